Context: an optimization exercise on an open-source flow, tuned for a short achievable clock period and few clock cycles per item. The choices shown serve that exercise and are no tape-out recipe.
The RTL was checked by simulation tests, not by an equivalence proof against the original design.
The runs stand in the order in which they began. Some may have run side by side, so a run need not build on the results above it, and the first need not be the original design.
Some runs may be left out. An edit can pass the tests and still lose a function that they never use.
Power and IR drop assume default switching activity.

==> flow/design.v <==
package pipe_divider_pkg;
    localparam int MAX_W = 64;
    function automatic integer nstages(input integer d_width, input integer steps_per_stage);
        nstages = d_width / steps_per_stage;
    endfunction
    function automatic integer stage_bits(input integer d_width);
        stage_bits = 3 * d_width + 5;
    endfunction
    function automatic logic [MAX_W+1:0] div_step(
        input logic [MAX_W:0]   rem,
        input logic             dbit,
        input logic [MAX_W-1:0] divisor
    );
        logic [MAX_W+1:0] shifted;
        logic [MAX_W+1:0] diff;
        shifted = {rem, dbit};
        diff    = shifted - {2'b00, divisor};
        div_step = diff[MAX_W+1] ? {shifted[MAX_W:0], 1'b0} : {diff[MAX_W:0], 1'b1};
    endfunction
endpackage
module pipe_divider_stage
#(
    parameter int D_WIDTH = 16,
    parameter int STEPS   = 1
) (
    input  logic                           clk,
    input  logic                           rst,
    input  logic                           stall,
    input  logic [pipe_divider_pkg::stage_bits(D_WIDTH)-1:0] d,
    output logic [pipe_divider_pkg::stage_bits(D_WIDTH)-1:0] q
);
    typedef struct packed {
        logic               valid;
        logic               dz;
        logic               qsign;
        logic               rsign;
        logic [D_WIDTH:0]   partial_rem;
        logic [D_WIDTH-1:0] quot_shift;
        logic [D_WIDTH-1:0] divisor;
    } stage_t;
    stage_t cur;
    stage_t nxt;
    logic   qbit;
    logic [pipe_divider_pkg::MAX_W:0]   rem_ext;
    logic [pipe_divider_pkg::MAX_W-1:0] div_ext;
    logic [pipe_divider_pkg::MAX_W+1:0] step_out;
    assign cur = d;
    always_comb begin
        nxt  = cur;
        qbit = 1'b0;
        for (int i = 0; i < STEPS; i++) begin
            rem_ext = {(pipe_divider_pkg::MAX_W + 1){1'b0}};
            div_ext = {pipe_divider_pkg::MAX_W{1'b0}};
            rem_ext[D_WIDTH:0]   = nxt.partial_rem;
            div_ext[D_WIDTH-1:0] = nxt.divisor;
            step_out = pipe_divider_pkg::div_step(rem_ext, nxt.quot_shift[D_WIDTH-1], div_ext);
            {nxt.partial_rem, qbit} = step_out[D_WIDTH+1:0];
            nxt.quot_shift = {nxt.quot_shift[D_WIDTH-2:0], qbit};
        end
    end
    always_ff @(posedge clk or posedge rst)
        if (rst)
            q <= '0;
        else if (!stall)
            q <= nxt;
endmodule
module pipe_divider
#(
    parameter int D_WIDTH         = 32,
    parameter int STEPS_PER_STAGE = 1
) (
    input  logic               clk,
    input  logic               rst,
    input  logic               in_valid,
    output logic               in_ready,
    input  logic [D_WIDTH-1:0] dividend,
    input  logic [D_WIDTH-1:0] divisor,
    output logic               out_valid,
    input  logic               out_ready,
    output logic [D_WIDTH-1:0] quotient,
    output logic [D_WIDTH-1:0] remainder,
    output logic               div_by_zero
);
    if (STEPS_PER_STAGE < 1 || D_WIDTH < 2 || D_WIDTH > pipe_divider_pkg::MAX_W || D_WIDTH % STEPS_PER_STAGE != 0) begin : g_bad_cfg
        $error("pipe_divider: need 2 <= D_WIDTH <= 64 and STEPS_PER_STAGE dividing D_WIDTH");
    end
    localparam int NSTAGES = pipe_divider_pkg::nstages(D_WIDTH, STEPS_PER_STAGE);
    localparam int SW      = pipe_divider_pkg::stage_bits(D_WIDTH);
    typedef struct packed {
        logic               valid;
        logic               dz;
        logic               qsign;
        logic               rsign;
        logic [D_WIDTH:0]   partial_rem;
        logic [D_WIDTH-1:0] quot_shift;
        logic [D_WIDTH-1:0] divisor;
    } stage_t;
    logic [SW-1:0]      pipe [NSTAGES+1];
    stage_t             head;
    stage_t             last;
    logic               stall;
    logic               qs;
    logic               rs;
    logic [D_WIDTH-1:0] mag_a;
    logic [D_WIDTH-1:0] mag_b;
    logic [D_WIDTH-1:0] q_mag;
    logic [D_WIDTH-1:0] r_mag;
    logic               unused_last;
    assign last      = pipe[NSTAGES];
    assign stall     = last.valid && !out_ready;
    assign in_ready  = !stall;
    assign out_valid = last.valid;
    assign qs    = dividend[D_WIDTH-1] ^ divisor[D_WIDTH-1];
    assign rs    = dividend[D_WIDTH-1];
    assign mag_a = rs ? -dividend : dividend;
    assign mag_b = divisor[D_WIDTH-1] ? -divisor : divisor;
    always_ff @(posedge clk or posedge rst)
        if (rst)
            head <= '0;
        else if (!stall)
            head <= {in_valid && in_ready, divisor == '0, qs, rs,
                     {(D_WIDTH + 1){1'b0}}, mag_a, mag_b};
    assign pipe[0] = head;
    for (genvar k = 0; k < NSTAGES; k++) begin : g_stage
        pipe_divider_stage #(
            .D_WIDTH(D_WIDTH),
            .STEPS  (STEPS_PER_STAGE)
        ) u_stage (
            .clk  (clk),
            .rst  (rst),
            .stall(stall),
            .d    (pipe[k]),
            .q    (pipe[k+1])
        );
    end
    assign q_mag       = last.quot_shift;
    assign r_mag       = last.partial_rem[D_WIDTH-1:0];
    assign div_by_zero = last.dz;
    assign quotient  = last.dz ? '1 : last.qsign ? -q_mag : q_mag;
    assign remainder = last.rsign ? -r_mag : r_mag;
    assign unused_last = ^{last.qsign, last.rsign, last.divisor, last.partial_rem[D_WIDTH]};
endmodule
==> flow/run.sh <==
#!/bin/bash
# synth_recipe.tcl (not shown) runs the flow's synth.tcl, then flattens the netlist and writes it again
# the make line also repeats each setting of config.mk as NAME=value (left out here)
make -C /OpenROAD-flow-scripts/flow DESIGN_CONFIG=/design/flow/config.mk WORK_HOME=/design/flow/orfs CLKGATE_MAP_FILE= SYNTH_SCRIPT=/design/flow/synth_recipe.tcl finish
==> flow/config.mk <==
export PLATFORM = sky130hd
export DESIGN_NAME = pipe_divider
export DESIGN_NICKNAME = pipe_divider
export VERILOG_FILES = /design/flow/design.v
export SDC_FILE = /design/flow/constraint.sdc
export NUM_CORES = 4
export LEC_CHECK = 0
export CAP_MARGIN = 20
export CORE_MARGIN = 2
export CORE_UTILIZATION = 35
export GPL_ROUTABILITY_DRIVEN = 1
export SLEW_MARGIN = 20
==> flow/constraint.sdc <==
create_clock -name core_clock -period 8.0 [get_ports {clk}]
set_input_delay 1.6000 -clock core_clock [delete_from_list [all_inputs] [get_ports {clk}]]
set_output_delay 1.6000 -clock core_clock [all_outputs]
set_load 0.01 [all_outputs]
==> flow_summary_export.csv, run 1 <==
group,metric,value,unit
sta,fin_crit,6.258,ns
sta,worst_slew_pin_slew,1.017,ns
routing,remaining_drc_errors,0,
floorplan,core_area,516000,um2
sta,final-hold-violation-count,0,
sta,drv_slew,0,
final_layout,area_growth,11.57,%
clock_network,htree_levels,5,
logic_synthesis,ys_types,100,
worst_setup_path,worst-path-buf-inv,2,
sta,tns,0,ns
clock_network,cts_tree,"built",
place,port_buffers,134,
routing,firstDrtPassIters,5,
worst_setup_path,cp_slowest_cell,"clkdlybuf4s50_1",
global_routing,grt_first_pass_wirelength,734100,um
routing,wl,440600,um
logic_synthesis,netlist_instances,21648,
routing,ant_nets,0,
global_routing,grt_overflow,0,
floorplan,start_util,35.09,%
worst_setup_path,crit_type,"reg -> out",
floorplan,num_io_pins,135,
logic_synthesis,synth_flop_cell,"dfrtp_1",
worst_setup_path,start_kind,"register",
worst_setup_path,arrival,4.66,ns
clock_network,postCtsSetupBuffers,0,
logic_synthesis,ys_ff_latch,3266,
final_layout,nets,22405,
global_routing,antenna_found_initial,2,
worst_hold_path,holdCritPathClass,"reg -> reg",
logic_synthesis,async_flop_share,100.0,%
sta,rsz0062_at_grt,"no",
worst_setup_path,critPathRequiredTime,6.40,ns
global_routing,grt_pass1_vias,137824,
place,place_hpwl,314300,um
routing,vias_per_cell,5.004,
logic_synthesis,yosys_warnings,4,
clock_network,worstSkewPairLatency,1.01,ns
logic_synthesis,syn_area,181100,um2
global_routing,grt_start_max_net_pins,215,
worst_setup_path,slowest_delay,0.55,ns
clock_network,numCtsBuffers,366,
run_status,status,"complete, no violations",
clock_network,clockBufferDepth,4,
sta,setup_viol,0,
worst_setup_path,crit_family,"simple AND/OR/NAND/NOR gates",
sta,max_freq,0.1598,GHz
place,gp_congestion,0.8809,
worst_setup_path,path_cells,"inv_1 > ha_1 > nand2_1 > or3_1 > nand2b_1 > nand2b_4 > or4_1 > or4_4 > or4_4 > o31ai_4 > xnor2_1 > clkdlybuf4s50_1",
logic_synthesis,avgSynthCellArea,8.364,um2
run,maxCapViolations,0,
clock_network,numClockSinks,3266,
final_layout,final_cell_mix,"nand2_1 (5695), dfrtp_1 (3266), o21ai_0 (1903)",
floorplan,die_w,723.3,um
clock_network,ctsResizeCount,0,
sta,finalCritPeriodShare,78.23,%
worst_setup_path,worstPathMaxFanout,4,
routing,drt_iter0_drc,9927,
floorplan,rows,264,
clock_network,clk_pin_slew,0.06,ns
clock_network,postCtsHoldBufs,0,
routing,routedWlPerCell,15.44,um
routing,via_count,142758,
logic_synthesis,synth_top_area_cell,"dfrtp_1",
final_layout,mostFrequentLayoutCell,"nand2_1",
floorplan,die_h,723.3,um
floorplan,fp.dieArea,523100,um2
worst_setup_path,endpoint_kind,"output port",
sta,fin_skew,0.08937,ns
worst_setup_path,crit_top_cell,"or4_4",
worst_setup_path,r2r_setup_slack,2.93,ns
clock_network,root_buffer,"clkbuf_16",
sta,maxSlewHeadroom,32.18,%
logic_synthesis,synth_enable_flop_cells,0,
logic_synthesis,synth_top_area_share,45.14,%
logic_synthesis,synth_nets,22745,
global_routing,track_usage,16.54,%
final_layout,drive_gt1_share,4.216,%
logic_synthesis,synth.area.top_cells,"dfrtp_1 (45%), nand2_1 (12%), ha_1 (6.9%)",
logic_synthesis,yosysSeqAreaShare,45.14,%
## routing by layer
metal	wire length [um]	up-vias	global-route usage, %	part of all wire (%)
met5	0	-	0	0
met3	14690	585	1.638	3.3
met1	214200	67952	23.66	49
met2	201700	2022	26.97	46
met4	9974	0	3.799	2.3
li1	-	72199	-	-
## cell usage after synthesis (all sizes together), types with 236 or more instances
| library cell | number |
|---|---|
| xor2 | 366 |
| a31oi | 299 |
| inv | 1293 |
| nor2 | 1489 |
| ha | 998 |
| nand3 | 236 |
| nand2 | 5695 |
| a21o | 530 |
| o21ai | 1924 |
| mux2i | 275 |
| dfrtp | 3266 |
| a21oi | 1662 |
| clkbuf | 892 |
| xnor2 | 562 |
## layout make-up
class                           count  area, um2
Sequential cell                  3266      81730
Antenna cell                        4      10.01
Clock inverter                    146       2095
Multi-Input combinational cell  16088      90810
Clock buffer                      524      10750
Fill cell                       52692     313900
Timing Repair Buffer              293       3100
Inverter                         1293       4865
Tap cell                         6916       8653
## flip-flops by register name (all words and copies together) (netlist names)
signal,flops
g_stage.u_stage.q,3198
head,68
## through the flow
stage	cell area (um2)	setup WS [ns]	utilization, %	hold slack [ns]	cells
floorplan	181100	-39.07	-	0.4300	21648
global placement	189100	2.595	36.65	0.4480	27854
detailed placement	189100	2.616	36.65	0.4543	27855
CTS	202000	1.613	39.14	0.4423	28525
global route	202000	1.463	39.15	0.4658	28528
finish	202000	1.742	39.15	0.4449	28530
## final timing paths
kind                       cells past startpoint                      start                         to
setup reg to reg                              14  g_stage[26].u_stage.q[63]  g_stage[27].u_stage.q[92]
min in group asynchronous                      3                        rst  g_stage[30].u_stage.q[92]
hold reg to reg                                2   g_stage[9].u_stage.q[98]  g_stage[10].u_stage.q[98]
max in group asynchronous                      5                        rst  g_stage[6].u_stage.q[100]
hold / removal                                 2   g_stage[9].u_stage.q[98]  g_stage[10].u_stage.q[98]
setup / recovery                              12  g_stage[31].u_stage.q[64]              remainder[28]
## cells by family after synthesis
logic type / after synthesis / synth area share (%)
mux: 290 / 1.614
buf+inv: 2294 / 4.830
simple gates: 8466 / 19.16
compound gates: 5375 / 17.53
xor+xnor: 928 / 4.489
flops: 3266 / 45.14
fa+ha+maj: 1029 / 7.239
## worst reg2reg max path: stages, from the launching register on
cell and delay, ns:
dfrtp_1 0.37, inv_1 0.07, ha_1 0.17, inv_1 0.06, fa_1 0.42, a21o_1 0.21, a21oi_1 0.22, o21bai_1 0.16
a2111oi_0 0.80, nor3_1 0.28, o21ai_0 0.51, a311oi_1 0.22, or3_2 0.87, nand2_1 0.46, o21ai_0 0.15
Testbench counts, summed over its fixed seeds: cycles 52,808, items 1,600.
Power of run 1 is not shown: the default activity estimate is doubtful for this run.
==> inputs of run 2 (changes only) <==
==> flow/design.v (replaced) <==
module pipe_divider (
    input  logic        clk,
    input  logic        rst,
    input  logic        in_valid,
    output logic        in_ready,
    input  logic [31:0] dividend,
    input  logic [31:0] divisor,
    output logic        out_valid,
    input  logic        out_ready,
    output logic [31:0] quotient,
    output logic [31:0] remainder,
    output logic        div_by_zero
);
    logic              ov;         
    logic              iter;       
    logic [32:0]       pr;         
    logic [31:0]       as_q;       
    logic              sa;         
    logic              qneg;       
    logic              dz;
    logic [31:0]       q;          
    logic [31:0]       qm;         
    logic [31:0]       qo;         
    logic [2:0]        cnt;        
    logic signed [35:0] my1;    
    logic signed [35:0] my2;    
    logic signed [35:0] my3;    
    logic signed [35:0] my4;    
    logic signed [35:0] my5;    
    logic signed [35:0] my6;    
    logic signed [35:0] my7;    
    logic signed [35:0] my8;    
    logic signed [35:0] my9;    
    logic signed [35:0] my10;    
    logic signed [35:0] my11;    
    logic signed [35:0] my12;    
    logic signed [35:0] my13;    
    logic signed [35:0] my14;    
    logic signed [35:0] my15;    
    logic acc;
    assign in_ready    = !iter && (!ov || out_ready);
    assign acc         = in_valid && in_ready;
    assign out_valid   = ov;
    assign quotient    = qo;
    assign remainder   = pr[31:0] + {31'd0, sa};
    assign div_by_zero = dz;
    logic a_s, a_qneg, a_dz;
    logic signed [32:0] dd;        
    assign a_s    = dividend[31];
    assign a_qneg = dividend[31] ^ divisor[31];
    assign a_dz   = divisor == 32'd0;
    assign dd     = {divisor[31], divisor};
    logic [8:0] t;
    assign t[8] = 1'b0;
    logic signed [34:0] ta0, tb0, tp0, tm0;
    logic tl0, tpp0, tpm0;
    assign ta0 = {{3{dividend[31]}}, dividend[31:0]};
    assign tb0 = {{2{dd[32]}}, dd};
    assign tp0 = ta0 + tb0;
    assign tm0 = ta0 - tb0;
    assign tl0 = 1'b1;
    assign tpp0 = a_s ? (tp0[34] || (tl0 && ((ta0 ^ tb0) == ((ta0 | tb0) << 1)))) : !tp0[34];
    assign tpm0 = a_s ? (tm0[34] || (tl0 && (ta0 == tb0))) : !tm0[34];
    assign t[0] = a_qneg ? tpp0 : tpm0;
    logic signed [34:0] ta1, tb1, tp1, tm1;
    logic tl1, tpp1, tpm1;
    assign ta1 = {{7{dividend[31]}}, dividend[31:4]};
    assign tb1 = {{2{dd[32]}}, dd};
    assign tp1 = ta1 + tb1;
    assign tm1 = ta1 - tb1;
    assign tl1 = dividend[3:0] == 4'd0;
    assign tpp1 = a_s ? (tp1[34] || (tl1 && ((ta1 ^ tb1) == ((ta1 | tb1) << 1)))) : !tp1[34];
    assign tpm1 = a_s ? (tm1[34] || (tl1 && (ta1 == tb1))) : !tm1[34];
    assign t[1] = a_qneg ? tpp1 : tpm1;
    logic signed [34:0] ta2, tb2, tp2, tm2;
    logic tl2, tpp2, tpm2;
    assign ta2 = {{11{dividend[31]}}, dividend[31:8]};
    assign tb2 = {{2{dd[32]}}, dd};
    assign tp2 = ta2 + tb2;
    assign tm2 = ta2 - tb2;
    assign tl2 = dividend[7:0] == 8'd0;
    assign tpp2 = a_s ? (tp2[34] || (tl2 && ((ta2 ^ tb2) == ((ta2 | tb2) << 1)))) : !tp2[34];
    assign tpm2 = a_s ? (tm2[34] || (tl2 && (ta2 == tb2))) : !tm2[34];
    assign t[2] = a_qneg ? tpp2 : tpm2;
    logic signed [34:0] ta3, tb3, tp3, tm3;
    logic tl3, tpp3, tpm3;
    assign ta3 = {{15{dividend[31]}}, dividend[31:12]};
    assign tb3 = {{2{dd[32]}}, dd};
    assign tp3 = ta3 + tb3;
    assign tm3 = ta3 - tb3;
    assign tl3 = dividend[11:0] == 12'd0;
    assign tpp3 = a_s ? (tp3[34] || (tl3 && ((ta3 ^ tb3) == ((ta3 | tb3) << 1)))) : !tp3[34];
    assign tpm3 = a_s ? (tm3[34] || (tl3 && (ta3 == tb3))) : !tm3[34];
    assign t[3] = a_qneg ? tpp3 : tpm3;
    logic signed [34:0] ta4, tb4, tp4, tm4;
    logic tl4, tpp4, tpm4;
    assign ta4 = {{19{dividend[31]}}, dividend[31:16]};
    assign tb4 = {{2{dd[32]}}, dd};
    assign tp4 = ta4 + tb4;
    assign tm4 = ta4 - tb4;
    assign tl4 = dividend[15:0] == 16'd0;
    assign tpp4 = a_s ? (tp4[34] || (tl4 && ((ta4 ^ tb4) == ((ta4 | tb4) << 1)))) : !tp4[34];
    assign tpm4 = a_s ? (tm4[34] || (tl4 && (ta4 == tb4))) : !tm4[34];
    assign t[4] = a_qneg ? tpp4 : tpm4;
    logic signed [34:0] ta5, tb5, tp5, tm5;
    logic tl5, tpp5, tpm5;
    assign ta5 = {{23{dividend[31]}}, dividend[31:20]};
    assign tb5 = {{2{dd[32]}}, dd};
    assign tp5 = ta5 + tb5;
    assign tm5 = ta5 - tb5;
    assign tl5 = dividend[19:0] == 20'd0;
    assign tpp5 = a_s ? (tp5[34] || (tl5 && ((ta5 ^ tb5) == ((ta5 | tb5) << 1)))) : !tp5[34];
    assign tpm5 = a_s ? (tm5[34] || (tl5 && (ta5 == tb5))) : !tm5[34];
    assign t[5] = a_qneg ? tpp5 : tpm5;
    logic signed [34:0] ta6, tb6, tp6, tm6;
    logic tl6, tpp6, tpm6;
    assign ta6 = {{27{dividend[31]}}, dividend[31:24]};
    assign tb6 = {{2{dd[32]}}, dd};
    assign tp6 = ta6 + tb6;
    assign tm6 = ta6 - tb6;
    assign tl6 = dividend[23:0] == 24'd0;
    assign tpp6 = a_s ? (tp6[34] || (tl6 && ((ta6 ^ tb6) == ((ta6 | tb6) << 1)))) : !tp6[34];
    assign tpm6 = a_s ? (tm6[34] || (tl6 && (ta6 == tb6))) : !tm6[34];
    assign t[6] = a_qneg ? tpp6 : tpm6;
    logic signed [34:0] ta7, tb7, tp7, tm7;
    logic tl7, tpp7, tpm7;
    assign ta7 = {{31{dividend[31]}}, dividend[31:28]};
    assign tb7 = {{2{dd[32]}}, dd};
    assign tp7 = ta7 + tb7;
    assign tm7 = ta7 - tb7;
    assign tl7 = dividend[27:0] == 28'd0;
    assign tpp7 = a_s ? (tp7[34] || (tl7 && ((ta7 ^ tb7) == ((ta7 | tb7) << 1)))) : !tp7[34];
    assign tpm7 = a_s ? (tm7[34] || (tl7 && (ta7 == tb7))) : !tm7[34];
    assign t[7] = a_qneg ? tpp7 : tpm7;
    logic nsel0; assign nsel0 = !t[0] || a_dz;
    logic nsel1; assign nsel1 = t[0] && !t[1] && !a_dz;
    logic nsel2; assign nsel2 = t[1] && !t[2] && !a_dz;
    logic nsel3; assign nsel3 = t[2] && !t[3] && !a_dz;
    logic nsel4; assign nsel4 = t[3] && !t[4] && !a_dz;
    logic nsel5; assign nsel5 = t[4] && !t[5] && !a_dz;
    logic nsel6; assign nsel6 = t[5] && !t[6] && !a_dz;
    logic nsel7; assign nsel7 = t[6] && !t[7] && !a_dz;
    logic nsel8; assign nsel8 = t[7] && !t[8] && !a_dz;
    logic signed [32:0] ae;
    assign ae = {{1{dividend[31]}}, dividend} - {32'd0, dividend[31]};
    logic [32:0] pr_acc;
    logic [31:0] as_acc;
    logic [2:0] cnt_acc;
    logic signed [32:0] aesh0; assign aesh0 = ae >>> 0;
    logic signed [32:0] aesh1; assign aesh1 = ae >>> 4;
    logic [32:0] aesl1; assign aesl1 = ae << 28;
    logic signed [32:0] aesh2; assign aesh2 = ae >>> 8;
    logic [32:0] aesl2; assign aesl2 = ae << 24;
    logic signed [32:0] aesh3; assign aesh3 = ae >>> 12;
    logic [32:0] aesl3; assign aesl3 = ae << 20;
    logic signed [32:0] aesh4; assign aesh4 = ae >>> 16;
    logic [32:0] aesl4; assign aesl4 = ae << 16;
    logic signed [32:0] aesh5; assign aesh5 = ae >>> 20;
    logic [32:0] aesl5; assign aesl5 = ae << 12;
    logic signed [32:0] aesh6; assign aesh6 = ae >>> 24;
    logic [32:0] aesl6; assign aesl6 = ae << 8;
    logic signed [32:0] aesh7; assign aesh7 = ae >>> 28;
    logic [32:0] aesl7; assign aesl7 = ae << 4;
    logic signed [32:0] aesh8; assign aesh8 = ae >>> 32;
    logic [32:0] aesl8; assign aesl8 = ae << 0;
    assign pr_acc = ({33{nsel0}} & aesh0[32:0])
                  | ({33{nsel1}} & aesh1[32:0])
                  | ({33{nsel2}} & aesh2[32:0])
                  | ({33{nsel3}} & aesh3[32:0])
                  | ({33{nsel4}} & aesh4[32:0])
                  | ({33{nsel5}} & aesh5[32:0])
                  | ({33{nsel6}} & aesh6[32:0])
                  | ({33{nsel7}} & aesh7[32:0])
                  | ({33{nsel8}} & aesh8[32:0]);
    assign as_acc = ({32{nsel1}} & aesl1[31:0])
                  | ({32{nsel2}} & aesl2[31:0])
                  | ({32{nsel3}} & aesl3[31:0])
                  | ({32{nsel4}} & aesl4[31:0])
                  | ({32{nsel5}} & aesl5[31:0])
                  | ({32{nsel6}} & aesl6[31:0])
                  | ({32{nsel7}} & aesl7[31:0])
                  | ({32{nsel8}} & aesl8[31:0]);
    assign cnt_acc = ({3{nsel1}} & 3'd0)
                   | ({3{nsel2}} & 3'd1)
                   | ({3{nsel3}} & 3'd2)
                   | ({3{nsel4}} & 3'd3)
                   | ({3{nsel5}} & 3'd4)
                   | ({3{nsel6}} & 3'd5)
                   | ({3{nsel7}} & 3'd6)
                   | ({3{nsel8}} & 3'd7);
    logic signed [35:0] dx;
    assign dx = {{4{divisor[31]}}, divisor};
    logic signed [35:0] md1;
    assign md1 = dx;
    logic signed [35:0] md2;
    assign md2 = (dx <<< 1);
    logic signed [35:0] md3;
    assign md3 = (dx <<< 2) - dx;
    logic signed [35:0] md4;
    assign md4 = (dx <<< 2);
    logic signed [35:0] md5;
    assign md5 = dx + (dx <<< 2);
    logic signed [35:0] md6;
    assign md6 = (dx <<< 3) - (dx <<< 1);
    logic signed [35:0] md7;
    assign md7 = (dx <<< 3) - dx;
    logic signed [35:0] md8;
    assign md8 = (dx <<< 3);
    logic signed [35:0] md9;
    assign md9 = dx + (dx <<< 3);
    logic signed [35:0] md10;
    assign md10 = (dx <<< 1) + (dx <<< 3);
    logic signed [35:0] md11;
    logic signed [35:0] md11_s, md11_m, md11_c;
    assign md11_s = dx ^ (dx <<< 1) ^ (dx <<< 3);
    assign md11_m = (dx & (dx <<< 1)) | (dx & (dx <<< 3)) | ((dx <<< 1) & (dx <<< 3));
    assign md11_c = {md11_m[34:0], 1'b0};
    assign md11 = md11_s + md11_c;
    logic signed [35:0] md12;
    assign md12 = (dx <<< 4) - (dx <<< 2);
    logic signed [35:0] md13;
    logic signed [35:0] md13_s, md13_m, md13_c;
    assign md13_s = dx ^ (dx <<< 2) ^ (dx <<< 3);
    assign md13_m = (dx & (dx <<< 2)) | (dx & (dx <<< 3)) | ((dx <<< 2) & (dx <<< 3));
    assign md13_c = {md13_m[34:0], 1'b0};
    assign md13 = md13_s + md13_c;
    logic signed [35:0] md14;
    assign md14 = (dx <<< 4) - (dx <<< 1);
    logic signed [35:0] md15;
    assign md15 = (dx <<< 4) - dx;
    logic signed [37:0] pin;    
    assign pin = {pr[32], pr, as_q[31:28]};
    logic [16:1] p;             
    assign p[16] = 1'b0;
    logic signed [37:0] mx1, s1;
    assign mx1 = {{2{my1[35]}}, my1};
    assign s1 = ({pin, 1'b1} + {mx1, !qneg}) >>> 1;
    assign p[1] = sa ? s1[37] : !s1[37];
    logic signed [37:0] mx2, s2;
    assign mx2 = {{2{my2[35]}}, my2};
    assign s2 = ({pin, 1'b1} + {mx2, !qneg}) >>> 1;
    assign p[2] = sa ? s2[37] : !s2[37];
    logic signed [37:0] mx3, s3;
    assign mx3 = {{2{my3[35]}}, my3};
    assign s3 = ({pin, 1'b1} + {mx3, !qneg}) >>> 1;
    assign p[3] = sa ? s3[37] : !s3[37];
    logic signed [37:0] mx4, s4;
    assign mx4 = {{2{my4[35]}}, my4};
    assign s4 = ({pin, 1'b1} + {mx4, !qneg}) >>> 1;
    assign p[4] = sa ? s4[37] : !s4[37];
    logic signed [37:0] mx5, s5;
    assign mx5 = {{2{my5[35]}}, my5};
    assign s5 = ({pin, 1'b1} + {mx5, !qneg}) >>> 1;
    assign p[5] = sa ? s5[37] : !s5[37];
    logic signed [37:0] mx6, s6;
    assign mx6 = {{2{my6[35]}}, my6};
    assign s6 = ({pin, 1'b1} + {mx6, !qneg}) >>> 1;
    assign p[6] = sa ? s6[37] : !s6[37];
    logic signed [37:0] mx7, s7;
    assign mx7 = {{2{my7[35]}}, my7};
    assign s7 = ({pin, 1'b1} + {mx7, !qneg}) >>> 1;
    assign p[7] = sa ? s7[37] : !s7[37];
    logic signed [37:0] mx8, s8;
    assign mx8 = {{2{my8[35]}}, my8};
    assign s8 = ({pin, 1'b1} + {mx8, !qneg}) >>> 1;
    assign p[8] = sa ? s8[37] : !s8[37];
    logic signed [37:0] mx9, s9;
    assign mx9 = {{2{my9[35]}}, my9};
    assign s9 = ({pin, 1'b1} + {mx9, !qneg}) >>> 1;
    assign p[9] = sa ? s9[37] : !s9[37];
    logic signed [37:0] mx10, s10;
    assign mx10 = {{2{my10[35]}}, my10};
    assign s10 = ({pin, 1'b1} + {mx10, !qneg}) >>> 1;
    assign p[10] = sa ? s10[37] : !s10[37];
    logic signed [37:0] mx11, s11;
    assign mx11 = {{2{my11[35]}}, my11};
    assign s11 = ({pin, 1'b1} + {mx11, !qneg}) >>> 1;
    assign p[11] = sa ? s11[37] : !s11[37];
    logic signed [37:0] mx12, s12;
    assign mx12 = {{2{my12[35]}}, my12};
    assign s12 = ({pin, 1'b1} + {mx12, !qneg}) >>> 1;
    assign p[12] = sa ? s12[37] : !s12[37];
    logic signed [37:0] mx13, s13;
    assign mx13 = {{2{my13[35]}}, my13};
    assign s13 = ({pin, 1'b1} + {mx13, !qneg}) >>> 1;
    assign p[13] = sa ? s13[37] : !s13[37];
    logic signed [37:0] mx14, s14;
    assign mx14 = {{2{my14[35]}}, my14};
    assign s14 = ({pin, 1'b1} + {mx14, !qneg}) >>> 1;
    assign p[14] = sa ? s14[37] : !s14[37];
    logic signed [37:0] mx15, s15;
    assign mx15 = {{2{my15[35]}}, my15};
    assign s15 = ({pin, 1'b1} + {mx15, !qneg}) >>> 1;
    assign p[15] = sa ? s15[37] : !s15[37];
    logic dsel0; assign dsel0 = !p[1];
    logic dsel1; assign dsel1 = p[1] && !p[2];
    logic dsel2; assign dsel2 = p[2] && !p[3];
    logic dsel3; assign dsel3 = p[3] && !p[4];
    logic dsel4; assign dsel4 = p[4] && !p[5];
    logic dsel5; assign dsel5 = p[5] && !p[6];
    logic dsel6; assign dsel6 = p[6] && !p[7];
    logic dsel7; assign dsel7 = p[7] && !p[8];
    logic dsel8; assign dsel8 = p[8] && !p[9];
    logic dsel9; assign dsel9 = p[9] && !p[10];
    logic dsel10; assign dsel10 = p[10] && !p[11];
    logic dsel11; assign dsel11 = p[11] && !p[12];
    logic dsel12; assign dsel12 = p[12] && !p[13];
    logic dsel13; assign dsel13 = p[13] && !p[14];
    logic dsel14; assign dsel14 = p[14] && !p[15];
    logic dsel15; assign dsel15 = p[15] && !p[16];
    logic [32:0] pr_it;
    logic [3:0] dig;
    assign pr_it = ({33{dsel0}} & pin[32:0])
                 | ({33{dsel1}} & s1[32:0])
                 | ({33{dsel2}} & s2[32:0])
                 | ({33{dsel3}} & s3[32:0])
                 | ({33{dsel4}} & s4[32:0])
                 | ({33{dsel5}} & s5[32:0])
                 | ({33{dsel6}} & s6[32:0])
                 | ({33{dsel7}} & s7[32:0])
                 | ({33{dsel8}} & s8[32:0])
                 | ({33{dsel9}} & s9[32:0])
                 | ({33{dsel10}} & s10[32:0])
                 | ({33{dsel11}} & s11[32:0])
                 | ({33{dsel12}} & s12[32:0])
                 | ({33{dsel13}} & s13[32:0])
                 | ({33{dsel14}} & s14[32:0])
                 | ({33{dsel15}} & s15[32:0])
                 ;
    assign dig[0] = dsel1 | dsel3 | dsel5 | dsel7 | dsel9 | dsel11 | dsel13 | dsel15;
    assign dig[1] = dsel2 | dsel3 | dsel6 | dsel7 | dsel10 | dsel11 | dsel14 | dsel15;
    assign dig[2] = dsel4 | dsel5 | dsel6 | dsel7 | dsel12 | dsel13 | dsel14 | dsel15;
    assign dig[3] = dsel8 | dsel9 | dsel10 | dsel11 | dsel12 | dsel13 | dsel14 | dsel15;
    logic [31:0] q_it, qm_it;
    assign q_it  = {q[27:0], dig};
    assign qm_it = dsel0 ? {qm[27:0], {4{1'b1}}} : {q[27:0], dig - 4'd1};
    always_ff @(posedge clk or posedge rst)
        if (rst) begin
            ov   <= 1'b0;
            iter <= 1'b0;
        end else begin
            if (acc) begin
                ov   <= nsel0;
                iter <= !nsel0;
            end else if (iter) begin
                if (cnt == 3'd0) begin
                    iter <= 1'b0;
                    ov   <= 1'b1;
                end
            end else if (out_ready) begin
                ov <= 1'b0;
            end
        end
    always_ff @(posedge clk)
        if (acc) begin
            pr   <= pr_acc;
            as_q <= as_acc;
            cnt  <= cnt_acc;
            sa   <= a_s;
            qneg <= a_qneg;
            dz   <= a_dz;
            q    <= 32'd0;
            qm   <= 32'hFFFF_FFFF;
            qo   <= a_dz ? 32'hFFFF_FFFF : 32'd0;
            my1 <= md1 ^ {36{!a_qneg}};
            my2 <= md2 ^ {36{!a_qneg}};
            my3 <= md3 ^ {36{!a_qneg}};
            my4 <= md4 ^ {36{!a_qneg}};
            my5 <= md5 ^ {36{!a_qneg}};
            my6 <= md6 ^ {36{!a_qneg}};
            my7 <= md7 ^ {36{!a_qneg}};
            my8 <= md8 ^ {36{!a_qneg}};
            my9 <= md9 ^ {36{!a_qneg}};
            my10 <= md10 ^ {36{!a_qneg}};
            my11 <= md11 ^ {36{!a_qneg}};
            my12 <= md12 ^ {36{!a_qneg}};
            my13 <= md13 ^ {36{!a_qneg}};
            my14 <= md14 ^ {36{!a_qneg}};
            my15 <= md15 ^ {36{!a_qneg}};
        end else if (iter) begin
            pr   <= pr_it;
            as_q <= as_q << 4;
            cnt  <= cnt - 3'd1;
            q    <= q_it;
            qm   <= qm_it;
            qo   <= qneg ? ~qm_it : q_it;
        end
endmodule
--- a/flow/config.mk
+++ b/flow/config.mk
@@ -5,8 +5,12 @@
 export SDC_FILE = /design/flow/constraint.sdc
 export NUM_CORES = 4
 export LEC_CHECK = 0
+export ABC_CLOCK_PERIOD_IN_PS = 4000
 export CAP_MARGIN = 20
 export CORE_MARGIN = 2
-export CORE_UTILIZATION = 35
+export CORE_UTILIZATION = 40
 export GPL_ROUTABILITY_DRIVEN = 1
+export GPL_TIMING_DRIVEN = 1
+export SETUP_SLACK_MARGIN = 5
 export SLEW_MARGIN = 20
+export TNS_END_PERCENT = 100
==> run 2 against run 1 <==
Final area down 52%. Critical path depth up 12. Flip-flop and latch count down 2840. Synthesized cell count down 62%. Critical endpoint is now qo[2]. Register-to-register slack worse by 0.15 ns. Non-clock buffer count up 1070. Critical path type is now reg -> reg. Highest routed layer is now met5. Core utilization up 17 points. Sequential share of layout area down 28 points.
==> flow_summary_export.csv, run 2 <==
group,metric,value,unit
worst_hold_path,holdPathStages,2,
routing,firstDrtPassIters,9,
pwr,combPwrFrac,80.2,%
worst_setup_path,crit_type,"reg -> reg",
logic_synthesis,async_flop_share,0.4695,%
global_routing,track_usage,41.63,%
clock_network,htree_levels,2,
routing,ant_nets,0,
sta,max_freq,0.1914,GHz
floorplan,fp.dieArea,176300,um2
sta,drv_slew,0,
final_layout,regMostFlops,"my15",
place,gp_congestion,1.039,
worst_setup_path,worst-path-buf-inv,8,
final_layout,fill_cells,15072,
logic_synthesis,synth_top_area_share,22.37,%
worst_hold_path,holdCritPathClass,"reg -> reg",
logic_synthesis,yosysMostFrequentCell,"ha_1",
worst_setup_path,path_cells,"buf_6 > fa_2 > a211oi_2 > buf_4 > o21ai_4 > a31oi_4 > o21ai_4 > a32o_2 > or4_4 > nand4_1 > buf_12 > nand3_4 > nor2b_4 > buf_8 > and2_4 > buf_12 > nand2_4 > buf_8 > inv_6 > ha_4 > buf_6 > mux2_4 > a221oi_2 > nor2_1",
logic_synthesis,ys_ff_latch,426,
worst_setup_path,arrival,5.67,ns
sta,finalCritPeriodShare,65.31,%
clock_network,worstSkewPairLatency,0.73,ns
sta,setup_viol,0,
sta,fin_skew,0.05846,ns
logic_synthesis,synth_top_area_cell,"ha_1",
logic_synthesis,ys_top_cells_by_count,"ha_1 (1237), a21oi_1 (783), xnor2_1 (700)",
worst_setup_path,endpoint_kind,"register",
worst_setup_path,slowest_delay,0.57,ns
place,dp.cells,10780,
worst_setup_path,path_depth,24,
routing,drt_iter0_drc,8619,
final_layout,nets,10810,
place,place_hpwl,278700,um
floorplan,start_util,40.29,%
final_layout,top_regs,"my15 x36, my13 x35, my11 x34",
final_layout,final_cell_mix,"ha_1 (1071), buf_4 (747), a21oi_1 (621)",
routing,via_count,76161,
floorplan,num_io_pins,135,
pwr,switching_share,53.88,%
pwr,clockPowerShare,7.8,%
floorplan,rows,152,
pwr,power,34.60,mW
sta,tns,0,ns
floorplan,die_w,419.9,um
logic_synthesis,ys_types,104,
routing,vias_per_cell,6.450,
sta,final-hold-violation-count,0,
final_layout,fin_cells,11808,
worst_setup_path,reg2regPathDepth,24,
clock_network,cts_tree,"built",
final_layout,mostFrequentLayoutCell,"ha_1",
final_layout,regArea,12220,um2
final_layout,drive_gt1_share,28.65,%
run,maxCapViolations,0,
clock_network,numCtsBuffers,55,
pwr,ir_drop,421.9,uV
clock_network,clockBufferDepth,3,
pwr,p_int,15.96,mW
global_routing,grt_first_pass_wirelength,527900,um
clock_network,clk_pin_slew,0.06,ns
logic_synthesis,synth_nets,9597,
logic_synthesis,syn_area,69200,um2
pwr,netSwitchingPower,18.64,mW
global_routing,grt_start_max_net_pins,83,
logic_synthesis,synth_flop_cell,"edfxtp_1",
clock_network,numClockSinks,426,
global_routing,grt_overflow,0,
run_status,status,"complete, no violations",
sta,rsz0062_at_grt,"yes",
sta,worst_slew_pin_slew,1.215,ns
final_layout,largest_reg_flops,36,
worst_setup_path,critPathRequiredTime,8.44,ns
global_routing,antenna_found_initial,23,
floorplan,core_area,171700,um2
final_layout,multiInputGateArea,64400,um2
logic_synthesis,netlist_instances,8227,
logic_synthesis,synth.area.top_cells,"ha_1 (22%), edfxtp_1 (16%), xnor2_1 (8.9%)",
worst_setup_path,cp_slowest_cell,"edfxtp_1",
place,port_buffers,134,
clock_network,root_buffer,"clkbuf_16",
logic_synthesis,yosys_warnings,1,
pwr,seq_power_share,12.0,%
worst_setup_path,worstPathMaxFanout,2,
floorplan,die_h,419.9,um
logic_synthesis,avgSynthCellArea,8.411,um2
worst_setup_path,start_kind,"register",
pwr,power_leakage,39.42,nW
logic_synthesis,synth_enable_flop_cells,368,
routing,remaining_drc_errors,0,
worst_setup_path,crit_family,"compound AO/OA/AOI/OAI gates",
logic_synthesis,yosysSeqAreaShare,17.66,%
sta,fin_crit,5.225,ns
pwr,powerDensity,356.2,nW/um2
sta,maxSlewHeadroom,18.43,%
routing,wl,386200,um
routing,routedWlPerCell,32.71,um
global_routing,grt_pass1_vias,73437,
final_layout,area_growth,40.36,%
[run 2: changes by cell type after synthesis, sizes merged, moves of 173 or more]
cell	change
edfxtp	+368
nand2	-5108
o21ai	-1431
dfrtp	-3264
a21oi	-878
clkbuf	-730
a21o	-201
inv	-969
a31oi	-173
mux2i	-259
ha	+239
nor2	-948
[run 2: metrics by stage]
stage / setup WS (ns) / util, % / hold WS (ns) / cell area, um2
floorplan: 2.941 / - / 0.4497 / 69760
global placement: 0.7089 / 44.01 / 0.4624 / 75570
detailed placement: 0.6474 / 44.01 / 0.4715 / 75580
CTS: 2.906 / 53.66 / 0.4801 / 92150
global route: 2.779 / 56.55 / 0.5071 / 97110
finish: 2.775 / 56.55 / 0.4809 / 97120
[run 2: worst min-delay path, delay by kind of cell, from the launching register on]
family / cells / cell delay [ns]
flip-flops: 1 / 0.32
AO/OA/AOI/OAI: 1 / 0.06
AND/OR/NAND/NOR: 1 / 0.05
[run 2: cell families (layout without fill, tap and decap cells)]
kind of cell             after synthesis  in the layout  synth area share, %
flip-flops                           426            426                17.66
multiplexers                          24             24               0.3616
buffers and inverters                541           1799                2.994
adder cells (fa/ha/maj)             1302           1302                24.25
other                                  0             12                    0
XOR/XNOR                            1062           1062                13.44
AND/OR/NAND/NOR                     2092           2093                14.70
AO/OA/AOI/OAI                       2780           2780                26.59
[run 2: worst paths after layout]
check | end | slack (ns) | startpoint
hold reg to reg | q[24] | 0.48 | q[24]
min in group asynchronous | ov | 1.08 | rst
hold / removal | q[24] | 0.48 | q[24]
setup reg to reg | qo[2] | 2.78 | as_q[28]
max in group asynchronous | iter | 6.80 | rst
setup / recovery | qo[2] | 2.78 | as_q[28]
[run 2: layout make-up]
| type | instances | share of cell area [%] |
|---|---|---|
| Timing Repair inverter | 7 | 0.07601 |
| Clock inverter | 38 | 0.4187 |
| Sequential cell | 426 | 12.58 |
| Antenna cell | 12 | 0.03092 |
| Multi-Input combinational cell | 7261 | 66.31 |
| Clock buffer | 65 | 1.510 |
| Inverter | 326 | 1.518 |
| Tap cell | 2310 | 2.976 |
| Timing Repair Buffer | 1363 | 14.58 |
[run 2: power by group through the flow]
| stage | clock [mW] | combinational [mW] | sequential [mW] |
|---|---|---|---|
| floorplan | 0 | 13.0 | 4.00 |
| global placement | 0 | 20.8 | 4.37 |
| detailed placement | 0 | 20.9 | 4.38 |
| CTS | 2.71 | 25.3 | 4.09 |
| global route | 2.78 | 28.8 | 4.17 |
| finish | 2.71 | 27.7 | 4.15 |
[run 2: repair_timing]
action,in CTS,in global routing
gates cloned,37,3
hold endpoints to repair,0,0
setup endpoints to repair,789,607
setup buffers,640,233
hold buffers,0,0
pin swaps,532,478
resized for setup,2147,595
[run 2: per-layer routing]
metal | track usage, % | share of wire [%] | up-vias
li1 | - | - | 33338
met1 | 50.22 | 38 | 37080
met2 | 65.61 | 44 | 4395
met3 | 7.523 | 8.9 | 1338
met4 | 32.02 | 9.7 | 10
met5 | 0 | 0.017 | -
Testbench counts for the RTL of run 2, summed over its fixed seeds: cycles 4,637, items 1,600.
==> inputs of run 3 (changes only) <==
--- a/flow/config.mk
+++ b/flow/config.mk
@@ -8,9 +8,10 @@
 export ABC_CLOCK_PERIOD_IN_PS = 4000
 export CAP_MARGIN = 20
 export CORE_MARGIN = 2
-export CORE_UTILIZATION = 40
+export CORE_UTILIZATION = 35
 export GPL_ROUTABILITY_DRIVEN = 1
 export GPL_TIMING_DRIVEN = 1
+export PLACE_DENSITY = 0.45
 export SETUP_SLACK_MARGIN = 5
 export SLEW_MARGIN = 20
 export TNS_END_PERCENT = 100
==> run 3 against run 2 <==
First-iteration DRC count is 2.7% lower. Global-route usage down 3.1 points. Setup slack better by 0.079 ns. Fmax rose by 1.5%. Clock power grew 2%. Worst hold slack better by 0.0011 ns. Area after synthesis unchanged. Non-clock buffer count is 169 higher. Critical endpoint is now pr[2]. Largest cell class unchanged. Highest routed layer unchanged.
==> flow_summary_export.csv, run 3 <==
group,metric,value,unit
run_status,status,"complete, no violations",
final_layout,regArea,12220,um2
global_routing,antenna_found_initial,24,
worst_hold_path,holdPathStages,2,
logic_synthesis,yosysSeqAreaShare,17.66,%
logic_synthesis,yosysMostFrequentCell,"ha_1",
worst_setup_path,worstPathMaxFanout,7,
routing,wl,411300,um
global_routing,met3_usage,6.199,%
logic_synthesis,async_flop_share,0.4695,%
floorplan,num_io_pins,135,
sta,finalCritPeriodShare,64.32,%
global_routing,busiest_layer,"met2",
routing,routedWlPerCell,33.42,um
clock_network,numClockSinks,426,
worst_hold_path,holdCritPathClass,"reg -> reg",
worst_setup_path,path_depth,18,
final_layout,final_util,51.03,%
logic_synthesis,yosys_warnings,1,
final_layout,top_regs,"my15 x36, my13 x35, my11 x34",
logic_synthesis,synth.area.top_cells,"ha_1 (22%), edfxtp_1 (16%), xnor2_1 (8.9%)",
sta,setup_viol,0,
final_layout,drive_gt1_share,31.30,%
logic_synthesis,netlist_instances,8227,
global_routing,grt_start_max_net_pins,99,
floorplan,start_util,35.16,%
worst_setup_path,crit_type,"in -> reg",
place,gp_congestion,1.055,
run,maxCapViolations,0,
final_layout,final_cell_mix,"ha_1 (1013), buf_4 (835), a21oi_1 (600)",
sta,tns,0,ns
pwr,power_leakage,40.48,nW
worst_setup_path,cp_slowest_cell,"a221oi_2",
sta,rsz0062_at_grt,"yes",
floorplan,die_w,448.6,um
final_layout,mostFrequentLayoutCell,"ha_1",
global_routing,grt_pass1_vias,72906,
worst_setup_path,worst-path-buf-inv,4,
clock_network,clockBufferDepth,3,
final_layout,regMostFlops,"my15",
sta,drv_slew,0,
worst_setup_path,reg2regPathDepth,23,
sta,fin_crit,5.145,ns
routing,firstDrtPassIters,7,
sta,max_freq,0.1944,GHz
pwr,powerDensity,357.1,nW/um2
floorplan,fp.dieArea,201300,um2
logic_synthesis,synth_top_area_share,22.37,%
final_layout,nets,10983,
final_layout,fill_cells,18291,
clock_network,postCtsHoldBufs,0,
logic_synthesis,ys_types,104,
global_routing,grt_first_pass_wirelength,557100,um
sta,maxSlewHeadroom,14.63,%
routing,vias_per_cell,6.208,
worst_setup_path,start_kind,"primary input",
clock_network,htree_levels,2,
logic_synthesis,synth_nets,9597,
place,port_buffers,134,
worst_setup_path,arrival,5.56,ns
worst_setup_path,slowest_delay,0.45,ns
clock_network,cts_tree,"built",
logic_synthesis,synth_flop_cell,"edfxtp_1",
global_routing,track_usage,38.51,%
routing,drt_iter0_drc,8382,
pwr,ir_drop,244.4,uV
clock_network,root_buffer,"clkbuf_16",
logic_synthesis,syn_area,69200,um2
logic_synthesis,synth_enable_flop_cells,368,
sta,final-hold-violation-count,0,
floorplan,core_area,196800,um2
sta,fin_skew,0.03812,ns
clock_network,clk_pin_slew,0.07,ns
logic_synthesis,ys_ff_latch,426,
worst_setup_path,path_cells,"buf_8 > clkinvlp_4 > ha_4 > nor4b_4 > and3b_2 > and3_4 > nand3_2 > or4_4 > o41ai_2 > a21oi_1 > o31a_1 > nor3b_4 > buf_12 > buf_12 > a22oi_2 > o211ai_1 > a221oi_2 > a21oi_1",
sta,worst_slew_pin_slew,1.271,ns
logic_synthesis,ys_top_cells_by_count,"ha_1 (1237), a21oi_1 (783), xnor2_1 (700)",
global_routing,grt_use_met2,60.67,%
global_routing,grt_use_met1,49.65,%
routing,ant_nets,0,
worst_setup_path,endpoint_kind,"register",
final_layout,fin_cells,12307,
clock_network,numCtsBuffers,57,
worst_setup_path,crit_family,"simple AND/OR/NAND/NOR gates",
logic_synthesis,synth_top_area_cell,"ha_1",
final_layout,multiInputGateArea,65360,um2
worst_setup_path,critPathRequiredTime,8.41,ns
final_layout,area_growth,45.14,%
place,place_hpwl,300100,um
floorplan,rows,163,
routing,remaining_drc_errors,0,
clock_network,worstSkewPairLatency,0.70,ns
logic_synthesis,avgSynthCellArea,8.411,um2
place,dp.cells,11099,
floorplan,die_h,448.6,um
global_routing,grt_overflow,0,
final_layout,largest_reg_flops,36,
routing,via_count,76400,
==> run 3: routing by layer <==
layer	vias up	wire length (um)
met2	3802	179000
met4	10	31930
met1	37935	166200
li1	33683	-
met5	-	80
met3	970	34090
==> run 3: path summary, 6_finish.rpt <==
check                            startpoint  endpoint  slack (ns)
min in group asynchronous               rst        ov        1.09
worst max register to register     as_q[28]     qo[2]        2.89
max in group asynchronous               rst      iter        6.78
worst max-delay path            divisor[28]     pr[2]        2.85
worst min-delay path                  q[27]     q[27]        0.48
worst min register to register        q[27]     q[27]        0.48
==> run 3: area by class of cell <==
type	count	area share, %
multi-input combinational	7264	65.08
timing repair buffer	1532	15.97
sequential	426	12.17
tap	2640	3.289
clock buffer	75	1.590
inverter	326	1.502
clock inverter	30	0.3027
timing repair inverter	6	0.08347
antenna	8	0.01993
==> run 3: report_power, final <==
group | internal [mW] | switching, mW
combinational | 11.5 | 17.3
sequential | 3.47 | 0.821
clock | 1.54 | 1.23
total | 16.5 | 19.3
==> run 3: logic make-up after synthesis <==
kind of cell | after synthesis | synth area share (%)
multiplexers | 24 | 0.3616
AO/OA/AOI/OAI | 2780 | 26.59
AND/OR/NAND/NOR | 2092 | 14.70
buffers and inverters | 541 | 2.994
flip-flops | 426 | 17.66
XOR/XNOR | 1062 | 13.44
adder cells (fa/ha/maj) | 1302 | 24.25
==> run 3: worst register-to-register path, cell delays in order, from the launching register on <==
cell and delay [ns]:
edfxtp_1 0.43, buf_6 0.15, inv_4 0.03, fa_2 0.43, nand2b_4 0.22, buf_12 0.15, a21oi_4 0.15, o41ai_4 0.09
buf_4 0.16, o311a_4 0.36, o31ai_4 0.20, buf_6 0.16, a21o_1 0.21, a311oi_2 0.12, buf_4 0.18, a211oi_4 0.35
buf_6 0.20, nor2_1 0.06, buf_4 0.14, nand4_1 0.25, buf_6 0.22, mux2_4 0.32, a221oi_2 0.23, nor2_1 0.06
==> run 3: through the flow <==
step	power (mW)	hold slack [ns]	cell area (um2)	setup slack [ns]
finish	35.87	0.4820	100400	2.855
detailed placement	25.93	0.4753	75890	0.3291
global placement	25.97	0.4648	75890	0.4017
CTS	33.00	0.4824	95100	2.845
global route	37.19	0.5121	100400	2.860
floorplan	16.97	0.4497	69760	2.941
==> run 3: what timing repair did <==
| action | CTS | global route |
|---|---|---|
| endpoints found under the setup margin | 800 | 438 |
| setup buffers | 793 | 252 |
| cloned | 36 | 12 |
| pin swaps | 651 | 514 |
| resized for setup | 2302 | 656 |
==> inputs of run 4 (changes only) <==
==> flow/design.v (replaced) <==
module pipe_divider (
    input  logic        clk,
    input  logic        rst,
    input  logic        in_valid,
    output logic        in_ready,
    input  logic [31:0] dividend,
    input  logic [31:0] divisor,
    output logic        out_valid,
    input  logic        out_ready,
    output logic [31:0] quotient,
    output logic [31:0] remainder,
    output logic        div_by_zero
);
    logic              ov;         
    logic              iter;       
    logic [32:0]       pr;         
    logic [34:0]       as_q;       
    logic              sa;         
    logic              qneg;       
    logic              dz;
    logic [31:0]       q;          
    logic [31:0]       qm;         
    logic [31:0]       qo;         
    logic [2:0]        cnt;        
    logic signed [36:0] my1;    
    logic signed [36:0] my2;    
    logic signed [36:0] my3;    
    logic signed [36:0] my4;    
    logic signed [36:0] my5;    
    logic signed [36:0] my6;    
    logic signed [36:0] my7;    
    logic signed [36:0] my8;    
    logic signed [36:0] my9;    
    logic signed [36:0] my10;    
    logic signed [36:0] my11;    
    logic signed [36:0] my12;    
    logic signed [36:0] my13;    
    logic signed [36:0] my14;    
    logic signed [36:0] my15;    
    logic signed [36:0] my16;    
    logic signed [36:0] my17;    
    logic signed [36:0] my18;    
    logic signed [36:0] my19;    
    logic signed [36:0] my20;    
    logic signed [36:0] my21;    
    logic signed [36:0] my22;    
    logic signed [36:0] my23;    
    logic signed [36:0] my24;    
    logic signed [36:0] my25;    
    logic signed [36:0] my26;    
    logic signed [36:0] my27;    
    logic signed [36:0] my28;    
    logic signed [36:0] my29;    
    logic signed [36:0] my30;    
    logic signed [36:0] my31;    
    logic acc;
    assign in_ready    = !iter && (!ov || out_ready);
    assign acc         = in_valid && in_ready;
    assign out_valid   = ov;
    assign quotient    = qo;
    assign remainder   = pr[31:0] + {31'd0, sa};
    assign div_by_zero = dz;
    logic a_s, a_qneg, a_dz;
    logic signed [32:0] dd;        
    assign a_s    = dividend[31];
    assign a_qneg = dividend[31] ^ divisor[31];
    assign a_dz   = divisor == 32'd0;
    assign dd     = {divisor[31], divisor};
    logic [7:0] t;
    assign t[7] = 1'b0;
    logic signed [34:0] ta0, tb0, tp0, tm0;
    logic tl0, tpp0, tpm0;
    assign ta0 = {{3{dividend[31]}}, dividend[31:0]};
    assign tb0 = {{2{dd[32]}}, dd};
    assign tp0 = ta0 + tb0;
    assign tm0 = ta0 - tb0;
    assign tl0 = 1'b1;
    assign tpp0 = a_s ? (tp0[34] || (tl0 && ((ta0 ^ tb0) == ((ta0 | tb0) << 1)))) : !tp0[34];
    assign tpm0 = a_s ? (tm0[34] || (tl0 && (ta0 == tb0))) : !tm0[34];
    assign t[0] = a_qneg ? tpp0 : tpm0;
    logic signed [34:0] ta1, tb1, tp1, tm1;
    logic tl1, tpp1, tpm1;
    assign ta1 = {{8{dividend[31]}}, dividend[31:5]};
    assign tb1 = {{2{dd[32]}}, dd};
    assign tp1 = ta1 + tb1;
    assign tm1 = ta1 - tb1;
    assign tl1 = dividend[4:0] == 5'd0;
    assign tpp1 = a_s ? (tp1[34] || (tl1 && ((ta1 ^ tb1) == ((ta1 | tb1) << 1)))) : !tp1[34];
    assign tpm1 = a_s ? (tm1[34] || (tl1 && (ta1 == tb1))) : !tm1[34];
    assign t[1] = a_qneg ? tpp1 : tpm1;
    logic signed [34:0] ta2, tb2, tp2, tm2;
    logic tl2, tpp2, tpm2;
    assign ta2 = {{13{dividend[31]}}, dividend[31:10]};
    assign tb2 = {{2{dd[32]}}, dd};
    assign tp2 = ta2 + tb2;
    assign tm2 = ta2 - tb2;
    assign tl2 = dividend[9:0] == 10'd0;
    assign tpp2 = a_s ? (tp2[34] || (tl2 && ((ta2 ^ tb2) == ((ta2 | tb2) << 1)))) : !tp2[34];
    assign tpm2 = a_s ? (tm2[34] || (tl2 && (ta2 == tb2))) : !tm2[34];
    assign t[2] = a_qneg ? tpp2 : tpm2;
    logic signed [34:0] ta3, tb3, tp3, tm3;
    logic tl3, tpp3, tpm3;
    assign ta3 = {{18{dividend[31]}}, dividend[31:15]};
    assign tb3 = {{2{dd[32]}}, dd};
    assign tp3 = ta3 + tb3;
    assign tm3 = ta3 - tb3;
    assign tl3 = dividend[14:0] == 15'd0;
    assign tpp3 = a_s ? (tp3[34] || (tl3 && ((ta3 ^ tb3) == ((ta3 | tb3) << 1)))) : !tp3[34];
    assign tpm3 = a_s ? (tm3[34] || (tl3 && (ta3 == tb3))) : !tm3[34];
    assign t[3] = a_qneg ? tpp3 : tpm3;
    logic signed [34:0] ta4, tb4, tp4, tm4;
    logic tl4, tpp4, tpm4;
    assign ta4 = {{23{dividend[31]}}, dividend[31:20]};
    assign tb4 = {{2{dd[32]}}, dd};
    assign tp4 = ta4 + tb4;
    assign tm4 = ta4 - tb4;
    assign tl4 = dividend[19:0] == 20'd0;
    assign tpp4 = a_s ? (tp4[34] || (tl4 && ((ta4 ^ tb4) == ((ta4 | tb4) << 1)))) : !tp4[34];
    assign tpm4 = a_s ? (tm4[34] || (tl4 && (ta4 == tb4))) : !tm4[34];
    assign t[4] = a_qneg ? tpp4 : tpm4;
    logic signed [34:0] ta5, tb5, tp5, tm5;
    logic tl5, tpp5, tpm5;
    assign ta5 = {{28{dividend[31]}}, dividend[31:25]};
    assign tb5 = {{2{dd[32]}}, dd};
    assign tp5 = ta5 + tb5;
    assign tm5 = ta5 - tb5;
    assign tl5 = dividend[24:0] == 25'd0;
    assign tpp5 = a_s ? (tp5[34] || (tl5 && ((ta5 ^ tb5) == ((ta5 | tb5) << 1)))) : !tp5[34];
    assign tpm5 = a_s ? (tm5[34] || (tl5 && (ta5 == tb5))) : !tm5[34];
    assign t[5] = a_qneg ? tpp5 : tpm5;
    logic signed [34:0] ta6, tb6, tp6, tm6;
    logic tl6, tpp6, tpm6;
    assign ta6 = {{33{dividend[31]}}, dividend[31:30]};
    assign tb6 = {{2{dd[32]}}, dd};
    assign tp6 = ta6 + tb6;
    assign tm6 = ta6 - tb6;
    assign tl6 = dividend[29:0] == 30'd0;
    assign tpp6 = a_s ? (tp6[34] || (tl6 && ((ta6 ^ tb6) == ((ta6 | tb6) << 1)))) : !tp6[34];
    assign tpm6 = a_s ? (tm6[34] || (tl6 && (ta6 == tb6))) : !tm6[34];
    assign t[6] = a_qneg ? tpp6 : tpm6;
    logic nsel0; assign nsel0 = !t[0] || a_dz;
    logic nsel1; assign nsel1 = t[0] && !t[1] && !a_dz;
    logic nsel2; assign nsel2 = t[1] && !t[2] && !a_dz;
    logic nsel3; assign nsel3 = t[2] && !t[3] && !a_dz;
    logic nsel4; assign nsel4 = t[3] && !t[4] && !a_dz;
    logic nsel5; assign nsel5 = t[4] && !t[5] && !a_dz;
    logic nsel6; assign nsel6 = t[5] && !t[6] && !a_dz;
    logic nsel7; assign nsel7 = t[6] && !t[7] && !a_dz;
    logic signed [35:0] ae;
    assign ae = {{4{dividend[31]}}, dividend} - {35'd0, dividend[31]};
    logic [32:0] pr_acc;
    logic [34:0] as_acc;
    logic [2:0] cnt_acc;
    logic signed [35:0] aesh0; assign aesh0 = ae >>> 0;
    logic signed [35:0] aesh1; assign aesh1 = ae >>> 5;
    logic [35:0] aesl1; assign aesl1 = ae << 30;
    logic signed [35:0] aesh2; assign aesh2 = ae >>> 10;
    logic [35:0] aesl2; assign aesl2 = ae << 25;
    logic signed [35:0] aesh3; assign aesh3 = ae >>> 15;
    logic [35:0] aesl3; assign aesl3 = ae << 20;
    logic signed [35:0] aesh4; assign aesh4 = ae >>> 20;
    logic [35:0] aesl4; assign aesl4 = ae << 15;
    logic signed [35:0] aesh5; assign aesh5 = ae >>> 25;
    logic [35:0] aesl5; assign aesl5 = ae << 10;
    logic signed [35:0] aesh6; assign aesh6 = ae >>> 30;
    logic [35:0] aesl6; assign aesl6 = ae << 5;
    logic signed [35:0] aesh7; assign aesh7 = ae >>> 35;
    logic [35:0] aesl7; assign aesl7 = ae << 0;
    assign pr_acc = ({33{nsel0}} & aesh0[32:0])
                  | ({33{nsel1}} & aesh1[32:0])
                  | ({33{nsel2}} & aesh2[32:0])
                  | ({33{nsel3}} & aesh3[32:0])
                  | ({33{nsel4}} & aesh4[32:0])
                  | ({33{nsel5}} & aesh5[32:0])
                  | ({33{nsel6}} & aesh6[32:0])
                  | ({33{nsel7}} & aesh7[32:0]);
    assign as_acc = ({35{nsel1}} & aesl1[34:0])
                  | ({35{nsel2}} & aesl2[34:0])
                  | ({35{nsel3}} & aesl3[34:0])
                  | ({35{nsel4}} & aesl4[34:0])
                  | ({35{nsel5}} & aesl5[34:0])
                  | ({35{nsel6}} & aesl6[34:0])
                  | ({35{nsel7}} & aesl7[34:0]);
    assign cnt_acc = ({3{nsel1}} & 3'd0)
                   | ({3{nsel2}} & 3'd1)
                   | ({3{nsel3}} & 3'd2)
                   | ({3{nsel4}} & 3'd3)
                   | ({3{nsel5}} & 3'd4)
                   | ({3{nsel6}} & 3'd5)
                   | ({3{nsel7}} & 3'd6);
    logic signed [36:0] dx;
    assign dx = {{5{divisor[31]}}, divisor};
    logic signed [36:0] md1;
    assign md1 = dx;
    logic signed [36:0] md2;
    assign md2 = (dx <<< 1);
    logic signed [36:0] md3;
    assign md3 = (dx <<< 2) - dx;
    logic signed [36:0] md4;
    assign md4 = (dx <<< 2);
    logic signed [36:0] md5;
    assign md5 = dx + (dx <<< 2);
    logic signed [36:0] md6;
    assign md6 = (dx <<< 3) - (dx <<< 1);
    logic signed [36:0] md7;
    assign md7 = (dx <<< 3) - dx;
    logic signed [36:0] md8;
    assign md8 = (dx <<< 3);
    logic signed [36:0] md9;
    assign md9 = dx + (dx <<< 3);
    logic signed [36:0] md10;
    assign md10 = (dx <<< 1) + (dx <<< 3);
    logic signed [36:0] md11;
    logic signed [36:0] md11_s, md11_m, md11_c;
    assign md11_s = dx ^ (dx <<< 1) ^ (dx <<< 3);
    assign md11_m = (dx & (dx <<< 1)) | (dx & (dx <<< 3)) | ((dx <<< 1) & (dx <<< 3));
    assign md11_c = {md11_m[35:0], 1'b0};
    assign md11 = md11_s + md11_c;
    logic signed [36:0] md12;
    assign md12 = (dx <<< 4) - (dx <<< 2);
    logic signed [36:0] md13;
    logic signed [36:0] md13_s, md13_m, md13_c;
    assign md13_s = dx ^ (dx <<< 2) ^ (dx <<< 3);
    assign md13_m = (dx & (dx <<< 2)) | (dx & (dx <<< 3)) | ((dx <<< 2) & (dx <<< 3));
    assign md13_c = {md13_m[35:0], 1'b0};
    assign md13 = md13_s + md13_c;
    logic signed [36:0] md14;
    assign md14 = (dx <<< 4) - (dx <<< 1);
    logic signed [36:0] md15;
    assign md15 = (dx <<< 4) - dx;
    logic signed [36:0] md16;
    assign md16 = (dx <<< 4);
    logic signed [36:0] md17;
    assign md17 = dx + (dx <<< 4);
    logic signed [36:0] md18;
    assign md18 = (dx <<< 1) + (dx <<< 4);
    logic signed [36:0] md19;
    logic signed [36:0] md19_s, md19_m, md19_c;
    assign md19_s = dx ^ (dx <<< 1) ^ (dx <<< 4);
    assign md19_m = (dx & (dx <<< 1)) | (dx & (dx <<< 4)) | ((dx <<< 1) & (dx <<< 4));
    assign md19_c = {md19_m[35:0], 1'b0};
    assign md19 = md19_s + md19_c;
    logic signed [36:0] md20;
    assign md20 = (dx <<< 2) + (dx <<< 4);
    logic signed [36:0] md21;
    logic signed [36:0] md21_s, md21_m, md21_c;
    assign md21_s = dx ^ (dx <<< 2) ^ (dx <<< 4);
    assign md21_m = (dx & (dx <<< 2)) | (dx & (dx <<< 4)) | ((dx <<< 2) & (dx <<< 4));
    assign md21_c = {md21_m[35:0], 1'b0};
    assign md21 = md21_s + md21_c;
    logic signed [36:0] md22;
    logic signed [36:0] md22_s, md22_m, md22_c;
    assign md22_s = (dx <<< 1) ^ (dx <<< 2) ^ (dx <<< 4);
    assign md22_m = ((dx <<< 1) & (dx <<< 2)) | ((dx <<< 1) & (dx <<< 4)) | ((dx <<< 2) & (dx <<< 4));
    assign md22_c = {md22_m[35:0], 1'b0};
    assign md22 = md22_s + md22_c;
    logic signed [36:0] md23;
    logic signed [36:0] md23_s, md23_m, md23_c;
    assign md23_s = ~dx ^ ~(dx <<< 3) ^ (dx <<< 5);
    assign md23_m = (~dx & ~(dx <<< 3)) | (~dx & (dx <<< 5)) | (~(dx <<< 3) & (dx <<< 5));
    assign md23_c = {md23_m[35:0], 1'b1};
    logic [37:0] md23_w; assign md23_w = {md23_s, 1'b1} + {md23_c, 1'b1};
    assign md23 = md23_w[37:1];
    logic signed [36:0] md24;
    assign md24 = (dx <<< 5) - (dx <<< 3);
    logic signed [36:0] md25;
    logic signed [36:0] md25_s, md25_m, md25_c;
    assign md25_s = dx ^ (dx <<< 3) ^ (dx <<< 4);
    assign md25_m = (dx & (dx <<< 3)) | (dx & (dx <<< 4)) | ((dx <<< 3) & (dx <<< 4));
    assign md25_c = {md25_m[35:0], 1'b0};
    assign md25 = md25_s + md25_c;
    logic signed [36:0] md26;
    logic signed [36:0] md26_s, md26_m, md26_c;
    assign md26_s = (dx <<< 1) ^ (dx <<< 3) ^ (dx <<< 4);
    assign md26_m = ((dx <<< 1) & (dx <<< 3)) | ((dx <<< 1) & (dx <<< 4)) | ((dx <<< 3) & (dx <<< 4));
    assign md26_c = {md26_m[35:0], 1'b0};
    assign md26 = md26_s + md26_c;
    logic signed [36:0] md27;
    logic signed [36:0] md27_s, md27_m, md27_c;
    assign md27_s = ~dx ^ ~(dx <<< 2) ^ (dx <<< 5);
    assign md27_m = (~dx & ~(dx <<< 2)) | (~dx & (dx <<< 5)) | (~(dx <<< 2) & (dx <<< 5));
    assign md27_c = {md27_m[35:0], 1'b1};
    logic [37:0] md27_w; assign md27_w = {md27_s, 1'b1} + {md27_c, 1'b1};
    assign md27 = md27_w[37:1];
    logic signed [36:0] md28;
    assign md28 = (dx <<< 5) - (dx <<< 2);
    logic signed [36:0] md29;
    logic signed [36:0] md29_s, md29_m, md29_c;
    assign md29_s = dx ^ ~(dx <<< 2) ^ (dx <<< 5);
    assign md29_m = (dx & ~(dx <<< 2)) | (dx & (dx <<< 5)) | (~(dx <<< 2) & (dx <<< 5));
    assign md29_c = {md29_m[35:0], 1'b1};
    assign md29 = md29_s + md29_c;
    logic signed [36:0] md30;
    assign md30 = (dx <<< 5) - (dx <<< 1);
    logic signed [36:0] md31;
    assign md31 = (dx <<< 5) - dx;
    logic signed [38:0] pin;    
    assign pin = {pr[32], pr, as_q[34:30]};
    logic [32:1] p;             
    assign p[32] = 1'b0;
    logic signed [38:0] mx1, s1;
    assign mx1 = {{2{my1[36]}}, my1};
    assign s1 = ({pin, 1'b1} + {mx1, !qneg}) >>> 1;
    assign p[1] = sa ? s1[38] : !s1[38];
    logic signed [38:0] mx2, s2;
    assign mx2 = {{2{my2[36]}}, my2};
    assign s2 = ({pin, 1'b1} + {mx2, !qneg}) >>> 1;
    assign p[2] = sa ? s2[38] : !s2[38];
    logic signed [38:0] mx3, s3;
    assign mx3 = {{2{my3[36]}}, my3};
    assign s3 = ({pin, 1'b1} + {mx3, !qneg}) >>> 1;
    assign p[3] = sa ? s3[38] : !s3[38];
    logic signed [38:0] mx4, s4;
    assign mx4 = {{2{my4[36]}}, my4};
    assign s4 = ({pin, 1'b1} + {mx4, !qneg}) >>> 1;
    assign p[4] = sa ? s4[38] : !s4[38];
    logic signed [38:0] mx5, s5;
    assign mx5 = {{2{my5[36]}}, my5};
    assign s5 = ({pin, 1'b1} + {mx5, !qneg}) >>> 1;
    assign p[5] = sa ? s5[38] : !s5[38];
    logic signed [38:0] mx6, s6;
    assign mx6 = {{2{my6[36]}}, my6};
    assign s6 = ({pin, 1'b1} + {mx6, !qneg}) >>> 1;
    assign p[6] = sa ? s6[38] : !s6[38];
    logic signed [38:0] mx7, s7;
    assign mx7 = {{2{my7[36]}}, my7};
    assign s7 = ({pin, 1'b1} + {mx7, !qneg}) >>> 1;
    assign p[7] = sa ? s7[38] : !s7[38];
    logic signed [38:0] mx8, s8;
    assign mx8 = {{2{my8[36]}}, my8};
    assign s8 = ({pin, 1'b1} + {mx8, !qneg}) >>> 1;
    assign p[8] = sa ? s8[38] : !s8[38];
    logic signed [38:0] mx9, s9;
    assign mx9 = {{2{my9[36]}}, my9};
    assign s9 = ({pin, 1'b1} + {mx9, !qneg}) >>> 1;
    assign p[9] = sa ? s9[38] : !s9[38];
    logic signed [38:0] mx10, s10;
    assign mx10 = {{2{my10[36]}}, my10};
    assign s10 = ({pin, 1'b1} + {mx10, !qneg}) >>> 1;
    assign p[10] = sa ? s10[38] : !s10[38];
    logic signed [38:0] mx11, s11;
    assign mx11 = {{2{my11[36]}}, my11};
    assign s11 = ({pin, 1'b1} + {mx11, !qneg}) >>> 1;
    assign p[11] = sa ? s11[38] : !s11[38];
    logic signed [38:0] mx12, s12;
    assign mx12 = {{2{my12[36]}}, my12};
    assign s12 = ({pin, 1'b1} + {mx12, !qneg}) >>> 1;
    assign p[12] = sa ? s12[38] : !s12[38];
    logic signed [38:0] mx13, s13;
    assign mx13 = {{2{my13[36]}}, my13};
    assign s13 = ({pin, 1'b1} + {mx13, !qneg}) >>> 1;
    assign p[13] = sa ? s13[38] : !s13[38];
    logic signed [38:0] mx14, s14;
    assign mx14 = {{2{my14[36]}}, my14};
    assign s14 = ({pin, 1'b1} + {mx14, !qneg}) >>> 1;
    assign p[14] = sa ? s14[38] : !s14[38];
    logic signed [38:0] mx15, s15;
    assign mx15 = {{2{my15[36]}}, my15};
    assign s15 = ({pin, 1'b1} + {mx15, !qneg}) >>> 1;
    assign p[15] = sa ? s15[38] : !s15[38];
    logic signed [38:0] mx16, s16;
    assign mx16 = {{2{my16[36]}}, my16};
    assign s16 = ({pin, 1'b1} + {mx16, !qneg}) >>> 1;
    assign p[16] = sa ? s16[38] : !s16[38];
    logic signed [38:0] mx17, s17;
    assign mx17 = {{2{my17[36]}}, my17};
    assign s17 = ({pin, 1'b1} + {mx17, !qneg}) >>> 1;
    assign p[17] = sa ? s17[38] : !s17[38];
    logic signed [38:0] mx18, s18;
    assign mx18 = {{2{my18[36]}}, my18};
    assign s18 = ({pin, 1'b1} + {mx18, !qneg}) >>> 1;
    assign p[18] = sa ? s18[38] : !s18[38];
    logic signed [38:0] mx19, s19;
    assign mx19 = {{2{my19[36]}}, my19};
    assign s19 = ({pin, 1'b1} + {mx19, !qneg}) >>> 1;
    assign p[19] = sa ? s19[38] : !s19[38];
    logic signed [38:0] mx20, s20;
    assign mx20 = {{2{my20[36]}}, my20};
    assign s20 = ({pin, 1'b1} + {mx20, !qneg}) >>> 1;
    assign p[20] = sa ? s20[38] : !s20[38];
    logic signed [38:0] mx21, s21;
    assign mx21 = {{2{my21[36]}}, my21};
    assign s21 = ({pin, 1'b1} + {mx21, !qneg}) >>> 1;
    assign p[21] = sa ? s21[38] : !s21[38];
    logic signed [38:0] mx22, s22;
    assign mx22 = {{2{my22[36]}}, my22};
    assign s22 = ({pin, 1'b1} + {mx22, !qneg}) >>> 1;
    assign p[22] = sa ? s22[38] : !s22[38];
    logic signed [38:0] mx23, s23;
    assign mx23 = {{2{my23[36]}}, my23};
    assign s23 = ({pin, 1'b1} + {mx23, !qneg}) >>> 1;
    assign p[23] = sa ? s23[38] : !s23[38];
    logic signed [38:0] mx24, s24;
    assign mx24 = {{2{my24[36]}}, my24};
    assign s24 = ({pin, 1'b1} + {mx24, !qneg}) >>> 1;
    assign p[24] = sa ? s24[38] : !s24[38];
    logic signed [38:0] mx25, s25;
    assign mx25 = {{2{my25[36]}}, my25};
    assign s25 = ({pin, 1'b1} + {mx25, !qneg}) >>> 1;
    assign p[25] = sa ? s25[38] : !s25[38];
    logic signed [38:0] mx26, s26;
    assign mx26 = {{2{my26[36]}}, my26};
    assign s26 = ({pin, 1'b1} + {mx26, !qneg}) >>> 1;
    assign p[26] = sa ? s26[38] : !s26[38];
    logic signed [38:0] mx27, s27;
    assign mx27 = {{2{my27[36]}}, my27};
    assign s27 = ({pin, 1'b1} + {mx27, !qneg}) >>> 1;
    assign p[27] = sa ? s27[38] : !s27[38];
    logic signed [38:0] mx28, s28;
    assign mx28 = {{2{my28[36]}}, my28};
    assign s28 = ({pin, 1'b1} + {mx28, !qneg}) >>> 1;
    assign p[28] = sa ? s28[38] : !s28[38];
    logic signed [38:0] mx29, s29;
    assign mx29 = {{2{my29[36]}}, my29};
    assign s29 = ({pin, 1'b1} + {mx29, !qneg}) >>> 1;
    assign p[29] = sa ? s29[38] : !s29[38];
    logic signed [38:0] mx30, s30;
    assign mx30 = {{2{my30[36]}}, my30};
    assign s30 = ({pin, 1'b1} + {mx30, !qneg}) >>> 1;
    assign p[30] = sa ? s30[38] : !s30[38];
    logic signed [38:0] mx31, s31;
    assign mx31 = {{2{my31[36]}}, my31};
    assign s31 = ({pin, 1'b1} + {mx31, !qneg}) >>> 1;
    assign p[31] = sa ? s31[38] : !s31[38];
    logic dsel0; assign dsel0 = !p[1];
    logic dsel1; assign dsel1 = p[1] && !p[2];
    logic dsel2; assign dsel2 = p[2] && !p[3];
    logic dsel3; assign dsel3 = p[3] && !p[4];
    logic dsel4; assign dsel4 = p[4] && !p[5];
    logic dsel5; assign dsel5 = p[5] && !p[6];
    logic dsel6; assign dsel6 = p[6] && !p[7];
    logic dsel7; assign dsel7 = p[7] && !p[8];
    logic dsel8; assign dsel8 = p[8] && !p[9];
    logic dsel9; assign dsel9 = p[9] && !p[10];
    logic dsel10; assign dsel10 = p[10] && !p[11];
    logic dsel11; assign dsel11 = p[11] && !p[12];
    logic dsel12; assign dsel12 = p[12] && !p[13];
    logic dsel13; assign dsel13 = p[13] && !p[14];
    logic dsel14; assign dsel14 = p[14] && !p[15];
    logic dsel15; assign dsel15 = p[15] && !p[16];
    logic dsel16; assign dsel16 = p[16] && !p[17];
    logic dsel17; assign dsel17 = p[17] && !p[18];
    logic dsel18; assign dsel18 = p[18] && !p[19];
    logic dsel19; assign dsel19 = p[19] && !p[20];
    logic dsel20; assign dsel20 = p[20] && !p[21];
    logic dsel21; assign dsel21 = p[21] && !p[22];
    logic dsel22; assign dsel22 = p[22] && !p[23];
    logic dsel23; assign dsel23 = p[23] && !p[24];
    logic dsel24; assign dsel24 = p[24] && !p[25];
    logic dsel25; assign dsel25 = p[25] && !p[26];
    logic dsel26; assign dsel26 = p[26] && !p[27];
    logic dsel27; assign dsel27 = p[27] && !p[28];
    logic dsel28; assign dsel28 = p[28] && !p[29];
    logic dsel29; assign dsel29 = p[29] && !p[30];
    logic dsel30; assign dsel30 = p[30] && !p[31];
    logic dsel31; assign dsel31 = p[31] && !p[32];
    logic [32:0] pr_it;
    logic [4:0] dig;
    assign pr_it = ({33{dsel0}} & pin[32:0])
                 | ({33{dsel1}} & s1[32:0])
                 | ({33{dsel2}} & s2[32:0])
                 | ({33{dsel3}} & s3[32:0])
                 | ({33{dsel4}} & s4[32:0])
                 | ({33{dsel5}} & s5[32:0])
                 | ({33{dsel6}} & s6[32:0])
                 | ({33{dsel7}} & s7[32:0])
                 | ({33{dsel8}} & s8[32:0])
                 | ({33{dsel9}} & s9[32:0])
                 | ({33{dsel10}} & s10[32:0])
                 | ({33{dsel11}} & s11[32:0])
                 | ({33{dsel12}} & s12[32:0])
                 | ({33{dsel13}} & s13[32:0])
                 | ({33{dsel14}} & s14[32:0])
                 | ({33{dsel15}} & s15[32:0])
                 | ({33{dsel16}} & s16[32:0])
                 | ({33{dsel17}} & s17[32:0])
                 | ({33{dsel18}} & s18[32:0])
                 | ({33{dsel19}} & s19[32:0])
                 | ({33{dsel20}} & s20[32:0])
                 | ({33{dsel21}} & s21[32:0])
                 | ({33{dsel22}} & s22[32:0])
                 | ({33{dsel23}} & s23[32:0])
                 | ({33{dsel24}} & s24[32:0])
                 | ({33{dsel25}} & s25[32:0])
                 | ({33{dsel26}} & s26[32:0])
                 | ({33{dsel27}} & s27[32:0])
                 | ({33{dsel28}} & s28[32:0])
                 | ({33{dsel29}} & s29[32:0])
                 | ({33{dsel30}} & s30[32:0])
                 | ({33{dsel31}} & s31[32:0])
                 ;
    assign dig[0] = dsel1 | dsel3 | dsel5 | dsel7 | dsel9 | dsel11 | dsel13 | dsel15 | dsel17 | dsel19 | dsel21 | dsel23 | dsel25 | dsel27 | dsel29 | dsel31;
    assign dig[1] = dsel2 | dsel3 | dsel6 | dsel7 | dsel10 | dsel11 | dsel14 | dsel15 | dsel18 | dsel19 | dsel22 | dsel23 | dsel26 | dsel27 | dsel30 | dsel31;
    assign dig[2] = dsel4 | dsel5 | dsel6 | dsel7 | dsel12 | dsel13 | dsel14 | dsel15 | dsel20 | dsel21 | dsel22 | dsel23 | dsel28 | dsel29 | dsel30 | dsel31;
    assign dig[3] = dsel8 | dsel9 | dsel10 | dsel11 | dsel12 | dsel13 | dsel14 | dsel15 | dsel24 | dsel25 | dsel26 | dsel27 | dsel28 | dsel29 | dsel30 | dsel31;
    assign dig[4] = dsel16 | dsel17 | dsel18 | dsel19 | dsel20 | dsel21 | dsel22 | dsel23 | dsel24 | dsel25 | dsel26 | dsel27 | dsel28 | dsel29 | dsel30 | dsel31;
    logic [31:0] q_it, qm_it;
    assign q_it  = {q[26:0], dig};
    assign qm_it = dsel0 ? {qm[26:0], {5{1'b1}}} : {q[26:0], dig - 5'd1};
    always_ff @(posedge clk or posedge rst)
        if (rst) begin
            ov   <= 1'b0;
            iter <= 1'b0;
        end else begin
            if (acc) begin
                ov   <= nsel0;
                iter <= !nsel0;
            end else if (iter) begin
                if (cnt == 3'd0) begin
                    iter <= 1'b0;
                    ov   <= 1'b1;
                end
            end else if (out_ready) begin
                ov <= 1'b0;
            end
        end
    always_ff @(posedge clk)
        if (acc) begin
            pr   <= pr_acc;
            as_q <= as_acc;
            cnt  <= cnt_acc;
            sa   <= a_s;
            qneg <= a_qneg;
            dz   <= a_dz;
            q    <= 32'd0;
            qm   <= 32'hFFFF_FFFF;
            qo   <= a_dz ? 32'hFFFF_FFFF : 32'd0;
            my1 <= md1 ^ {37{!a_qneg}};
            my2 <= md2 ^ {37{!a_qneg}};
            my3 <= md3 ^ {37{!a_qneg}};
            my4 <= md4 ^ {37{!a_qneg}};
            my5 <= md5 ^ {37{!a_qneg}};
            my6 <= md6 ^ {37{!a_qneg}};
            my7 <= md7 ^ {37{!a_qneg}};
            my8 <= md8 ^ {37{!a_qneg}};
            my9 <= md9 ^ {37{!a_qneg}};
            my10 <= md10 ^ {37{!a_qneg}};
            my11 <= md11 ^ {37{!a_qneg}};
            my12 <= md12 ^ {37{!a_qneg}};
            my13 <= md13 ^ {37{!a_qneg}};
            my14 <= md14 ^ {37{!a_qneg}};
            my15 <= md15 ^ {37{!a_qneg}};
            my16 <= md16 ^ {37{!a_qneg}};
            my17 <= md17 ^ {37{!a_qneg}};
            my18 <= md18 ^ {37{!a_qneg}};
            my19 <= md19 ^ {37{!a_qneg}};
            my20 <= md20 ^ {37{!a_qneg}};
            my21 <= md21 ^ {37{!a_qneg}};
            my22 <= md22 ^ {37{!a_qneg}};
            my23 <= md23 ^ {37{!a_qneg}};
            my24 <= md24 ^ {37{!a_qneg}};
            my25 <= md25 ^ {37{!a_qneg}};
            my26 <= md26 ^ {37{!a_qneg}};
            my27 <= md27 ^ {37{!a_qneg}};
            my28 <= md28 ^ {37{!a_qneg}};
            my29 <= md29 ^ {37{!a_qneg}};
            my30 <= md30 ^ {37{!a_qneg}};
            my31 <= md31 ^ {37{!a_qneg}};
        end else if (iter) begin
            pr   <= pr_it;
            as_q <= as_q << 5;
            cnt  <= cnt - 3'd1;
            q    <= q_it;
            qm   <= qm_it;
            qo   <= qneg ? ~qm_it : q_it;
        end
endmodule
--- a/flow/config.mk
+++ b/flow/config.mk
@@ -8,10 +8,9 @@
 export ABC_CLOCK_PERIOD_IN_PS = 4000
 export CAP_MARGIN = 20
 export CORE_MARGIN = 2
-export CORE_UTILIZATION = 35
+export CORE_UTILIZATION = 40
 export GPL_ROUTABILITY_DRIVEN = 1
 export GPL_TIMING_DRIVEN = 1
-export PLACE_DENSITY = 0.45
 export SETUP_SLACK_MARGIN = 5
 export SLEW_MARGIN = 20
 export TNS_END_PERCENT = 100
==> run 4 against run 3 <==
Still clean on timing, DRC and antenna. Area after synthesis rose by 74%. Sequential share of layout area rose by 0.085 points. Flip-flop and latch count grew 273. Routed wire length increased by 83%. Fmax down 9.5%. Final cell count increased by 64%. Die area increased by 52%. Worst hold slack better by 0.0052 ns. Combinational power rose by about 90%. Critical path depth unchanged. Total power grew 85%. Register-to-register slack got worse by 0.58 ns. Critical endpoint is now pr[29].
==> flow_summary_export.csv, run 4 <==
group,metric,value,unit
run_status,status,"complete, no violations",
place,dp.cells,18508,
floorplan,die_w,552.9,um
sta,setup_viol,0,
clock_network,postCtsHoldBufs,0,
final_layout,mostFrequentLayoutCell,"ha_1",
worst_setup_path,worstPathMaxFanout,6,
routing,wl,754600,um
pwr,clockPowerShare,7.3,%
clock_network,htree_levels,3,
floorplan,die_h,552.9,um
final_layout,drive_gt1_share,27.51,%
logic_synthesis,ys_top_cells_by_count,"ha_1 (2030), a21oi_1 (1403), xnor2_1 (1280)",
logic_synthesis,synth_comb_area_leader,"compound AO/OA/AOI/OAI gates",
logic_synthesis,yosysMostFrequentCell,"ha_1",
logic_synthesis,ys_ff_latch,699,
logic_synthesis,async_flop_share,0.2861,%
floorplan,num_io_pins,135,
worst_hold_path,hp-start,"q[24]",
logic_synthesis,synth_fa_ha_area_share,25.06,%
clock_network,root_buffer,"clkbuf_16",
final_layout,nets,18417,
final_layout,fin_cells,20157,
routing,ant_nets,0,
global_routing,grt_start_max_net_pins,79,
worst_setup_path,reg2regPathDepth,18,
clock_network,worstSkewPairLatency,0.83,ns
logic_synthesis,synth_top_area_cell,"ha_1",
logic_synthesis,synth_enable_flop_cells,643,
sta,rsz0062_at_grt,"yes",
worst_setup_path,arrival,6.27,ns
floorplan,start_util,40.21,%
logic_synthesis,synth.area.top_cells,"ha_1 (21%), edfxtp_1 (16%), xnor2_1 (9.3%)",
sta,max_freq,0.1759,GHz
pwr,powerDensity,398.7,nW/um2
place,port_buffers,134,
logic_synthesis,netlist_instances,14219,
worst_setup_path,regToRegEndpoint,"pr[29]",
logic_synthesis,ys_types,104,
logic_synthesis,synth_compound_area_share,26.34,%
sta,tns,0,ns
logic_synthesis,avgSynthCellArea,8.477,um2
global_routing,track_usage,45.21,%
final_layout,final_cell_mix,"ha_1 (1765), buf_4 (1108), a21oi_1 (1093)",
pwr,ir_drop,312.4,uV
logic_synthesis,synth.area.mux_share,0.2761,%
routing,via_count,137949,
pwr,p_int,28.32,mW
sta,finalCritPeriodShare,71.07,%
pwr,netSwitchingPower,38.18,mW
routing,routedWlPerCell,37.44,um
worst_hold_path,min_to,"q[24]",
global_routing,grt_first_pass_wirelength,974100,um
pwr,combPwrFrac,82.0,%
sta,hold_slack,0.4872,ns
global_routing,grt_overflow,0,
place,place_hpwl,546400,um
clock_network,clockBufferDepth,3,
pwr,power_leakage,67.90,nW
worst_setup_path,r2r_setup_slack,2.31,ns
logic_synthesis,yosys_warnings,1,
global_routing,grt_pass1_vias,124649,
sta,fin_skew,0.1023,ns
pwr,seq_power_share,10.7,%
worst_setup_path,critPathRequiredTime,8.59,ns
clock_network,numCtsBuffers,95,
worst_setup_path,endpoint_kind,"register",
sta,maxSlewHeadroom,8.717,%
run,maxCapViolations,0,
worst_hold_path,holdPathStages,2,
floorplan,rows,201,
pwr,power,66.50,mW
worst_setup_path,regToRegStartpoint,"qneg",
global_routing,antenna_found_initial,74,
logic_synthesis,synthSimpleGateAreaFrac,14.65,%
worst_hold_path,holdCritPathClass,"reg -> reg",
sta,fin_crit,5.686,ns
floorplan,core_area,299800,um2
worst_setup_path,crit_type,"reg -> reg",
logic_synthesis,synth_top_area_share,21.07,%
worst_setup_path,start_kind,"register",
clock_network,cts_tree,"built",
logic_synthesis,yosysSeqAreaShare,16.96,%
final_layout,area_growth,38.37,%
logic_synthesis,synth_xor_area_share,13.99,%
sta,final-hold-violation-count,0,
clock_network,numClockSinks,699,
routing,firstDrtPassIters,10,
logic_synthesis,syn_area,120500,um2
logic_synthesis,synth_nets,16557,
clock_network,clk_pin_slew,0.07,ns
place,gp_congestion,1.139,
floorplan,fp.dieArea,305700,um2
sta,worst_slew_pin_slew,1.359,ns
routing,drt_iter0_drc,21926,
routing,vias_per_cell,6.844,
pwr,switching_share,57.41,%
routing,remaining_drc_errors,0,
logic_synthesis,synth_flop_cell,"edfxtp_1",
sta,drv_slew,0,
final_layout,top_regs,"my27 x36, my29 x36, my31 x36",
run 4: worst max-delay path by stage:
stage / cells past startpoint / slack [ns] / start / endpoint
after floorplan: 18 / 2.21 / divisor[31] / pr[31]
after global placement: 19 / 0.42 / divisor[2] / my27[35]
after detailed placement: 19 / 0.49 / divisor[2] / my27[35]
after CTS: 15 / 2.50 / qneg / pr[29]
after global routing: 18 / 2.32 / qneg / pr[29]
final: 18 / 2.31 / qneg / pr[29]
run 4: per-stage QoR:
step | instance area [um2] | utilization (%) | setup slack, ns
2_1_floorplan | 120700 | - | 2.214
3_3_place_gp | 130300 | 43.45 | 0.4174
3_5_place_dp | 130300 | 43.46 | 0.4867
4_1_cts | 156500 | 52.21 | 2.504
5_1_grt | 166700 | 55.61 | 2.321
6_report | 166800 | 55.64 | 2.314
run 4: cells by family after synthesis:
group,count (synthesis)
AO/OA/AOI/OAI,4831
AND/OR/NAND/NOR,3592
adder cells (fa/ha/maj),2270
XOR/XNOR,1925
buffers and inverters,871
flip-flops,699
multiplexers,31
run 4: routing by layer:
metal	part of all wire, %	up-vias	global-route usage (%)
met3	16	3116	18.54
met1	36	66898	56.49
li1	-	56986	-
met5	0.076	-	0.1563
met2	39	10899	63.57
met4	9.5	50	29.16
run 4: final cells by class:
| type | instances | area, um2 |
|---|---|---|
| Antenna cell | 39 | 97.59 |
| Clock buffer | 111 | 2459 |
| Clock inverter | 67 | 817.0 |
| Fill cell | 26005 | 133000 |
| Inverter | 546 | 2305 |
| Multi-Input combinational cell | 12651 | 113400 |
| Sequential cell | 699 | 20440 |
| Tap cell | 3958 | 4952 |
| Timing Repair Buffer | 2079 | 22230 |
| Timing Repair inverter | 7 | 63.81 |
run 4: timing repair:
| action | in CTS | in global routing |
|---|---|---|
| cloned | 61 | 11 |
| endpoints found under the hold margin | 0 | 0 |
| setup endpoints to repair | 1341 | 710 |
| pin swaps | 1026 | 775 |
| resized for setup | 3151 | 1202 |
| setup buffers | 878 | 482 |
run 4: power by group through the flow:
stage	clock network, mW	registers, mW	logic, mW
2_1_floorplan	0	6.41	23.0
3_3_place_gp	0	7.06	40.6
3_5_place_dp	0	7.07	40.6
4_1_cts	4.80	6.87	47.4
5_1_grt	4.92	7.01	55.0
6_report	4.85	7.09	54.6
run 4: critical path, stage by stage, from the launching register on:
cell and delay [ns]:
edfxtp_1 0.56, buf_4 0.22, fa_2 0.46, buf_4 0.19, nor2b_1 0.27, o21bai_1 0.17
a21bo_2 0.30, a21oi_1 0.28, o21ai_1 0.32, a31oi_2 0.46, nand4_1 0.15, and3_1 0.21
nor2b_1 0.16, xnor2_1 0.27, a221oi_1 0.38, buf_4 0.19, nand4b_1 0.09, or4_1 0.55
o22a_1 0.23
Testbench counts for the RTL of run 4, summed over its fixed seeds: cycles 4,147, items 1,600.
==> inputs of run 5 (changes only) <==
==> flow/design.v (replaced) <==
module pipe_divider (
    input  logic        clk,
    input  logic        rst,
    input  logic        in_valid,
    output logic        in_ready,
    input  logic [31:0] dividend,
    input  logic [31:0] divisor,
    output logic        out_valid,
    input  logic        out_ready,
    output logic [31:0] quotient,
    output logic [31:0] remainder,
    output logic        div_by_zero
);
    logic              ov;         
    logic              iter;       
    logic [32:0]       pr;         
    logic [31:0]       as_q;       
    logic              sa;         
    logic              qneg;       
    logic              dz;
    logic [31:0]       q;          
    logic [31:0]       qm;         
    logic [31:0]       qo;         
    logic [2:0]        cnt;        
    logic signed [35:0] my1;    
    logic signed [35:0] my2;    
    logic signed [35:0] my3;    
    logic signed [35:0] my4;    
    logic signed [35:0] my5;    
    logic signed [35:0] my6;    
    logic signed [35:0] my7;    
    logic signed [35:0] my8;    
    logic signed [35:0] my9;    
    logic signed [35:0] my10;    
    logic signed [35:0] my11;    
    logic signed [35:0] my12;    
    logic signed [35:0] my13;    
    logic signed [35:0] my14;    
    logic signed [35:0] my15;    
    logic acc;
    assign in_ready    = !iter && (!ov || out_ready);
    assign acc         = in_valid && in_ready;
    assign out_valid   = ov;
    assign quotient    = qo;
    assign remainder   = pr[31:0] + {31'd0, sa};
    assign div_by_zero = dz;
    logic a_s, a_qneg, a_dz;
    logic signed [32:0] dd;        
    assign a_s    = dividend[31];
    assign a_qneg = dividend[31] ^ divisor[31];
    assign a_dz   = divisor == 32'd0;
    assign dd     = {divisor[31], divisor};
    logic [8:0] t;
    assign t[8] = 1'b0;
    logic signed [34:0] ta0, tb0, tp0, tm0;
    logic tl0, tpp0, tpm0;
    assign ta0 = {{3{dividend[31]}}, dividend[31:0]};
    assign tb0 = {{2{dd[32]}}, dd};
    assign tp0 = ta0 + tb0;
    assign tm0 = ta0 - tb0;
    assign tl0 = 1'b1;
    assign tpp0 = a_s ? (tp0[34] || (tl0 && ((ta0 ^ tb0) == ((ta0 | tb0) << 1)))) : !tp0[34];
    assign tpm0 = a_s ? (tm0[34] || (tl0 && (ta0 == tb0))) : !tm0[34];
    assign t[0] = a_qneg ? tpp0 : tpm0;
    logic signed [34:0] ta1, tb1, tp1, tm1;
    logic tl1, tpp1, tpm1;
    assign ta1 = {{7{dividend[31]}}, dividend[31:4]};
    assign tb1 = {{2{dd[32]}}, dd};
    assign tp1 = ta1 + tb1;
    assign tm1 = ta1 - tb1;
    assign tl1 = dividend[3:0] == 4'd0;
    assign tpp1 = a_s ? (tp1[34] || (tl1 && ((ta1 ^ tb1) == ((ta1 | tb1) << 1)))) : !tp1[34];
    assign tpm1 = a_s ? (tm1[34] || (tl1 && (ta1 == tb1))) : !tm1[34];
    assign t[1] = a_qneg ? tpp1 : tpm1;
    logic signed [34:0] ta2, tb2, tp2, tm2;
    logic tl2, tpp2, tpm2;
    assign ta2 = {{11{dividend[31]}}, dividend[31:8]};
    assign tb2 = {{2{dd[32]}}, dd};
    assign tp2 = ta2 + tb2;
    assign tm2 = ta2 - tb2;
    assign tl2 = dividend[7:0] == 8'd0;
    assign tpp2 = a_s ? (tp2[34] || (tl2 && ((ta2 ^ tb2) == ((ta2 | tb2) << 1)))) : !tp2[34];
    assign tpm2 = a_s ? (tm2[34] || (tl2 && (ta2 == tb2))) : !tm2[34];
    assign t[2] = a_qneg ? tpp2 : tpm2;
    logic signed [34:0] ta3, tb3, tp3, tm3;
    logic tl3, tpp3, tpm3;
    assign ta3 = {{15{dividend[31]}}, dividend[31:12]};
    assign tb3 = {{2{dd[32]}}, dd};
    assign tp3 = ta3 + tb3;
    assign tm3 = ta3 - tb3;
    assign tl3 = dividend[11:0] == 12'd0;
    assign tpp3 = a_s ? (tp3[34] || (tl3 && ((ta3 ^ tb3) == ((ta3 | tb3) << 1)))) : !tp3[34];
    assign tpm3 = a_s ? (tm3[34] || (tl3 && (ta3 == tb3))) : !tm3[34];
    assign t[3] = a_qneg ? tpp3 : tpm3;
    logic signed [34:0] ta4, tb4, tp4, tm4;
    logic tl4, tpp4, tpm4;
    assign ta4 = {{19{dividend[31]}}, dividend[31:16]};
    assign tb4 = {{2{dd[32]}}, dd};
    assign tp4 = ta4 + tb4;
    assign tm4 = ta4 - tb4;
    assign tl4 = dividend[15:0] == 16'd0;
    assign tpp4 = a_s ? (tp4[34] || (tl4 && ((ta4 ^ tb4) == ((ta4 | tb4) << 1)))) : !tp4[34];
    assign tpm4 = a_s ? (tm4[34] || (tl4 && (ta4 == tb4))) : !tm4[34];
    assign t[4] = a_qneg ? tpp4 : tpm4;
    logic signed [34:0] ta5, tb5, tp5, tm5;
    logic tl5, tpp5, tpm5;
    assign ta5 = {{23{dividend[31]}}, dividend[31:20]};
    assign tb5 = {{2{dd[32]}}, dd};
    assign tp5 = ta5 + tb5;
    assign tm5 = ta5 - tb5;
    assign tl5 = dividend[19:0] == 20'd0;
    assign tpp5 = a_s ? (tp5[34] || (tl5 && ((ta5 ^ tb5) == ((ta5 | tb5) << 1)))) : !tp5[34];
    assign tpm5 = a_s ? (tm5[34] || (tl5 && (ta5 == tb5))) : !tm5[34];
    assign t[5] = a_qneg ? tpp5 : tpm5;
    logic signed [34:0] ta6, tb6, tp6, tm6;
    logic tl6, tpp6, tpm6;
    assign ta6 = {{27{dividend[31]}}, dividend[31:24]};
    assign tb6 = {{2{dd[32]}}, dd};
    assign tp6 = ta6 + tb6;
    assign tm6 = ta6 - tb6;
    assign tl6 = dividend[23:0] == 24'd0;
    assign tpp6 = a_s ? (tp6[34] || (tl6 && ((ta6 ^ tb6) == ((ta6 | tb6) << 1)))) : !tp6[34];
    assign tpm6 = a_s ? (tm6[34] || (tl6 && (ta6 == tb6))) : !tm6[34];
    assign t[6] = a_qneg ? tpp6 : tpm6;
    logic signed [34:0] ta7, tb7, tp7, tm7;
    logic tl7, tpp7, tpm7;
    assign ta7 = {{31{dividend[31]}}, dividend[31:28]};
    assign tb7 = {{2{dd[32]}}, dd};
    assign tp7 = ta7 + tb7;
    assign tm7 = ta7 - tb7;
    assign tl7 = dividend[27:0] == 28'd0;
    assign tpp7 = a_s ? (tp7[34] || (tl7 && ((ta7 ^ tb7) == ((ta7 | tb7) << 1)))) : !tp7[34];
    assign tpm7 = a_s ? (tm7[34] || (tl7 && (ta7 == tb7))) : !tm7[34];
    assign t[7] = a_qneg ? tpp7 : tpm7;
    logic nsel0; assign nsel0 = !t[0] || a_dz;
    logic nsel1; assign nsel1 = t[0] && !t[1] && !a_dz;
    logic nsel2; assign nsel2 = t[1] && !t[2] && !a_dz;
    logic nsel3; assign nsel3 = t[2] && !t[3] && !a_dz;
    logic nsel4; assign nsel4 = t[3] && !t[4] && !a_dz;
    logic nsel5; assign nsel5 = t[4] && !t[5] && !a_dz;
    logic nsel6; assign nsel6 = t[5] && !t[6] && !a_dz;
    logic nsel7; assign nsel7 = t[6] && !t[7] && !a_dz;
    logic nsel8; assign nsel8 = t[7] && !t[8] && !a_dz;
    logic signed [32:0] ae;
    assign ae = {{1{dividend[31]}}, dividend} - {32'd0, dividend[31]};
    logic [32:0] pr_acc;
    logic [31:0] as_acc;
    logic [2:0] cnt_acc;
    logic signed [32:0] aesh0; assign aesh0 = ae >>> 0;
    logic signed [32:0] aesh1; assign aesh1 = ae >>> 4;
    logic [32:0] aesl1; assign aesl1 = ae << 28;
    logic signed [32:0] aesh2; assign aesh2 = ae >>> 8;
    logic [32:0] aesl2; assign aesl2 = ae << 24;
    logic signed [32:0] aesh3; assign aesh3 = ae >>> 12;
    logic [32:0] aesl3; assign aesl3 = ae << 20;
    logic signed [32:0] aesh4; assign aesh4 = ae >>> 16;
    logic [32:0] aesl4; assign aesl4 = ae << 16;
    logic signed [32:0] aesh5; assign aesh5 = ae >>> 20;
    logic [32:0] aesl5; assign aesl5 = ae << 12;
    logic signed [32:0] aesh6; assign aesh6 = ae >>> 24;
    logic [32:0] aesl6; assign aesl6 = ae << 8;
    logic signed [32:0] aesh7; assign aesh7 = ae >>> 28;
    logic [32:0] aesl7; assign aesl7 = ae << 4;
    logic signed [32:0] aesh8; assign aesh8 = ae >>> 32;
    logic [32:0] aesl8; assign aesl8 = ae << 0;
    assign pr_acc = ({33{nsel0}} & aesh0[32:0])
                  | ({33{nsel1}} & aesh1[32:0])
                  | ({33{nsel2}} & aesh2[32:0])
                  | ({33{nsel3}} & aesh3[32:0])
                  | ({33{nsel4}} & aesh4[32:0])
                  | ({33{nsel5}} & aesh5[32:0])
                  | ({33{nsel6}} & aesh6[32:0])
                  | ({33{nsel7}} & aesh7[32:0])
                  | ({33{nsel8}} & aesh8[32:0]);
    assign as_acc = ({32{nsel1}} & aesl1[31:0])
                  | ({32{nsel2}} & aesl2[31:0])
                  | ({32{nsel3}} & aesl3[31:0])
                  | ({32{nsel4}} & aesl4[31:0])
                  | ({32{nsel5}} & aesl5[31:0])
                  | ({32{nsel6}} & aesl6[31:0])
                  | ({32{nsel7}} & aesl7[31:0])
                  | ({32{nsel8}} & aesl8[31:0]);
    assign cnt_acc = ({3{nsel1}} & 3'd0)
                   | ({3{nsel2}} & 3'd1)
                   | ({3{nsel3}} & 3'd2)
                   | ({3{nsel4}} & 3'd3)
                   | ({3{nsel5}} & 3'd4)
                   | ({3{nsel6}} & 3'd5)
                   | ({3{nsel7}} & 3'd6)
                   | ({3{nsel8}} & 3'd7);
    logic signed [35:0] dx;
    assign dx = {{4{divisor[31]}}, divisor};
    logic signed [35:0] md1;
    assign md1 = dx;
    logic signed [35:0] md2;
    assign md2 = (dx <<< 1);
    logic signed [35:0] md3;
    assign md3 = (dx <<< 2) - dx;
    logic signed [35:0] md4;
    assign md4 = (dx <<< 2);
    logic signed [35:0] md5;
    assign md5 = dx + (dx <<< 2);
    logic signed [35:0] md6;
    assign md6 = (dx <<< 3) - (dx <<< 1);
    logic signed [35:0] md7;
    assign md7 = (dx <<< 3) - dx;
    logic signed [35:0] md8;
    assign md8 = (dx <<< 3);
    logic signed [35:0] md9;
    assign md9 = dx + (dx <<< 3);
    logic signed [35:0] md10;
    assign md10 = (dx <<< 1) + (dx <<< 3);
    logic signed [35:0] md11;
    logic signed [35:0] md11_s, md11_m, md11_c;
    assign md11_s = dx ^ (dx <<< 1) ^ (dx <<< 3);
    assign md11_m = (dx & (dx <<< 1)) | (dx & (dx <<< 3)) | ((dx <<< 1) & (dx <<< 3));
    assign md11_c = {md11_m[34:0], 1'b0};
    assign md11 = md11_s + md11_c;
    logic signed [35:0] md12;
    assign md12 = (dx <<< 4) - (dx <<< 2);
    logic signed [35:0] md13;
    logic signed [35:0] md13_s, md13_m, md13_c;
    assign md13_s = dx ^ (dx <<< 2) ^ (dx <<< 3);
    assign md13_m = (dx & (dx <<< 2)) | (dx & (dx <<< 3)) | ((dx <<< 2) & (dx <<< 3));
    assign md13_c = {md13_m[34:0], 1'b0};
    assign md13 = md13_s + md13_c;
    logic signed [35:0] md14;
    assign md14 = (dx <<< 4) - (dx <<< 1);
    logic signed [35:0] md15;
    assign md15 = (dx <<< 4) - dx;
    logic signed [37:0] pin;    
    assign pin = {pr[32], pr, as_q[31:28]};
    logic [16:1] p;             
    assign p[16] = 1'b0;
    logic signed [37:0] mx1, s1;
    assign mx1 = {{2{my1[35]}}, my1};
    assign s1 = ({pin, 1'b1} + {mx1, !qneg}) >>> 1;
    assign p[1] = sa ? s1[37] : !s1[37];
    logic signed [37:0] mx2, s2;
    assign mx2 = {{2{my2[35]}}, my2};
    assign s2 = ({pin, 1'b1} + {mx2, !qneg}) >>> 1;
    assign p[2] = sa ? s2[37] : !s2[37];
    logic signed [37:0] mx3, s3;
    assign mx3 = {{2{my3[35]}}, my3};
    assign s3 = ({pin, 1'b1} + {mx3, !qneg}) >>> 1;
    assign p[3] = sa ? s3[37] : !s3[37];
    logic signed [37:0] mx4, s4;
    assign mx4 = {{2{my4[35]}}, my4};
    assign s4 = ({pin, 1'b1} + {mx4, !qneg}) >>> 1;
    assign p[4] = sa ? s4[37] : !s4[37];
    logic signed [37:0] mx5, s5;
    assign mx5 = {{2{my5[35]}}, my5};
    assign s5 = ({pin, 1'b1} + {mx5, !qneg}) >>> 1;
    assign p[5] = sa ? s5[37] : !s5[37];
    logic signed [37:0] mx6, s6;
    assign mx6 = {{2{my6[35]}}, my6};
    assign s6 = ({pin, 1'b1} + {mx6, !qneg}) >>> 1;
    assign p[6] = sa ? s6[37] : !s6[37];
    logic signed [37:0] mx7, s7;
    assign mx7 = {{2{my7[35]}}, my7};
    assign s7 = ({pin, 1'b1} + {mx7, !qneg}) >>> 1;
    assign p[7] = sa ? s7[37] : !s7[37];
    logic signed [37:0] mx8, s8;
    assign mx8 = {{2{my8[35]}}, my8};
    assign s8 = ({pin, 1'b1} + {mx8, !qneg}) >>> 1;
    assign p[8] = sa ? s8[37] : !s8[37];
    logic signed [37:0] mx9, s9;
    assign mx9 = {{2{my9[35]}}, my9};
    assign s9 = ({pin, 1'b1} + {mx9, !qneg}) >>> 1;
    assign p[9] = sa ? s9[37] : !s9[37];
    logic signed [37:0] mx10, s10;
    assign mx10 = {{2{my10[35]}}, my10};
    assign s10 = ({pin, 1'b1} + {mx10, !qneg}) >>> 1;
    assign p[10] = sa ? s10[37] : !s10[37];
    logic signed [37:0] mx11, s11;
    assign mx11 = {{2{my11[35]}}, my11};
    assign s11 = ({pin, 1'b1} + {mx11, !qneg}) >>> 1;
    assign p[11] = sa ? s11[37] : !s11[37];
    logic signed [37:0] mx12, s12;
    assign mx12 = {{2{my12[35]}}, my12};
    assign s12 = ({pin, 1'b1} + {mx12, !qneg}) >>> 1;
    assign p[12] = sa ? s12[37] : !s12[37];
    logic signed [37:0] mx13, s13;
    assign mx13 = {{2{my13[35]}}, my13};
    assign s13 = ({pin, 1'b1} + {mx13, !qneg}) >>> 1;
    assign p[13] = sa ? s13[37] : !s13[37];
    logic signed [37:0] mx14, s14;
    assign mx14 = {{2{my14[35]}}, my14};
    assign s14 = ({pin, 1'b1} + {mx14, !qneg}) >>> 1;
    assign p[14] = sa ? s14[37] : !s14[37];
    logic signed [37:0] mx15, s15;
    assign mx15 = {{2{my15[35]}}, my15};
    assign s15 = ({pin, 1'b1} + {mx15, !qneg}) >>> 1;
    assign p[15] = sa ? s15[37] : !s15[37];
    logic dsel0; assign dsel0 = !p[1];
    logic dsel1; assign dsel1 = p[1] && !p[2];
    logic dsel2; assign dsel2 = p[2] && !p[3];
    logic dsel3; assign dsel3 = p[3] && !p[4];
    logic dsel4; assign dsel4 = p[4] && !p[5];
    logic dsel5; assign dsel5 = p[5] && !p[6];
    logic dsel6; assign dsel6 = p[6] && !p[7];
    logic dsel7; assign dsel7 = p[7] && !p[8];
    logic dsel8; assign dsel8 = p[8] && !p[9];
    logic dsel9; assign dsel9 = p[9] && !p[10];
    logic dsel10; assign dsel10 = p[10] && !p[11];
    logic dsel11; assign dsel11 = p[11] && !p[12];
    logic dsel12; assign dsel12 = p[12] && !p[13];
    logic dsel13; assign dsel13 = p[13] && !p[14];
    logic dsel14; assign dsel14 = p[14] && !p[15];
    logic dsel15; assign dsel15 = p[15] && !p[16];
    logic [32:0] pr_it;
    logic [3:0] dig, digm1, dign;    
    assign pr_it = ({33{dsel0}} & pin[32:0])
                 | ({33{dsel1}} & s1[32:0])
                 | ({33{dsel2}} & s2[32:0])
                 | ({33{dsel3}} & s3[32:0])
                 | ({33{dsel4}} & s4[32:0])
                 | ({33{dsel5}} & s5[32:0])
                 | ({33{dsel6}} & s6[32:0])
                 | ({33{dsel7}} & s7[32:0])
                 | ({33{dsel8}} & s8[32:0])
                 | ({33{dsel9}} & s9[32:0])
                 | ({33{dsel10}} & s10[32:0])
                 | ({33{dsel11}} & s11[32:0])
                 | ({33{dsel12}} & s12[32:0])
                 | ({33{dsel13}} & s13[32:0])
                 | ({33{dsel14}} & s14[32:0])
                 | ({33{dsel15}} & s15[32:0])
                 ;
    assign dig[0] = dsel1 | dsel3 | dsel5 | dsel7 | dsel9 | dsel11 | dsel13 | dsel15;
    assign dig[1] = dsel2 | dsel3 | dsel6 | dsel7 | dsel10 | dsel11 | dsel14 | dsel15;
    assign dig[2] = dsel4 | dsel5 | dsel6 | dsel7 | dsel12 | dsel13 | dsel14 | dsel15;
    assign dig[3] = dsel8 | dsel9 | dsel10 | dsel11 | dsel12 | dsel13 | dsel14 | dsel15;
    assign digm1[0] = dsel0 | dsel2 | dsel4 | dsel6 | dsel8 | dsel10 | dsel12 | dsel14;
    assign digm1[1] = dsel0 | dsel3 | dsel4 | dsel7 | dsel8 | dsel11 | dsel12 | dsel15;
    assign digm1[2] = dsel0 | dsel5 | dsel6 | dsel7 | dsel8 | dsel13 | dsel14 | dsel15;
    assign digm1[3] = dsel0 | dsel9 | dsel10 | dsel11 | dsel12 | dsel13 | dsel14 | dsel15;
    assign dign[0] = dsel1 | dsel3 | dsel5 | dsel7 | dsel9 | dsel11 | dsel13 | dsel15;
    assign dign[1] = dsel1 | dsel2 | dsel5 | dsel6 | dsel9 | dsel10 | dsel13 | dsel14;
    assign dign[2] = dsel1 | dsel2 | dsel3 | dsel4 | dsel9 | dsel10 | dsel11 | dsel12;
    assign dign[3] = dsel1 | dsel2 | dsel3 | dsel4 | dsel5 | dsel6 | dsel7 | dsel8;
    logic [31:0] q_it, qm_it, qo_it;
    assign q_it  = {q[27:0], dig};
    assign qm_it = {dsel0 ? qm[27:0] : q[27:0], digm1};
    assign qo_it = qneg ? {dsel0 ? ~qm[27:0] : ~q[27:0], dign} : q_it;    
    always_ff @(posedge clk or posedge rst)
        if (rst) begin
            ov   <= 1'b0;
            iter <= 1'b0;
        end else begin
            if (acc) begin
                ov   <= nsel0;
                iter <= !nsel0;
            end else if (iter) begin
                if (cnt == 3'd0) begin
                    iter <= 1'b0;
                    ov   <= 1'b1;
                end
            end else if (out_ready) begin
                ov <= 1'b0;
            end
        end
    always_ff @(posedge clk)
        if (acc) begin
            pr   <= pr_acc;
            sa   <= a_s;
            qneg <= a_qneg;
            dz   <= a_dz;
            qo   <= a_dz ? 32'hFFFF_FFFF : 32'd0;
            my1 <= md1 ^ {36{!a_qneg}};
            my2 <= md2 ^ {36{!a_qneg}};
            my3 <= md3 ^ {36{!a_qneg}};
            my4 <= md4 ^ {36{!a_qneg}};
            my5 <= md5 ^ {36{!a_qneg}};
            my6 <= md6 ^ {36{!a_qneg}};
            my7 <= md7 ^ {36{!a_qneg}};
            my8 <= md8 ^ {36{!a_qneg}};
            my9 <= md9 ^ {36{!a_qneg}};
            my10 <= md10 ^ {36{!a_qneg}};
            my11 <= md11 ^ {36{!a_qneg}};
            my12 <= md12 ^ {36{!a_qneg}};
            my13 <= md13 ^ {36{!a_qneg}};
            my14 <= md14 ^ {36{!a_qneg}};
            my15 <= md15 ^ {36{!a_qneg}};
        end else if (iter) begin
            pr   <= pr_it;
            qo   <= qo_it;
        end
    always_ff @(posedge clk) begin
        as_q <= acc ? as_acc : as_q << 4;
        cnt  <= acc ? cnt_acc : cnt - 3'd1;
        q    <= acc ? 32'd0 : q_it;
        qm   <= acc ? 32'hFFFF_FFFF : qm_it;
    end
endmodule
==> run 5 against run 4 <==
Total power fell by 48%. Sequential power is 42% lower. Core utilization grew 1.0 points. Via count fell by 46%.
==> flow_summary_export.csv, run 5 <==
group,metric,value,unit
worst_hold_path,holdPathStages,2,
clock_network,root_buffer,"clkbuf_16",
floorplan,die_h,417.4,um
clock_network,clockBufferDepth,3,
final_layout,final_cell_mix,"ha_1 (1062), buf_4 (684), a21oi_1 (623)",
worst_setup_path,critPathRequiredTime,8.51,ns
place,place_hpwl,276600,um
floorplan,core_area,169700,um2
logic_synthesis,ys_ff_latch,426,
clock_network,numCtsBuffers,51,
worst_setup_path,reg2regPathDepth,17,
worst_setup_path,crit_top_cell,"buf_4",
final_layout,regArea,11880,um2
worst_setup_path,worstPathMaxFanout,4,
final_layout,fill_cells,14674,
sta,finalCritPeriodShare,67.64,%
global_routing,grt_pass1_vias,70894,
logic_synthesis,async_flop_share,0.4695,%
sta,fin_crit,5.411,ns
routing,wl,381000,um
clock_network,numClockSinks,426,
final_layout,final_util,56.65,%
floorplan,rows,151,
sta,setup_viol,0,
logic_synthesis,synth_nets,9383,
final_layout,multiInputGateArea,64240,um2
logic_synthesis,ys_types,107,
clock_network,cts_tree,"built",
worst_setup_path,cp_slowest_cell,"a2111oi_2",
logic_synthesis,synth_flop_cell,"edfxtp_1",
worst_setup_path,endpoint_kind,"register",
global_routing,grt_start_max_net_pins,96,
sta,max_freq,0.1848,GHz
pwr,ir_drop,297.9,uV
logic_synthesis,avgSynthCellArea,8.529,um2
routing,remaining_drc_errors,0,
logic_synthesis,syn_area,68350,um2
logic_synthesis,synth.area.top_cells,"ha_1 (23%), edfxtp_1 (15%), xnor2_1 (8.9%)",
floorplan,die_w,417.4,um
place,port_buffers,134,
pwr,power_leakage,39.23,nW
run_status,status,"complete, no violations",
routing,ant_nets,0,
routing,vias_per_cell,6.489,
logic_synthesis,synth_enable_flop_cells,333,
logic_synthesis,synth_top_area_share,22.62,%
global_routing,antenna_found_initial,18,
worst_setup_path,slowest_delay,0.38,ns
routing,firstDrtPassIters,11,
routing,routedWlPerCell,33.30,um
logic_synthesis,netlist_instances,8014,
final_layout,top_regs,"my11 x35, my13 x35, my15 x35",
worst_setup_path,crit_family,"compound AO/OA/AOI/OAI gates",
pwr,powerDensity,359.2,nW/um2
final_layout,fin_cells,11443,
sta,worst_slew_pin_slew,1.294,ns
place,dp.cells,10475,
place,gp_congestion,1.058,
floorplan,fp.dieArea,174200,um2
worst_hold_path,holdCritPathClass,"reg -> reg",
floorplan,start_util,40.29,%
clock_network,clk_pin_slew,0.06,ns
sta,fin_skew,0.03096,ns
logic_synthesis,yosysSeqAreaShare,17.37,%
clock_network,htree_levels,2,
final_layout,area_growth,40.61,%
logic_synthesis,synth_top_area_cell,"ha_1",
worst_setup_path,path_depth,25,
global_routing,grt_overflow,0,
sta,rsz0062_at_grt,"yes",
final_layout,drive_gt1_share,28.51,%
logic_synthesis,yosysMostFrequentCell,"ha_1",
worst_setup_path,crit_type,"in -> reg",
global_routing,track_usage,41.22,%
place,postPlaceCellArea,74870,um2
routing,via_count,74259,
routing,drt_iter0_drc,8367,
floorplan,num_io_pins,135,
sta,final-hold-violation-count,0,
worst_setup_path,arrival,5.92,ns
logic_synthesis,yosys_warnings,1,
sta,maxSlewHeadroom,13.11,%
global_routing,grt_first_pass_wirelength,518000,um
clock_network,worstSkewPairLatency,0.68,ns
final_layout,mostFrequentLayoutCell,"ha_1",
run,maxCapViolations,0,
logic_synthesis,ys_top_cells_by_count,"ha_1 (1236), a21oi_1 (752), xnor2_1 (693)",
worst_setup_path,start_kind,"primary input",
sta,drv_slew,0,
final_layout,nets,10547,
worst_setup_path,worst-path-buf-inv,12,
final_layout,stdcell_area,96110,um2
[run 5: cell count changes in the layout (fill, tap and decap cells not counted), moves of 310 or more]
cell      delta
ha_1       -703
buf_4      -424
edfxtp_1   -310
nand2_1    -429
xnor2_1    -470
nor2_1     -317
a21oi_1    -470
a21o_1     -346
[run 5: per-layer routing]
layer	GRT usage, %	wire (um)	vias to the layer above
met3	7.715	36850	1220
met2	64.69	165400	4279
met4	26.74	32720	18
met5	0	177	-
met1	51.76	146000	36384
li1	-	-	32358
[run 5: cells by family after synthesis]
kind of cell	Yosys count	synth area share [%]
flip-flops	426	17.37
AO/OA/AOI/OAI	2625	25.67
adder cells (fa/ha/maj)	1301	24.53
AND/OR/NAND/NOR	1986	14.41
XOR/XNOR	1084	13.89
multiplexers	82	1.223
buffers and inverters	510	2.907
[run 5: where the power goes]
group,internal [mW],switching (mW)
clock,1.45,1.14
combinational,11.0,16.9
sequential,3.36,0.719
[run 5: layout make-up]
cell class,count,area share (%)
Antenna cell,7,0.01823
Clock buffer,62,1.492
Clock inverter,31,0.3697
Inverter,307,1.397
Multi-Input combinational cell,7081,66.84
Sequential cell,426,12.36
Tap cell,2218,2.887
Timing Repair Buffer,1307,14.59
Timing Repair inverter,4,0.04426
[run 5: worst paths after layout]
path,start,end,slack (ns)
min in group asynchronous,rst,iter,1.11
worst max-delay path,divisor[1],pr[20],2.59
worst min register to register,as_q[7],as_q[11],0.43
max in group asynchronous,rst,ov,6.79
worst max register to register,pr[2],pr[30],2.66
worst min-delay path,as_q[7],as_q[11],0.43
[run 5: timing repair]
item / CTS / global route
endpoints found under the setup margin: 799 / 509
hold endpoints to repair: 0 / 0
hold buffers: 0 / 0
gates cloned: 36 / 11
setup buffers: 572 / 249
gates resized for setup: 1991 / 660
pin swaps: 512 / 489
[run 5: worst register-to-register path: stages (launching register included)]
cell and delay [ns]:
edfxtp_1 0.50, buf_4 0.19, buf_6 0.14, buf_4 0.16, ha_1 0.39, and3_1 0.22, a21oi_1 0.25, a31oi_4 0.19
o2111ai_1 0.38, a21boi_1 0.12, buf_4 0.18, a311o_1 0.42, xor2_1 0.19, a221oi_2 0.38, o211ai_1 0.22, a2111oi_4 0.34
nand4_1 0.39, o32a_1 0.44
[run 5: per-stage QoR]
| stage | worst slack [ns] | setup TNS (ns) | hold WS (ns) | power, mW |
|---|---|---|---|---|
| 2_1_floorplan | 2.800 | 0 | 0.4014 | 16.81 |
| 3_3_place_gp | -1.843 | -30.98 | 0.4140 | 25.06 |
| 3_5_place_dp | 0.2062 | 0 | 0.4168 | 25.10 |
| 4_1_cts | 2.713 | 0 | 0.4297 | 31.77 |
| 5_1_grt | 2.510 | 0 | 0.4462 | 35.48 |
| 6_report | 2.589 | 0 | 0.4308 | 34.52 |
Testbench counts for the RTL of run 5, summed over its fixed seeds: cycles 4,637, items 1,600.
==> inputs of run 6 (changes only) <==
==> flow/design.v (replaced) <==
module pipe_divider (
    input  logic        clk,
    input  logic        rst,
    input  logic        in_valid,
    output logic        in_ready,
    input  logic [31:0] dividend,
    input  logic [31:0] divisor,
    output logic        out_valid,
    input  logic        out_ready,
    output logic [31:0] quotient,
    output logic [31:0] remainder,
    output logic        div_by_zero
);
    logic              ov;         
    logic              iter;       
    logic [32:0]       pr;         
    logic [34:0]       as_q;       
    logic              sa;         
    logic              qneg;       
    logic              dz;
    logic [31:0]       q;          
    logic [31:0]       qm;         
    logic [31:0]       qo;         
    logic [2:0]        cnt;        
    logic signed [36:0] my1;    
    logic signed [36:0] my2;    
    assign my2 = {my1[35:0], !qneg};
    logic signed [36:0] my3;    
    logic signed [36:0] my4;    
    assign my4 = {my2[35:0], !qneg};
    logic signed [36:0] my5;    
    logic signed [36:0] my6;    
    assign my6 = {my3[35:0], !qneg};
    logic signed [36:0] my7;    
    logic signed [36:0] my8;    
    assign my8 = {my4[35:0], !qneg};
    logic signed [36:0] my9;    
    logic signed [36:0] my10;    
    assign my10 = {my5[35:0], !qneg};
    logic signed [36:0] my11;    
    logic signed [36:0] my12;    
    assign my12 = {my6[35:0], !qneg};
    logic signed [36:0] my13;    
    logic signed [36:0] my14;    
    assign my14 = {my7[35:0], !qneg};
    logic signed [36:0] my15;    
    logic signed [36:0] my16;    
    assign my16 = {my8[35:0], !qneg};
    logic signed [36:0] my17;    
    logic signed [36:0] my18;    
    assign my18 = {my9[35:0], !qneg};
    logic signed [36:0] my19;    
    logic signed [36:0] my20;    
    assign my20 = {my10[35:0], !qneg};
    logic signed [36:0] my21;    
    logic signed [36:0] my22;    
    assign my22 = {my11[35:0], !qneg};
    logic signed [36:0] my23;    
    logic signed [36:0] my24;    
    assign my24 = {my12[35:0], !qneg};
    logic signed [36:0] my25;    
    logic signed [36:0] my26;    
    assign my26 = {my13[35:0], !qneg};
    logic signed [36:0] my27;    
    logic signed [36:0] my28;    
    assign my28 = {my14[35:0], !qneg};
    logic signed [36:0] my29;    
    logic signed [36:0] my30;    
    assign my30 = {my15[35:0], !qneg};
    logic signed [36:0] my31;    
    logic acc;
    assign in_ready    = !iter && (!ov || out_ready);
    assign acc         = in_valid && in_ready;
    assign out_valid   = ov;
    assign quotient    = qo;
    assign remainder   = pr[31:0] + {31'd0, sa};
    assign div_by_zero = dz;
    logic a_s, a_qneg, a_dz;
    logic signed [32:0] dd;        
    assign a_s    = dividend[31];
    assign a_qneg = dividend[31] ^ divisor[31];
    assign a_dz   = divisor == 32'd0;
    assign dd     = {divisor[31], divisor};
    logic [7:0] t;
    assign t[7] = 1'b0;
    logic signed [34:0] ta0, tb0, tp0, tm0;
    logic tl0, tpp0, tpm0;
    assign ta0 = {{3{dividend[31]}}, dividend[31:0]};
    assign tb0 = {{2{dd[32]}}, dd};
    assign tp0 = ta0 + tb0;
    assign tm0 = ta0 - tb0;
    assign tl0 = 1'b1;
    assign tpp0 = a_s ? (tp0[34] || (tl0 && ((ta0 ^ tb0) == ((ta0 | tb0) << 1)))) : !tp0[34];
    assign tpm0 = a_s ? (tm0[34] || (tl0 && (ta0 == tb0))) : !tm0[34];
    assign t[0] = a_qneg ? tpp0 : tpm0;
    logic signed [34:0] ta1, tb1, tp1, tm1;
    logic tl1, tpp1, tpm1;
    assign ta1 = {{8{dividend[31]}}, dividend[31:5]};
    assign tb1 = {{2{dd[32]}}, dd};
    assign tp1 = ta1 + tb1;
    assign tm1 = ta1 - tb1;
    assign tl1 = dividend[4:0] == 5'd0;
    assign tpp1 = a_s ? (tp1[34] || (tl1 && ((ta1 ^ tb1) == ((ta1 | tb1) << 1)))) : !tp1[34];
    assign tpm1 = a_s ? (tm1[34] || (tl1 && (ta1 == tb1))) : !tm1[34];
    assign t[1] = a_qneg ? tpp1 : tpm1;
    logic signed [34:0] ta2, tb2, tp2, tm2;
    logic tl2, tpp2, tpm2;
    assign ta2 = {{13{dividend[31]}}, dividend[31:10]};
    assign tb2 = {{2{dd[32]}}, dd};
    assign tp2 = ta2 + tb2;
    assign tm2 = ta2 - tb2;
    assign tl2 = dividend[9:0] == 10'd0;
    assign tpp2 = a_s ? (tp2[34] || (tl2 && ((ta2 ^ tb2) == ((ta2 | tb2) << 1)))) : !tp2[34];
    assign tpm2 = a_s ? (tm2[34] || (tl2 && (ta2 == tb2))) : !tm2[34];
    assign t[2] = a_qneg ? tpp2 : tpm2;
    logic signed [34:0] ta3, tb3, tp3, tm3;
    logic tl3, tpp3, tpm3;
    assign ta3 = {{18{dividend[31]}}, dividend[31:15]};
    assign tb3 = {{2{dd[32]}}, dd};
    assign tp3 = ta3 + tb3;
    assign tm3 = ta3 - tb3;
    assign tl3 = dividend[14:0] == 15'd0;
    assign tpp3 = a_s ? (tp3[34] || (tl3 && ((ta3 ^ tb3) == ((ta3 | tb3) << 1)))) : !tp3[34];
    assign tpm3 = a_s ? (tm3[34] || (tl3 && (ta3 == tb3))) : !tm3[34];
    assign t[3] = a_qneg ? tpp3 : tpm3;
    logic signed [34:0] ta4, tb4, tp4, tm4;
    logic tl4, tpp4, tpm4;
    assign ta4 = {{23{dividend[31]}}, dividend[31:20]};
    assign tb4 = {{2{dd[32]}}, dd};
    assign tp4 = ta4 + tb4;
    assign tm4 = ta4 - tb4;
    assign tl4 = dividend[19:0] == 20'd0;
    assign tpp4 = a_s ? (tp4[34] || (tl4 && ((ta4 ^ tb4) == ((ta4 | tb4) << 1)))) : !tp4[34];
    assign tpm4 = a_s ? (tm4[34] || (tl4 && (ta4 == tb4))) : !tm4[34];
    assign t[4] = a_qneg ? tpp4 : tpm4;
    logic signed [34:0] ta5, tb5, tp5, tm5;
    logic tl5, tpp5, tpm5;
    assign ta5 = {{28{dividend[31]}}, dividend[31:25]};
    assign tb5 = {{2{dd[32]}}, dd};
    assign tp5 = ta5 + tb5;
    assign tm5 = ta5 - tb5;
    assign tl5 = dividend[24:0] == 25'd0;
    assign tpp5 = a_s ? (tp5[34] || (tl5 && ((ta5 ^ tb5) == ((ta5 | tb5) << 1)))) : !tp5[34];
    assign tpm5 = a_s ? (tm5[34] || (tl5 && (ta5 == tb5))) : !tm5[34];
    assign t[5] = a_qneg ? tpp5 : tpm5;
    logic signed [34:0] ta6, tb6, tp6, tm6;
    logic tl6, tpp6, tpm6;
    assign ta6 = {{33{dividend[31]}}, dividend[31:30]};
    assign tb6 = {{2{dd[32]}}, dd};
    assign tp6 = ta6 + tb6;
    assign tm6 = ta6 - tb6;
    assign tl6 = dividend[29:0] == 30'd0;
    assign tpp6 = a_s ? (tp6[34] || (tl6 && ((ta6 ^ tb6) == ((ta6 | tb6) << 1)))) : !tp6[34];
    assign tpm6 = a_s ? (tm6[34] || (tl6 && (ta6 == tb6))) : !tm6[34];
    assign t[6] = a_qneg ? tpp6 : tpm6;
    logic nsel0; assign nsel0 = !t[0] || a_dz;
    logic nsel1; assign nsel1 = t[0] && !t[1] && !a_dz;
    logic nsel2; assign nsel2 = t[1] && !t[2] && !a_dz;
    logic nsel3; assign nsel3 = t[2] && !t[3] && !a_dz;
    logic nsel4; assign nsel4 = t[3] && !t[4] && !a_dz;
    logic nsel5; assign nsel5 = t[4] && !t[5] && !a_dz;
    logic nsel6; assign nsel6 = t[5] && !t[6] && !a_dz;
    logic nsel7; assign nsel7 = t[6] && !t[7] && !a_dz;
    logic signed [35:0] ae;
    assign ae = {{4{dividend[31]}}, dividend} - {35'd0, dividend[31]};
    logic [32:0] pr_acc;
    logic [34:0] as_acc;
    logic [2:0] cnt_acc;
    logic signed [35:0] aesh0; assign aesh0 = ae >>> 0;
    logic signed [35:0] aesh1; assign aesh1 = ae >>> 5;
    logic [35:0] aesl1; assign aesl1 = ae << 30;
    logic signed [35:0] aesh2; assign aesh2 = ae >>> 10;
    logic [35:0] aesl2; assign aesl2 = ae << 25;
    logic signed [35:0] aesh3; assign aesh3 = ae >>> 15;
    logic [35:0] aesl3; assign aesl3 = ae << 20;
    logic signed [35:0] aesh4; assign aesh4 = ae >>> 20;
    logic [35:0] aesl4; assign aesl4 = ae << 15;
    logic signed [35:0] aesh5; assign aesh5 = ae >>> 25;
    logic [35:0] aesl5; assign aesl5 = ae << 10;
    logic signed [35:0] aesh6; assign aesh6 = ae >>> 30;
    logic [35:0] aesl6; assign aesl6 = ae << 5;
    logic signed [35:0] aesh7; assign aesh7 = ae >>> 35;
    logic [35:0] aesl7; assign aesl7 = ae << 0;
    assign pr_acc = ({33{nsel0}} & aesh0[32:0])
                  | ({33{nsel1}} & aesh1[32:0])
                  | ({33{nsel2}} & aesh2[32:0])
                  | ({33{nsel3}} & aesh3[32:0])
                  | ({33{nsel4}} & aesh4[32:0])
                  | ({33{nsel5}} & aesh5[32:0])
                  | ({33{nsel6}} & aesh6[32:0])
                  | ({33{nsel7}} & aesh7[32:0]);
    assign as_acc = ({35{nsel1}} & aesl1[34:0])
                  | ({35{nsel2}} & aesl2[34:0])
                  | ({35{nsel3}} & aesl3[34:0])
                  | ({35{nsel4}} & aesl4[34:0])
                  | ({35{nsel5}} & aesl5[34:0])
                  | ({35{nsel6}} & aesl6[34:0])
                  | ({35{nsel7}} & aesl7[34:0]);
    assign cnt_acc = ({3{nsel1}} & 3'd0)
                   | ({3{nsel2}} & 3'd1)
                   | ({3{nsel3}} & 3'd2)
                   | ({3{nsel4}} & 3'd3)
                   | ({3{nsel5}} & 3'd4)
                   | ({3{nsel6}} & 3'd5)
                   | ({3{nsel7}} & 3'd6);
    logic signed [36:0] dx;
    assign dx = {{5{divisor[31]}}, divisor};
    logic signed [36:0] md1;
    assign md1 = dx;
    logic signed [36:0] md3;
    assign md3 = (dx <<< 2) - dx;
    logic signed [36:0] md5;
    assign md5 = dx + (dx <<< 2);
    logic signed [36:0] md7;
    assign md7 = (dx <<< 3) - dx;
    logic signed [36:0] md9;
    assign md9 = dx + (dx <<< 3);
    logic signed [36:0] md11;
    logic signed [36:0] md11_s, md11_m, md11_c;
    assign md11_s = dx ^ (dx <<< 1) ^ (dx <<< 3);
    assign md11_m = (dx & (dx <<< 1)) | (dx & (dx <<< 3)) | ((dx <<< 1) & (dx <<< 3));
    assign md11_c = {md11_m[35:0], 1'b0};
    assign md11 = md11_s + md11_c;
    logic signed [36:0] md13;
    logic signed [36:0] md13_s, md13_m, md13_c;
    assign md13_s = dx ^ (dx <<< 2) ^ (dx <<< 3);
    assign md13_m = (dx & (dx <<< 2)) | (dx & (dx <<< 3)) | ((dx <<< 2) & (dx <<< 3));
    assign md13_c = {md13_m[35:0], 1'b0};
    assign md13 = md13_s + md13_c;
    logic signed [36:0] md15;
    assign md15 = (dx <<< 4) - dx;
    logic signed [36:0] md17;
    assign md17 = dx + (dx <<< 4);
    logic signed [36:0] md19;
    logic signed [36:0] md19_s, md19_m, md19_c;
    assign md19_s = dx ^ (dx <<< 1) ^ (dx <<< 4);
    assign md19_m = (dx & (dx <<< 1)) | (dx & (dx <<< 4)) | ((dx <<< 1) & (dx <<< 4));
    assign md19_c = {md19_m[35:0], 1'b0};
    assign md19 = md19_s + md19_c;
    logic signed [36:0] md21;
    logic signed [36:0] md21_s, md21_m, md21_c;
    assign md21_s = dx ^ (dx <<< 2) ^ (dx <<< 4);
    assign md21_m = (dx & (dx <<< 2)) | (dx & (dx <<< 4)) | ((dx <<< 2) & (dx <<< 4));
    assign md21_c = {md21_m[35:0], 1'b0};
    assign md21 = md21_s + md21_c;
    logic signed [36:0] md23;
    logic signed [36:0] md23_s, md23_m, md23_c;
    assign md23_s = ~dx ^ ~(dx <<< 3) ^ (dx <<< 5);
    assign md23_m = (~dx & ~(dx <<< 3)) | (~dx & (dx <<< 5)) | (~(dx <<< 3) & (dx <<< 5));
    assign md23_c = {md23_m[35:0], 1'b1};
    logic [37:0] md23_w; assign md23_w = {md23_s, 1'b1} + {md23_c, 1'b1};
    assign md23 = md23_w[37:1];
    logic signed [36:0] md25;
    logic signed [36:0] md25_s, md25_m, md25_c;
    assign md25_s = dx ^ (dx <<< 3) ^ (dx <<< 4);
    assign md25_m = (dx & (dx <<< 3)) | (dx & (dx <<< 4)) | ((dx <<< 3) & (dx <<< 4));
    assign md25_c = {md25_m[35:0], 1'b0};
    assign md25 = md25_s + md25_c;
    logic signed [36:0] md27;
    logic signed [36:0] md27_s, md27_m, md27_c;
    assign md27_s = ~dx ^ ~(dx <<< 2) ^ (dx <<< 5);
    assign md27_m = (~dx & ~(dx <<< 2)) | (~dx & (dx <<< 5)) | (~(dx <<< 2) & (dx <<< 5));
    assign md27_c = {md27_m[35:0], 1'b1};
    logic [37:0] md27_w; assign md27_w = {md27_s, 1'b1} + {md27_c, 1'b1};
    assign md27 = md27_w[37:1];
    logic signed [36:0] md29;
    logic signed [36:0] md29_s, md29_m, md29_c;
    assign md29_s = dx ^ ~(dx <<< 2) ^ (dx <<< 5);
    assign md29_m = (dx & ~(dx <<< 2)) | (dx & (dx <<< 5)) | (~(dx <<< 2) & (dx <<< 5));
    assign md29_c = {md29_m[35:0], 1'b1};
    assign md29 = md29_s + md29_c;
    logic signed [36:0] md31;
    assign md31 = (dx <<< 5) - dx;
    logic signed [38:0] pin;    
    assign pin = {pr[32], pr, as_q[34:30]};
    logic [32:1] p;             
    assign p[32] = 1'b0;
    logic signed [38:0] mx1, s1;
    assign mx1 = {{2{my1[36]}}, my1};
    assign s1 = ({pin, 1'b1} + {mx1, !qneg}) >>> 1;
    assign p[1] = sa ? s1[38] : !s1[38];
    logic signed [38:0] mx2, s2;
    assign mx2 = {{2{my2[36]}}, my2};
    assign s2 = ({pin, 1'b1} + {mx2, !qneg}) >>> 1;
    assign p[2] = sa ? s2[38] : !s2[38];
    logic signed [38:0] mx3, s3;
    assign mx3 = {{2{my3[36]}}, my3};
    assign s3 = ({pin, 1'b1} + {mx3, !qneg}) >>> 1;
    assign p[3] = sa ? s3[38] : !s3[38];
    logic signed [38:0] mx4, s4;
    assign mx4 = {{2{my4[36]}}, my4};
    assign s4 = ({pin, 1'b1} + {mx4, !qneg}) >>> 1;
    assign p[4] = sa ? s4[38] : !s4[38];
    logic signed [38:0] mx5, s5;
    assign mx5 = {{2{my5[36]}}, my5};
    assign s5 = ({pin, 1'b1} + {mx5, !qneg}) >>> 1;
    assign p[5] = sa ? s5[38] : !s5[38];
    logic signed [38:0] mx6, s6;
    assign mx6 = {{2{my6[36]}}, my6};
    assign s6 = ({pin, 1'b1} + {mx6, !qneg}) >>> 1;
    assign p[6] = sa ? s6[38] : !s6[38];
    logic signed [38:0] mx7, s7;
    assign mx7 = {{2{my7[36]}}, my7};
    assign s7 = ({pin, 1'b1} + {mx7, !qneg}) >>> 1;
    assign p[7] = sa ? s7[38] : !s7[38];
    logic signed [38:0] mx8, s8;
    assign mx8 = {{2{my8[36]}}, my8};
    assign s8 = ({pin, 1'b1} + {mx8, !qneg}) >>> 1;
    assign p[8] = sa ? s8[38] : !s8[38];
    logic signed [38:0] mx9, s9;
    assign mx9 = {{2{my9[36]}}, my9};
    assign s9 = ({pin, 1'b1} + {mx9, !qneg}) >>> 1;
    assign p[9] = sa ? s9[38] : !s9[38];
    logic signed [38:0] mx10, s10;
    assign mx10 = {{2{my10[36]}}, my10};
    assign s10 = ({pin, 1'b1} + {mx10, !qneg}) >>> 1;
    assign p[10] = sa ? s10[38] : !s10[38];
    logic signed [38:0] mx11, s11;
    assign mx11 = {{2{my11[36]}}, my11};
    assign s11 = ({pin, 1'b1} + {mx11, !qneg}) >>> 1;
    assign p[11] = sa ? s11[38] : !s11[38];
    logic signed [38:0] mx12, s12;
    assign mx12 = {{2{my12[36]}}, my12};
    assign s12 = ({pin, 1'b1} + {mx12, !qneg}) >>> 1;
    assign p[12] = sa ? s12[38] : !s12[38];
    logic signed [38:0] mx13, s13;
    assign mx13 = {{2{my13[36]}}, my13};
    assign s13 = ({pin, 1'b1} + {mx13, !qneg}) >>> 1;
    assign p[13] = sa ? s13[38] : !s13[38];
    logic signed [38:0] mx14, s14;
    assign mx14 = {{2{my14[36]}}, my14};
    assign s14 = ({pin, 1'b1} + {mx14, !qneg}) >>> 1;
    assign p[14] = sa ? s14[38] : !s14[38];
    logic signed [38:0] mx15, s15;
    assign mx15 = {{2{my15[36]}}, my15};
    assign s15 = ({pin, 1'b1} + {mx15, !qneg}) >>> 1;
    assign p[15] = sa ? s15[38] : !s15[38];
    logic signed [38:0] mx16, s16;
    assign mx16 = {{2{my16[36]}}, my16};
    assign s16 = ({pin, 1'b1} + {mx16, !qneg}) >>> 1;
    assign p[16] = sa ? s16[38] : !s16[38];
    logic signed [38:0] mx17, s17;
    assign mx17 = {{2{my17[36]}}, my17};
    assign s17 = ({pin, 1'b1} + {mx17, !qneg}) >>> 1;
    assign p[17] = sa ? s17[38] : !s17[38];
    logic signed [38:0] mx18, s18;
    assign mx18 = {{2{my18[36]}}, my18};
    assign s18 = ({pin, 1'b1} + {mx18, !qneg}) >>> 1;
    assign p[18] = sa ? s18[38] : !s18[38];
    logic signed [38:0] mx19, s19;
    assign mx19 = {{2{my19[36]}}, my19};
    assign s19 = ({pin, 1'b1} + {mx19, !qneg}) >>> 1;
    assign p[19] = sa ? s19[38] : !s19[38];
    logic signed [38:0] mx20, s20;
    assign mx20 = {{2{my20[36]}}, my20};
    assign s20 = ({pin, 1'b1} + {mx20, !qneg}) >>> 1;
    assign p[20] = sa ? s20[38] : !s20[38];
    logic signed [38:0] mx21, s21;
    assign mx21 = {{2{my21[36]}}, my21};
    assign s21 = ({pin, 1'b1} + {mx21, !qneg}) >>> 1;
    assign p[21] = sa ? s21[38] : !s21[38];
    logic signed [38:0] mx22, s22;
    assign mx22 = {{2{my22[36]}}, my22};
    assign s22 = ({pin, 1'b1} + {mx22, !qneg}) >>> 1;
    assign p[22] = sa ? s22[38] : !s22[38];
    logic signed [38:0] mx23, s23;
    assign mx23 = {{2{my23[36]}}, my23};
    assign s23 = ({pin, 1'b1} + {mx23, !qneg}) >>> 1;
    assign p[23] = sa ? s23[38] : !s23[38];
    logic signed [38:0] mx24, s24;
    assign mx24 = {{2{my24[36]}}, my24};
    assign s24 = ({pin, 1'b1} + {mx24, !qneg}) >>> 1;
    assign p[24] = sa ? s24[38] : !s24[38];
    logic signed [38:0] mx25, s25;
    assign mx25 = {{2{my25[36]}}, my25};
    assign s25 = ({pin, 1'b1} + {mx25, !qneg}) >>> 1;
    assign p[25] = sa ? s25[38] : !s25[38];
    logic signed [38:0] mx26, s26;
    assign mx26 = {{2{my26[36]}}, my26};
    assign s26 = ({pin, 1'b1} + {mx26, !qneg}) >>> 1;
    assign p[26] = sa ? s26[38] : !s26[38];
    logic signed [38:0] mx27, s27;
    assign mx27 = {{2{my27[36]}}, my27};
    assign s27 = ({pin, 1'b1} + {mx27, !qneg}) >>> 1;
    assign p[27] = sa ? s27[38] : !s27[38];
    logic signed [38:0] mx28, s28;
    assign mx28 = {{2{my28[36]}}, my28};
    assign s28 = ({pin, 1'b1} + {mx28, !qneg}) >>> 1;
    assign p[28] = sa ? s28[38] : !s28[38];
    logic signed [38:0] mx29, s29;
    assign mx29 = {{2{my29[36]}}, my29};
    assign s29 = ({pin, 1'b1} + {mx29, !qneg}) >>> 1;
    assign p[29] = sa ? s29[38] : !s29[38];
    logic signed [38:0] mx30, s30;
    assign mx30 = {{2{my30[36]}}, my30};
    assign s30 = ({pin, 1'b1} + {mx30, !qneg}) >>> 1;
    assign p[30] = sa ? s30[38] : !s30[38];
    logic signed [38:0] mx31, s31;
    assign mx31 = {{2{my31[36]}}, my31};
    assign s31 = ({pin, 1'b1} + {mx31, !qneg}) >>> 1;
    assign p[31] = sa ? s31[38] : !s31[38];
    logic dsel0; assign dsel0 = !p[1];
    logic dsel1; assign dsel1 = p[1] && !p[2];
    logic dsel2; assign dsel2 = p[2] && !p[3];
    logic dsel3; assign dsel3 = p[3] && !p[4];
    logic dsel4; assign dsel4 = p[4] && !p[5];
    logic dsel5; assign dsel5 = p[5] && !p[6];
    logic dsel6; assign dsel6 = p[6] && !p[7];
    logic dsel7; assign dsel7 = p[7] && !p[8];
    logic dsel8; assign dsel8 = p[8] && !p[9];
    logic dsel9; assign dsel9 = p[9] && !p[10];
    logic dsel10; assign dsel10 = p[10] && !p[11];
    logic dsel11; assign dsel11 = p[11] && !p[12];
    logic dsel12; assign dsel12 = p[12] && !p[13];
    logic dsel13; assign dsel13 = p[13] && !p[14];
    logic dsel14; assign dsel14 = p[14] && !p[15];
    logic dsel15; assign dsel15 = p[15] && !p[16];
    logic dsel16; assign dsel16 = p[16] && !p[17];
    logic dsel17; assign dsel17 = p[17] && !p[18];
    logic dsel18; assign dsel18 = p[18] && !p[19];
    logic dsel19; assign dsel19 = p[19] && !p[20];
    logic dsel20; assign dsel20 = p[20] && !p[21];
    logic dsel21; assign dsel21 = p[21] && !p[22];
    logic dsel22; assign dsel22 = p[22] && !p[23];
    logic dsel23; assign dsel23 = p[23] && !p[24];
    logic dsel24; assign dsel24 = p[24] && !p[25];
    logic dsel25; assign dsel25 = p[25] && !p[26];
    logic dsel26; assign dsel26 = p[26] && !p[27];
    logic dsel27; assign dsel27 = p[27] && !p[28];
    logic dsel28; assign dsel28 = p[28] && !p[29];
    logic dsel29; assign dsel29 = p[29] && !p[30];
    logic dsel30; assign dsel30 = p[30] && !p[31];
    logic dsel31; assign dsel31 = p[31] && !p[32];
    logic [32:0] pr_it;
    logic [4:0] dig, digm1, dign;    
    assign pr_it = ({33{dsel0}} & pin[32:0])
                 | ({33{dsel1}} & s1[32:0])
                 | ({33{dsel2}} & s2[32:0])
                 | ({33{dsel3}} & s3[32:0])
                 | ({33{dsel4}} & s4[32:0])
                 | ({33{dsel5}} & s5[32:0])
                 | ({33{dsel6}} & s6[32:0])
                 | ({33{dsel7}} & s7[32:0])
                 | ({33{dsel8}} & s8[32:0])
                 | ({33{dsel9}} & s9[32:0])
                 | ({33{dsel10}} & s10[32:0])
                 | ({33{dsel11}} & s11[32:0])
                 | ({33{dsel12}} & s12[32:0])
                 | ({33{dsel13}} & s13[32:0])
                 | ({33{dsel14}} & s14[32:0])
                 | ({33{dsel15}} & s15[32:0])
                 | ({33{dsel16}} & s16[32:0])
                 | ({33{dsel17}} & s17[32:0])
                 | ({33{dsel18}} & s18[32:0])
                 | ({33{dsel19}} & s19[32:0])
                 | ({33{dsel20}} & s20[32:0])
                 | ({33{dsel21}} & s21[32:0])
                 | ({33{dsel22}} & s22[32:0])
                 | ({33{dsel23}} & s23[32:0])
                 | ({33{dsel24}} & s24[32:0])
                 | ({33{dsel25}} & s25[32:0])
                 | ({33{dsel26}} & s26[32:0])
                 | ({33{dsel27}} & s27[32:0])
                 | ({33{dsel28}} & s28[32:0])
                 | ({33{dsel29}} & s29[32:0])
                 | ({33{dsel30}} & s30[32:0])
                 | ({33{dsel31}} & s31[32:0])
                 ;
    assign dig[0] = dsel1 | dsel3 | dsel5 | dsel7 | dsel9 | dsel11 | dsel13 | dsel15 | dsel17 | dsel19 | dsel21 | dsel23 | dsel25 | dsel27 | dsel29 | dsel31;
    assign dig[1] = dsel2 | dsel3 | dsel6 | dsel7 | dsel10 | dsel11 | dsel14 | dsel15 | dsel18 | dsel19 | dsel22 | dsel23 | dsel26 | dsel27 | dsel30 | dsel31;
    assign dig[2] = dsel4 | dsel5 | dsel6 | dsel7 | dsel12 | dsel13 | dsel14 | dsel15 | dsel20 | dsel21 | dsel22 | dsel23 | dsel28 | dsel29 | dsel30 | dsel31;
    assign dig[3] = dsel8 | dsel9 | dsel10 | dsel11 | dsel12 | dsel13 | dsel14 | dsel15 | dsel24 | dsel25 | dsel26 | dsel27 | dsel28 | dsel29 | dsel30 | dsel31;
    assign dig[4] = dsel16 | dsel17 | dsel18 | dsel19 | dsel20 | dsel21 | dsel22 | dsel23 | dsel24 | dsel25 | dsel26 | dsel27 | dsel28 | dsel29 | dsel30 | dsel31;
    assign digm1[0] = dsel0 | dsel2 | dsel4 | dsel6 | dsel8 | dsel10 | dsel12 | dsel14 | dsel16 | dsel18 | dsel20 | dsel22 | dsel24 | dsel26 | dsel28 | dsel30;
    assign digm1[1] = dsel0 | dsel3 | dsel4 | dsel7 | dsel8 | dsel11 | dsel12 | dsel15 | dsel16 | dsel19 | dsel20 | dsel23 | dsel24 | dsel27 | dsel28 | dsel31;
    assign digm1[2] = dsel0 | dsel5 | dsel6 | dsel7 | dsel8 | dsel13 | dsel14 | dsel15 | dsel16 | dsel21 | dsel22 | dsel23 | dsel24 | dsel29 | dsel30 | dsel31;
    assign digm1[3] = dsel0 | dsel9 | dsel10 | dsel11 | dsel12 | dsel13 | dsel14 | dsel15 | dsel16 | dsel25 | dsel26 | dsel27 | dsel28 | dsel29 | dsel30 | dsel31;
    assign digm1[4] = dsel0 | dsel17 | dsel18 | dsel19 | dsel20 | dsel21 | dsel22 | dsel23 | dsel24 | dsel25 | dsel26 | dsel27 | dsel28 | dsel29 | dsel30 | dsel31;
    assign dign[0] = dsel1 | dsel3 | dsel5 | dsel7 | dsel9 | dsel11 | dsel13 | dsel15 | dsel17 | dsel19 | dsel21 | dsel23 | dsel25 | dsel27 | dsel29 | dsel31;
    assign dign[1] = dsel1 | dsel2 | dsel5 | dsel6 | dsel9 | dsel10 | dsel13 | dsel14 | dsel17 | dsel18 | dsel21 | dsel22 | dsel25 | dsel26 | dsel29 | dsel30;
    assign dign[2] = dsel1 | dsel2 | dsel3 | dsel4 | dsel9 | dsel10 | dsel11 | dsel12 | dsel17 | dsel18 | dsel19 | dsel20 | dsel25 | dsel26 | dsel27 | dsel28;
    assign dign[3] = dsel1 | dsel2 | dsel3 | dsel4 | dsel5 | dsel6 | dsel7 | dsel8 | dsel17 | dsel18 | dsel19 | dsel20 | dsel21 | dsel22 | dsel23 | dsel24;
    assign dign[4] = dsel1 | dsel2 | dsel3 | dsel4 | dsel5 | dsel6 | dsel7 | dsel8 | dsel9 | dsel10 | dsel11 | dsel12 | dsel13 | dsel14 | dsel15 | dsel16;
    logic [31:0] q_it, qm_it, qo_it;
    assign q_it  = {q[26:0], dig};
    assign qm_it = {dsel0 ? qm[26:0] : q[26:0], digm1};
    assign qo_it = qneg ? {dsel0 ? ~qm[26:0] : ~q[26:0], dign} : q_it;    
    always_ff @(posedge clk or posedge rst)
        if (rst) begin
            ov   <= 1'b0;
            iter <= 1'b0;
        end else begin
            if (acc) begin
                ov   <= nsel0;
                iter <= !nsel0;
            end else if (iter) begin
                if (cnt == 3'd0) begin
                    iter <= 1'b0;
                    ov   <= 1'b1;
                end
            end else if (out_ready) begin
                ov <= 1'b0;
            end
        end
    always_ff @(posedge clk)
        if (acc) begin
            pr   <= pr_acc;
            sa   <= a_s;
            qneg <= a_qneg;
            dz   <= a_dz;
            qo   <= a_dz ? 32'hFFFF_FFFF : 32'd0;
            my1 <= md1 ^ {37{!a_qneg}};
            my3 <= md3 ^ {37{!a_qneg}};
            my5 <= md5 ^ {37{!a_qneg}};
            my7 <= md7 ^ {37{!a_qneg}};
            my9 <= md9 ^ {37{!a_qneg}};
            my11 <= md11 ^ {37{!a_qneg}};
            my13 <= md13 ^ {37{!a_qneg}};
            my15 <= md15 ^ {37{!a_qneg}};
            my17 <= md17 ^ {37{!a_qneg}};
            my19 <= md19 ^ {37{!a_qneg}};
            my21 <= md21 ^ {37{!a_qneg}};
            my23 <= md23 ^ {37{!a_qneg}};
            my25 <= md25 ^ {37{!a_qneg}};
            my27 <= md27 ^ {37{!a_qneg}};
            my29 <= md29 ^ {37{!a_qneg}};
            my31 <= md31 ^ {37{!a_qneg}};
        end else if (iter) begin
            pr   <= pr_it;
            qo   <= qo_it;
        end
    always_ff @(posedge clk) begin
        as_q <= acc ? as_acc : as_q << 5;
        cnt  <= acc ? cnt_acc : cnt - 3'd1;
        q    <= acc ? 32'd0 : q_it;
        qm   <= acc ? 32'hFFFF_FFFF : qm_it;
    end
endmodule
--- a/flow/config.mk
+++ b/flow/config.mk
@@ -7,8 +7,10 @@
 export LEC_CHECK = 0
 export ABC_CLOCK_PERIOD_IN_PS = 4000
 export CAP_MARGIN = 20
+export CELL_PAD_IN_SITES_DETAIL_PLACEMENT = 1
+export CELL_PAD_IN_SITES_GLOBAL_PLACEMENT = 1
 export CORE_MARGIN = 2
-export CORE_UTILIZATION = 40
+export CORE_UTILIZATION = 35
 export GPL_ROUTABILITY_DRIVEN = 1
 export GPL_TIMING_DRIVEN = 1
 export SETUP_SLACK_MARGIN = 5
==> run 6 against run 5 <==
Now fails the layout checks on max-capacitance violations, max-slew violations. Sequential share of layout area fell by 0.94 points. Area after synthesis rose by 76%. Clock skew rose by 0.070 ns. Worst hold slack got worse by 0.0025 ns. Total power rose by 110%. Register-to-register slack got worse by 0.97 ns. Core utilization fell by 5.5 points. Clock-buffer cell count rose by 67. Via count rose by 91%. Flip-flop and latch count rose by 272. Fmax fell by 14%. Critical path type is now reg -> reg. Largest cell class unchanged. Largest power group unchanged.
==> flow_summary_export.csv, run 6 <==
group,metric,value,unit
run_status,status,"failed layout checks",
run_status,violations,"max-capacitance violations, max-slew violations",
final_layout,drive_gt1_share,31.30,%
clock_network,htree_levels,3,
clock_network,numCtsBuffers,105,
sta,rsz0062_at_grt,"yes",
clock_network,worstSkewPairLatency,0.95,ns
clock_network,cts_tree,"built",
pwr,ir_drop,347.2,uV
logic_synthesis,synth.area.top_cells,"ha_1 (21%), edfxtp_1 (15%), xnor2_1 (9.2%)",
run,maxCapViolations,3,
routing,drt_iter0_drc,18791,
logic_synthesis,syn_area,120600,um2
global_routing,grt_start_max_net_pins,107,
logic_synthesis,synth_nets,16392,
pwr,combPwrFrac,84.0,%
global_routing,busiest_layer,"met2",
logic_synthesis,yosys_warnings,1,
worst_setup_path,crit_type,"reg -> reg",
routing,remaining_drc_errors,0,
worst_setup_path,worstPathMaxFanout,9,
worst_hold_path,holdCritPathClass,"reg -> reg",
final_layout,top_regs,"my31 x37, my25 x36, my29 x36",
global_routing,met3_usage,13.92,%
worst_setup_path,start_kind,"register",
floorplan,start_util,35.15,%
pwr,powerDensity,416.9,nW/um2
final_layout,largest_reg_flops,37,
floorplan,die_w,590.9,um
worst_setup_path,endpoint_kind,"register",
sta,fin_skew,0.1006,ns
logic_synthesis,ys_top_cells_by_count,"ha_1 (2031), a21oi_1 (1379), xnor2_1 (1264)",
routing,vias_per_cell,6.750,
pwr,seq_power_share,9.1,%
floorplan,die_h,590.9,um
global_routing,grt_overflow,0,
pwr,power_leakage,71.30,nW
logic_synthesis,synth_flop_cell,"edfxtp_1",
floorplan,num_io_pins,135,
clock_network,clk_pin_slew,0.06,ns
worst_setup_path,critPathRequiredTime,8.60,ns
place,port_buffers,134,
clock_network,numClockSinks,698,
place,place_hpwl,627800,um
worst_setup_path,arrival,6.91,ns
logic_synthesis,netlist_instances,14054,
logic_synthesis,ys_types,132,
logic_synthesis,yosysSeqAreaShare,16.61,%
clock_network,root_buffer,"clkbuf_16",
sta,fin_ws,1.687,ns
logic_synthesis,ys_ff_latch,698,
clock_network,clockBufferDepth,4,
place,dp.cells,19101,
sta,max_freq,0.1584,GHz
sta,final-hold-violation-count,0,
final_layout,area_growth,45.56,%
routing,wl,884800,um
logic_synthesis,synth_top_area_share,21.08,%
pwr,switching_share,57.87,%
routing,routedWlPerCell,42.16,um
place,pre_cts_ws,0.3399,ns
pwr,p_int,30.82,mW
sta,fin_crit,6.313,ns
floorplan,core_area,343000,um2
sta,finalCritPeriodShare,78.91,%
sta,worst_slew_pin_slew,2.338,ns
sta,tns,0,ns
global_routing,grt_first_pass_wirelength,1108000,um
global_routing,grt_pass1_vias,133519,
final_layout,nets,18626,
logic_synthesis,avgSynthCellArea,8.578,um2
place,gp_congestion,1.074,
routing,firstDrtPassIters,10,
floorplan,rows,215,
sta,maxSlewHeadroom,-57.08,%
final_layout,fin_cells,20987,
pwr,netSwitchingPower,42.34,mW
floorplan,fp.dieArea,349200,um2
pwr,clockPowerShare,6.9,%
logic_synthesis,synth_top_area_cell,"ha_1",
global_routing,antenna_found_initial,115,
routing,ant_nets,0,
global_routing,track_usage,45.78,%
logic_synthesis,yosysMostFrequentCell,"ha_1",
global_routing,grt_use_met2,66.76,%
final_layout,regMostFlops,"my31",
logic_synthesis,synth_enable_flop_cells,604,
sta,drv_slew,7,
logic_synthesis,async_flop_share,0.2865,%
routing,via_count,141659,
final_layout,final_cell_mix,"ha_1 (1679), buf_4 (1264), a21oi_1 (1043)",
final_layout,mostFrequentLayoutCell,"ha_1",
global_routing,grt_use_met1,59.31,%
sta,setup_viol,0,
-- run 6: changes by cell type in the layout (fill, tap and decap cells not counted), moves of 363 or more --
cell / before / now
buf_4: 684 / 1264
a21o_1: 355 / 733
buf_6: 278 / 641
nand2_1: 382 / 751
ha_1: 1062 / 1679
xnor2_1: 580 / 971
a21oi_1: 623 / 1043
-- run 6: logic make-up after synthesis --
family,synth area share (%)
AO/OA/AOI/OAI,26.67
AND/OR/NAND/NOR,14.02
adder cells (fa/ha/maj),25.05
XOR/XNOR,14.21
buffers and inverters,2.771
flip-flops,16.61
multiplexers,0.6715
-- run 6: power groups by stage --
stage	registers (mW)	logic, mW	clock network (mW)
after floorplan	6.22	23.8	0
after global placement	6.68	45.4	0
after detailed placement	6.70	45.4	0
after CTS	6.51	54.1	4.96
after global routing	6.61	62.0	5.09
final	6.65	61.5	5.03
-- run 6: final timing paths --
| kind | startpoint | to | slack [ns] | cells past startpoint |
|---|---|---|---|---|
| max in group asynchronous | rst | iter | 7.01 | 2 |
| worst max-delay path | pr[5] | pr[10] | 1.69 | 24 |
| worst max register to register | pr[5] | pr[10] | 1.69 | 24 |
| min in group asynchronous | rst | ov | 0.88 | 2 |
| worst min register to register | as_q[25] | as_q[30] | 0.43 | 2 |
| worst min-delay path | as_q[25] | as_q[30] | 0.43 | 2 |
-- run 6: through the flow --
step           instance area [um2]  util (%)  hold WS, ns  total power [mW]
4_1_cts                     164500     47.96       0.4032             65.57
2_1_floorplan               120600         -       0.4014             30.06
6_report                    175500     51.16       0.4283             73.16
3_5_place_dp                132400     38.61       0.4206             52.12
3_3_place_gp                132300     38.58       0.4131             52.09
5_1_grt                     175400     51.13       0.4499             73.72
-- run 6: timing repair --
action,in CTS,in global routing
gates resized for setup,3846,1267
setup buffers,1038,516
cloned,74,9
pin swaps,1089,922
hold buffers,0,0
endpoints found under the setup margin,1249,1103
-- run 6: area by class of cell --
cell class,count,area [um2]
Sequential cell,698,20050
Clock inverter,58,564.3
Timing Repair Buffer,2428,26700
Inverter,565,2394
Fill cell,37654,167500
Antenna cell,62,155.1
Clock buffer,129,2780
Tap cell,4557,5702
Multi-Input combinational cell,12490,117100
-- run 6: metal layers --
metal,part of all wire (%),vias to the layer above
li1,-,57181
met1,38,71392
met2,40,9761
met3,13,3268
met4,8.9,57
met5,0.087,-
-- run 6: critical path, stage by stage (launching register included) --
cell	delay, ns
edfxtp_1	0.40
buf_12	0.17
buf_6	0.26
ha_2	0.34
o21ai_0	1.17
a21oi_1	0.24
o21a_1	0.28
o2111ai_4	0.12
buf_12	0.17
and4_4	0.23
nor4_4	0.05
buf_6	0.17
buf_12	0.14
nor2b_4	0.16
buf_12	0.16
buf_12	0.14
inv_6	0.04
buf_12	0.15
o2111a_1	0.25
buf_4	0.17
o2111ai_1	0.12
a2111o_1	0.42
and4b_1	0.28
buf_6	0.16
a2bb2oi_1	0.07
Testbench counts for the RTL of run 6, summed over its fixed seeds: cycles 4,147, items 1,600.
==> inputs of run 7 (changes only) <==
--- a/flow/config.mk
+++ b/flow/config.mk
@@ -7,10 +7,8 @@
 export LEC_CHECK = 0
 export ABC_CLOCK_PERIOD_IN_PS = 4000
 export CAP_MARGIN = 20
-export CELL_PAD_IN_SITES_DETAIL_PLACEMENT = 1
-export CELL_PAD_IN_SITES_GLOBAL_PLACEMENT = 1
 export CORE_MARGIN = 2
-export CORE_UTILIZATION = 35
+export CORE_UTILIZATION = 40
 export GPL_ROUTABILITY_DRIVEN = 1
 export GPL_TIMING_DRIVEN = 1
 export SETUP_SLACK_MARGIN = 5
==> run 7 against run 6 <==
Now clean on timing, DRC and antenna. Worst hold slack lost 0.031 ns. First-iteration DRC count up 11%. Synthesized cell count unchanged. Critical endpoint is now my21[36].
==> flow_summary_export.csv, run 7 <==
group,metric,value,unit
run_status,status,"complete, no violations",
clock_network,numCtsBuffers,100,
logic_synthesis,async_flop_share,0.2865,%
pwr,seq_power_share,9.6,%
clock_network,worstSkewPairLatency,0.90,ns
sta,hold_slack,0.3971,ns
clock_network,clockBufferDepth,3,
clock_network,root_buffer,"clkbuf_16",
worst_setup_path,worstPathMaxFanout,4,
floorplan,die_h,553.0,um
logic_synthesis,ys_top_cells_by_count,"ha_1 (2031), a21oi_1 (1379), xnor2_1 (1264)",
place,gp_congestion,1.128,
clock_network,htree_levels,3,
floorplan,die_w,553.0,um
logic_synthesis,syn_area,120600,um2
routing,vias_per_cell,6.827,
pwr,netSwitchingPower,40.01,mW
final_layout,area_growth,41.35,%
worst_setup_path,regToRegEndpoint,"pr[19]",
floorplan,fp.dieArea,305800,um2
logic_synthesis,avgSynthCellArea,8.578,um2
logic_synthesis,yosys_warnings,1,
pwr,power_leakage,69.61,nW
final_layout,nets,18486,
logic_synthesis,ys_ff_latch,698,
sta,rsz0062_at_grt,"yes",
routing,remaining_drc_errors,0,
pwr,clockPowerShare,7.0,%
floorplan,num_io_pins,135,
final_layout,top_regs,"my31 x37, my25 x36, my29 x36",
place,place_hpwl,573000,um
global_routing,antenna_found_initial,75,
sta,tns,0,ns
logic_synthesis,netlist_instances,14054,
logic_synthesis,synth_top_area_cell,"ha_1",
final_layout,regMostFlops,"my31",
sta,worst_slew_pin_slew,1.324,ns
sta,maxSlewHeadroom,11.31,%
sta,setup_viol,0,
pwr,p_int,29.80,mW
logic_synthesis,synth_enable_flop_cells,604,
final_layout,stdcell_area,170400,um2
final_layout,regArea,20050,um2
logic_synthesis,yosysMostFrequentCell,"ha_1",
floorplan,core_area,299800,um2
final_layout,fill_cells,25950,
logic_synthesis,synth_nets,16392,
worst_setup_path,r2r_setup_slack,2.35,ns
sta,fin_skew,0.1408,ns
sta,final-hold-violation-count,0,
place,port_buffers,134,
routing,firstDrtPassIters,14,
logic_synthesis,synth_flop_cell,"edfxtp_1",
final_layout,final_cell_mix,"ha_1 (1714), buf_4 (1202), a21oi_1 (1060)",
floorplan,start_util,40.22,%
final_layout,fin_cells,20221,
worst_setup_path,reg2regPathDepth,19,
global_routing,grt_overflow,0,
routing,ant_nets,0,
clock_network,clk_pin_slew,0.06,ns
final_layout,mostFrequentLayoutCell,"ha_1",
run,maxCapViolations,0,
routing,via_count,138053,
clock_network,cts_tree,"built",
final_layout,largest_reg_flops,37,
worst_setup_path,critPathRequiredTime,8.54,ns
worst_setup_path,crit_type,"in -> reg",
pwr,combPwrFrac,83.3,%
logic_synthesis,yosysSeqAreaShare,16.61,%
logic_synthesis,ys_types,132,
final_layout,drive_gt1_share,29.52,%
worst_hold_path,hp-start,"as_q[5]",
worst_hold_path,holdCritPathClass,"reg -> reg",
worst_setup_path,arrival,6.26,ns
global_routing,grt_start_max_net_pins,56,
pwr,powerDensity,409.7,nW/um2
place,dp.cells,18446,
logic_synthesis,synth_top_area_share,21.08,%
global_routing,grt_pass1_vias,125483,
global_routing,track_usage,47.45,%
worst_setup_path,regToRegStartpoint,"pr[5]",
sta,fin_crit,5.721,ns
pwr,power,69.81,mW
pwr,switching_share,57.31,%
global_routing,grt_first_pass_wirelength,1015000,um
floorplan,rows,201,
sta,drv_slew,0,
routing,wl,783600,um
place,postPlaceCellArea,130900,um2
sta,finalCritPeriodShare,71.51,%
routing,routedWlPerCell,38.75,um
routing,drt_iter0_drc,20856,
worst_hold_path,min_to,"as_q[10]",
final_layout,multiInputGateArea,114900,um2
worst_setup_path,endpoint_kind,"register",
logic_synthesis,synth.area.top_cells,"ha_1 (21%), edfxtp_1 (15%), xnor2_1 (9.2%)",
worst_hold_path,holdPathStages,2,
worst_setup_path,start_kind,"primary input",
sta,max_freq,0.1748,GHz
pwr,ir_drop,314.5,uV
clock_network,numClockSinks,698,
==> run 7: cell types whose count changed in the layout (fill, tap and decap cells not counted), sizes merged, moves of 2 or more <==
cell	before	now
clkbuf	143	130
clkinv	42	35
diode	62	34
buf	2357	2218
inv	524	532
clkinvlp	48	59
dlymetal6s2s	3	1
==> run 7: worst max path at each step <==
stage	slack [ns]	from	to	cells past startpoint
floorplan	1.99	divisor[2]	my11[35]	18
CTS	2.62	qneg	pr[10]	25
global placement	0.03	dividend[16]	pr[25]	20
detailed placement	0.32	dividend[16]	pr[25]	20
finish	2.28	divisor[2]	my21[36]	20
global route	2.21	divisor[2]	my21[36]	20
==> run 7: critical path: stages <==
cell	delay, ns
buf_12	0.13
buf_6	0.12
buf_12	0.13
buf_8	0.14
fa_2	0.76
ha_4	0.28
a21o_1	0.19
a21o_1	0.21
a2111oi_4	0.45
o21bai_4	0.12
a221oi_4	0.36
nor2_4	0.07
a41o_1	0.23
o21a_2	0.24
a41o_1	0.23
o21a_4	0.24
a211o_1	0.28
a31o_2	0.25
a21oi_2	0.14
xnor2_1	0.07
==> run 7: stage by stage <==
| stage | util, % | setup WS, ns |
|---|---|---|
| floorplan | - | 1.993 |
| global placement | 43.67 | 0.03244 |
| detailed placement | 43.67 | 0.3208 |
| CTS | 53.69 | 2.625 |
| global route | 56.82 | 2.206 |
| finish | 56.85 | 2.279 |
==> run 7: per-layer routing <==
layer,track usage [%],vias to the layer above,wire (um)
met3,16.89,2809,117000
met4,29.80,50,69800
met1,61.08,67804,291900
met5,0,-,468
met2,66.85,10437,304300
li1,-,56953,-
==> run 7: final cells by class <==
| cell class | count | area share, % |
|---|---|---|
| antenna | 34 | 0.04993 |
| timing repair inverter | 4 | 0.02056 |
| tap | 3958 | 2.906 |
| inverter | 565 | 1.393 |
| multi-input combinational | 12493 | 67.42 |
| timing repair buffer | 2286 | 14.49 |
| clock inverter | 67 | 0.4178 |
| clock buffer | 116 | 1.540 |
| sequential | 698 | 11.76 |
==> run 7: power groups by stage <==
stage                     Sequential [mW]  Combinational [mW]  Clock (mW)
after detailed placement             6.73                43.5           0
final                                6.73                58.2        4.90
after CTS                            6.55                51.3        4.84
after global placement               6.72                43.6           0
after floorplan                      6.22                23.8           0
after global routing                 6.67                58.7        4.98
==> run 7: kinds of logic (layout without fill, tap and decap cells) <==
kind of cell	count (synthesis)	in the layout	share of synthesized area, %
flip-flops	698	698	16.61
multiplexers	80	82	0.6715
adder cells (fa/ha/maj)	2270	2270	25.05
AND/OR/NAND/NOR	3389	3390	14.02
XOR/XNOR	1955	1955	14.21
buffers and inverters	867	3038	2.771
other	0	34	0
AO/OA/AOI/OAI	4795	4796	26.67
==> run 7: timing repair <==
item,4_1_cts,5_1_grt
hold buffers,0,0
pin swaps,1028,819
setup buffers,1052,432
gates resized for setup,3617,1108
setup endpoints to repair,1316,884
gates cloned,62,12

-- separate check: timing with driven ports --
How much do the figures lean on ideal ports? The routed layouts below were timed once more, with nothing changed but the port constraints. Step 1 (the two cells are an assumption about what drives the block):
set clk [get_ports {clk}]
set_driving_cell -lib_cell sky130_fd_sc_hd__clkbuf_16 $clk
set_driving_cell -lib_cell sky130_fd_sc_hd__buf_2 [delete_from_list [all_inputs] $clk]
Step 2 also shifts input and output timing later by t, the mid clock arrival at the registers, as if the neighbouring blocks saw the same clock. Three values: ideal ports, drivers, drivers and shift; two values: the first two.
| run | t (ns) | setup slack, ns | worst setup path at the end |
|---|---|---|---|
| run 1 | 1.093 | 1.742 / 1.608 / 2.638 | input to register |
| run 2 | 0.791 | 2.775 / 2.775 / 2.233 | input to register |
| run 3 | 0.782 | 2.855 / 2.829 / 2.046 | input to register |
| run 4 | 0.867 | 2.314 / 2.314 / 1.587 | input to register |
| run 5 | 0.738 | 2.589 / 2.557 / 1.819 | input to register |
| run 6 | 1.028 | 1.687 / 1.687 / 1.132 | input to register |
| run 7 | 0.951 | 2.279 / 2.331 / 1.380 | input to register |
For run 7, which loses most, drivers alone change the setup slack by +0.052 ns; drivers and shift together by -0.899 ns.
